Source: an optimization exercise on an open RTL-to-GDS flow (aim: small area, a short achievable clock period and few clock cycles per item). Production flows keep margins and buffers that such runs may drop. Where RTL was checked, it was by simulation tests only, not by an equivalence proof against the original. The runs stand in the order in which they began. Some may have run side by side, so a run need not build on the results above it, and the first need not be the original design. Not every run is shown, and edits may drop behaviour that the tests do not exercise. No functional check of the RTL was part of runs 3 to 6. Power figures rest on the tool's default switching activity, not on a simulated workload.

## design/flow/design.v

```verilog
package rfc_pkg;
   localparam int DEPTH      = 16;
   localparam int ELEM_WIDTH = 32;
   localparam int PTR_W      = (DEPTH > 1) ? $clog2(DEPTH) : 1;
   localparam int CNT_W      = $clog2(DEPTH + 1);
   localparam int CAP_W      = 5;
   localparam int DATA_W     = 32;
   localparam int STAT_W     = 32;
   localparam int OCC_W      = 5;
   localparam logic [CAP_W-1:0] CAP_RESET = CAP_W'(16);
   localparam logic OP_ENQ = 1'b0;
   localparam logic OP_DEQ = 1'b1;
   localparam logic STATUS_DONE   = 1'b0;
   localparam logic STATUS_REJECT = 1'b1;
   typedef struct packed {
      logic clear;
      logic enq_ok;
      logic enq_full;
      logic deq_ok;
      logic deq_empty;
   } stat_evt_type;
   function automatic logic [CNT_W-1:0] eff_cap(input logic [CAP_W-1:0] cap);
      logic [CNT_W-1:0] res;
      if (cap == '0) begin
         res = CNT_W'(1);
      end else if (int'(cap) > DEPTH) begin
         res = CNT_W'(DEPTH);
      end else begin
         res = CNT_W'(cap);
      end
      eff_cap = res;
   endfunction
   function automatic logic [PTR_W-1:0] next_ptr(input logic [PTR_W-1:0] ptr,
                                                 input logic [CNT_W-1:0] cap);
      logic [CNT_W:0] nx;
      nx = (CNT_W+1)'(ptr) + (CNT_W+1)'(1);
      next_ptr = (nx >= (CNT_W+1)'(cap)) ? '0 : PTR_W'(nx);
   endfunction
endpackage
module rfc_ram #(
   parameter int WIDTH  = 32,
   parameter int DEPTH  = 16,
   parameter int ADDR_W = 4
) (
   input  logic              clock,
   input  logic              wr_en,
   input  logic [ADDR_W-1:0] wr_addr,
   input  logic [WIDTH-1:0]  wr_data,
   input  logic              rd_en,
   input  logic [ADDR_W-1:0] rd_addr,
   output logic [WIDTH-1:0]  rd_data
);
   logic [WIDTH-1:0] mem_ff [DEPTH];
   logic [WIDTH-1:0] rd_data_ff;
   always_ff @(posedge clock) begin
      if (wr_en) begin
         mem_ff[wr_addr] <= wr_data;
      end
   end
   always_ff @(posedge clock) begin
      if (rd_en) begin
         rd_data_ff <= mem_ff[rd_addr];
      end
   end
   assign rd_data = rd_data_ff;
endmodule
module rfc_stats (
   input  logic                         clock,
   input  logic                         reset,
   input  rfc_pkg::stat_evt_type        evt,
   output logic [rfc_pkg::STAT_W-1:0]   enq_ok_cnt,
   output logic [rfc_pkg::STAT_W-1:0]   enq_full_cnt,
   output logic [rfc_pkg::STAT_W-1:0]   deq_ok_cnt,
   output logic [rfc_pkg::STAT_W-1:0]   deq_empty_cnt
);
   logic [rfc_pkg::STAT_W-1:0] enq_ok_ff, enq_ok_in;
   logic [rfc_pkg::STAT_W-1:0] enq_full_ff, enq_full_in;
   logic [rfc_pkg::STAT_W-1:0] deq_ok_ff, deq_ok_in;
   logic [rfc_pkg::STAT_W-1:0] deq_empty_ff, deq_empty_in;
   function automatic logic [rfc_pkg::STAT_W-1:0] sat_inc(
      input logic [rfc_pkg::STAT_W-1:0] v, input logic hit);
      sat_inc = (hit && (v != '1)) ? v + rfc_pkg::STAT_W'(1) : v;
   endfunction
   always_comb begin
      enq_ok_in    = sat_inc(enq_ok_ff, evt.enq_ok);
      enq_full_in  = sat_inc(enq_full_ff, evt.enq_full);
      deq_ok_in    = sat_inc(deq_ok_ff, evt.deq_ok);
      deq_empty_in = sat_inc(deq_empty_ff, evt.deq_empty);
   end
   always_ff @(posedge clock) begin
      if (reset || evt.clear) begin
         enq_ok_ff    <= '0;
         enq_full_ff  <= '0;
         deq_ok_ff    <= '0;
         deq_empty_ff <= '0;
      end else begin
         enq_ok_ff    <= enq_ok_in;
         enq_full_ff  <= enq_full_in;
         deq_ok_ff    <= deq_ok_in;
         deq_empty_ff <= deq_empty_in;
      end
   end
   assign enq_ok_cnt    = enq_ok_ff;
   assign enq_full_cnt  = enq_full_ff;
   assign deq_ok_cnt    = deq_ok_ff;
   assign deq_empty_cnt = deq_empty_ff;
endmodule
module ring_fifo_with_counters (
   input  logic                          clock,
   input  logic                          reset,
   input  logic                          csr_wr_en,
   input  logic [rfc_pkg::CAP_W-1:0]     csr_wr_data,
   input  logic                          req_valid,
   output logic                          req_stall,
   input  logic                          req_op,
   input  logic [rfc_pkg::DATA_W-1:0]    req_data_in,
   output logic                          rsp_valid,
   input  logic                          rsp_stall,
   output logic                          rsp_status,
   output logic [rfc_pkg::DATA_W-1:0]    rsp_data_out,
   output logic                          rsp_is_empty,
   output logic                          rsp_is_full,
   output logic [rfc_pkg::OCC_W-1:0]     rsp_occupancy,
   output logic [rfc_pkg::STAT_W-1:0]    rsp_enqueue_count,
   output logic [rfc_pkg::STAT_W-1:0]    rsp_enqueue_full_count,
   output logic [rfc_pkg::STAT_W-1:0]    rsp_dequeue_count,
   output logic [rfc_pkg::STAT_W-1:0]    rsp_dequeue_empty_count
);
   typedef enum logic [1:0] {
      ST_IDLE = 2'b01,
      ST_DONE = 2'b10
   } state_type;
   state_type                       state_ff, state_in;
   logic [rfc_pkg::CAP_W-1:0]       cap_ff;
   logic [rfc_pkg::PTR_W-1:0]       wptr_ff, wptr_in;
   logic [rfc_pkg::PTR_W-1:0]       rptr_ff, rptr_in;
   logic [rfc_pkg::CNT_W-1:0]       fill_ff, fill_in;
   logic                            status_ff;
   logic                            took_ff;
   logic                            rsp_valid_ff, rsp_valid_in;
   logic                            rsp_status_ff;
   logic [rfc_pkg::DATA_W-1:0]      rsp_data_ff;
   logic                            rsp_empty_ff;
   logic                            rsp_full_ff;
   logic [rfc_pkg::OCC_W-1:0]       rsp_occ_ff;
   logic [rfc_pkg::STAT_W-1:0]      rsp_enq_ff, rsp_enq_full_ff;
   logic [rfc_pkg::STAT_W-1:0]      rsp_deq_ff, rsp_deq_empty_ff;
   logic [rfc_pkg::CNT_W-1:0]       cap_eff;
   logic                            accept;
   logic                            load;
   rfc_pkg::stat_evt_type           evt;
   logic [rfc_pkg::ELEM_WIDTH-1:0]  rd_data;
   logic [rfc_pkg::STAT_W-1:0]      enq_cnt, enq_full_cnt, deq_cnt, deq_empty_cnt;
   assign cap_eff   = rfc_pkg::eff_cap(cap_ff);
   assign accept    = req_valid && (state_ff == ST_IDLE);
   assign req_stall = (state_ff != ST_IDLE);
   assign load      = (state_ff == ST_DONE) && (!rsp_valid_ff || !rsp_stall);
   always_comb begin
      evt.clear     = csr_wr_en;
      evt.enq_ok    = accept && (req_op == rfc_pkg::OP_ENQ) && (fill_ff < cap_eff);
      evt.enq_full  = accept && (req_op == rfc_pkg::OP_ENQ) && !(fill_ff < cap_eff);
      evt.deq_ok    = accept && (req_op == rfc_pkg::OP_DEQ) && (fill_ff != '0);
      evt.deq_empty = accept && (req_op == rfc_pkg::OP_DEQ) && (fill_ff == '0);
   end
   always_comb begin
      wptr_in = wptr_ff;
      rptr_in = rptr_ff;
      fill_in = fill_ff;
      if (evt.enq_ok) begin
         wptr_in = rfc_pkg::next_ptr(wptr_ff, cap_eff);
         fill_in = fill_ff + rfc_pkg::CNT_W'(1);
      end
      if (evt.deq_ok) begin
         rptr_in = rfc_pkg::next_ptr(rptr_ff, cap_eff);
         fill_in = fill_ff - rfc_pkg::CNT_W'(1);
      end
   end
   always_comb begin
      state_in = state_ff;
      case (state_ff)
         ST_IDLE: begin
            if (accept) begin
               state_in = ST_DONE;
            end
         end
         ST_DONE: begin
            if (load) begin
               state_in = ST_IDLE;
            end
         end
         default: begin
            state_in = ST_IDLE;
         end
      endcase
   end
   always_comb begin
      rsp_valid_in = rsp_valid_ff;
      if (load) begin
         rsp_valid_in = 1'b1;
      end else if (!rsp_stall) begin
         rsp_valid_in = 1'b0;
      end
   end
   always_ff @(posedge clock) begin
      if (reset) begin
         state_ff     <= ST_IDLE;
         cap_ff       <= rfc_pkg::CAP_RESET;
         wptr_ff      <= '0;
         rptr_ff      <= '0;
         fill_ff      <= '0;
         rsp_valid_ff <= 1'b0;
      end else begin
         state_ff     <= state_in;
         rsp_valid_ff <= rsp_valid_in;
         if (csr_wr_en) begin
            cap_ff  <= csr_wr_data;
            wptr_ff <= '0;
            rptr_ff <= '0;
            fill_ff <= '0;
         end else begin
            wptr_ff <= wptr_in;
            rptr_ff <= rptr_in;
            fill_ff <= fill_in;
         end
      end
   end
   always_ff @(posedge clock) begin
      if (accept) begin
         status_ff <= (evt.enq_full || evt.deq_empty) ? rfc_pkg::STATUS_REJECT
                                                      : rfc_pkg::STATUS_DONE;
         took_ff   <= evt.deq_ok;
      end
      if (load) begin
         rsp_status_ff    <= status_ff;
         rsp_data_ff      <= took_ff ? rfc_pkg::DATA_W'(rd_data) : '0;
         rsp_empty_ff     <= (fill_ff == '0);
         rsp_full_ff      <= (fill_ff == cap_eff);
         rsp_occ_ff       <= rfc_pkg::OCC_W'(fill_ff);
         rsp_enq_ff       <= enq_cnt;
         rsp_enq_full_ff  <= enq_full_cnt;
         rsp_deq_ff       <= deq_cnt;
         rsp_deq_empty_ff <= deq_empty_cnt;
      end
   end
   rfc_ram #(
      .WIDTH  (rfc_pkg::ELEM_WIDTH),
      .DEPTH  (rfc_pkg::DEPTH),
      .ADDR_W (rfc_pkg::PTR_W)
   ) u_ram (
      .clock   (clock),
      .wr_en   (evt.enq_ok),
      .wr_addr (wptr_ff),
      .wr_data (req_data_in[rfc_pkg::ELEM_WIDTH-1:0]),
      .rd_en   (evt.deq_ok),
      .rd_addr (rptr_ff),
      .rd_data (rd_data)
   );
   rfc_stats u_stats (
      .clock         (clock),
      .reset         (reset),
      .evt           (evt),
      .enq_ok_cnt    (enq_cnt),
      .enq_full_cnt  (enq_full_cnt),
      .deq_ok_cnt    (deq_cnt),
      .deq_empty_cnt (deq_empty_cnt)
   );
   assign rsp_valid               = rsp_valid_ff;
   assign rsp_status              = rsp_status_ff;
   assign rsp_data_out            = rsp_data_ff;
   assign rsp_is_empty            = rsp_empty_ff;
   assign rsp_is_full             = rsp_full_ff;
   assign rsp_occupancy           = rsp_occ_ff;
   assign rsp_enqueue_count       = rsp_enq_ff;
   assign rsp_enqueue_full_count  = rsp_enq_full_ff;
   assign rsp_dequeue_count       = rsp_deq_ff;
   assign rsp_dequeue_empty_count = rsp_deq_empty_ff;
endmodule
```

## design/flow/run.sh

```bash
#!/bin/bash
# synth_recipe.tcl (not shown) runs the flow's synth.tcl, then flattens the netlist and writes it again
# the make line also repeats each setting of config.mk as NAME=value (left out here)
make -C /OpenROAD-flow-scripts/flow DESIGN_CONFIG=/design/flow/config.mk WORK_HOME=/design/flow/orfs CLKGATE_MAP_FILE= SYNTH_SCRIPT=/design/flow/synth_recipe.tcl finish
```

## design/flow/config.mk

```make
export PLATFORM = sky130hd
export DESIGN_NAME = ring_fifo_with_counters
export DESIGN_NICKNAME = ring_fifo_with_counters
export VERILOG_FILES = /design/flow/design.v
export SDC_FILE = /design/flow/constraint.sdc
export NUM_CORES = 4
export LEC_CHECK = 0
export CAP_MARGIN = 20
export CORE_MARGIN = 2
export CORE_UTILIZATION = 40
export SLEW_MARGIN = 20
```

## design/flow/constraint.sdc

```tcl
create_clock -name core_clock -period 4.0 [get_ports {clock}]
set_input_delay 0.8000 -clock core_clock [delete_from_list [all_inputs] [get_ports {clock}]]
set_output_delay 0.8000 -clock core_clock [all_outputs]
set_load 0.01 [all_outputs]
```

==> run summary, run 1 <==
The area fraction in and, or, nand and nor cells after synthesis came out at roughly 7.8%. Yosys printed 3 warnings. In this run, synthesis produced a sequential element count of 863. The distinct cell type count after synthesis came out at 59.

The post-cts hold buffer count is 0. The critical path is of the reg -> reg type. The synthesized area is 0.03306 mm2. The fraction of registers with async set or reset after synthesis is 0%. The number of flops mapped to enable cells by yosys came out at approximately 710. The combined area of the multi-input logic cells came out at roughly 0.0084 mm2. In this run the vertical extent of the chip is between 200 and 300 um. The final-report max-slew violation count is 0.

The total DRC errors in the routed layout came out at 0. The post-synthesis share of cell area spent on xor and xnor gates came out at under 10%. The arrival time reported for the critical path endpoint came out at 3670 ps. The relative slew slack is 33.91%. The critical path's slowest cell is sky130_fd_sc_hd__or4_1. Of the synthesized area, sequential elements account for 73.87%. The number of setup buffers added after CTS is 0. STA classifies the critical path endpoint as a register. The global placer's final weighted congestion is about 0.80. The main combinational cell family by area after synthesis is multiplexers. The via count of the first global-routing pass is 18180. The count of pins on the block boundary came out at roughly 210. The worst setup path is launched from a register. The most used flip-flop cell after synthesis is sky130_fd_sc_hd__edfxtp_1. The final net count came out at about 2200. Cells fill 48.67% of the core in the end.

The highest clock rate is ~320 MHz. The library cell used most frequently in the layout, excluding fill and tap cells, is sky130_fd_sc_hd__edfxtp_1. The overall via count from detail_route came out at roughly 18000. The violation count after the first detailed-route iteration came out at roughly 1300. The routing usage on met1 came out at 23.05%. The top register by number of flip-flops is u_ram.mem_ff.

The detail-routed via count per cell came out at between 5 and 6. The compound-cell area share of the yosys netlist came out at ~2.7%. Cell internal power was estimated by the tool at 14840 uW. Setup repair after global routing left no endpoint under its margin.

The dominant cell type by count on the critical path is sky130_fd_sc_hd__nand2_1. The floorplan has 105 rows. The tree is rooted in a sky130_fd_sc_hd__clkbuf_16. The setup TNS came out at 0 ps. The TritonCTS clock tree is done.

The post-synth net total is just under 2000. The core box area came out at between 0.08 and 0.09 mm2. The number of buffers inserted by port buffering is around 210. The clock passes through at most 3 buffers. After Yosys synthesis, full adders, half adders and majority gates account for about 1.1% of the synthesized area. The final number of setup-violating endpoints is 0. For the worst-skew pair, the clock arrives at the later sink with an insertion delay of around 640 ps.

The number of antenna violations at the first check in global routing is 4. The portion of synthesized area spent on multiplexers is about 11%. The biggest cell delay along the critical path came out at roughly 500 ps.

The post-cts repair resize count came out at 0. The global-route layer with the greatest usage is met2. The number of inserted filler cells in the final layout came out at 6857. Between clock sinks in the finished design, the worst skew comes to approximately 27 ps. The maximum vdd ir drop is around 0.00032 V. The first detailed-routing pass ran for 5 iterations. The number of nets with antenna violations after routing is 0. After clock tree synthesis, the clock-pin slew on the worst setup and hold paths is ~60 ps. In the global route stage, met2 resource usage came out at roughly 28%.

The first-pass GRT wire length came out at about 110000 um. The net switching fraction of the power came out at around 20%. The share of power burned in combinational logic came out at around 1.9%. In the post-synthesis netlist, the biggest area contributors are sky130_fd_sc_hd__edfxtp_1, sky130_fd_sc_hd__mux4_2, sky130_fd_sc_hd__dfxtp_1. The detailed-route wire length is 71310 um. The fraction of final layout cells sized beyond drive strength 1 came out at roughly 17%. The repair_antennas step left the layout with diodes totalling 0. The share of the synthesized area in the top cell type is 64.85%. The register with the most flip-flops in the layout has 512 of them. The clock network fraction of design power came out at about 45%. The sum of overflow across all layers after global routing came out at 0. The die area is between 0.08 and 0.09 mm2. The run finished with no timing, DRC or antenna violations. The minimum period implied by the final worst setup slack is approximately 3100 ps. The synthesized instance count is about 1900. Broken down by cell family, the worst path's largest delay share belongs to simple AND/OR/NAND/NOR gates. The final clock period utilization by the worst path came out at 78.11%. The synthesized area per cell is about 18 um2.

The switching power total came out at approximately 3700 uW. The tree built by TritonCTS fans out to roughly 860 sinks. The number of hold violations in the final report is 0. At the pin with the least slew margin, the transition time is 982.4 ps. The number of H-tree levels is 3. The part of the total power dissipated in sequential elements came out at a little over half. The power density over cell area came out at about 460 mW/mm2. In the layout the commonest cells are sky130_fd_sc_hd__edfxtp_1, sky130_fd_sc_hd__clkdlybuf4s50_1, sky130_fd_sc_hd__mux4_2. The required time of the critical path came out at 4550 ps. The classification of the worst-slack hold path is reg -> reg. The critical path goes through inv_1, nand2_1, ha_1, a21o_1, nand2_1, nand3b_1, nand3_1, buf_4, or4_1, a21oi_1. The sequential standard cell area is roughly 0.024 mm2.

The fraction of met3 tracks used by global routing is between 2 and 3%. The effective utilization at floorplan came out at approximately 40%. The post-detailed-placement half-perimeter wirelength came out at 44560 um. Across the run, the number of max-cap violations was 0. The largest net degree at the start of global routing came out at 104.

The largest fanout on the critical path is 23. The total clock buffers created by CTS came out at between 80 and 90. Summed over all instances, the cell type with the most area after synthesis is sky130_fd_sc_hd__edfxtp_1. Dividing the detail-routed wire length by the instance count gives 21.69 um. The x dimension of the die came out at slightly below 300 um. The global-route usage over all layers is between 15 and 20%. The number of buffers and inverters on the critical path is 2. The total power after layout is 18540 uW.

The relative area change from synthesis to final layout came out at 20.67%. The cell leakage power came out at ~0.013 uW.
-- power groups by stage --
stage	sequential [uW]	combinational, uW	clock, uW
after global placement	9950	354	0
after floorplan	9950	152	0
final	9760	360	8420
after global routing	9750	395	9010
after detailed placement	9950	368	0
after CTS	9760	369	8640
-- cells by family after synthesis --
group / Yosys count
XOR/XNOR: 84
flip-flops: 863
AO/OA/AOI/OAI: 141
multiplexers: 169
AND/OR/NAND/NOR: 485
adder cells (fa/ha/maj): 28
buffers and inverters: 104
-- metrics by stage --
stage / hold slack [ps] / instance area (um2) / setup slack, ps / cells
after floorplan: 400.3 / 33090 / 2.658 / 1874
after global placement: 423.7 / 36900 / 594.3 / 3125
after detailed placement: 423.5 / 36900 / 589.5 / 3125
after CTS: 436.7 / 39890 / 833.8 / 3288
after global routing: 459.6 / 39900 / 577.9 / 3288
final: 433.6 / 39900 / 875.4 / 3288
-- worst reg2reg max path, delay by kind of cell, from the launching register on --
kind / cells / cell delay, ps
AND/OR/NAND/NOR: 5 / 1550
adder cells (fa/ha/maj): 1 / 330
flip-flops: 1 / 340
buffers and inverters: 2 / 500
AO/OA/AOI/OAI: 2 / 310
-- cell usage after synthesis (5+ instances only) --
master / number
sky130_fd_sc_hd__edfxtp_1: 714
sky130_fd_sc_hd__mux4_2: 160
sky130_fd_sc_hd__dfxtp_1: 149
sky130_fd_sc_hd__nor2_1: 123
sky130_fd_sc_hd__nand2_1: 74
sky130_fd_sc_hd__clkbuf_1: 58
sky130_fd_sc_hd__a21oi_1: 56
sky130_fd_sc_hd__nand3_1: 49
sky130_fd_sc_hd__xor2_1: 45
sky130_fd_sc_hd__nand4_1: 43
sky130_fd_sc_hd__xnor2_1: 39
sky130_fd_sc_hd__and2_1: 37
sky130_fd_sc_hd__o21ai_0: 32
sky130_fd_sc_hd__or3_1: 31
sky130_fd_sc_hd__ha_1: 27
sky130_fd_sc_hd__nor3_1: 26
sky130_fd_sc_hd__inv_1: 25
sky130_fd_sc_hd__and4_1: 20
sky130_fd_sc_hd__and3_1: 18
sky130_fd_sc_hd__buf_1: 17
sky130_fd_sc_hd__or4_1: 17
sky130_fd_sc_hd__o31ai_1: 16
sky130_fd_sc_hd__nor4_1: 14
sky130_fd_sc_hd__mux2i_1: 9
sky130_fd_sc_hd__a21o_1: 7
sky130_fd_sc_hd__nand2b_1: 7
sky130_fd_sc_hd__or2_2: 5
-- final timing paths --
kind / slack [ps] / from / cells after the start / end
setup / recovery: 880 / cap_ff[4]$_SDFFE_PP1P_ / 10 / u_stats.enq_full_ff[15]$_SDFFE_PP0P_
hold / removal: 430 / status_ff$_DFFE_PN_ / 0 / rsp_status_ff$_DFFE_PP_
hold reg to reg: 430 / status_ff$_DFFE_PN_ / 0 / rsp_status_ff$_DFFE_PP_
setup reg to reg: 880 / cap_ff[4]$_SDFFE_PP1P_ / 10 / u_stats.enq_full_ff[15]$_SDFFE_PP0P_
-- area by class of cell --
cell class                 instances  share of cell area, %
sequential                       863                  61.24
tap                             1070                  3.356
inverter                          25                 0.2352
clock buffer                     111                  5.868
clock inverter                    52                  1.621
multi-input combinational        907                  21.08
timing repair buffer             260                  6.598
-- routing by layer --
layer | vias to the layer above | wire (um)
li1 | 7978 | -
met1 | 9147 | 31280
met2 | 429 | 35120
met3 | 94 | 3706
met4 | 4 | 1178
met5 | - | 27
Testbench counts, summed over its fixed seeds: cycles 28,824, items 14,400.
==> run 2: changes to the inputs <==
==> design/flow/design.v (replaced) <==
package rfc_pkg;
   localparam int DEPTH      = 16;
   localparam int ELEM_WIDTH = 32;
   localparam int PTR_W      = (DEPTH > 1) ? $clog2(DEPTH) : 1;
   localparam int CNT_W      = $clog2(DEPTH + 1);
   localparam int CAP_W      = 5;
   localparam int DATA_W     = 32;
   localparam int STAT_W     = 32;
   localparam int OCC_W      = 5;
   localparam logic [CAP_W-1:0] CAP_RESET = CAP_W'(16);
   localparam logic OP_ENQ = 1'b0;
   localparam logic OP_DEQ = 1'b1;
   localparam logic STATUS_DONE   = 1'b0;
   localparam logic STATUS_REJECT = 1'b1;
   typedef struct packed {
      logic clear;
      logic enq_ok;
      logic enq_full;
      logic deq_ok;
      logic deq_empty;
   } stat_evt_type;
   function automatic logic [CNT_W-1:0] eff_cap(input logic [CAP_W-1:0] cap);
      logic [CNT_W-1:0] res;
      if (cap == '0) begin
         res = CNT_W'(1);
      end else if (int'(cap) > DEPTH) begin
         res = CNT_W'(DEPTH);
      end else begin
         res = CNT_W'(cap);
      end
      eff_cap = res;
   endfunction
   function automatic logic [PTR_W-1:0] next_ptr(input logic [PTR_W-1:0] ptr,
                                                 input logic [CNT_W-1:0] cap);
      logic [CNT_W:0] nx;
      nx = (CNT_W+1)'(ptr) + (CNT_W+1)'(1);
      next_ptr = (nx >= (CNT_W+1)'(cap)) ? '0 : PTR_W'(nx);
   endfunction
endpackage
module rfc_ram #(
   parameter int WIDTH  = 32,
   parameter int DEPTH  = 16,
   parameter int ADDR_W = 4
) (
   input  logic              clock,
   input  logic              wr_en,
   input  logic [ADDR_W-1:0] wr_addr,
   input  logic [WIDTH-1:0]  wr_data,
   input  logic [ADDR_W-1:0] rd_addr,
   output logic [WIDTH-1:0]  rd_data
);
   logic [WIDTH-1:0] mem_ff [DEPTH];
   always_ff @(posedge clock) begin
      if (wr_en) begin
         mem_ff[wr_addr] <= wr_data;
      end
   end
   assign rd_data = mem_ff[rd_addr];
endmodule
module rfc_stats (
   input  logic                         clock,
   input  logic                         reset,
   input  rfc_pkg::stat_evt_type        evt,
   output logic [rfc_pkg::STAT_W-1:0]   enq_ok_cnt,
   output logic [rfc_pkg::STAT_W-1:0]   enq_full_cnt,
   output logic [rfc_pkg::STAT_W-1:0]   deq_ok_cnt,
   output logic [rfc_pkg::STAT_W-1:0]   deq_empty_cnt
);
   logic [rfc_pkg::STAT_W-1:0] enq_ok_ff;
   logic [rfc_pkg::STAT_W-1:0] enq_full_ff;
   logic [rfc_pkg::STAT_W-1:0] deq_ok_ff;
   logic [rfc_pkg::STAT_W-1:0] deq_empty_ff;
   function automatic logic [rfc_pkg::STAT_W-1:0] sat_inc(
      input logic [rfc_pkg::STAT_W-1:0] v);
      sat_inc = (v != '1) ? v + rfc_pkg::STAT_W'(1) : v;
   endfunction
   always_ff @(posedge clock) begin
      if (reset || evt.clear) begin
         enq_ok_ff    <= '0;
         enq_full_ff  <= '0;
         deq_ok_ff    <= '0;
         deq_empty_ff <= '0;
      end else begin
         if (evt.enq_ok)    enq_ok_ff    <= sat_inc(enq_ok_ff);
         if (evt.enq_full)  enq_full_ff  <= sat_inc(enq_full_ff);
         if (evt.deq_ok)    deq_ok_ff    <= sat_inc(deq_ok_ff);
         if (evt.deq_empty) deq_empty_ff <= sat_inc(deq_empty_ff);
      end
   end
   assign enq_ok_cnt    = enq_ok_ff;
   assign enq_full_cnt  = enq_full_ff;
   assign deq_ok_cnt    = deq_ok_ff;
   assign deq_empty_cnt = deq_empty_ff;
endmodule
module ring_fifo_with_counters (
   input  logic                          clock,
   input  logic                          reset,
   input  logic                          csr_wr_en,
   input  logic [rfc_pkg::CAP_W-1:0]     csr_wr_data,
   input  logic                          req_valid,
   output logic                          req_stall,
   input  logic                          req_op,
   input  logic [rfc_pkg::DATA_W-1:0]    req_data_in,
   output logic                          rsp_valid,
   input  logic                          rsp_stall,
   output logic                          rsp_status,
   output logic [rfc_pkg::DATA_W-1:0]    rsp_data_out,
   output logic                          rsp_is_empty,
   output logic                          rsp_is_full,
   output logic [rfc_pkg::OCC_W-1:0]     rsp_occupancy,
   output logic [rfc_pkg::STAT_W-1:0]    rsp_enqueue_count,
   output logic [rfc_pkg::STAT_W-1:0]    rsp_enqueue_full_count,
   output logic [rfc_pkg::STAT_W-1:0]    rsp_dequeue_count,
   output logic [rfc_pkg::STAT_W-1:0]    rsp_dequeue_empty_count
);
   logic [rfc_pkg::CNT_W-1:0]       cap_ff;      
   logic [rfc_pkg::PTR_W-1:0]       wptr_ff;
   logic [rfc_pkg::PTR_W-1:0]       rptr_ff;
   logic [rfc_pkg::PTR_W-1:0]       dptr_ff;     
   logic [rfc_pkg::CNT_W-1:0]       fill_ff;
   logic                            empty_ff;
   logic                            full_ff;
   logic                            rsp_valid_ff;
   logic                            status_ff;
   logic                            took_ff;
   logic                            accept;
   logic                            is_enq, is_deq;
   logic [rfc_pkg::CNT_W-1:0]       fill_in;
   rfc_pkg::stat_evt_type           evt;
   logic [rfc_pkg::ELEM_WIDTH-1:0]  rd_data;
   assign req_stall = rsp_valid_ff && rsp_stall;
   assign accept    = req_valid && !req_stall;
   assign is_enq    = accept && (req_op == rfc_pkg::OP_ENQ);
   assign is_deq    = accept && (req_op == rfc_pkg::OP_DEQ);
   always_comb begin
      evt.clear     = csr_wr_en;
      evt.enq_ok    = is_enq && !full_ff;
      evt.enq_full  = is_enq && full_ff;
      evt.deq_ok    = is_deq && !empty_ff;
      evt.deq_empty = is_deq && empty_ff;
   end
   always_comb begin
      fill_in = fill_ff;
      if (evt.enq_ok) fill_in = fill_ff + rfc_pkg::CNT_W'(1);
      if (evt.deq_ok) fill_in = fill_ff - rfc_pkg::CNT_W'(1);
   end
   always_ff @(posedge clock) begin
      if (reset) begin
         cap_ff       <= rfc_pkg::CNT_W'(rfc_pkg::DEPTH);
         wptr_ff      <= '0;
         rptr_ff      <= '0;
         fill_ff      <= '0;
         empty_ff     <= 1'b1;
         full_ff      <= 1'b0;
         rsp_valid_ff <= 1'b0;
      end else if (csr_wr_en) begin
         cap_ff       <= rfc_pkg::eff_cap(csr_wr_data);
         wptr_ff      <= '0;
         rptr_ff      <= '0;
         fill_ff      <= '0;
         empty_ff     <= 1'b1;
         full_ff      <= 1'b0;
         rsp_valid_ff <= 1'b0;
      end else begin
         rsp_valid_ff <= accept || req_stall;
         if (evt.enq_ok) wptr_ff <= wptr_ff + rfc_pkg::PTR_W'(1);
         if (evt.deq_ok) rptr_ff <= rptr_ff + rfc_pkg::PTR_W'(1);
         fill_ff  <= fill_in;
         empty_ff <= (fill_in == '0);
         full_ff  <= (fill_in == cap_ff);
      end
   end
   always_ff @(posedge clock) begin
      if (accept) begin
         status_ff <= evt.enq_full || evt.deq_empty;
         took_ff   <= evt.deq_ok;
         dptr_ff   <= rptr_ff;
      end
   end
   rfc_ram #(
      .WIDTH  (rfc_pkg::ELEM_WIDTH),
      .DEPTH  (rfc_pkg::DEPTH),
      .ADDR_W (rfc_pkg::PTR_W)
   ) u_ram (
      .clock   (clock),
      .wr_en   (evt.enq_ok),
      .wr_addr (wptr_ff),
      .wr_data (req_data_in[rfc_pkg::ELEM_WIDTH-1:0]),
      .rd_addr (dptr_ff),
      .rd_data (rd_data)
   );
   rfc_stats u_stats (
      .clock         (clock),
      .reset         (reset),
      .evt           (evt),
      .enq_ok_cnt    (rsp_enqueue_count),
      .enq_full_cnt  (rsp_enqueue_full_count),
      .deq_ok_cnt    (rsp_dequeue_count),
      .deq_empty_cnt (rsp_dequeue_empty_count)
   );
   assign rsp_valid     = rsp_valid_ff;
   assign rsp_status    = status_ff;
   assign rsp_data_out  = took_ff ? rd_data : '0;
   assign rsp_is_empty  = empty_ff;
   assign rsp_is_full   = full_ff;
   assign rsp_occupancy = rfc_pkg::OCC_W'(fill_ff);
endmodule
==> run 2 against run 1 <==
  * Sequential power down 23%
  * Global-route usage up 2.3 points
  * Clock-buffer cell count down 14
  * Combinational power up 71%
  * Highest routed layer unchanged
  * Still clean on timing, DRC and antenna
  * Largest power group unchanged
  * Critical endpoint is now rsp_data_out[17]
==> run summary, run 2 <==
The run finished with no timing, DRC or antenna violations. The detail-routed via count per cell came out at 5.683. The clock network latency to the later pin of the worst-skew pair is roughly 620 ps. The combined area of the multi-input logic cells is 0.008531 mm2. The startpoint identified for the worst register-to-register timing path is u_stats.enq_full_ff[0]$_SDFFE_PP0P_. In this run the tightest slew margin relative to its limit is a little over a third. The clock-pin slew of the registers on the worst-case setup and hold paths is around 50 ps. The synthesized area is approximately 0.027 mm2. The arrival time reported for the critical path endpoint came out at slightly above 3000 ps. The register with the most flip-flops in the final layout is u_ram.mem_ff. STA classifies the critical path endpoint as an output pin. The worst setup path is of the reg -> out kind.

Once the floorplan was initialized, standard cells occupied between 40% and 50% of the core. The tree is rooted in a sky130_fd_sc_hd__clkbuf_16. The max-cap check violation count is 0. The maximum vdd ir drop is 0.0002856 V.

The x dimension of the die is around 270 um. The post-synthesis cell type with the largest combined area is sky130_fd_sc_hd__edfxtp_1. The number of optimization iterations in the first detailed-route pass is 5. The sequential standard cell area came out at around 0.019 mm2. Dividing the detail-routed wire length by the instance count gives 23.31 um.

The final setup skew came out at 34.71 ps. The measured slew at the worst slew-check pin is about 970 ps. The largest fanout on the critical path is 22.

The fraction of registers with async set or reset after synthesis is 0%. The critical path goes through bufbuf_16, mux4_2, mux4_2, and2_1, clkdlybuf4s50_1. The overall via count from detail_route is between 15000 and 20000. The main combinational cell family by area after synthesis is multiplexers. The analysis attributes to cell leakage a power of slightly above 0.01 uW.

The finished layout holds 2900 standard cells, fillers aside. Detailed placement finished with a half-perimeter wire length of 39580 um. The number of buffers inserted by port buffering came out at ~210. The final number of setup-violating endpoints is 0. The final net count is between 2000 and 2500. After Yosys synthesis, XOR and XNOR cells account for approximately 1.1% of the synthesized area. The Yosys step of the flow raised 3 warnings. The post-cts hold buffer count came out at 0.

The final-report max-slew violation count was 0. The total clock buffers created by CTS is between 70 and 80. STA classifies the critical path startpoint as a register. The flip-flop count of the largest register after layout is between 500 and 600.

The startpoint identified for the worst hold timing path is dptr_ff[1]$_DFFE_PN_. Yosys instantiated no cell more often than sky130_fd_sc_hd__edfxtp_1. In this run the number of H-tree levels came out at 3. The power density over cell area is roughly 440 mW/mm2. The synthesis-stage register bit count is about 670.

The distinct cell type count after synthesis is 70. TritonCTS built the clock tree. After routing, the total negative slack on setup checks comes to 0 ps. The largest net degree at the start of global routing came out at ~60. The violation count after the first detailed-route iteration is approximately 1100.

The number of flops mapped to enable cells by yosys came out at between 500 and 600. The top cell type by area accounts for 56.73% of the synthesized area. The count of nets left with antenna violations once routing finished came out at 0. The final critical path takes up a little over nine tenths of the cycle. The core box area came out at between 0.06 and 0.07 mm2. The sequential area share after synthesis is about two thirds. The critical path's slowest cell is sky130_fd_sc_hd__mux4_2. The synthesized area per cell came out at between 15 and 20 um2. The number of antenna violations at the first check in global routing came out at 3.

Counting I/O delays and the setup requirement, the final critical path takes approximately 4000 ps. The detailed-route wire length came out at roughly 68000 um. The highest clock rate is between 200 and 300 MHz.

The global placer's final weighted congestion is around 0.80. The post-synthesis adder-cell area fraction came out at less than 1%. For this run, design rule violations remaining after detail routing come to 0.

In this design, the stage delay of the slowest critical-path cell is 530 ps. The most common flop cell mapped by yosys is sky130_fd_sc_hd__edfxtp_1. The row count is 95. The global-route usage over all layers came out at a little under a fifth. The layout has 5594 filler cells. The total number of clock tree sinks is between 600 and 700.

The leading cell type in the layout, fill and taps excluded is sky130_fd_sc_hd__edfxtp_1. The maximum buffer depth of the clock tree is 3. The area fraction in and, or, nand and nor cells after synthesis came out at 10.26%. The post-synth net total is between 1500 and 2000. Yosys attributes the largest share of cell area to sky130_fd_sc_hd__edfxtp_1, sky130_fd_sc_hd__mux4_2, sky130_fd_sc_hd__dfxtp_1. In the layout the commonest cells are sky130_fd_sc_hd__edfxtp_1, sky130_fd_sc_hd__clkdlybuf4s50_1, sky130_fd_sc_hd__mux4_2.

The synthesized netlist devotes ~5.2% of its cell area to compound gates. The classification of the worst-slack hold path is reg -> reg. The synthesized instance count is around 1700. The die area came out at a little over 0.07 mm2.

The fraction of final layout cells sized beyond drive strength 1 came out at ~18%. Summed over all layers, the global routing overflow is 0. Compared with the post-synthesis result, the final layout area differs by 22.65%. The number of hold violations in the final report came out at 0. The via count of the first global-routing pass came to between 15000 and 20000. Setup repair after global routing could not meet its margin everywhere. The die is about 270 um tall.

The count of pins on the block boundary is 213. The dominant cell type by count on the critical path is sky130_fd_sc_hd__mux4_2. For the worst setup path, the data required time is 3200 ps. After synthesis, the most frequently instantiated cells are sky130_fd_sc_hd__edfxtp_1, sky130_fd_sc_hd__mux4_2, sky130_fd_sc_hd__dfxtp_1. The mux share of post-synthesis cell area came out at a little over an eighth. The placed instance count came out at around 2800. The first-pass GRT wire length came out at approximately 100000 um.
## run 2: path summary, 6_finish.rpt
check                                                             to  slack (ps)  cells after the start
worst min register to register                              register         430                      2
worst max register to register  u_stats.enq_full_ff[28]$_SDFFE_PP0P_        1370                      6
worst max-delay path                                rsp_data_out[17]         110                      5
worst min-delay path                                        register         430                      2
## run 2: layout make-up
type | instances | area share [%]
Antenna cell | 1 | 0.007440
Clock inverter | 34 | 1.008
Sequential cell | 671 | 55.39
Timing Repair Buffer | 267 | 8.750
Tap cell | 873 | 3.248
Clock buffer | 97 | 6.008
Inverter | 19 | 0.2269
Multi-Input combinational cell | 938 | 25.36
## run 2: per-layer routing
layer  track usage, %  part of all wire, %  up-vias
met5                0                0.068        -
met4            4.479                  1.7        6
met3            5.628                  7.0       96
met2            33.21                   50      415
met1            23.67                   41     8500
li1                 -                    -     7464
## run 2: repair_timing
item | in CTS | in global routing
endpoints found under the setup margin | 19 | 13
resized for setup | 3 | 1
endpoints found under the hold margin | 0 | 0
setup buffers | 1 | 1
cloned | 1 | 2
## run 2: stage by stage
step	hold slack [ps]	worst slack (ps)	power [uW]	util (%)	instance area [um2]
final	431.6	105.9	14760	49.81	33630
after global routing	468.8	-27.95	15240	49.81	33630
after CTS	432.7	27.00	14940	49.70	33550
after detailed placement	435.1	547.8	8317	46.12	31140
after global placement	429.3	573.1	8304	46.12	31140
after floorplan	415.3	529.7	8031	-	27440
## run 2: report_power, final
group	internal, uW	switching (uW)
combinational	307	306
sequential	7530	28.2
clock	3840	2750
## run 2: kinds of logic (layout without fill, tap and decap cells)
| family | Yosys count | in the layout |
|---|---|---|
| AOI/OAI and AO/OA | 236 | 236 |
| xor gates and xnor gates | 30 | 30 |
| adders and majority gates | 11 | 11 |
| buffers and inverters | 101 | 417 |
| DFF | 671 | 671 |
| muxes | 170 | 170 |
| other | 0 | 1 |
| and+or+nand+nor | 491 | 491 |
## run 2: critical path, delay by kind of cell (launching register included)
| kind | cells | cell delay [ps] |
|---|---|---|
| multiplexers | 2 | 980 |
| buffers and inverters | 2 | 870 |
| flip-flops | 1 | 470 |
| AND/OR/NAND/NOR | 1 | 160 |
Testbench counts for the RTL of run 2, summed over its fixed seeds: cycles 14,424, items 14,400.
==> run 3: changes to the inputs <==
--- a/design/flow/design.v
+++ b/design/flow/design.v
@@ -116,13 +116,12 @@
    logic [rfc_pkg::CNT_W-1:0]       cap_ff;      
    logic [rfc_pkg::PTR_W-1:0]       wptr_ff;
    logic [rfc_pkg::PTR_W-1:0]       rptr_ff;
-   logic [rfc_pkg::PTR_W-1:0]       dptr_ff;     
    logic [rfc_pkg::CNT_W-1:0]       fill_ff;
    logic                            empty_ff;
    logic                            full_ff;
    logic                            rsp_valid_ff;
    logic                            status_ff;
-   logic                            took_ff;
+   logic [rfc_pkg::DATA_W-1:0]      data_ff;
    logic                            accept;
    logic                            is_enq, is_deq;
    logic [rfc_pkg::CNT_W-1:0]       fill_in;
@@ -171,10 +170,9 @@
       end
    end
    always_ff @(posedge clock) begin
-      if (accept) begin
-         status_ff <= evt.enq_full || evt.deq_empty;
-         took_ff   <= evt.deq_ok;
-         dptr_ff   <= rptr_ff;
+      if (!req_stall) begin
+         status_ff <= (req_op == rfc_pkg::OP_ENQ) ? full_ff : empty_ff;
+         data_ff   <= ((req_op == rfc_pkg::OP_DEQ) && !empty_ff) ? rd_data : '0;
       end
    end
    rfc_ram #(
@@ -183,10 +181,10 @@
       .ADDR_W (rfc_pkg::PTR_W)
    ) u_ram (
       .clock   (clock),
-      .wr_en   (evt.enq_ok),
+      .wr_en   (!fill_ff[rfc_pkg::CNT_W-1]),
       .wr_addr (wptr_ff),
       .wr_data (req_data_in[rfc_pkg::ELEM_WIDTH-1:0]),
-      .rd_addr (dptr_ff),
+      .rd_addr (rptr_ff),
       .rd_data (rd_data)
    );
    rfc_stats u_stats (
@@ -200,7 +198,7 @@
    );
    assign rsp_valid     = rsp_valid_ff;
    assign rsp_status    = status_ff;
-   assign rsp_data_out  = took_ff ? rd_data : '0;
+   assign rsp_data_out  = data_ff;
    assign rsp_is_empty  = empty_ff;
    assign rsp_is_full   = full_ff;
    assign rsp_occupancy = rfc_pkg::OCC_W'(fill_ff);
--- a/design/flow/config.mk
+++ b/design/flow/config.mk
@@ -5,7 +5,9 @@
 export SDC_FILE = /design/flow/constraint.sdc
 export NUM_CORES = 4
 export LEC_CHECK = 0
+export ABC_CLOCK_PERIOD_IN_PS = 2200
 export CAP_MARGIN = 20
 export CORE_MARGIN = 2
-export CORE_UTILIZATION = 40
+export CORE_UTILIZATION = 65
+export SETUP_SLACK_MARGIN = 1.6
 export SLEW_MARGIN = 20
==> run 3 against run 2 <==
  * Still clean
  * Via count grew 6.9%
  * Sequential share of layout area grew 1.8 points
  * Cell area grew 1.2%
  * Register-to-register slack gained 250 ps
  * Combinational power shrank 33%
  * Sequential cell count grew 23
  * Critical path type unchanged
==> run summary, run 3 <==
The worst hold path stage count is 2. The detail-routed via count per cell came out at 6.686. The highest clock rate came out at 409.3 MHz.

The biggest cell delay along the critical path came out at ~530 ps. The post-detailed-placement half-perimeter wirelength is between 30000 and 40000 um. The final net count came out at 2050. The number of antenna violations at the first check in global routing is 2. The average wire per standard cell came out at between 20 and 30 um. The number of H-tree levels is 3. The post-placement setup slack came out at approximately 680 ps. The number of hold violations in the final report is 0. The number of optimization iterations in the first detailed-route pass is 6. The largest net degree at the start of global routing came out at 50. The combined area of the multi-input logic cells came out at just under 0.009 mm2. The number of flops mapped to enable cells by yosys is around 550. The violation count after the first detailed-route iteration came out at between 1500 and 2000.

The first-pass GRT wire length came out at around 100000 um. The leading cell type in the layout, fill and taps excluded is sky130_fd_sc_hd__edfxtp_1. The sequential area share after synthesis came out at between 60 and 70%. The global-route usage over all layers is a little under a third. The floorplan step defined a core boundary enclosing ~0.043 mm2. The critical path goes through nand2_2, inv_1, clkdlybuf4s50_1.

The max-cap check violation count is 0. The power density over cell area came out at around 430 mW/mm2. The maximum vdd ir drop came out at roughly 0.00042 V.

The relative slew slack came out at 34.60%. The endpoint identified for the worst register-to-register timing path is data_ff[14]$_SDFFCE_PN0N_. The post-synth net total came out at approximately 1800.

The count of pins on the block boundary came out at about 210. The synthesized instance count came out at 1733. The detailed-route wire length came out at just over 70000 um.

The row count is 76. The largest fanout on the critical path came out at 4. sky130_fd_sc_hd__edfxtp_1 takes more of the synthesized area than any other cell. sky130_fd_sc_hd__edfxtp_1 is the most common cell in the netlist. The clock-pin slew of the registers on the worst-case setup and hold paths is 60 ps. Ranked by instance count, the synthesized netlist is headed by sky130_fd_sc_hd__edfxtp_1, sky130_fd_sc_hd__mux4_2, sky130_fd_sc_hd__dfxtp_1. The synthesized area per cell is approximately 16 um2.

The number of synthesis warnings came out at 3. The die area came out at about 0.045 mm2. The via count of the first global-routing pass is between 15000 and 20000. The classification of the worst-slack hold path is reg -> reg.

The setup TNS is 0 ps. The measured slew at the worst slew-check pin is 981.0 ps. After clock tree synthesis, the flow added hold-fix buffers numbering 0.

The run finished with no timing, DRC or antenna violations. The path with the worst hold slack has its endpoint at cap_ff[0]$_SDFFE_PP0P_. The total power after layout came out at 14570 uW. The share of the synthesized area in the top cell type is just under 60%.

The top register by number of flip-flops is u_ram.mem_ff. The startpoint identified for the worst hold timing path is cap_ff[0]$_SDFFE_PP0P_. The slowest stage of the critical path is the sky130_fd_sc_hd__clkdlybuf4s50_1 cell. The cell leakage power came out at approximately 0.011 uW. The top cell types in the final layout, fill and taps aside, are sky130_fd_sc_hd__edfxtp_1, sky130_fd_sc_hd__mux4_2, sky130_fd_sc_hd__clkdlybuf4s50_1. The final clock period utilization by the worst path is 61.08%. In the post-synthesis netlist, the biggest area contributors are sky130_fd_sc_hd__edfxtp_1, sky130_fd_sc_hd__mux4_2, sky130_fd_sc_hd__dfxtp_1.

The final setup skew came out at ~15 ps. Setup repair after global routing could not meet its margin everywhere. The synthesis-stage register bit count is between 600 and 700. Setup violations remaining at the end of the flow were counted as 0. The final-report max-slew violation count was 0.

The total DRC errors in the routed layout came out at 0. The synthesized area is 0.02826 mm2. CTS placed an instance of sky130_fd_sc_hd__clkbuf_16 at the clock tree root. The type of element launching the critical path is a register. The worst path needs between 2000 and 2500 ps of the cycle, external delays included. In this run, distinct cell masters in the synthesized netlist total 66.

The die height is between 200 and 250 um. The fraction of registers with async set or reset after synthesis is 0%. STA classifies the critical path endpoint as an output pin.

The sequential standard cell area is roughly 0.019 mm2. The x dimension of the die is roughly 210 um. The TritonCTS clock tree is done. STA puts the critical path data required time at roughly 3200 ps. The number of buffers inserted by port buffering is 212. The effective utilization at floorplan came out at between 60% and 70%. The number of nets with antenna violations after routing is 0.

The relative area change from synthesis to final layout is 20.42%. Data on the critical path arrives at its endpoint at around 1600 ps. The worst register-to-register path has a depth of 4. For this run the aggregate overflow at the end of global routing stands at 0. The fraction of final layout cells sized beyond drive strength 1 is 22.34%. The startpoint identified for the worst register-to-register timing path is rptr_ff[1]$_SDFFE_PP0P_. The total number of clock tree sinks came out at between 600 and 700. The critical path in this run is classified as reg -> out.

The clock network latency to the later pin of the worst-skew pair is 600 ps. The register-to-register setup slack came out at ~1600 ps. The global placer's final weighted congestion came out at around 0.87. Among all flip-flop cells after synthesis, the most frequent one is sky130_fd_sc_hd__edfxtp_1. In this run, CTS created clock tree buffers numbering just over 70. The number of inserted filler cells in the final layout is approximately 2400. The overall via count from detail_route came out at 17630. The worst-case hold slack is a little under 500 ps. The setup slack of the critical path after layout is roughly 1600 ps. The register with the most flip-flops in the layout has about 510 of them. Counting along the longest clock path gives a buffer depth of 3.
-- run 3: cell count changes in the layout (fill, tap and decap cells not counted), moves of 22 or more --
| cell | before | now |
|---|---|---|
| sky130_fd_sc_hd__clkdlybuf4s50_1 | 212 | 155 |
| sky130_fd_sc_hd__dfxtp_2 | 2 | 64 |
| sky130_fd_sc_hd__dlygate4sd2_1 | 0 | 34 |
| sky130_fd_sc_hd__dfxtp_1 | 149 | 80 |
| sky130_fd_sc_hd__buf_4 | 25 | 48 |
| sky130_fd_sc_hd__edfxtp_1 | 518 | 545 |
| sky130_fd_sc_hd__dlymetal6s2s_1 | 0 | 22 |
-- run 3: worst max-delay path by stage --
stage                                          to  slack, ps               startpoint
3_3_place_gp    u_stats.deq_ok_ff[3]$_SDFFE_PP0P_        780                   req_op
3_5_place_dp                   full_ff$_SDFF_PP0_        680                   req_op
6_report                                req_stall       1560  rsp_valid_ff$_SDFF_PP0_
5_1_grt        u_stats.deq_ok_ff[30]$_SDFFE_PP0P_       1500                req_valid
4_1_cts                                 req_stall       1460                rsp_stall
2_1_floorplan       u_ram.mem_ff[13][0]$_DFFE_PP_       1420  wptr_ff[2]$_SDFFE_PP0P_
-- run 3: through the flow --
| stage | util (%) | std cells | area, um2 |
|---|---|---|---|
| finish | 79.17 | 2636 | 34030 |
| global route | 79.17 | 2636 | 34030 |
| CTS | 78.49 | 2623 | 33740 |
| detailed placement | 72.76 | 2477 | 31270 |
| global placement | 72.76 | 2477 | 31270 |
| floorplan | - | 1733 | 28280 |
-- run 3: timing repair --
action	in CTS	in global routing
setup buffers	18	11
gates resized for setup	106	56
cloned	1	1
pin swaps	10	4
endpoints found under the setup margin	304	139
-- run 3: final cells by class --
type	instances	share of cell area [%]
flip-flops and latches	694	57.15
multi-input cells	927	25.62
repair buffers	279	8.416
clock buffers	87	5.397
well taps	585	2.151
clock inverters	40	1.007
inverters	23	0.2537
diodes	1	0.007353
-- run 3: per-layer routing --
metal / up-vias / GRT usage (%) / wire [um]
met1: 9014 / 43.17 / 27630
li1: 7579 / - / -
met2: 905 / 52.60 / 35990
met4: 2 / 10.51 / 1760
met5: - / 0 / 16
met3: 125 / 5.731 / 5487
-- run 3: logic make-up after synthesis --
family                     count (synthesis)  synth area share, %
AOI/OAI and AO/OA                        232                5.083
xor gates and xnor gates                  24               0.9431
adders and majority gates                 11               0.4870
buffers and inverters                    112                1.634
DFF                                      694                68.47
muxes                                    175                13.28
and+or+nand+nor                          485                10.10
-- run 3: power breakdown --
part / switching, uW / internal (uW)
sequential: 26.9 / 7830
combinational: 229 / 180
clock: 2750 / 3550
-- run 3: worst max-delay path: cells and delay by family (launching register included) --
kind	cells	cell delay, ps
buf+inv	2	600
simple gates	1	70
flops	1	380
==> run 4: changes to the inputs <==
--- a/design/flow/config.mk
+++ b/design/flow/config.mk
@@ -8,6 +8,6 @@
 export ABC_CLOCK_PERIOD_IN_PS = 2200
 export CAP_MARGIN = 20
 export CORE_MARGIN = 2
-export CORE_UTILIZATION = 65
+export CORE_UTILIZATION = 40
 export SETUP_SLACK_MARGIN = 1.6
 export SLEW_MARGIN = 20
==> run 4 against run 3 <==
  * Cell area is 1.9% higher
  * Non-clock buffer count is 7 lower
  * Clock skew rose by 29 ps
  * Wire length is 0.11% lower
  * Fmax shrank 1.6%
  * Sequential share of layout area decreased by 1.0 points
  * Critical endpoint unchanged
  * Largest power group unchanged
==> run summary, run 4 <==
The fraction of final layout cells sized beyond drive strength 1 is between 20 and 25%. After synthesis, the cell types taking the most area are sky130_fd_sc_hd__edfxtp_1, sky130_fd_sc_hd__mux4_2, sky130_fd_sc_hd__dfxtp_1. The row count is 97.

The synthesis-stage register bit count is 694. The number of synthesis warnings came out at 3. The commonest cells after synthesis are sky130_fd_sc_hd__edfxtp_1, sky130_fd_sc_hd__mux4_2, sky130_fd_sc_hd__dfxtp_1.

Wires add up to 70800 um. The max-cap check violation count is 0. The global-route usage over all layers is between 10% and 20%. The fraction of registers with async set or reset after synthesis is 0%. The repair_antennas step left the layout with diodes totalling 0. The die height came out at about 270 um.

Measured along the x axis, the die boundary spans roughly 270 um. The synthesized instance count came out at between 1500 and 2000. TritonCTS built the clock tree. The sum of overflow across all layers after global routing is 0.

The library cell used most frequently in the layout, excluding fill and tap cells, is sky130_fd_sc_hd__edfxtp_1. The cell at the root of the clock tree is sky130_fd_sc_hd__clkbuf_16. The share of the synthesized area in the top cell type came out at between 50% and 60%. The final setup skew came out at approximately 45 ps. For the pin with the worst max-slew slack, the measured transition is ~900 ps. The clock-pin slew of the registers on the worst-case setup and hold paths came out at 60 ps. In this run the number of H-tree levels came out at 3. At the later pin of the worst-skew pair, clock insertion delay measures about 640 ps.

The post-synthesis cell type with the largest combined area is sky130_fd_sc_hd__edfxtp_1. The number of flops mapped to enable cells by yosys is between 500 and 600. The maximum buffer depth of the clock tree came out at 3. The violation count after the first detailed-route iteration is approximately 1300. In the post-synthesis netlist, the cell with the most instances is sky130_fd_sc_hd__edfxtp_1. The final number of setup-violating endpoints is 0. The number of nets with antenna violations after routing came out at 0. The worst pin sits at a relative slew slack of between 30% and 40%. The number of hold violations in the final report came out at 0. The count of pins on the block boundary came out at roughly 210. The effective utilization at floorplan is 40.35%. The cell leakage power came out at approximately 0.011 uW. The critical path capture point type is an output pin.

The setup TNS came out at 0 ps. The final-report max-slew violation count came out at 0. The final clock period utilization by the worst path came out at between 60% and 70%. The largest net degree at the start of global routing came out at between 60 and 70. The post-detailed-placement half-perimeter wirelength is 40290 um.

The average wire per standard cell came out at 23.69 um. The total DRC errors in the routed layout is 0. Among all flip-flop cells after synthesis, the most frequent one is sky130_fd_sc_hd__edfxtp_1. The largest fanout on the critical path is 4.

The final net count came out at between 2000 and 2500. The highest clock rate came out at just over 400 MHz. The number of optimization iterations in the first detailed-route pass came out at 5. The type of the worst setup path is reg -> out. STA classifies the critical path startpoint as a register. The number of antenna violations at the first check in global routing was 4. The synthesized area came out at between 0.02 and 0.03 mm2. The number of inserted filler cells in the final layout came out at about 5800. The first-pass GRT wire length is 106100 um. The flip-flop count of the largest register after layout is between 500 and 600. The floorplan step defined a die boundary enclosing between 0.07 and 0.08 mm2. Counting flops per register, the top entry is u_ram.mem_ff.

The via count of the first global-routing pass is between 15000 and 20000. The top cell types in the final layout, fill and taps aside, are sky130_fd_sc_hd__edfxtp_1, sky130_fd_sc_hd__mux4_2, sky130_fd_sc_hd__clkdlybuf4s50_1. The core box area came out at between 0.07 and 0.08 mm2.

At the end of routability-driven placement, the weighted congestion stood at slightly above 0.8. Counting tap cells, the placed design contains a total of about 2800 instances. The distinct cell type count after synthesis came out at 66. The synthesized area per cell came out at approximately 16 um2. At the worst endpoint, the required time is ~3200 ps. The flow ran to the end and the layout has no timing, DRC or antenna violations.

The maximum vdd ir drop is 0.0003083 V. Using the TritonRoute via totals, the vias-per-cell ratio works out to between 5 and 6. The total number of clock tree sinks is between 600 and 700. The number of buffers inserted by port buffering came out at 212.

The overall via count from detail_route came out at ~17000. The arrival time reported for the critical path endpoint came out at roughly 1700 ps. The total clock buffers created by CTS is 74. The count of cells in the finished layout, fillers not included, comes to between 2000 and 3000. The minimum period implied by the final worst setup slack came out at 2483 ps.

Setup repair after global routing could not meet its margin everywhere. The relative area change from synthesis to final layout came out at 22.71%. The share of the Yosys chip area taken by registers is between 60 and 70%.

Counting every net in the synthesized netlist gives roughly 1800. In this run the worst hold path is classified as in -> reg. For this design the ratio of total power to cell area is between 400 and 500 mW/mm2.
==> run 4: cell counts after synthesis <==
No cell type changed its count.
==> run 4: path summary, 6_finish.rpt <==
| path | end | start | cells past startpoint | slack, ps |
|---|---|---|---|---|
| setup / recovery | req_stall | rsp_valid_ff$_SDFF_PP0_ | 3 | 1520 |
| setup reg to reg | data_ff[4]$_SDFFCE_PN0N_ | rptr_ff[0]$_SDFFE_PP0P_ | 5 | 1690 |
| hold / removal | rsp_valid_ff$_SDFF_PP0_ | req_valid | 2 | 460 |
| hold reg to reg | u_stats.deq_empty_ff[1]$_SDFFE_PP0P_ | u_stats.deq_empty_ff[1]$_SDFFE_PP0P_ | 2 | 490 |
==> run 4: layout make-up <==
type | instances | area [um2] | area share [%]
Clock buffer | 93 | 1966 | 5.668
Multi-Input combinational cell | 929 | 8700 | 25.09
Tap cell | 940 | 1176 | 3.392
Timing Repair Buffer | 272 | 2763 | 7.967
Sequential cell | 694 | 19460 | 56.12
Inverter | 23 | 86.33 | 0.2490
Clock inverter | 38 | 526.8 | 1.519
==> run 4: worst max-delay path, cell delays in order, from the launching register on <==
cell	delay, ps
sky130_fd_sc_hd__dfxtp_2	380
sky130_fd_sc_hd__nand2_2	80
sky130_fd_sc_hd__inv_1	70
sky130_fd_sc_hd__clkdlybuf4s50_1	530
==> run 4: report_power, final <==
group / leakage, uW / internal (uW) / switching, uW
logic: 0.00400 / 175 / 228
clock network: 0.00120 / 4170 / 2850
registers: 0.00628 / 7830 / 22.5
total: 0.0115 / 12200 / 3100
==> run 4: metal layers <==
layer / routed length, um / GRT usage [%] / part of all wire, %
met1: 29160 / 25.12 / 41
met2: 35890 / 32.89 / 51
met3: 4266 / 3.627 / 6.0
met4: 1445 / 5.146 / 2.0
met5: 36 / 0 / 0.051
==> run 4: kinds of logic (layout without fill, tap and decap cells) <==
| kind of cell | after synthesis | in the layout | share of synthesized area, % |
|---|---|---|---|
| adder cells (fa/ha/maj) | 11 | 11 | 0.4870 |
| XOR/XNOR | 24 | 24 | 0.9431 |
| flip-flops | 694 | 694 | 68.47 |
| multiplexers | 175 | 175 | 13.28 |
| AO/OA/AOI/OAI | 232 | 233 | 5.083 |
| buffers and inverters | 112 | 426 | 1.634 |
| AND/OR/NAND/NOR | 485 | 486 | 10.10 |
==> run 4: what timing repair did <==
action,4_1_cts,5_1_grt
setup buffers,13,6
pin swaps,5,7
resized for setup,159,54
setup endpoints to repair,231,143
hold buffers,0,0
gates cloned,0,2
==> run 4: per-stage QoR <==
| step | hold slack, ps | area [um2] | worst slack, ps | utilization (%) | total power [uW] |
|---|---|---|---|---|---|
| floorplan | 446.5 | 28280 | 1418 | - | 8177 |
| global placement | 478.0 | 31770 | 662.5 | 45.36 | 8390 |
| detailed placement | 491.6 | 31770 | 608.4 | 45.36 | 8404 |
| CTS | 496.9 | 34450 | 1399 | 49.19 | 15410 |
| global route | 472.9 | 34680 | 1437 | 49.52 | 15730 |
| finish | 461.1 | 34680 | 1517 | 49.52 | 15260 |
==> run 5: changes to the inputs <==
==> design/flow/flow/run.sh (new file) <==
#!/bin/bash
# Own layout flow: the standard ORFS layout (standard.sh), except that the
# ports are buffered with a plain buffer cell instead of the resizer's default
# pick (a slow delay cell).
set -euo pipefail
export BUFFER_PORTS_ARGS="-buffer_cell sky130_fd_sc_hd__buf_2"
bash standard.sh > flow_make.log 2>&1
==> design/flow/standard.sh (new file) <==
#!/bin/bash
# synth_recipe.tcl (not shown) runs the flow's synth.tcl, then flattens the netlist and writes it again
# the make line also repeats each setting of config.mk as NAME=value (left out here)
make -C /OpenROAD-flow-scripts/flow DESIGN_CONFIG=/design/flow/config.mk WORK_HOME=/design/flow/orfs CLKGATE_MAP_FILE= SYNTH_SCRIPT=/design/flow/synth_recipe.tcl "${@:-finish}"
--- a/design/flow/config.mk
+++ b/design/flow/config.mk
@@ -8,6 +8,6 @@
 export ABC_CLOCK_PERIOD_IN_PS = 2200
 export CAP_MARGIN = 20
 export CORE_MARGIN = 2
-export CORE_UTILIZATION = 40
-export SETUP_SLACK_MARGIN = 1.6
+export CORE_UTILIZATION = 65
+export SETUP_SLACK_MARGIN = 1.8
 export SLEW_MARGIN = 20
removed: design/flow/run.sh
==> run 5 against run 4 <==
  * Clock skew down 26 ps
  * Synthesized area is the same
  * Worst setup slack better by 230 ps
  * Utilization is 29 points higher
  * Cell area is 3.1% lower
  * Critical path type is now reg -> reg
  * Still clean on timing, DRC and antenna
  * Combinational power fell by 7.4%
  * Sequential power is essentially flat
==> run summary, run 5 <==
The run finished with no timing, DRC or antenna violations. The effective utilization at floorplan is between 60% and 70%. No sink is reached through more buffers than the 3 on the longest clock path. For the worst setup path, the data required time is around 4400 ps. The library cell used most frequently in the layout, excluding fill and tap cells, is sky130_fd_sc_hd__edfxtp_1.

The max-cap check violation count is 0. The final layout contains between 2000 and 2500 nets. The final setup skew is between 15 and 20 ps. The post-synth net total came out at about 1800. The core box area is 0.04298 mm2.

STA classifies the critical path endpoint as a register. The post-route netlist has about 32% of its cells at a drive strength greater than 1. The cell at the root of the clock tree is sky130_fd_sc_hd__clkbuf_16. The top register by number of flip-flops is u_ram.mem_ff.

By startpoint and endpoint, the worst setup path is classified as reg -> reg. The share of the synthesized area in the top cell type came out at between 50% and 60%. The register-to-register setup slack came out at 1750 ps. For this run, design rule violations remaining after detail routing come to 0.

The terminus of the critical flop-to-flop path is data_ff[17]$_SDFFCE_PN0N_. The die area is ~0.045 mm2. The beginning of the worst register-to-register path is rptr_ff[0]$_SDFFE_PP0P_. Global routing used 32.61% of the available tracks across all layers. Among all flip-flop cells after synthesis, the most frequent one is sky130_fd_sc_hd__edfxtp_1. For this design the static power due to leakage is 0.01114 uW. Sorting the synthesized cells by area gives the leading types as sky130_fd_sc_hd__edfxtp_1, sky130_fd_sc_hd__mux4_2, sky130_fd_sc_hd__dfxtp_1. The row count came out at between 70 and 80. Headroom to the max-slew limit came out at around two fifths. The worst hold path terminates at rsp_valid_ff$_SDFF_PP0_. The worst hold path stage count came out at 2. Leaving out fill and tap cells, the most frequent cells in the layout are sky130_fd_sc_hd__edfxtp_1, sky130_fd_sc_hd__buf_2, sky130_fd_sc_hd__mux4_2. The largest total area in the synthesized netlist belongs to sky130_fd_sc_hd__edfxtp_1. The largest net degree at the start of global routing is 50. The startpoint identified for the worst hold timing path is req_valid. Setup repair after global routing could not meet its margin everywhere.

Sorting the synthesized cells by how often they occur yields sky130_fd_sc_hd__edfxtp_1, sky130_fd_sc_hd__mux4_2, sky130_fd_sc_hd__dfxtp_1. The count of pins on the block boundary came out at about 210. The biggest cell delay along the critical path came out at approximately 540 ps. Dividing the detail-routed via count by the number of cells gives roughly 6.7. The critical path's slowest cell is sky130_fd_sc_hd__mux4_2. The via count of the first global-routing pass came out at roughly 17000.

The congestion estimate from routability-driven global placement came to between 0.8 and 0.9. The power density over cell area came out at roughly 440 mW/mm2. Summed over all layers, the routed wires come to approximately 74000 um.

The number of synthesis warnings is 3. The final-report max-slew violation count is 0. The clock network latency to the later pin of the worst-skew pair is between 600 and 700 ps. The worst setup path is launched from a register.

At the end of the flow the core is filled with cells to roughly 80%. Before antenna repair, the detailed router went through 5 iterations. The setup TNS came out at 0 ps.

The number of hold violations in the final report is 0. The average wire per standard cell is 27.68 um. The total clock buffers created by CTS is between 70 and 80. The number of antenna violations at the first check in global routing is 6. The total number of clock tree sinks is about 690. Summed over all nets, the half-perimeter wirelength after detailed placement is ~38000 um. The number of nets with antenna violations after routing came out at 0.

The final clock period utilization by the worst path is between 50% and 60%. In the synthesized netlist the async set-or-reset flop fraction comes to 0%. The number of H-tree levels is 3. Synthesis handed over a netlist of around 1700 instances. The share of the Yosys chip area taken by registers is between 60 and 70%. The maximum vdd ir drop is between 0.0004 and 0.0005 V. The measured slew at the worst slew-check pin came out at 886.1 ps.

The synthesized area per cell is approximately 16 um2. For this block, the via count after detailed routing is between 15000 and 20000. TritonCTS built the clock tree. The relative area change from synthesis to final layout is 18.87%. The number of inserted filler cells in the final layout is about 2400. The synthesis-stage register bit count is 694.

The floorplan step set the die width to 212.5 um. The sum of overflow across all layers after global routing came out at 0. The first-pass GRT wire length is between 100000 and 150000 um. The distinct cell type count after synthesis is 66. Traced cell by cell, the critical path runs through buf_12, buf_12, buf_16, mux4_2, mux4_2, and2_4. sky130_fd_sc_hd__edfxtp_1 is the most common cell in the netlist. The flip-flop count of the largest register after layout is around 510. The number of buffers inserted by port buffering is around 210. The die height came out at between 200 and 250 um.

The clock-pin slew of the registers on the worst-case setup and hold paths is ~60 ps. The highest clock rate is 444.6 MHz. The final number of setup-violating endpoints is 0.

The depth of the most critical reg-to-reg path is 6. Of all nets on the critical path, the largest fanout is 5. The worst path needs between 2000 and 2500 ps of the cycle, external delays included. The violation count after the first detailed-route iteration is between 2000 and 2500. STA puts the critical path data arrival time at 2620 ps. The synthesized design contains 545 enable-type register cells. The synthesized area is about 0.028 mm2.

The worst hold path belongs to the class in -> reg.
run 5: how the worst max path moves through the flow:
stage                                 startpoint                            endpoint  slack (ps)
6_report                 rptr_ff[0]$_SDFFE_PP0P_           data_ff[17]$_SDFFCE_PN0N_        1750
5_1_grt                  rptr_ff[0]$_SDFFE_PP0P_           data_ff[17]$_SDFFCE_PN0N_        1720
4_1_cts        u_stats.deq_ok_ff[0]$_SDFFE_PP0P_  u_stats.deq_ok_ff[18]$_SDFFE_PP0P_        1740
3_5_place_dp                           rsp_stall  u_stats.enq_ok_ff[25]$_SDFFE_PP0P_        1010
3_3_place_gp                           rsp_stall  u_stats.enq_ok_ff[29]$_SDFFE_PP0P_        1140
2_1_floorplan            wptr_ff[2]$_SDFFE_PP0P_       u_ram.mem_ff[13][0]$_DFFE_PP_        1420
run 5: logic make-up (layout without fill, tap and decap cells):
| group | count (synthesis) | count (layout) | share of synthesized area [%] |
|---|---|---|---|
| flip-flops | 694 | 694 | 68.47 |
| AND/OR/NAND/NOR | 485 | 485 | 10.10 |
| AO/OA/AOI/OAI | 232 | 232 | 5.083 |
| multiplexers | 175 | 175 | 13.28 |
| buffers and inverters | 112 | 461 | 1.634 |
| XOR/XNOR | 24 | 24 | 0.9431 |
| adder cells (fa/ha/maj) | 11 | 11 | 0.4870 |
| other | 0 | 4 | 0 |
run 5: stage by stage:
step                std cells  total power [uW]  setup slack, ps  hold WS [ps]  area, um2
floorplan                1733              8184             1418         446.5      28450
global placement         2476              8337             1137         463.8      30210
detailed placement       2476              8351             1005         463.1      30210
CTS                      2653             14950             1740         425.4      33260
global route             2669             15260             1718         449.8      33580
finish                   2671             14940             1751         457.4      33590
run 5: what timing repair did:
action | 4_1_cts | 5_1_grt
endpoints found under the setup margin | 407 | 110
gates cloned | 7 | 3
setup buffers | 40 | 11
gates resized for setup | 36 | 47
hold buffers | 0 | 0
pin swaps | 20 | 8
run 5: where the power goes:
group,switching [uW],internal (uW)
clock network,2770,3940
registers,28.8,7820
logic,232,141
run 5: per-layer routing:
metal	vias to the layer above	track usage, %	share of wire (%)
li1	7649	-	-
met1	9073	44.18	38
met2	890	53.68	50
met3	153	5.820	8.6
met4	4	12.30	3.3
met5	-	0	0.027
run 5: cell type report:
cell class | instances | area (um2) | area share, %
flip-flops and latches | 694 | 19390 | 57.72
repair buffers | 308 | 2212 | 6.586
well taps | 585 | 732.0 | 2.179
clock inverters | 44 | 422.9 | 1.259
clock buffers | 86 | 1918 | 5.710
multi-input cells | 927 | 8820 | 26.26
diodes | 4 | 10.01 | 0.02980
inverters | 23 | 86.33 | 0.2570
run 5: worst max-delay path: cells and delay by family, from the launching register on:
kind | cells | cell delay (ps)
buffers and inverters | 3 | 430
DFF | 1 | 370
muxes | 2 | 1030
and+or+nand+nor | 1 | 170
==> run 6: changes to the inputs <==
==> design/flow/flow/run.sh (replaced) <==
#!/bin/bash
# Own layout flow: the standard ORFS layout (standard.sh), except that the
# ports are buffered with a plain buffer cell instead of the resizer's default
# pick (a slow delay cell), and the resizer may swap cells across footprints
# so that timing repair can resize those buffers.
set -euo pipefail
export BUFFER_PORTS_ARGS="-buffer_cell sky130_fd_sc_hd__buf_2"
export MAKEFLAGS="MATCH_CELL_FOOTPRINT=0"
bash standard.sh > flow_make.log 2>&1
==> run 6 against run 5 <==
  * Still clean on timing, DRC and antenna
  * Synthesized area is the same
  * Worst setup slack lost 41 ps
  * Utilization shrank 0.12 points
  * Clock-buffer cell count grew 9
  * Synthesized cell count is the same
  * Power shrank 1.3%
  * Die area is the same
==> run summary, run 6 <==
The flow ran to the end and the layout has no timing, DRC or antenna violations. After detailed routing, the number of vias per cell comes to 6.705. The total clock buffers created by CTS came out at 70. The clock network latency to the later pin of the worst-skew pair is 620 ps. The share of the core filled with cells in the final layout came out at about four fifths. Of the total power, the share spent switching nets is 20.80%. The die covers around 0.045 mm2.

Synthesis handed over a netlist of approximately 1700 instances. Relative to the synthesized area, the layout overhead comes to 18.68%. Summing the areas of all compound-gate instances in the mapped netlist gives 5.083% of the synthesized area. The synthesized design contains about 550 enable-type register cells. In the routed design, unresolved DRC markers number 0. The setup TNS is 0 ps.

The main combinational cell family by area after synthesis is multiplexers. The post-placement setup slack is approximately 960 ps. The clock network fraction of design power came out at around 44%. The number of optimization iterations in the first detailed-route pass came out at 5. The cell at the root of the clock tree is sky130_fd_sc_hd__clkbuf_16. The overall via count from detail_route is approximately 18000. The post-synthesis share of cell area spent on xor and xnor gates came out at less than 1%.

The path class of the tightest hold or removal check is in -> reg. The global-route usage over all layers is roughly 32%. The post-synthesis cell type with the largest combined area is sky130_fd_sc_hd__edfxtp_1.

The library cell used most frequently in the layout, excluding fill and tap cells, is sky130_fd_sc_hd__edfxtp_1. The post-detailed-placement half-perimeter wirelength came out at 37600 um. The net count of the finished layout is between 2000 and 2500. The final-report max-slew violation count came out at 0.

At the end of routability-driven placement, the weighted congestion stood at around 0.86. The highest clock rate came out at 436.8 MHz. The distinct cell type count after synthesis is 66. The maximum buffer depth of the clock tree is 3.

In this run the worst setup path begins at rptr_ff[0]$_SDFFE_PP0P_. The switching power total is between 3000 and 4000 uW. The worst-case hold slack is around 450 ps. The number of synthesis warnings came out at 3.

The largest net degree at the start of global routing is 76. The minimum period implied by the final worst setup slack is approximately 2300 ps. The register with the most flip-flops in the layout has slightly above 500 of them. The startpoint identified for the worst register-to-register timing path is rptr_ff[0]$_SDFFE_PP0P_. The row count came out at 76. The effective utilization at floorplan is between 60% and 70%. The via count of the first global-routing pass is 17250. For this design, the sink count on the clock tree is between 600 and 700.

The start point of the worst hold path is csr_wr_data[1]. The number of buffers inserted by port buffering is ~210. The fraction of final layout cells sized beyond drive strength 1 is a little under a third.

The required time of the critical path is roughly 4400 ps. The die height is about 210 um. The internal power of the cells totals around 12000 uW. The final setup skew is 26.34 ps. The clock-pin slew of the registers on the worst-case setup and hold paths came out at 60 ps. The most used flip-flop cell after synthesis is sky130_fd_sc_hd__edfxtp_1. Of the total synthesized cell area, the portion taken by full adders, half adders and majority gates is less than 1%. Measured along the x axis, the die boundary spans about 210 um.

After Yosys synthesis, and, or, nand and nor cells account for roughly a tenth of the synthesized area. The post-cts hold buffer count is 0. For this design the ratio of total power to cell area is ~440 mW/mm2. The largest fanout on the critical path came out at 6.

The maximum vdd ir drop came out at ~0.00043 V. The number of hold violations in the final report came out at 0. sky130_fd_sc_hd__edfxtp_1 is the most common cell in the netlist.

STA classifies the critical path endpoint as a register. The number of antenna violations at the first check in global routing is 2. By area the synthesized netlist is led by sky130_fd_sc_hd__edfxtp_1, sky130_fd_sc_hd__mux4_2, sky130_fd_sc_hd__dfxtp_1. Summed over its instances, the top area cell type makes up between 50% and 60% of the synthesized netlist area. The arrival time reported for the critical path endpoint came out at ~2700 ps. Leaving out fill and tap cells, the most frequent cells in the layout are sky130_fd_sc_hd__edfxtp_1, sky130_fd_sc_hd__buf_2, sky130_fd_sc_hd__mux4_2.

The number of nets with antenna violations after routing is 0. The synthesized area is between 0.02 and 0.03 mm2. Setup violations remaining at the end of the flow were counted as 0.

The cell leakage power is 0.01115 uW. The region available for standard cell placement spans 0.04298 mm2. u_ram.mem_ff holds more flip-flops than any other register. The number of H-tree levels is 3. The detailed-route wire length is 72640 um. The final clock period utilization by the worst path came out at 57.24%. The type of the worst setup path is reg -> reg. The number of nets in the synthesized netlist is 1787.

After synthesis, flip-flops and latches occupy 68.47% of the total area. TritonCTS built the clock tree. The max-cap check violation count came out at 0. The relative slew slack came out at between 40% and 50%. The violation count after the first detailed-route iteration is around 2200.

The average wire per standard cell is 27.20 um. The count of pins on the block boundary is around 210. Multiplexer cells account for between 10% and 20% of the synthesized area. The measured slew at the worst slew-check pin came out at between 800 and 900 ps. For this run the aggregate overflow at the end of global routing stands at 0.

The synthesized area per cell came out at between 15 and 20 um2. Across all setup checks in the final design, the least slack found is around 1700 ps. The part of the total power dissipated in sequential elements came out at a little over half. The fraction of registers with async set or reset after synthesis came out at 0%. Setup repair after global routing could not meet its margin everywhere. The synthesis-stage register bit count came out at ~700. By count the netlist is led by sky130_fd_sc_hd__edfxtp_1, sky130_fd_sc_hd__mux4_2, sky130_fd_sc_hd__dfxtp_1. The first-pass GRT wire length is ~110000 um. The share of power burned in combinational logic came out at under 10%. The type of element launching the critical path is a register.
[run 6: cell counts after synthesis]
No cell type changed its count.
[run 6: final timing paths]
check / end / slack, ps / cells past startpoint
worst max-delay path: data_ff[5]$_SDFFCE_PN0N_ / 1710 / 6
worst min-delay path: cap_ff[1]$_SDFFE_PP0P_ / 450 / 3
worst max register to register: data_ff[5]$_SDFFCE_PN0N_ / 1710 / 6
worst min register to register: cap_ff[3]$_SDFFE_PP0P_ / 470 / 2
[run 6: per-layer routing]
metal | global-route usage (%) | share of wire (%)
met4 | 11.04 | 3.0
met2 | 52.11 | 49
met1 | 44.81 | 39
met5 | 0 | 0.018
met3 | 7.134 | 9.3
[run 6: repair_timing]
item	4_1_cts	5_1_grt
setup buffers	32	13
setup endpoints to repair	437	229
pin swaps	17	9
cloned	9	4
hold endpoints to repair	0	0
gates resized for setup	30	52
[run 6: kinds of logic after synthesis]
kind of cell | Yosys count
mux | 175
xor+xnor | 24
flops | 694
fa+ha+maj | 11
buf+inv | 112
simple gates | 485
compound gates | 232
[run 6: final cells by class]
type	instances	area, um2
repair buffers	313	2245
multi-input cells	928	8823
flip-flops and latches	694	19380
inverters	23	86.33
fillers	2422	9443
clock inverters	32	334.1
diodes	1	2.502
clock buffers	95	1939
well taps	585	732.0
[run 6: worst max-delay path, stage by stage, from the launching register on]
cell                        delay, ps
sky130_fd_sc_hd__dfxtp_4          420
sky130_fd_sc_hd__buf_12           160
sky130_fd_sc_hd__buf_8            110
sky130_fd_sc_hd__clkbuf_16        150
sky130_fd_sc_hd__mux4_2           510
sky130_fd_sc_hd__mux4_2           510
sky130_fd_sc_hd__and2_4           170
[run 6: power groups by stage]
stage / Sequential (uW) / Combinational (uW) / Clock [uW]
after floorplan: 8010 / 174 / 0
after global routing: 7850 / 406 / 6840
after CTS: 7850 / 366 / 6530
final: 7850 / 379 / 6510
after detailed placement: 8000 / 347 / 0
after global placement: 8000 / 337 / 0
[run 6: through the flow]
step / power [uW] / area, um2 / cells
after floorplan: 8184 / 28440 / 1733
after global placement: 8336 / 30270 / 2485
after detailed placement: 8351 / 30270 / 2485
after CTS: 14750 / 33180 / 2653
after global routing: 15100 / 33540 / 2671
final: 14740 / 33540 / 2671
==> run 7: changes to the inputs <==
--- a/design/flow/design.v
+++ b/design/flow/design.v
@@ -46,7 +46,7 @@
    input  logic              wr_en,
    input  logic [ADDR_W-1:0] wr_addr,
    input  logic [WIDTH-1:0]  wr_data,
-   input  logic [ADDR_W-1:0] rd_addr,
+   input  logic [DEPTH-1:0]  rd_sel,
    output logic [WIDTH-1:0]  rd_data
 );
    logic [WIDTH-1:0] mem_ff [DEPTH];
@@ -55,7 +55,12 @@
          mem_ff[wr_addr] <= wr_data;
       end
    end
-   assign rd_data = mem_ff[rd_addr];
+   always_comb begin
+      rd_data = '0;
+      for (int i = 0; i < DEPTH; i++) begin
+         rd_data |= mem_ff[i] & {WIDTH{rd_sel[i]}};
+      end
+   end
 endmodule
 module rfc_stats (
    input  logic                         clock,
@@ -72,7 +77,9 @@
    logic [rfc_pkg::STAT_W-1:0] deq_empty_ff;
    function automatic logic [rfc_pkg::STAT_W-1:0] sat_inc(
       input logic [rfc_pkg::STAT_W-1:0] v);
-      sat_inc = (v != '1) ? v + rfc_pkg::STAT_W'(1) : v;
+      logic [rfc_pkg::STAT_W:0] s;
+      s = {1'b0, v} + (rfc_pkg::STAT_W+1)'(1);
+      sat_inc = s[rfc_pkg::STAT_W-1:0] | {rfc_pkg::STAT_W{s[rfc_pkg::STAT_W]}};
    endfunction
    always_ff @(posedge clock) begin
       if (reset || evt.clear) begin
@@ -115,7 +122,7 @@
 );
    logic [rfc_pkg::CNT_W-1:0]       cap_ff;      
    logic [rfc_pkg::PTR_W-1:0]       wptr_ff;
-   logic [rfc_pkg::PTR_W-1:0]       rptr_ff;
+   logic [rfc_pkg::DEPTH-1:0]       rsel_ff;     
    logic [rfc_pkg::CNT_W-1:0]       fill_ff;
    logic                            empty_ff;
    logic                            full_ff;
@@ -147,7 +154,7 @@
       if (reset) begin
          cap_ff       <= rfc_pkg::CNT_W'(rfc_pkg::DEPTH);
          wptr_ff      <= '0;
-         rptr_ff      <= '0;
+         rsel_ff      <= rfc_pkg::DEPTH'(1);
          fill_ff      <= '0;
          empty_ff     <= 1'b1;
          full_ff      <= 1'b0;
@@ -155,7 +162,7 @@
       end else if (csr_wr_en) begin
          cap_ff       <= rfc_pkg::eff_cap(csr_wr_data);
          wptr_ff      <= '0;
-         rptr_ff      <= '0;
+         rsel_ff      <= rfc_pkg::DEPTH'(1);
          fill_ff      <= '0;
          empty_ff     <= 1'b1;
          full_ff      <= 1'b0;
@@ -163,7 +170,7 @@
       end else begin
          rsp_valid_ff <= accept || req_stall;
          if (evt.enq_ok) wptr_ff <= wptr_ff + rfc_pkg::PTR_W'(1);
-         if (evt.deq_ok) rptr_ff <= rptr_ff + rfc_pkg::PTR_W'(1);
+         if (evt.deq_ok) rsel_ff <= {rsel_ff[rfc_pkg::DEPTH-2:0], rsel_ff[rfc_pkg::DEPTH-1]};
          fill_ff  <= fill_in;
          empty_ff <= (fill_in == '0);
          full_ff  <= (fill_in == cap_ff);
@@ -184,7 +191,7 @@
       .wr_en   (!fill_ff[rfc_pkg::CNT_W-1]),
       .wr_addr (wptr_ff),
       .wr_data (req_data_in[rfc_pkg::ELEM_WIDTH-1:0]),
-      .rd_addr (rptr_ff),
+      .rd_sel  (rsel_ff),
       .rd_data (rd_data)
    );
    rfc_stats u_stats (
==> design/flow/flow/run.sh (replaced) <==
#!/bin/bash
# Own layout flow: the standard ORFS layout (standard.sh), except that the
# ports are buffered with a plain buffer cell instead of the resizer's default
# pick (a slow delay cell).
set -euo pipefail
export BUFFER_PORTS_ARGS="-buffer_cell sky130_fd_sc_hd__buf_2"
bash standard.sh > flow_make.log 2>&1
--- a/design/flow/config.mk
+++ b/design/flow/config.mk
@@ -9,5 +9,7 @@
 export CAP_MARGIN = 20
 export CORE_MARGIN = 2
 export CORE_UTILIZATION = 65
+export CTS_BUF_LIST = sky130_fd_sc_hd__clkbuf_4 sky130_fd_sc_hd__clkbuf_8
+export CTS_CLUSTER_SIZE = 24
 export SETUP_SLACK_MARGIN = 1.8
 export SLEW_MARGIN = 20
==> run 7 against run 6 <==
  * Still clean on timing, DRC and antenna
  * Highest routed layer unchanged
  * Critical endpoint is now req_stall
  * Critical path type is now reg -> out
  * First-iteration DRC count shrank 13%
  * Sequential cell count rose by 12
  * Critical path depth down 3
  * Via count up 0.35%
  * Utilization down 1.0 points
  * Clock-buffer cell count is 58 higher
  * Global-route usage fell by 0.50 points
  * Clock power fell by 8.3%
  * Sequential power up 2%
  * Final cell count up 2.0%
  * Combinational power decreased by 15%
==> run summary, run 7 <==
The run finished with no timing, DRC or antenna violations. The violation count after the first detailed-route iteration is about 2000. The biggest cell delay along the critical path is 390 ps. The floorplan step defined a die boundary enclosing 0.04303 mm2. The commonest cells after synthesis are sky130_fd_sc_hd__edfxtp_1, sky130_fd_sc_hd__dfxtp_1, sky130_fd_sc_hd__a21oi_1. Across the VDD grid, the largest voltage drop is 0.0005373 V. Counting I/O delays and the setup requirement, the final critical path takes around 2200 ps. Static timing analysis puts the maximum clock frequency at ~460 MHz. The max-cap check violation count is 0. The effective utilization at floorplan came out at between 60% and 70%. The fraction of met3 tracks used by global routing is 7.443%. Yosys printed 3 warnings. The beginning of the worst register-to-register path is rsel_ff[4]$_SDFFE_PP0P_. The synthesized design devotes to its leading area cell type between 60% and 70% of total area.

The distinct cell type count after synthesis came out at 56. The arrival time reported for the critical path endpoint is 1360 ps. The power density over cell area came out at ~450 mW/mm2. The sum of overflow across all layers after global routing is 0.

The final setup skew came out at roughly 27 ps. The row count came out at 74. Setup repair after global routing could not meet its margin everywhere.

The clock-pin slew of the registers on the worst-case setup and hold paths came out at 60 ps. The cell at the root of the clock tree is sky130_fd_sc_hd__clkbuf_8. After detailed routing, the number of remaining DRC violations is 0. For this design the static power due to leakage is 0.01068 uW. The start point of the worst hold path is req_valid. The synthesized instance count came out at roughly 1800.

The critical path goes through nand2_2, inv_1, buf_2. The largest fanout on the critical path is 4. After synthesis, flip-flops and latches occupy approximately 73% of the total area. The met2 demand-to-capacity share in global routing came out at 48.74%. The critical path starts at rsp_valid_ff$_SDFF_PP0_.

The number of nets with antenna violations after routing came out at 0. The fraction of final layout cells sized beyond drive strength 1 is between 20 and 30%. In this run the deepest clock path goes through 3 buffers. The global placer's final weighted congestion came out at about 0.9.

The post-synth net total came out at about 1900. STA classifies the critical path startpoint as a register. The global-route usage over all layers came out at a little under a third. The library cell used most frequently in the layout, excluding fill and tap cells, is sky130_fd_sc_hd__edfxtp_1. In this run the vertical extent of the chip is 207.4 um. The average wire per standard cell is 25.63 um.

Together, buffers and inverters on the worst path number 2. The cell area that synthesis handed to floorplanning was around 0.027 mm2. The first-pass GRT wire length came out at ~100000 um. The fraction of registers with async set or reset after synthesis came out at 0%. The most used flip-flop cell after synthesis is sky130_fd_sc_hd__edfxtp_1. The final net count is approximately 2200. The measured slew at the worst slew-check pin is 1287 ps. Wires add up to between 60000 and 70000 um. Setup violations remaining at the end of the flow were counted as 0. The region available for standard cell placement spans between 0.04 and 0.05 mm2. The top register by number of flip-flops is u_ram.mem_ff. The number of hold violations in the final report is 0.

The tree built by TritonCTS fans out to 706 sinks. The number of optimization iterations in the first detailed-route pass is 5. The share of the core filled with cells in the final layout is 77.00%.

The final clock period utilization by the worst path came out at a little over half. The library cell with the highest instance count after synthesis is sky130_fd_sc_hd__edfxtp_1. The flip-flop count of the largest register after layout came out at between 500 and 600. The worst setup path is captured at an output pin.

The number of buffers inserted by port buffering came out at roughly 210. The total clock buffers created by CTS came out at around 110. TritonCTS built the clock tree.

The routing usage on met1 is 45.90%. The final-report max-slew violation count is 0. The relative slew slack came out at roughly 14%.

The overall via count from detail_route came out at ~18000. The largest net degree at the start of global routing is 77. The clock network latency to the later pin of the worst-skew pair came out at 710 ps.

The detail-routed via count per cell is roughly 6.6. The post-detailed-placement half-perimeter wirelength is 36840 um. The required time of the critical path is ~3200 ps. By area the synthesized netlist is led by sky130_fd_sc_hd__edfxtp_1, sky130_fd_sc_hd__dfxtp_1, sky130_fd_sc_hd__a221oi_1.

The synthesis-stage register bit count is 706. The setup TNS is 0 ps. After global routing, the most crowded layer is met2. After synthesis, the mean cell area works out to approximately 15 um2.

The post-cts hold buffer count came out at 0. Yosys mapped a number of flops with a built-in enable equal to 545. By startpoint and endpoint, the worst setup path is classified as reg -> out.

The number of antenna violations at the first check in global routing is 4. The count of pins on the block boundary is ~210. The classification of the worst-slack hold path is in -> reg. The floorplan step set the die width to slightly above 200 um.

The via count of the first global-routing pass was roughly 17000. Total power for the finished layout comes to 14270 uW. The relative area change from synthesis to final layout is 16.88%. In the layout the commonest cells are sky130_fd_sc_hd__edfxtp_1, sky130_fd_sc_hd__buf_2, sky130_fd_sc_hd__dfxtp_1.

Among all stages on the critical path, the largest delay is contributed by sky130_fd_sc_hd__dfxtp_2. Summed over all instances, the cell type with the most area after synthesis is sky130_fd_sc_hd__edfxtp_1. The number of H-tree levels came out at 3. The family with the most delay on the worst path is flip-flops.
## run 7: worst paths after layout
path / to / depth (start not counted) / slack (ps)
worst max register to register: data_ff[21]$_SDFFCE_PN0N_ / 4 / 1860
worst min-delay path: rsp_valid_ff$_SDFF_PP0_ / 2 / 350
worst max-delay path: req_stall / 3 / 1840
worst min register to register: cap_ff[0]$_SDFFE_PP0P_ / 2 / 500
## run 7: per-layer routing
layer	vias to the layer above	wire (um)
met5	-	11
met4	2	1961
met3	143	7698
met2	996	32660
met1	8951	27510
li1	7879	-
## run 7: power breakdown
group          leakage, uW  switching, uW  internal (uW)
clock              0.00117           2730           3240
sequential         0.00635           24.1           7950
combinational      0.00316            219            102
## run 7: worst register-to-register path, cell delays in order, from the launching register on
cell and delay (ps):
sky130_fd_sc_hd__dfxtp_1 790, sky130_fd_sc_hd__buf_4 510, sky130_fd_sc_hd__a22oi_1 180, sky130_fd_sc_hd__and3_1 240, sky130_fd_sc_hd__a31oi_1 240
## run 7: kinds of logic after synthesis
logic type,Yosys count,share of synthesized area (%)
AOI/OAI and AO/OA,468,12.47
xor gates and xnor gates,108,3.721
adders and majority gates,10,0.4651
buffers and inverters,131,1.912
DFF,706,72.82
and+or+nand+nor,417,8.610
## run 7: through the flow
step	setup slack (ps)	instance area [um2]	hold slack (ps)	instances
2_1_floorplan	1322	27300	456.1	1840
4_1_cts	1797	31300	314.1	2717
5_1_grt	1774	31440	342.1	2724
3_3_place_gp	986.2	28990	475.5	2512
3_5_place_dp	851.6	28990	486.7	2512
6_report	1841	31440	354.1	2725
## run 7: timing repair
item                                    in CTS  in global routing
setup buffers                                5                  5
pin swaps                                    5                  3
resized for setup                           21                 24
endpoints found under the setup margin     275                182
## run 7: area by class of cell
| class | instances | area (um2) |
|---|---|---|
| repair buffers | 264 | 1543 |
| clock inverters | 47 | 315.3 |
| inverters | 17 | 63.81 |
| diodes | 3 | 7.507 |
| fillers | 2474 | 9392 |
| clock buffers | 153 | 1887 |
| multi-input cells | 1003 | 7347 |
| well taps | 532 | 665.6 |
| flip-flops and latches | 706 | 19610 |
Testbench counts for the RTL of run 7, summed over its fixed seeds: cycles 14,424, items 14,400.
==> run 8: changes to the inputs <==
--- a/design/flow/config.mk
+++ b/design/flow/config.mk
@@ -9,7 +9,5 @@
 export CAP_MARGIN = 20
 export CORE_MARGIN = 2
 export CORE_UTILIZATION = 65
-export CTS_BUF_LIST = sky130_fd_sc_hd__clkbuf_4 sky130_fd_sc_hd__clkbuf_8
-export CTS_CLUSTER_SIZE = 24
 export SETUP_SLACK_MARGIN = 1.8
 export SLEW_MARGIN = 20
==> run 8 against run 7 <==
  * Worst setup slack improved by 15 ps
  * Global-route usage is 0.099 points higher
  * First-iteration DRC count rose by 16%
  * Still clean on timing, DRC and antenna
  * Non-clock buffer count is 1 lower
  * Combinational power barely moved
==> run summary, run 8 <==
The count of pins on the block boundary came out at around 210. Ranked by total cell area, the synthesized netlist is headed by sky130_fd_sc_hd__edfxtp_1, sky130_fd_sc_hd__dfxtp_1, sky130_fd_sc_hd__a221oi_1. The synthesized area is between 0.02 and 0.03 mm2. The post-cts hold buffer count came out at 0. Among all flip-flop cells after synthesis, the most frequent one is sky130_fd_sc_hd__edfxtp_1.

The number of synthesis warnings is 3. Setup slack on the worst reg-to-reg path comes out at 1890 ps. The number of antenna violations at the first check in global routing is 3.

At the end of the flow, the number of nets in the layout was around 2100. The type of element launching the critical path is a register. The max-cap check violation count came out at 0. The final clock period utilization by the worst path came out at a little over half. STA classifies the critical path endpoint as an output pin.

The total clock buffers created by CTS came out at 70. The overall via count from detail_route came out at between 15000 and 20000. At the later pin of the worst-skew pair, clock insertion delay measures 620 ps.

The number of buffers inserted by port buffering is about 210. The floorplan step defined a die boundary enclosing ~0.043 mm2. The fraction of final layout cells sized beyond drive strength 1 is 22.47%. The part of the total power dissipated in sequential elements came out at between 50 and 60%. The launching instance or port of the critical path is fill_ff[4]$_SDFF_PP0_. Leaving out fill and tap cells, the most frequent cell in the layout is sky130_fd_sc_hd__edfxtp_1. The global-route usage over all layers came out at 32.07%. The number of H-tree levels is 3.

Measured along the x axis, the die boundary spans between 200 and 250 um. The post-synthesis cell type with the largest combined area is sky130_fd_sc_hd__edfxtp_1. The minimum period implied by the final worst setup slack is 2144 ps. The relative area change from synthesis to final layout came out at 16.85%. The run finished with no timing, DRC or antenna violations.

For hold timing, the worst endpoint is cap_ff[0]$_SDFFE_PP0P_. Synthesis inferred ~700 register bits. STA puts the critical path data arrival time at roughly 1300 ps. The terminus of the critical flop-to-flop path is u_stats.enq_ok_ff[29]$_SDFFE_PP0P_. The die height came out at between 200 and 250 um. The number of inserted filler cells in the final layout is about 2500. The net switching fraction of the power came out at between 20% and 30%. The cell family contributing the most delay on the critical path is flip-flops. The core box area came out at roughly 0.041 mm2. After floorplanning, the core was divided into between 70 and 80 placement rows. The share of power burned in combinational logic is between 2 and 2.5%.

The synthesized area per cell came out at 14.62 um2. The clock passes through at most 3 buffers. The power density over cell area is ~460 mW/mm2. Dividing the detail-routed wire length by the instance count gives between 20 and 30 um. The internal cell power is 11580 uW. The detailed-route wire length came out at 70240 um.

The total power after layout is ~15000 uW. The setup TNS is 0 ps. The beginning of the worst register-to-register path is full_ff$_SDFF_PP0_.

The global placer's final weighted congestion is just under 0.9. The top register by number of flip-flops is u_ram.mem_ff. The relative slew slack came out at 19.63%. The number of nets in the synthesized netlist is roughly 1900. The top cell types in the final layout, fill and taps aside, are sky130_fd_sc_hd__edfxtp_1, sky130_fd_sc_hd__buf_2, sky130_fd_sc_hd__dfxtp_1. Once the floorplan was initialized, standard cells occupied about 66% of the core. The final-report max-slew violation count came out at 0. The worst hold path begins at reset.

Counting distinct cell types in the post-synthesis netlist gives 56. The cell at the root of the clock tree is sky130_fd_sc_hd__clkbuf_16. The highest clock rate came out at roughly 470 MHz.

The maximum vdd ir drop is between 0.0004 and 0.0005 V. The total DRC errors in the routed layout came out at 0. Ranked by instance count, the synthesized netlist is headed by sky130_fd_sc_hd__edfxtp_1, sky130_fd_sc_hd__dfxtp_1, sky130_fd_sc_hd__a21oi_1. Setup repair after global routing could not meet its margin everywhere. Counting cells, the worst reg-to-reg path comes to 5.

Clock skew on the completed layout was measured at 26.42 ps. In the routed layout, each cell is associated on average with a via count of between 6 and 7. The signal on the critical path passes through buf_2. The first-pass GRT wire length came out at ~100000 um. The number of nets with antenna violations after routing came out at 0. The buffering stage count on the worst path with inverters included came out at 1. The biggest cell delay along the critical path is about 530 ps. The worst setup path is of the reg -> out kind. The clock-pin slew of the registers on the worst-case setup and hold paths came out at approximately 60 ps. The largest fanout on the critical path is 7. The share of the synthesized area in the top cell type came out at about three fifths. The switching power total is around 3000 uW.

TritonCTS built the clock tree. Summed over all nets, the half-perimeter wirelength after detailed placement is about 37000 um. The critical path's slowest cell is sky130_fd_sc_hd__dfxtp_2. In this run, the clock network consumes 43.2% of the power.

The required time of the critical path came out at roughly 3200 ps. The synthesized instance count came out at between 1500 and 2000. The flip-flop count of the largest register after layout came out at about 510. The via count of the first global-routing pass is 16740. For this run, the register share of the synthesized area comes to between 70% and 80%.

Yosys instantiated no cell more often than sky130_fd_sc_hd__edfxtp_1. The synthesized design contains approximately 550 enable-type register cells. The number of hold violations in the final report is 0. The worst hold path stage count is 2. The classification of the worst-slack hold path is in -> reg. For the pin with the worst max-slew slack, the measured transition is around 1200 ps.

The total number of clock tree sinks is roughly 710. The cell leakage power came out at approximately 0.011 uW. The sum of overflow across all layers after global routing is 0. The first routing iteration left ~2300 violations. The fraction of registers with async set or reset after synthesis is 0%. Entering global routing, the biggest net connects between 70 and 80 pins. The final number of setup-violating endpoints came out at 0. Before antenna repair, the detailed router went through 5 iterations.
## run 8: cell counts after synthesis
No cell type changed its count.
## run 8: what timing repair did
item / in CTS / in global routing
pin swaps: 5 / 4
setup buffers: 5 / 4
resized for setup: 18 / 20
setup endpoints to repair: 286 / 250
## run 8: kinds of logic (layout without fill, tap and decap cells)
family / count (synthesis) / count (layout) / synth area share (%)
adder cells (fa/ha/maj): 10 / 10 / 0.4651
XOR/XNOR: 108 / 108 / 3.721
flip-flops: 706 / 706 / 72.82
other: 0 / 2 / 0
AND/OR/NAND/NOR: 417 / 417 / 8.610
AO/OA/AOI/OAI: 468 / 468 / 12.47
buffers and inverters: 131 / 405 / 1.912
## run 8: area by class of cell
| type | instances | area (um2) | area share, % |
|---|---|---|---|
| flip-flops and latches | 706 | 19600 | 62.36 |
| diodes | 2 | 5.005 | 0.01592 |
| multi-input cells | 1003 | 7346 | 23.37 |
| inverters | 17 | 63.81 | 0.2030 |
| well taps | 532 | 665.6 | 2.118 |
| clock inverters | 36 | 364.1 | 1.158 |
| repair buffers | 263 | 1531 | 4.872 |
| clock buffers | 89 | 1854 | 5.899 |
## run 8: per-layer routing
layer	GRT usage (%)	share of wire, %	up-vias
met1	46.76	39	8880
met3	5.794	11	170
met2	49.14	47	1056
met5	0	0.019	-
met4	11.75	3.0	2
li1	-	-	7768
## run 8: through the flow
stage          cell area [um2]  hold slack (ps)  setup slack (ps)  utilization (%)  instances
3_3_place_gp             28990            475.5             986.2            71.00       2512
5_1_grt                  31430            453.3              1796            76.97       2647
3_5_place_dp             28990            486.7             851.6            71.00       2512
2_1_floorplan            27300            456.1              1322                -       1840
4_1_cts                  31310            414.8              1789            76.67       2642
6_report                 31430            450.0              1856            76.98       2648
## run 8: worst max-delay path by stage
stage	slack [ps]	end	depth (start not counted)
2_1_floorplan	1320	u_ram.mem_ff[15][0]$_DFFE_PP_	3
3_3_place_gp	990	u_stats.deq_ok_ff[4]$_SDFFE_PP0P_	6
3_5_place_dp	850	u_stats.deq_ok_ff[5]$_SDFFE_PP0P_	6
4_1_cts	1790	u_stats.enq_ok_ff[20]$_SDFFE_PP0P_	5
5_1_grt	1800	u_stats.enq_ok_ff[29]$_SDFFE_PP0P_	5
6_report	1860	rsp_occupancy[4]	1
## run 8: power groups by stage
stage,clock network [uW],registers [uW],logic [uW]
final,6300,7970,322
after global routing,6620,7970,347
after CTS,6370,7970,315
after detailed placement,0,8130,312
after global placement,0,8120,303
after floorplan,0,8140,141
==> run 9: changes to the inputs <==
--- a/design/flow/config.mk
+++ b/design/flow/config.mk
@@ -9,5 +9,5 @@
 export CAP_MARGIN = 20
 export CORE_MARGIN = 2
 export CORE_UTILIZATION = 65
-export SETUP_SLACK_MARGIN = 1.8
+export SETUP_SLACK_MARGIN = 1.5
 export SLEW_MARGIN = 20
==> run 9 against run 8 <==
  * Synthesized area stayed put
  * Power is 1.1% higher
  * Utilization is 1.1 points lower
  * Wire length is 1.6% higher
  * Clock power is 3% higher
==> run summary, run 9 <==
The clock-pin slew of the registers on the worst-case setup and hold paths is around 60 ps. The required time of the critical path is 3200 ps. The number of H-tree levels came out at 3. Ranked by flip-flop count, first place goes to u_ram.mem_ff.

The core box area is 0.04083 mm2. The final setup skew came out at 13.51 ps. After synthesis, the most frequently instantiated cells are sky130_fd_sc_hd__edfxtp_1, sky130_fd_sc_hd__dfxtp_1, sky130_fd_sc_hd__a21oi_1. The final net count came out at ~2100.

The fraction of registers with async set or reset after synthesis came out at 0%. The measured slew at the worst slew-check pin is around 1200 ps. The cell leakage power came out at between 0.01 and 0.015 uW. In this run, distinct cell masters in the synthesized netlist total 56.

At the worst endpoint, the arrival time is 1610 ps. The post-synth net total is around 1900. The family with the most delay on the worst path is flip-flops. The relative area change from synthesis to final layout is 15.23%. By startpoint and endpoint, the worst setup path is classified as reg -> out. The relative slew slack is roughly a fifth. The number of nets with antenna violations after routing came out at 0. sky130_fd_sc_hd__edfxtp_1 is the most common cell in the netlist. The largest fanout on the critical path is 13. The die height is about 210 um.

The number of inserted filler cells in the final layout is 2502. Yosys printed 3 warnings. The switching power total is about 2900 uW. The global placer's final weighted congestion came out at roughly 0.9. The total power after layout is approximately 15000 uW. The row count came out at 74. The synthesized instance count came out at around 1800. The post-synthesis cell type with the largest combined area is sky130_fd_sc_hd__edfxtp_1. The buffering stage count on the worst path with inverters included came out at 1.

The total number of clock tree sinks is between 700 and 800. The die covers between 0.04 and 0.05 mm2. The post-placement setup slack is about 820 ps.

The flow ran to the end and the layout has no timing, DRC or antenna violations. The critical path capture point type is an output pin. TritonCTS built the clock tree.

The final number of setup-violating endpoints is 0. The maximum vdd ir drop is between 0.0005 and 0.0006 V. The number of optimization iterations in the first detailed-route pass came out at 5.

The combined area of the multi-input logic cells is just under 0.007 mm2. Summing the sequential cell areas from Yosys gives 72.82% of the chip area. The average wire per standard cell is between 20 and 30 um.

The largest net degree at the start of global routing came out at 75. The overall via count from detail_route is around 18000. The worst-case hold slack is between 400 and 500 ps. For this run, the leading register cell type out of synthesis is sky130_fd_sc_hd__edfxtp_1. Combinational logic burns around 2.1% of the power.

The number of hold violations in the final report came out at 0. The power density over cell area is between 400 and 500 mW/mm2. The number of buffers inserted by port buffering came out at ~210. The violation count after the first detailed-route iteration came out at roughly 2100.

Using the TritonRoute via totals, the vias-per-cell ratio works out to 6.742. The final-report max-slew violation count is 0. At the later pin of the worst-skew pair, clock insertion delay measures between 500 and 600 ps. The non-filler instance count after layout is around 2600. The number of flops mapped to enable cells by yosys is ~550. In this design, the stage delay of the slowest critical-path cell is about 760 ps. The placed instance count is approximately 2500. The clock network fraction of design power came out at 43.8%. Sequential cells burn a little over half of the power. Leaving out fill and tap cells, the most frequent cells in the layout are sky130_fd_sc_hd__edfxtp_1, sky130_fd_sc_hd__buf_2, sky130_fd_sc_hd__dfxtp_1. Of the cells placed in the final design, the portion with a size suffix greater than 1 is around a fifth.

Timing would allow up to approximately 420 MHz. The final clock period utilization by the worst path is between 60% and 70%. The synthesized area is 0.02690 mm2. Leaving out fill and tap cells, the most frequent cell in the layout is sky130_fd_sc_hd__edfxtp_1. The register with the most flip-flops in the layout has 512 of them.

By area the synthesized netlist is led by sky130_fd_sc_hd__edfxtp_1, sky130_fd_sc_hd__dfxtp_1, sky130_fd_sc_hd__a221oi_1. The global-route usage over all layers came out at between 30% and 40%. The minimum period implied by the final worst setup slack is between 2000 and 2500 ps. The cell at the root of the clock tree is sky130_fd_sc_hd__clkbuf_16.

The path class of the tightest hold or removal check is in -> reg. The max-cap check violation count came out at 0. The setup slack of the critical path after layout came out at ~1600 ps.

The setup TNS is 0 ps. The total clock buffers created by CTS came out at 70. Traced cell by cell, the critical path runs through buf_2. For this run the aggregate overflow at the end of global routing stands at 0. Setup repair after global routing left no endpoint under its margin.

The effective utilization at floorplan came out at roughly two thirds. During I/O placement, the number of pins put on the boundary was between 200 and 250. In this run the mean area of a mapped cell was approximately 15 um2. The net switching fraction of the power is around a fifth. The maximum buffer depth of the clock tree is 3. The internal cell power came out at about 12000 uW. The via count of the first global-routing pass came out at 16980. Among all stages on the critical path, the largest delay is contributed by sky130_fd_sc_hd__dfxtp_1. The first global-routing pass estimated 105000 um of wire. The worst setup path is launched from a register. The number of antenna violations at the first check in global routing was 5.

After synthesis, the largest area contributor takes up 60.84% of total cell area. The HPWL after detailed placement is ~38000 um. The x dimension of the die came out at about 210 um. The sequential standard cell area came out at a little under 0.02 mm2. The detailed-route wire length came out at a little over 70000 um. The total DRC errors in the routed layout came out at 0. In this run, synthesis produced a sequential element count of 706.
[run 9: changes by cell type in the layout (fill, tap and decap cells not counted), moves of 5 or more]
cell,delta
sky130_fd_sc_hd__nor4_2,-7
sky130_fd_sc_hd__bufinv_16,+5
sky130_fd_sc_hd__clkinv_2,-5
sky130_fd_sc_hd__nor3_2,+6
sky130_fd_sc_hd__a21oi_2,-43
sky130_fd_sc_hd__dfxtp_2,-5
sky130_fd_sc_hd__buf_4,+11
sky130_fd_sc_hd__a21oi_1,+43
sky130_fd_sc_hd__buf_6,-8
sky130_fd_sc_hd__nor3_4,-8
sky130_fd_sc_hd__nor4_1,+11
[run 9: path summary, 6_finish.rpt]
check,startpoint,to,slack [ps],cells past startpoint
worst min-delay path,req_valid,rsp_valid_ff$_SDFF_PP0_,470,2
worst max-delay path,fill_ff[4]$_SDFF_PP0_,rsp_occupancy[4],1590,1
worst min register to register,cap_ff[3]$_SDFFE_PP0P_,cap_ff[3]$_SDFFE_PP0P_,490,2
worst max register to register,fill_ff[4]$_SDFF_PP0_,u_ram.mem_ff[5][22]$_DFFE_PP_,1600,2
[run 9: repair_timing]
action / CTS / global route
setup endpoints to repair: 61 / 94
hold buffers: 0 / 0
pin swaps: 1 / 3
gates resized for setup: 3 / 4
cloned: 0 / 1
setup buffers: 2 / 1
[run 9: cell families after synthesis]
family	count (synthesis)	share of synthesized area [%]
fa+ha+maj	10	0.4651
simple gates	417	8.610
xor+xnor	108	3.721
buf+inv	131	1.912
compound gates	468	12.47
flops	706	72.82
[run 9: area by class of cell]
cell class | instances | area share (%)
Antenna cell | 2 | 0.01615
Clock buffer | 88 | 6.075
Clock inverter | 34 | 1.171
Inverter | 17 | 0.2059
Multi-Input combinational cell | 1004 | 22.42
Sequential cell | 706 | 63.23
Tap cell | 532 | 2.147
Timing Repair Buffer | 263 | 4.739
[run 9: per-layer routing]
metal	track usage, %	wire length (um)	share of wire (%)
met1	44.98	27970	39
met2	51.63	33460	47
met3	7.156	7545	11
met4	11.31	2335	3.3
met5	0	30	0.042
[run 9: power groups by stage]
stage | Combinational [uW] | Sequential, uW | Clock (uW)
2_1_floorplan | 134 | 8140 | 0
3_3_place_gp | 300 | 8130 | 0
3_5_place_dp | 308 | 8130 | 0
4_1_cts | 309 | 7970 | 6510
5_1_grt | 339 | 7970 | 6780
6_report | 313 | 7970 | 6470
[run 9: per-stage QoR]
step | utilization [%] | instance area [um2]
3_5_place_dp | 70.27 | 28690
4_1_cts | 75.82 | 30960
6_report | 75.91 | 31000
5_1_grt | 75.91 | 30990
3_3_place_gp | 70.26 | 28690
2_1_floorplan | - | 26920
==> run 10: changes to the inputs <==
--- a/design/flow/config.mk
+++ b/design/flow/config.mk
@@ -9,5 +9,5 @@
 export CAP_MARGIN = 20
 export CORE_MARGIN = 2
 export CORE_UTILIZATION = 65
-export SETUP_SLACK_MARGIN = 1.5
+export SETUP_SLACK_MARGIN = 1.9
 export SLEW_MARGIN = 20
==> run 10 against run 9 <==
  * Critical endpoint is now u_stats.enq_ok_ff[21]$_SDFFE_PP0P_
  * Wire length is 0.75% lower
  * Sequential cell count stayed put
  * Cell area grew 2.0%
==> run summary, run 10 <==
The die height is approximately 210 um. Counting flops with a built-in enable in the synthesized netlist gives ~550. The maximum buffer depth of the clock tree is 3. The synthesized area came out at roughly 0.027 mm2. The setup TNS came out at 0 ps. The power density over cell area is approximately 460 mW/mm2. The placed instance count is 2511. The row count came out at 74. The final number of setup-violating endpoints came out at 0. Across the VDD grid, the largest voltage drop is ~0.00044 V. The via count of the first global-routing pass came to 17190.

For this run, global-route usage on met3 was measured as roughly 6.3%. For this run, the slowest stage of the critical path takes slightly above 600 ps. The number of H-tree levels is 3. The final-report max-slew violation count came out at 0. The non-filler instance count after layout came out at ~2700. From synthesis to final layout, the design area changed by 17.49%. Pin placement for this block handled 213 I/O pins. In the global route stage, met2 resource usage came out at between 50% and 60%. In the global route stage, met1 resource usage came out at around 47%.

The post-detailed-placement half-perimeter wirelength is ~37000 um. The number of hold violations in the final report is 0. The detail-routed via count per cell is just under 7. Wires add up to 70810 um. At the end of routability-driven placement, the weighted congestion stood at a little under 0.9. The number of buffers inserted by port buffering is 212. The post-placement setup slack is approximately 1100 ps. The cell leakage power is 0.01082 uW. For this design, the slowest cell found on the critical path is sky130_fd_sc_hd__or4_4. The later pin in the worst-skew pair is clocked with a latency of 590 ps. The type of element launching the critical path is a primary input.

The largest fanout on the critical path came out at 11. The minimum period implied by the final worst setup slack is 2068 ps. For the worst setup path, the data required time is ~4500 ps. The sum of overflow across all layers after global routing came out at 0. The post-synth net total came out at between 1500 and 2000.

The type of the worst setup path is in -> reg. TritonCTS built the clock tree. Setup slack on the critical path of the routed design comes to 1932 ps.

In this run the most critical hold path is launched from reset. The critical path capture point type is a register. In this run, post-CTS hold repair placed 0 buffers. The effective utilization at floorplan came out at 65.88%.

The average wire per standard cell is 26.66 um. The core box area came out at 0.04083 mm2. The classification of the worst-slack hold path is in -> reg. Setup repair after global routing could not meet its margin everywhere. In the synthesized netlist, the cells that appear most often are sky130_fd_sc_hd__edfxtp_1, sky130_fd_sc_hd__dfxtp_1, sky130_fd_sc_hd__a21oi_1.

The synthesized instance count is 1840. The top register by number of flip-flops is u_ram.mem_ff. The first-pass GRT wire length is around 110000 um. In the layout the commonest cells are sky130_fd_sc_hd__edfxtp_1, sky130_fd_sc_hd__buf_2, sky130_fd_sc_hd__dfxtp_1. The largest net degree at the start of global routing came out at 60. The flip-flop count of the largest register after layout came out at about 500.

Following the worst setup path forward leads to its endpoint at u_stats.enq_ok_ff[21]$_SDFFE_PP0P_. The number of synthesis warnings came out at 3. In the finished design, the share of the clock period the worst path needs comes to around half. The die covers approximately 0.043 mm2. At the end of the flow, the number of nets in the layout was between 2000 and 2500.

The first detailed-routing pass took 5 iterations. The highest clock rate came out at slightly below 500 MHz. The most used flip-flop cell after synthesis is sky130_fd_sc_hd__edfxtp_1. The violation count after the first detailed-route iteration came out at 2119.

The launching instance or port of the critical path is req_op. The count of nets left with antenna violations once routing finished came out at 0. The depth of the most critical reg-to-reg path came out at 5.

Traced cell by cell, the critical path runs through buf_2, or2_4, or4_4, nor2_4, nand2_4, a21oi_2. The startpoint identified for the worst register-to-register timing path is full_ff$_SDFF_PP0_. The measured slew at the worst slew-check pin is ~1200 ps. The global-route layer with the greatest usage is met2. The run finished with no timing, DRC or antenna violations. Leaving out fill and tap cells, the most frequent cell in the layout is sky130_fd_sc_hd__edfxtp_1.

The terminus of the critical flop-to-flop path is u_stats.enq_ok_ff[21]$_SDFFE_PP0P_. The relative slew slack came out at a little under a fifth. CTS saw between 700 and 800 sinks.

Sorting the synthesized cells by area gives the leading types as sky130_fd_sc_hd__edfxtp_1, sky130_fd_sc_hd__dfxtp_1, sky130_fd_sc_hd__a221oi_1. The synthesized area per cell came out at 14.62 um2. The fraction of final layout cells sized beyond drive strength 1 came out at around a quarter. The fraction of registers with async set or reset after synthesis is 0%.

For this block, the via count after detailed routing is 17910. Max-cap violations in this run came to 0. The post-synthesis cell type with the largest combined area is sky130_fd_sc_hd__edfxtp_1. The synthesis-stage register bit count came out at 706. The sequential area share after synthesis came out at between 70 and 80%. Data arrives at the worst endpoint at 2580 ps.

In the routed design, unresolved DRC markers number 0. The clock-pin slew of the registers on the worst-case setup and hold paths came out at about 60 ps. The number of clock buffers added by TritonCTS is 70.

For this run, the total global-route usage over all layers was measured as between 30% and 40%. The number of different library cells used by synthesis comes to 56. The x dimension of the die came out at a little over 200 um. The number of antenna violations at the first check in global routing is 3. The final setup skew is just under 20 ps. The cell at the root of the clock tree is sky130_fd_sc_hd__clkbuf_16. The share of the synthesized area in the top cell type is 60.84%.

The register-to-register setup slack is just under 2000 ps. The most common cell in the synthesized netlist is sky130_fd_sc_hd__edfxtp_1.
-- run 10: cell count changes in the layout (fill, tap and decap cells not counted), moves of 5 or more --
cell / previous run / this run
sky130_fd_sc_hd__dfxtp_2: 5 / 15
sky130_fd_sc_hd__nand2_4: 0 / 5
sky130_fd_sc_hd__nor3_4: 2 / 11
sky130_fd_sc_hd__dfxtp_1: 155 / 143
sky130_fd_sc_hd__a21oi_2: 0 / 44
sky130_fd_sc_hd__nor3_2: 8 / 2
sky130_fd_sc_hd__a21oi_1: 133 / 89
sky130_fd_sc_hd__nor4_1: 19 / 8
sky130_fd_sc_hd__buf_4: 49 / 54
sky130_fd_sc_hd__nor4_4: 3 / 14
-- run 10: layout make-up --
type | instances | area (um2)
Sequential cell | 706 | 19620
Fill cell | 2404 | 9226
Multi-Input combinational cell | 1004 | 7453
Clock buffer | 93 | 1922
Timing Repair Buffer | 276 | 1632
Tap cell | 532 | 665.6
Clock inverter | 27 | 247.7
Inverter | 17 | 63.81
Antenna cell | 1 | 2.502
-- run 10: how the worst min path moves through the flow --
stage,to,slack [ps],cells after the start
after detailed placement,cap_ff[0]$_SDFFE_PP0P_,490,2
after floorplan,cap_ff[3]$_SDFFE_PP0P_,460,2
final,cap_ff[1]$_SDFFE_PP0P_,470,2
after CTS,rsp_valid_ff$_SDFF_PP0_,440,2
after global routing,cap_ff[1]$_SDFFE_PP0P_,470,2
after global placement,u_stats.deq_empty_ff[0]$_SDFFE_PP0P_,480,1
-- run 10: logic make-up (layout without fill, tap and decap cells) --
family / after synthesis / count (layout) / synth area share, %
flip-flops: 706 / 706 / 72.82
AO/OA/AOI/OAI: 468 / 468 / 12.47
AND/OR/NAND/NOR: 417 / 418 / 8.610
buffers and inverters: 131 / 413 / 1.912
XOR/XNOR: 108 / 108 / 3.721
adder cells (fa/ha/maj): 10 / 10 / 0.4651
other: 0 / 1 / 0
-- run 10: repair_timing --
| item | 4_1_cts | 5_1_grt |
|---|---|---|
| pin swaps | 9 | 6 |
| setup buffers | 15 | 8 |
| endpoints found under the setup margin | 456 | 131 |
| resized for setup | 23 | 20 |
| gates cloned | 0 | 1 |
-- run 10: routing by layer --
metal	part of all wire, %	vias up	routed length [um]
met4	3.0	4	2145
met1	40	8857	28030
met2	47	1088	33000
met5	0.030	-	21
li1	-	7807	-
met3	11	153	7615
-- run 10: critical path: cells and delay by family --
family                 cells  cell delay, ps
AOI/OAI and AO/OA          1             170
buffers and inverters      1             180
and+or+nand+nor            4            1420
-- run 10: where the power goes --
part           internal [uW]  switching [uW]  leakage [uW]
clock                   3680            2590       0.00106
sequential              7950            25.2       0.00635
combinational            103             218       0.00341
-- run 10: stage by stage --
stage                     area [um2]  power (uW)  hold WS [ps]  util [%]
final                          31610       14570         465.1     77.40
after global routing           31600       14930         466.2     77.40
after CTS                      31470       14630         442.0     77.07
after detailed placement       29070        8441         493.6     71.19
after global placement         29070        8430         479.4     71.19
after floorplan                27450        8281         456.1         -
==> run 11: changes to the inputs <==
--- a/design/flow/config.mk
+++ b/design/flow/config.mk
@@ -8,6 +8,6 @@
 export ABC_CLOCK_PERIOD_IN_PS = 2200
 export CAP_MARGIN = 20
 export CORE_MARGIN = 2
-export CORE_UTILIZATION = 65
+export CORE_UTILIZATION = 75
 export SETUP_SLACK_MARGIN = 1.9
 export SLEW_MARGIN = 20
==> run 11 against run 10 <==
  * Sequential power is essentially flat
  * Critical path type is now reg -> out
  * Clock power up 4.3%
  * Power up 2.1%
  * Cell area increased by 0.55%
  * Largest power group unchanged
  * Non-clock buffer count grew 11
  * Still clean on timing, DRC and antenna
==> run summary, run 11 <==
The relative slew slack is between 40% and 50%. Summing every instance area after synthesis gives ~0.027 mm2. IR analysis of the VDD net gives a maximum drop of about 0.00061 V. The synthesis-stage register bit count came out at a little over 700. The final clock period utilization by the worst path came out at 54.86%. Measured along the y axis, the die boundary spans around 190 um. The internal cell power is 11870 uW. In the synthesized netlist, the cells that appear most often are sky130_fd_sc_hd__edfxtp_1, sky130_fd_sc_hd__dfxtp_1, sky130_fd_sc_hd__a21oi_1.

The initial utilization of the core area, before any placement, comes to around three quarters. OpenSTA, run right after detailed placement, puts the worst setup slack at between 1000 and 1500 ps. The mux share of post-synthesis cell area is 0%. The number of flops mapped to enable cells by yosys came out at 545. The region available for standard cell placement spans between 0.03 and 0.04 mm2. The largest fanout on the critical path came out at 1. The power density over cell area came out at approximately 470 mW/mm2.

Registers are responsible for approximately 54% of the overall power. The number of buffers inserted by port buffering came out at 212. The family with the most delay on the worst path is flip-flops. The startpoint identified for the worst hold timing path is csr_wr_data[1]. After synthesis, the mean cell area works out to 14.62 um2.

Setup repair after global routing could not meet its margin everywhere. By area the synthesized netlist is led by sky130_fd_sc_hd__edfxtp_1, sky130_fd_sc_hd__dfxtp_1, sky130_fd_sc_hd__a221oi_1. The total clock buffers created by CTS came out at 67.

The worst-case hold slack came out at ~460 ps. The via count of the first global-routing pass is between 15000 and 20000. Of the cells placed in the final design, the portion with a size suffix greater than 1 is between 20% and 30%. The post-detailed-placement half-perimeter wirelength is 37950 um. The net switching fraction of the power is 20.21%. For this run, global-route usage on met3 was measured as a little over a tenth.

The clock-pin slew of the registers on the worst-case setup and hold paths came out at around 90 ps. The most critical setup path has its startpoint at data_ff[12]$_SDFFCE_PN0N_. The row count came out at 69. The synthesized netlist devotes between 10% and 20% of its cell area to compound gates.

Data on the critical path is required at its endpoint by roughly 3200 ps. Max-cap violations in this run came to 0. The post-synth net total came out at ~1900. The final layout contains routed wiring with a total length of between 70000 and 80000 um.

After global routing the overflow that remains totals 0. The final number of setup-violating endpoints came out at 0. The setup slack of the critical path after layout came out at 1806 ps. The maximum buffer depth of the clock tree came out at 3. The final-report max-slew violation count is 0. In the layout the commonest cells are sky130_fd_sc_hd__edfxtp_1, sky130_fd_sc_hd__buf_2, sky130_fd_sc_hd__dfxtp_1. The detail-routed via count per cell came out at roughly 7.5. The run finished with no timing, DRC or antenna violations. Counting flops with an async set or reset pin after synthesis yields a share of 0%. The beginning of the worst register-to-register path is rsel_ff[14]$_SDFFE_PP0P_. On the critical path, the stage with the largest delay is an instance of sky130_fd_sc_hd__edfxtp_1.

The largest net degree at the start of global routing came out at 63. The final setup skew is approximately 46 ps. The count of pins on the block boundary came out at approximately 210. The number of antenna violations at the first check in global routing was 5. The overall via count from detail_route came out at 19560. The post-synthesis share of cell area spent on xor and xnor gates came out at between 3 and 4%. Global routing used a little under three fifths of the available met1 tracks. The global placer's final weighted congestion came out at about 0.9.

The post-synthesis adder-cell area fraction is 0.4651%. The number of hold violations in the final report came out at 0. The minimum period implied by the final worst setup slack is ~2200 ps.

The type of element launching the critical path is a register. The number of synthesis warnings is 3. STA classifies the critical path endpoint as an output pin. The cell sitting at the root of the clock tree is a sky130_fd_sc_hd__clkbuf_16. The relative area change from synthesis to final layout came out at 18.14%. The met2 demand-to-capacity share in global routing is between 60 and 70%. The switching power total is between 3000 and 4000 uW. The share of power burned in combinational logic is ~2.3%. The number of inserted filler cells in the final layout is around 1300.

For this run, the post-layout net count is 2137. The flip-flop count of the largest register after layout is ~510. The first-pass GRT wire length came out at ~120000 um. The number of H-tree levels came out at 3.

Counting flops per register, the top entry is u_ram.mem_ff. Measured along the x axis, the die boundary spans ~190 um. TritonCTS built the clock tree. Counting every instance in the synthesized netlist gives about 1800. The clock network fraction of design power came out at 44.0%. For the worst setup path, the data arrival time is around 1400 ps. Measured in cells, the most critical reg-to-reg path has a length of 5.

The setup path with the least slack is of type reg -> out. The biggest cell delay along the critical path came out at 560 ps. The global-route layer with the greatest usage is met2. The register-to-register setup slack came out at 1890 ps. Of the post-synthesis cell area, the dominant cell type holds about three fifths.

The area fraction in and, or, nand and nor cells after synthesis came out at under 10%. The distinct cell type count after synthesis is 56. After synthesis, the largest family of logic cells by area is compound AO/OA/AOI/OAI gates. The highest clock rate came out at 455.7 MHz. The buffering stage count on the worst path with inverters included is 1. Summed over all cells, the static leakage comes to 0.01095 uW.

The post-cts hold buffer count is 0. In this run the number of cells on the critical path is 1. The measured slew at the worst slew-check pin is around 870 ps.

The classification of the worst-slack hold path is in -> reg. In this run the worst setup path terminates at rsp_data_out[12]. The violation count after the first detailed-route iteration is around 2900. The library cell with the highest instance count after synthesis is sky130_fd_sc_hd__edfxtp_1.

The most common flop cell mapped by yosys is sky130_fd_sc_hd__edfxtp_1. The global-route usage over all layers came out at ~42%. The critical path goes through buf_2. The average wire per standard cell came out at between 30 and 40 um.

The setup TNS came out at 0 ps. The die area came out at 0.03740 mm2. The sequential area share after synthesis is between 70 and 80%. The number of nets with antenna violations after routing is 0. The total DRC errors in the routed layout is 0. sky130_fd_sc_hd__edfxtp_1 takes more of the synthesized area than any other cell. Leaving out fill and tap cells, the most frequent cell in the layout is sky130_fd_sc_hd__edfxtp_1. The number of optimization iterations in the first detailed-route pass came out at 6. The clock network latency to the later pin of the worst-skew pair is 610 ps.

The total number of clock tree sinks came out at between 700 and 800. The terminus of the critical flop-to-flop path is data_ff[18]$_SDFFCE_PN0N_.
## run 11: changes by cell type in the layout (fill, tap and decap cells not counted), sizes merged
cell and delta:
nand2 +1, clkbuf -12, inv +2, buf +11, bufinv +5, clkinvlp +2
diode +2
## run 11: final cells by class
cell class	count	area, um2	share of cell area, %
flip-flops and latches	706	19610	61.70
multi-input cells	1005	7513	23.64
clock buffers	81	1782	5.607
well taps	461	576.8	1.815
clock inverters	36	427.9	1.347
inverters	17	63.81	0.2008
repair buffers	287	1799	5.662
diodes	3	7.507	0.02362
## run 11: per-stage QoR
stage | instance area [um2] | cells | utilization, % | total power, uW
3_5_place_dp | 29040 | 2446 | 81.85 | 8443
3_3_place_gp | 29040 | 2446 | 81.85 | 8426
4_1_cts | 31530 | 2578 | 88.85 | 14850
2_1_floorplan | 27450 | 1840 | - | 8281
6_report | 31780 | 2596 | 89.56 | 14880
5_1_grt | 31780 | 2595 | 89.56 | 15140
## run 11: cells by family after synthesis
logic type,after synthesis
compound gates,468
xor+xnor,108
fa+ha+maj,10
buf+inv,131
flops,706
simple gates,417
## run 11: worst min-delay path by stage
stage                     slack, ps                              endpoint  cells after the start
after floorplan                 460                cap_ff[3]$_SDFFE_PP0P_                      2
after global placement          480  u_stats.deq_empty_ff[0]$_SDFFE_PP0P_                      1
after detailed placement        490                cap_ff[3]$_SDFFE_PP0P_                      2
after CTS                       450                cap_ff[1]$_SDFFE_PP0P_                      2
after global routing            470                cap_ff[1]$_SDFFE_PP0P_                      2
final                           460                cap_ff[1]$_SDFFE_PP0P_                      3
## run 11: power by group through the flow
stage                     Combinational [uW]  Sequential [uW]  Clock [uW]
final                                    343             7980        6550
after global routing                     362             7980        6800
after CTS                                326             7980        6550
after detailed placement                 313             8130           0
after global placement                   301             8120           0
after floorplan                          145             8140           0
## run 11: layer usage
layer  wire, um  share of wire, %  vias up
met1      26650                33     9393
met5         13             0.016        -
met2      36710                46     1936
met4       4737               5.9        2
li1           -                 -     7805
met3      11580                15      419
## run 11: timing repair
item                       in CTS  in global routing
gates cloned                    0                  2
resized for setup              25                 31
setup endpoints to repair     423                145
setup buffers                  15                 13
pin swaps                      10                 10
==> run 12: changes to the inputs <==
--- a/design/flow/config.mk
+++ b/design/flow/config.mk
@@ -8,6 +8,8 @@
 export ABC_CLOCK_PERIOD_IN_PS = 2200
 export CAP_MARGIN = 20
 export CORE_MARGIN = 2
-export CORE_UTILIZATION = 75
+export CORE_UTILIZATION = 65
+export CTS_CLUSTER_DIAMETER = 60
+export CTS_CLUSTER_SIZE = 30
 export SETUP_SLACK_MARGIN = 1.9
 export SLEW_MARGIN = 20
==> run 12 against run 11 <==
  * Still clean on timing, DRC and antenna
  * Fmax increased by 6.1%
  * Sequential power about the same
  * Wire length decreased by 13%
  * Clock skew decreased by 21 ps
  * Clock-buffer cell count decreased by 40
  * Worst setup slack improved by 130 ps
  * Sequential cell count unchanged
  * Die area increased by 15%
  * Global-route usage decreased by 10 points
  * Synthesized cell count unchanged
  * Worst hold slack got worse by 5.6 ps
  * Critical path depth unchanged
  * Largest cell class unchanged
==> run summary, run 12 <==
The effective utilization at floorplan is between 60% and 70%. The min-delay analysis places its worst path in the category in -> reg. After clock tree synthesis, the flow added hold-fix buffers numbering 0. The die area is ~0.043 mm2. The relative slew slack is between 20% and 30%. The number of nets handed over by synthesis was ~1900. After synthesis the netlist holds a flip-flop and latch count of a little over 700. At the pin with the least slew margin, the transition time is between 1000 and 1500 ps. The clock network fraction of design power is 36.2%.

In this run the count of I/O pins placed on the die edge is ~210. In the layout the commonest cells are sky130_fd_sc_hd__edfxtp_1, sky130_fd_sc_hd__buf_2, sky130_fd_sc_hd__dfxtp_1. The internal power of the cells totals roughly 10000 uW. The Yosys step of the flow raised 3 warnings. The cell area reported after detailed placement is a little under 0.03 mm2.

Dividing the detail-routed wire length by the instance count gives between 20 and 30 um. The most critical setup path has its startpoint at fill_ff[3]$_SDFF_PP0_. The final clock period utilization by the worst path came out at between 50 and 60%. The final setup skew came out at ~25 ps. The maximum buffer depth of the clock tree is 3. The max-cap check violation count came out at 0.

In the final timing run, aggregate negative setup slack is 0 ps. The relative area change from synthesis to final layout is 14.63%. The flow ran to the end and the layout has no timing, DRC or antenna violations.

The die height came out at 207.4 um. Global routing finished with a remaining overflow of 0. Setup violations remaining at the end of the flow were counted as 0. In this run the biggest area consumer among cell types represents roughly three fifths of the synthesized area.

The routing usage on met1 is 46.22%. The TritonCTS clock tree is done. The overall via count from detail_route came out at between 15000 and 20000. The met2 demand-to-capacity share in global routing came out at 49.68%. The critical path goes through buf_2.

The count of nets left with antenna violations once routing finished came out at 0. The maximum vdd ir drop is 0.0003977 V. The via count of the first global-routing pass is 16710.

The final standard cell area without fillers is 0.03084 mm2. The largest fanout on the critical path came out at 5. The detail-routed via count per cell is 6.807.

STA classifies the critical path startpoint as a register. The sequential area share after synthesis is between 70% and 80%. The global placer's final weighted congestion is 0.8810. Data arrives at the worst endpoint at roughly 1300 ps.

Among cell families on the critical path, the largest total delay comes from flip-flops. After synthesis the cells add up to about 0.027 mm2. The flip-flop count of the largest register after layout came out at 512. The number of hold violations in the final report is 0.

The number of antenna violations at the first check in global routing came out at 4. The region available for standard cell placement spans between 0.04 and 0.05 mm2. Detailed placement ended at an HPWL of 36660 um.

The worst setup path is of the reg -> out kind. The most common flop cell mapped by yosys is sky130_fd_sc_hd__edfxtp_1. The register-to-register setup slack came out at just under 2000 ps.

Setup repair after global routing could not meet its margin everywhere. The power density over cell area came out at approximately 420 mW/mm2. Each instance of the synthesized netlist takes up on average between 10 and 15 um2. For this run, global-route usage on met3 was measured as about 5.3%.

The violation count after the first detailed-route iteration came out at around 2300. The fraction of registers with async set or reset after synthesis is 0%. The highest clock rate came out at a little under 500 MHz. The worst setup path is captured at an output pin. The final-report max-slew violation count was 0. The row count came out at 74.

In the synthesized netlist, the number of instances is roughly 1800. The switching power total came out at between 2000 and 3000 uW. The beginning of the worst register-to-register path is rsel_ff[12]$_SDFFE_PP0P_. Among all cell types in the netlist, the one instantiated most often is sky130_fd_sc_hd__edfxtp_1.

CTS placed an instance of sky130_fd_sc_hd__clkbuf_16 at the clock tree root. The share of total power dissipated in combinational logic is about 2.5%. The first global-routing pass estimated slightly above 100000 um of wire. The cell leakage power came out at between 0.01 and 0.015 uW. The largest net degree at the start of global routing is 60. The buffering stage count on the worst path with inverters included came out at 1. Sorting the synthesized cells by area gives the leading types as sky130_fd_sc_hd__edfxtp_1, sky130_fd_sc_hd__dfxtp_1, sky130_fd_sc_hd__a221oi_1.

The net switching fraction of the power is roughly 22%. The number of optimization iterations in the first detailed-route pass is 5. The part of the total power dissipated in sequential elements came out at around three fifths.

The total number of clock tree sinks is between 700 and 800. The total clock buffers created by CTS is between 40 and 50. The x dimension of the die is 207.4 um. The top register by number of flip-flops is u_ram.mem_ff.

The distinct cell type count after synthesis came out at 56. After clock tree synthesis, the clock-pin slew on the worst setup and hold paths is 90 ps. Clock latency on the worst-skew pair, taken at its later pin, is ~590 ps. Leaving out fill and tap cells, the most frequent cell in the layout is sky130_fd_sc_hd__edfxtp_1. The fraction of final layout cells sized beyond drive strength 1 came out at a little under a quarter. The detailed-route wire length came out at between 60000 and 70000 um. The required time of the critical path came out at between 3000 and 4000 ps. The post-synthesis cell type with the largest combined area is sky130_fd_sc_hd__edfxtp_1.

On the worst path, the slowest cell contributes a delay of approximately 490 ps. The number of H-tree levels came out at 2. The critical path's slowest cell is sky130_fd_sc_hd__dfxtp_1.

The total DRC errors in the routed layout came out at 0. The number of buffers inserted by port buffering is approximately 210. The global-route layer with the greatest usage is met2. The number of flops mapped to enable cells by yosys is roughly 550. For this run, the total global-route usage over all layers was measured as around a third. The startpoint identified for the worst hold timing path is req_valid. By count the netlist is led by sky130_fd_sc_hd__edfxtp_1, sky130_fd_sc_hd__dfxtp_1, sky130_fd_sc_hd__a21oi_1.

The total power after layout is approximately 13000 uW. The smallest clock period supported by the final layout is computed as 2068 ps. The final net count came out at approximately 2100.
[run 12: cell counts after synthesis]
No cell type changed its count.
[run 12: repair_timing]
action	4_1_cts	5_1_grt
resized for setup	25	23
endpoints found under the setup margin	452	171
pin swaps	8	6
setup buffers	12	10
[run 12: power by group through the flow]
stage / Sequential (uW) / Combinational (uW) / Clock (uW)
after floorplan: 8140 / 145 / 0
after global placement: 8120 / 305 / 0
after detailed placement: 8130 / 313 / 0
after CTS: 7960 / 316 / 4750
after global routing: 7960 / 347 / 4990
final: 7960 / 321 / 4700
[run 12: final cells by class]
cell class                      instances  area [um2]
Sequential cell                       706       19620
Fill cell                            2499        9996
Multi-Input combinational cell       1003        7452
Timing Repair Buffer                  275        1615
Clock buffer                           41        1026
Tap cell                              532       665.6
Clock inverter                         31       387.9
Inverter                               17       63.81
Antenna cell                            1       2.502
[run 12: worst paths after layout]
| check | cells past startpoint | endpoint |
|---|---|---|
| min | 2 | rsp_valid_ff$_SDFF_PP0_ |
| min reg2reg | 2 | cap_ff[0]$_SDFFE_PP0P_ |
| max | 1 | rsp_occupancy[3] |
| max reg2reg | 4 | data_ff[25]$_SDFFCE_PN0N_ |
[run 12: per-layer routing]
metal / part of all wire, % / wire length (um)
met1: 39 / 27100
met2: 47 / 32590
met3: 11 / 7534
met4: 3.0 / 2100
met5: 0.055 / 38
[run 12: logic make-up after synthesis]
logic type               synth area share (%)
AO/OA/AOI/OAI                           12.47
XOR/XNOR                                3.721
adder cells (fa/ha/maj)                0.4651
buffers and inverters                   1.912
flip-flops                              72.82
AND/OR/NAND/NOR                         8.610
[run 12: metrics by stage]
step,util [%],hold slack [ps],setup slack [ps],std cells
3_5_place_dp,71.19,493.6,1108,2511
4_1_cts,75.14,431.5,1599,2595
5_1_grt,75.52,457.4,1883,2606
6_report,75.52,456.7,1932,2606
2_1_floorplan,-,456.1,1505,1840
3_3_place_gp,71.19,479.4,1165,2511
==> run 13: changes to the inputs <==
--- a/design/flow/config.mk
+++ b/design/flow/config.mk
@@ -9,7 +9,7 @@
 export CAP_MARGIN = 20
 export CORE_MARGIN = 2
 export CORE_UTILIZATION = 65
-export CTS_CLUSTER_DIAMETER = 60
-export CTS_CLUSTER_SIZE = 30
-export SETUP_SLACK_MARGIN = 1.9
+export CTS_CLUSTER_DIAMETER = 70
+export CTS_CLUSTER_SIZE = 35
+export SETUP_SLACK_MARGIN = 2.1
 export SLEW_MARGIN = 20
==> run 13 against run 12 <==
  * Still clean on timing, DRC and antenna
  * Clock power decreased by 4.3%
  * Cell area increased by 8.5%
  * Register-to-register slack got worse by 60 ps
  * Clock skew increased by 18 ps
  * Critical endpoint is now u_stats.enq_ok_ff[8]$_SDFFE_PP0P_
==> run summary, run 13 <==
The share of power burned in combinational logic is 3.1%. Setup repair after global routing could not meet its margin everywhere. For this block, the initial DRC count from the detailed router was approximately 2500. The number of nets with antenna violations after routing came out at 0. The run finished with no timing, DRC or antenna violations. The post-synth net total came out at around 1900. The power density over cell area is approximately 380 mW/mm2. After synthesis, the netlist uses 56 different library cells. After detailed routing, the average wire length per cell comes to between 20 and 30 um. The buffering stage count on the worst path with inverters included is 4. Leaving out fill and tap cells, the most frequent cells in the layout are sky130_fd_sc_hd__edfxtp_1, sky130_fd_sc_hd__buf_4, sky130_fd_sc_hd__buf_2. The x dimension of the die is just over 200 um. Entering global routing, the biggest net connects 63 pins. Once the floorplan was initialized, standard cells occupied 65.88% of the core.

The flip-flop count of the largest register after layout is 512. The overall via count from detail_route came out at between 15000 and 20000. The leading cell type in the layout, fill and taps excluded is sky130_fd_sc_hd__edfxtp_1. The signal on the critical path passes through buf_6, a21bo_4, buf_12, buf_12, nor4_4, buf_4, nand3_2, xor2_2, a21oi_2. The clock-pin slew of the registers on the worst-case setup and hold paths came out at about 90 ps. between 200 and 250 I/O pins were placed. The number of flops mapped to enable cells by yosys came out at 545. After synthesis, the most frequently instantiated cells are sky130_fd_sc_hd__edfxtp_1, sky130_fd_sc_hd__dfxtp_1, sky130_fd_sc_hd__a21oi_1. The final clock period utilization by the worst path came out at 52.21%. The tree built by TritonCTS fans out to between 700 and 800 sinks.

The worst hold path belongs to the class reg -> reg. Using the TritonRoute via totals, the vias-per-cell ratio works out to 6.968. The minimum period implied by the final worst setup slack came out at ~2100 ps. By area the synthesized netlist is led by sky130_fd_sc_hd__edfxtp_1, sky130_fd_sc_hd__dfxtp_1, sky130_fd_sc_hd__a221oi_1.

The maximum buffer depth of the clock tree is 3. The share of the synthesized area in the top cell type is roughly 60%. The share of the Yosys chip area taken by registers is between 70% and 80%.

The highest clock rate came out at approximately 480 MHz. The number of synthesis warnings is 3. The post-synthesis cell type with the largest combined area is sky130_fd_sc_hd__edfxtp_1. The number of antenna violations at the first check in global routing came out at 4. The final net count is approximately 2300. Of all nets on the critical path, the largest fanout is 5. The final number of setup-violating endpoints came out at 0. The cell sitting at the root of the clock tree is a sky130_fd_sc_hd__clkbuf_16.

The fraction of final layout cells sized beyond drive strength 1 came out at a little under two fifths. The row count came out at 74. The max-cap check violation count came out at 0. The number of optimization iterations in the first detailed-route pass is 5. The number of hold violations in the final report was 0. By instance count, the cell type seen most on the critical path is sky130_fd_sc_hd__buf_12. The most common cell in the synthesized netlist is sky130_fd_sc_hd__edfxtp_1. The global placer's final weighted congestion came out at ~0.9. The largest single stage delay on the critical path is 390 ps. The final-report max-slew violation count is 0. Clock latency on the worst-skew pair, taken at its later pin, is around 600 ps. In this design, the largest share of critical-path delay is due to buffers and inverters.

TritonCTS built the clock tree. The critical path's slowest cell is sky130_fd_sc_hd__nor4_4. The required time of the critical path came out at between 4000 and 5000 ps. The worst setup path is launched from a register.

In this run the worst setup path begins at rsp_valid_ff$_SDFF_PP0_. The synthesized area per cell is 14.62 um2. The post-cts hold buffer count came out at 0.

The number of buffers inserted by port buffering is between 200 and 250. The startpoint identified for the worst register-to-register timing path is rsp_valid_ff$_SDFF_PP0_. The type of the worst setup path is reg -> reg. The arrival time reported for the critical path endpoint came out at approximately 2600 ps.

The total clock buffers created by CTS is 37. The clock network fraction of design power came out at 35.2%. The die height is roughly 210 um. The detailed-route wire length came out at 79740 um. The relative slew slack is a little under half.

The die area is between 0.04 and 0.05 mm2. The total DRC errors in the routed layout is 0. The maximum vdd ir drop is 0.0005419 V. The via count of the first global-routing pass came out at 17540. For this design the total switching power over the nets is ~2800 uW.

The setup TNS is 0 ps. The mapped netlist covers 0.02690 mm2. The sum of overflow across all layers after global routing is 0. Between clock sinks in the finished design, the worst skew comes to ~43 ps. The post-detailed-placement half-perimeter wirelength is between 30000 and 40000 um. In this run switching power makes up a little over a fifth of total power.

In this run, synthesis produced a sequential element count of 706. The most common flop cell mapped by yosys is sky130_fd_sc_hd__edfxtp_1. The worst setup path is captured at a register. The measured slew at the worst slew-check pin came out at 799.3 ps. For this design the static power due to leakage is about 0.012 uW. The internal cell power is 9995 uW.

The number of H-tree levels came out at 2. The placed instance count came out at 2509. The non-filler instance count after layout came out at approximately 2800. Counting flops with an async set or reset pin after synthesis yields a share of 0%. Relative to the synthesized area, the layout overhead comes to 24.43%. The worst hold path begins at u_stats.deq_empty_ff[0]$_SDFFE_PP0P_.

The register with the most flip-flops in the final layout is u_ram.mem_ff. The first global-routing pass estimated around 110000 um of wire. The region available for standard cell placement spans 0.04083 mm2. Global routing used about 34% of the available tracks across all layers.

Counting every instance in the synthesized netlist gives about 1800. The part of the total power dissipated in sequential elements is just over 60%.
-- run 13: cell families after synthesis --
group           after synthesis  share of synthesized area [%]
flops                       706                          72.82
xor+xnor                    108                          3.721
fa+ha+maj                    10                         0.4651
simple gates                417                          8.610
buf+inv                     131                          1.912
compound gates              468                          12.47
-- run 13: power groups by stage --
| stage | registers (uW) | logic, uW | clock network (uW) |
|---|---|---|---|
| 6_report | 7910 | 396 | 4500 |
| 5_1_grt | 7910 | 422 | 4750 |
| 4_1_cts | 7920 | 364 | 4500 |
| 3_5_place_dp | 8130 | 317 | 0 |
| 3_3_place_gp | 8130 | 308 | 0 |
| 2_1_floorplan | 8140 | 155 | 0 |
-- run 13: routing by layer --
metal	up-vias	share of wire, %	wire [um]	global-route usage, %
met5	-	0.019	15	0
met3	247	12	9473	7.958
met4	2	4.2	3381	14.16
met2	1330	47	37340	52.94
li1	8082	-	-	-
met1	9640	37	29530	47.39
-- run 13: repair_timing --
item,in CTS,in global routing
resized for setup,296,131
pin swaps,40,46
setup endpoints to repair,723,293
cloned,9,9
setup buffers,126,50
-- run 13: worst reg2reg max path: stages (launching register included) --
cell and delay [ps]:
sky130_fd_sc_hd__dfxtp_4 370, sky130_fd_sc_hd__buf_6 130, sky130_fd_sc_hd__a21bo_4 230, sky130_fd_sc_hd__buf_12 140
sky130_fd_sc_hd__buf_12 120, sky130_fd_sc_hd__nor4_4 390, sky130_fd_sc_hd__buf_4 210, sky130_fd_sc_hd__nand3_2 110
sky130_fd_sc_hd__xor2_2 210, sky130_fd_sc_hd__a21oi_2 70
-- run 13: final cells by class --
cell class,count,area (um2)
flip-flops and latches,706,19990
repair buffers,427,3094
diodes,3,7.507
well taps,532,665.6
fillers,2025,7360
clock inverters,23,302.8
clock buffers,41,972.2
multi-input cells,1021,8374
inverters,17,66.31
-- run 13: path summary, 6_finish.rpt --
path / endpoint / slack [ps] / cells past startpoint
min reg2reg: u_stats.deq_empty_ff[0]$_SDFFE_PP0P_ / 470 / 1
max: u_stats.enq_ok_ff[8]$_SDFFE_PP0P_ / 1910 / 9
min: u_stats.deq_empty_ff[0]$_SDFFE_PP0P_ / 470 / 1
max reg2reg: u_stats.enq_ok_ff[8]$_SDFFE_PP0P_ / 1910 / 9
-- run 13: metrics by stage --
step	instance area (um2)	utilization [%]	hold slack [ps]	setup slack, ps	total power, uW
floorplan	27750	-	456.1	1585	8292
global placement	29180	71.47	485.6	1165	8435
detailed placement	29180	71.47	504.5	1108	8447
CTS	32360	79.25	465.9	1773	12780
global route	33470	81.97	482.2	1839	13080
finish	33470	81.98	469.7	1912	12810
==> run 14: changes to the inputs <==
--- a/design/flow/config.mk
+++ b/design/flow/config.mk
@@ -5,11 +5,11 @@
 export SDC_FILE = /design/flow/constraint.sdc
 export NUM_CORES = 4
 export LEC_CHECK = 0
-export ABC_CLOCK_PERIOD_IN_PS = 2200
+export ABC_CLOCK_PERIOD_IN_PS = 1600
 export CAP_MARGIN = 20
 export CORE_MARGIN = 2
 export CORE_UTILIZATION = 65
 export CTS_CLUSTER_DIAMETER = 70
 export CTS_CLUSTER_SIZE = 35
-export SETUP_SLACK_MARGIN = 2.1
+export SETUP_SLACK_MARGIN = 2.0
 export SLEW_MARGIN = 20
==> run 14 against run 13 <==
  * Still clean on timing, DRC and antenna
  * Clock-buffer cell count down 2
  * First-iteration DRC count down 19%
  * Sequential cell count unchanged
  * Largest cell class unchanged
  * Highest routed layer unchanged
==> run summary, run 14 <==
The flow ran to the end and the layout has no timing, DRC or antenna violations. The measured slew at the worst slew-check pin came out at between 1000 and 1500 ps. The die height is between 200 and 250 um.

The number of H-tree levels came out at 2. The number of buffers inserted by port buffering came out at 212. The HPWL after detailed placement is 36940 um.

Walking the worst path, the cells encountered are nand2_4, inv_4, buf_6. The first global-routing pass estimated between 100000 and 150000 um of wire. Setup repair after global routing could not meet its margin everywhere. The clock network latency to the later pin of the worst-skew pair came out at roughly 600 ps. Along the worst path, the maximum fanout reaches 6.

After floorplanning, the core was divided into 74 placement rows. Power spread over the standard cell area amounts to between 400 and 500 mW/mm2. The x dimension of the die came out at just over 200 um. The average wire per standard cell is approximately 27 um. The worst register-to-register path has a setup slack of ~2000 ps. The final number of setup-violating endpoints came out at 0. The total number of clock tree sinks came out at 706. Using the TritonRoute via totals, the vias-per-cell ratio works out to 6.834.

For this run, the top clock speed supported by timing is about 500 MHz. The sequential area share after synthesis is 72.82%. The slowest stage of the critical path belongs to the cell sky130_fd_sc_hd__dfxtp_4. The compound-cell area share of the yosys netlist came out at between 10% and 20%. Max-cap violations in this run came to 0.

The biggest cell delay along the critical path is around 420 ps. The library cell with the highest instance count after synthesis is sky130_fd_sc_hd__edfxtp_1. The post-cts hold buffer count is 0. The arrival time reported for the critical path endpoint is 1210 ps.

The setup TNS came out at 0 ps. The most common flop cell mapped by yosys is sky130_fd_sc_hd__edfxtp_1. The core box area is 0.04083 mm2. STA classifies the critical path startpoint as a register. The sequential standard cell area is between 0.015 and 0.02 mm2. The final clock period utilization by the worst path came out at between 50% and 60%. The number of antenna violations at the first check in global routing is 2. Summed over all layers, the routed wires come to around 70000 um. After synthesis, the mean cell area works out to between 10 and 15 um2.

The final setup skew came out at ~33 ps. In this run the worst setup path begins at rsp_valid_ff$_SDFF_PP0_. Summed over all cells, the static leakage comes to approximately 0.010 uW.

For this block, the initial DRC count from the detailed router was ~2000. Once detail routing completed, the nets flagged for antenna violations numbered 0. The total DRC errors in the routed layout came out at 0. The required time of the critical path is 3200 ps. The biggest area contributor in the post-synthesis netlist is sky130_fd_sc_hd__edfxtp_1. The total clock buffers created by CTS is 36. The critical path ends at req_stall.

The via count of the first global-routing pass is ~17000. The share of the core filled with cells in the final layout is roughly three quarters. After synthesis, the largest family of logic cells by area is compound AO/OA/AOI/OAI gates.

The global placer's final weighted congestion came out at 0.8734. The final-report max-slew violation count is 0. Counting flops with a built-in enable in the synthesized netlist gives between 500 and 600. With fillers left out, the area of the finished cells amounts to between 0.03 and 0.04 mm2. The die area came out at between 0.04 and 0.05 mm2. The share of the synthesized area in the top cell type came out at between 60% and 70%. The mux share of post-synthesis cell area is 0%.

The maximum vdd ir drop came out at 0.0006085 V. The first TritonRoute pass finished after 5 iterations. The terminus of the critical flop-to-flop path is data_ff[7]$_SDFFCE_PN0N_.

The area fraction in and, or, nand and nor cells after synthesis is between 8 and 9%. The number of synthesis warnings is 3. The count of pins on the block boundary is 213.

The final net count came out at between 2000 and 2500. The fraction of registers with async set or reset after synthesis is 0%. The relative slew slack came out at between 20% and 30%. Fill cells in the final layout number 2474. The synthesized instance count came out at roughly 1800.

Entering global routing, the biggest net connects 69 pins. After global routing the overflow that remains totals 0. The non-filler instance count after layout is about 2600. The type of the worst setup path is reg -> out. When the netlist entered floorplanning its net count stood at about 1900. The final route contains around 18000 vias. The minimum period implied by the final worst setup slack is between 2000 and 2500 ps. The number of hold violations in the final report is 0. For the worst flop-to-flop path, the logic depth is 4. The fraction of final layout cells sized beyond drive strength 1 is 26.83%.

The distinct cell type count after synthesis came out at between 50 and 60. In the post-synthesis netlist, the biggest area contributors are sky130_fd_sc_hd__edfxtp_1, sky130_fd_sc_hd__dfxtp_1, sky130_fd_sc_hd__a221oi_1. The synthesis-stage register bit count is about 710. The global-route usage over all layers is between 30 and 40%. The leading cell type in the layout, fill and taps excluded is sky130_fd_sc_hd__edfxtp_1.

The post-synthesis adder-cell area fraction came out at less than 1%. The cell at the root of the clock tree is sky130_fd_sc_hd__clkbuf_16. The combined area of the multi-input logic cells came out at about 0.0075 mm2.

The worst setup path is captured at an output pin. From synthesis to final layout, the design area changed by 15.52%. The worst hold path belongs to the class in -> reg. The cell area reported after detailed placement is 0.02901 mm2.

In this run the critical register-to-register path is launched from rsel_ff[11]$_SDFFE_PP0P_. The maximum buffer depth of the clock tree came out at 3. TritonCTS built the clock tree.

Ranked by instance count, the synthesized netlist is headed by sky130_fd_sc_hd__edfxtp_1, sky130_fd_sc_hd__dfxtp_1, sky130_fd_sc_hd__a21oi_1. The flip-flop count of the largest register after layout is 512. The top register by number of flip-flops is u_ram.mem_ff. The top cell types in the final layout, fill and taps aside, are sky130_fd_sc_hd__edfxtp_1, sky130_fd_sc_hd__buf_2, sky130_fd_sc_hd__a22o_1, sky130_fd_sc_hd__a221oi_1, sky130_fd_sc_hd__dfxtp_1. After synthesis the cells add up to 0.02690 mm2. The synthesized netlist devotes roughly 3.7% of its cell area to XOR and XNOR gates. The clock-pin slew of the registers on the worst-case setup and hold paths is ~80 ps.

The effective utilization at floorplan came out at 65.88%. The number of placed instances, taps included, is around 2500.
run 14: cell families after synthesis:
| kind of cell | after synthesis |
|---|---|
| simple gates | 417 |
| flops | 706 |
| fa+ha+maj | 10 |
| xor+xnor | 108 |
| buf+inv | 131 |
| compound gates | 468 |
run 14: how the worst min path moves through the flow:
stage,startpoint,end,slack (ps),cells past startpoint
final,reset,cap_ff[3]$_SDFFE_PP0P_,470,2
after global routing,reset,cap_ff[3]$_SDFFE_PP0P_,470,2
after CTS,reset,cap_ff[3]$_SDFFE_PP0P_,440,2
after detailed placement,rsel_ff[15]$_SDFFE_PP0P_,rsel_ff[0]$_SDFFE_PP1P_,470,2
after global placement,rsel_ff[15]$_SDFFE_PP0P_,rsel_ff[0]$_SDFFE_PP1P_,450,2
after floorplan,cap_ff[3]$_SDFFE_PP0P_,cap_ff[3]$_SDFFE_PP0P_,460,2
run 14: repair_timing:
| action | CTS | global route |
|---|---|---|
| setup buffers | 37 | 14 |
| cloned | 3 | 1 |
| endpoints found under the hold margin | 0 | 0 |
| setup endpoints to repair | 555 | 242 |
| resized for setup | 72 | 66 |
| pin swaps | 18 | 14 |
run 14: power breakdown:
group	total (uW)	internal (uW)	leakage (uW)	switching [uW]
registers	7950	7930	0.00638	26.2
clock network	4300	1890	0.000590	2410
logic	340	114	0.00344	226
run 14: critical path: cells and delay by family (launching register included):
kind,cells,cell delay (ps)
simple gates,1,70
buf+inv,2,150
flops,1,420
run 14: cell type report:
type / count / area share, %
flip-flops and latches: 706 / 63.46
multi-input cells: 1007 / 24.29
repair buffers: 298 / 6.004
clock buffers: 39 / 3.036
well taps: 532 / 2.142
clock inverters: 24 / 0.8456
inverters: 17 / 0.2134
diodes: 1 / 0.008053
run 14: per-layer routing:
layer	share of wire (%)	track usage, %	wire, um	vias up
li1	-	-	-	7762
met1	39	45.70	27680	8991
met2	48	51.20	33890	1013
met3	11	6.415	7502	164
met4	3.0	9.507	2104	2
met5	0.0098	0	7	-
run 14: metrics by stage:
stage / worst slack, ps / total power (uW) / hold slack [ps]
after floorplan: 1585 / 8284 / 456.1
after global placement: 1180 / 8429 / 448.6
after detailed placement: 1134 / 8444 / 469.1
after CTS: 1969 / 12620 / 439.3
after global routing: 1951 / 12880 / 468.5
final: 1992 / 12590 / 470.0
==> run 15: changes to the inputs <==
--- a/design/flow/config.mk
+++ b/design/flow/config.mk
@@ -5,7 +5,7 @@
 export SDC_FILE = /design/flow/constraint.sdc
 export NUM_CORES = 4
 export LEC_CHECK = 0
-export ABC_CLOCK_PERIOD_IN_PS = 1600
+export ABC_CLOCK_PERIOD_IN_PS = 2200
 export CAP_MARGIN = 20
 export CORE_MARGIN = 2
 export CORE_UTILIZATION = 65
==> run 15 against run 14 <==
  * Worst hold slack unchanged
  * Highest routed layer unchanged
  * Critical endpoint unchanged
  * Utilization unchanged
  * Still clean
  * Clock-buffer cell count is the same
==> run summary, run 15 <==
The total clock buffers created by CTS came out at 36. The required time of the critical path is ~3200 ps. The total overflow left after global routing is 0. The core box area is approximately 0.041 mm2. The arrival time reported for the critical path endpoint came out at roughly 1200 ps.

The worst register-to-register path has a depth of 4. The synthesized instance count came out at between 1500 and 2000. Across all register-to-register paths, the minimum setup slack is 2010 ps. The first global-routing pass estimated 103900 um of wire. The sequential area share after synthesis is ~73%. The overall via count from detail_route is ~18000. The number of buffers inserted by port buffering came out at ~210. The total number of clock tree sinks came out at between 700 and 800. The synthesized area per cell is around 15 um2. The flip-flop count of the largest register after layout is ~510. For this block, the initial DRC count from the detailed router was between 2000 and 2500. The synthesized design spends more area on one cell type than any other, namely sky130_fd_sc_hd__edfxtp_1.

Setup repair after global routing could not meet its margin everywhere. The total DRC errors in the routed layout is 0. The minimum period implied by the final worst setup slack is 2008 ps. STA classifies the critical path startpoint as a register. The post-synth net total is about 1900. The relative area change from synthesis to final layout came out at 15.52%.

At the end of routability-driven placement, the weighted congestion stood at 0.8734. In the layout the commonest cells are sky130_fd_sc_hd__edfxtp_1, sky130_fd_sc_hd__buf_2, sky130_fd_sc_hd__a22o_1, sky130_fd_sc_hd__a221oi_1, sky130_fd_sc_hd__dfxtp_1. After detailed routing, the average wire length per cell comes to 27.13 um. The clock network latency to the later pin of the worst-skew pair came out at about 600 ps. The setup slack of the critical path after layout is 1992 ps. The largest net degree at the start of global routing is 69. The number of synthesis warnings came out at 3. The terminus of the critical flop-to-flop path is data_ff[7]$_SDFFCE_PN0N_. By area the synthesized netlist is led by sky130_fd_sc_hd__edfxtp_1, sky130_fd_sc_hd__dfxtp_1, sky130_fd_sc_hd__a221oi_1. The relative slew slack came out at 22.10%.

The die height is roughly 210 um. The maximum vdd ir drop is around 0.0006 V. The final-report max-slew violation count came out at 0. The die area is 0.04303 mm2.

Using the TritonRoute via totals, the vias-per-cell ratio works out to between 6 and 7. In this run the clock root is driven by a sky130_fd_sc_hd__clkbuf_16. In this run the worst setup path begins at rsp_valid_ff$_SDFF_PP0_. The clock-pin slew of the registers on the worst-case setup and hold paths came out at roughly 80 ps. The global-route usage over all layers is approximately a third. The most common flop cell mapped by yosys is sky130_fd_sc_hd__edfxtp_1. STA classifies the critical path endpoint as an output pin. The library cell used most frequently in the layout, excluding fill and tap cells, is sky130_fd_sc_hd__edfxtp_1. The synthesis-stage register bit count is between 700 and 800. The setup TNS is 0 ps. The number of flops mapped to enable cells by yosys came out at roughly 550. Counting instances in the post-synthesis netlist gives the leading cell types as sky130_fd_sc_hd__edfxtp_1, sky130_fd_sc_hd__dfxtp_1, sky130_fd_sc_hd__a21oi_1. The worst hold path belongs to the class in -> reg. TritonCTS built the clock tree. The final setup skew is roughly 33 ps. The initial utilization of the core area, before any placement, comes to between 60% and 70%.

The largest fanout on the critical path is 6. The number of hold violations in the final report is 0. In the final layout, the share of cells above drive strength 1 is 26.83%. Counting flops per register, the top entry is u_ram.mem_ff. The synthesized area is around 0.027 mm2. The startpoint identified for the worst register-to-register timing path is rsel_ff[11]$_SDFFE_PP0P_.

In this run the horizontal extent of the chip is 207.4 um. The final clock period utilization by the worst path came out at about half. The worst setup path is of the reg -> out kind.

Setup violations remaining at the end of the flow were counted as 0. The power density over cell area came out at 405.2 mW/mm2. The measured slew at the worst slew-check pin is roughly 1200 ps. The share of the core filled with cells in the final layout came out at about 76%. The detailed-route wire length came out at between 70000 and 80000 um.

Of all flip-flops after synthesis, the portion carrying an async set or reset was 0%. The number of antenna violations at the first check in global routing is 2. Static timing analysis puts the maximum clock frequency at around 500 MHz.

The synthesized netlist contains 56 unique library cells. Counting instances, the worst hold path has a depth of 2. For this design the top-level I/O count stands at 213.

The max-cap check violation count came out at 0. The post-placement setup slack is roughly 1100 ps. The number of nets with antenna violations after routing came out at 0. The post-cts hold buffer count is 0.

The first TritonRoute pass finished after 5 iterations. In the post-synthesis netlist, the cell with the most instances is sky130_fd_sc_hd__edfxtp_1. The H-tree generated during clock tree synthesis spans 2 levels. The clock passes through at most 3 buffers. The flow ran to the end and the layout has no timing, DRC or antenna violations.

The final net count is between 2000 and 2500. The via count of the first global-routing pass is about 17000. Of the post-synthesis cell area, the dominant cell type holds 60.84%.

The most critical setup path has its endpoint at req_stall. The post-detailed-placement half-perimeter wirelength is around 37000 um. In this run the static leakage power is roughly 0.010 uW. The row count came out at 74.
run 15: cell counts after synthesis:
No cell type changed its count.
run 15: per-layer routing:
metal | up-vias | wire, um | global-route usage (%) | part of all wire (%)
li1 | 7762 | - | - | -
met1 | 8991 | 27680 | 45.70 | 39
met2 | 1013 | 33890 | 51.20 | 48
met3 | 164 | 7502 | 6.415 | 11
met4 | 2 | 2104 | 9.507 | 3.0
met5 | - | 7 | 0 | 0.0098
run 15: how the worst min path moves through the flow:
stage,start,to
after floorplan,cap_ff[3]$_SDFFE_PP0P_,cap_ff[3]$_SDFFE_PP0P_
final,reset,cap_ff[3]$_SDFFE_PP0P_
after global placement,rsel_ff[15]$_SDFFE_PP0P_,rsel_ff[0]$_SDFFE_PP1P_
after global routing,reset,cap_ff[3]$_SDFFE_PP0P_
after CTS,reset,cap_ff[3]$_SDFFE_PP0P_
after detailed placement,rsel_ff[15]$_SDFFE_PP0P_,rsel_ff[0]$_SDFFE_PP1P_
run 15: per-stage QoR:
step	cells	power, uW	area [um2]	hold slack (ps)
detailed placement	2505	8444	29010	469.1
global placement	2505	8429	29010	448.6
global route	2623	12880	31070	468.5
CTS	2608	12620	30740	439.3
finish	2624	12590	31070	470.0
floorplan	1840	8284	27540	456.1
run 15: area by class of cell:
class / count / area (um2)
Sequential cell: 706 / 19720
Clock inverter: 24 / 262.8
Antenna cell: 1 / 2.502
Fill cell: 2474 / 9758
Inverter: 17 / 66.31
Multi-Input combinational cell: 1007 / 7548
Tap cell: 532 / 665.6
Clock buffer: 39 / 943.4
Timing Repair Buffer: 298 / 1866
run 15: worst max-delay path, stage by stage, from the launching register on:
cell and delay (ps):
sky130_fd_sc_hd__dfxtp_4 420, sky130_fd_sc_hd__nand2_4 70, sky130_fd_sc_hd__inv_4 60, sky130_fd_sc_hd__buf_6 90
run 15: what timing repair did:
action | 4_1_cts | 5_1_grt
pin swaps | 18 | 14
endpoints found under the setup margin | 555 | 242
gates cloned | 3 | 1
gates resized for setup | 72 | 66
setup buffers | 37 | 14
run 15: kinds of logic (layout without fill, tap and decap cells):
logic type	Yosys count	count (layout)	share of synthesized area, %
DFF	706	706	72.82
and+or+nand+nor	417	419	8.610
buffers and inverters	131	378	1.912
adders and majority gates	10	10	0.4651
AOI/OAI and AO/OA	468	470	12.47
other	0	1	0
xor gates and xnor gates	108	108	3.721
run 15: report_power, final:
part	switching, uW	internal [uW]	total (uW)
logic	226	114	340
registers	26.2	7930	7950
clock network	2410	1890	4300
total	2660	9930	12600
==> run 16: changes to the inputs <==
--- a/design/flow/config.mk
+++ b/design/flow/config.mk
@@ -8,7 +8,7 @@
 export ABC_CLOCK_PERIOD_IN_PS = 2200
 export CAP_MARGIN = 20
 export CORE_MARGIN = 2
-export CORE_UTILIZATION = 65
+export CORE_UTILIZATION = 58
 export CTS_CLUSTER_DIAMETER = 70
 export CTS_CLUSTER_SIZE = 35
 export SETUP_SLACK_MARGIN = 2.0
==> run 16 against run 15 <==
  * Largest cell class unchanged
  * First-iteration DRC count fell by 6.4%
  * Still clean
  * Highest routed layer unchanged
  * Synthesized area stayed put
  * Worst setup slack lost 65 ps
==> run summary, run 16 <==
The maximum vdd ir drop is 0.0003565 V. In this run, CTS created clock tree buffers numbering 37. Of all cell types, the one taking the most synthesized area is sky130_fd_sc_hd__edfxtp_1. TritonCTS built the clock tree. The synthesized area per cell came out at 14.62 um2.

Setup repair after global routing could not meet its margin everywhere. Summing every instance area after synthesis gives about 0.027 mm2. In this design, the largest share of critical-path delay is due to flip-flops. The post-cts hold buffer count is 0. The type of element launching the critical path is a register. The number of H-tree levels came out at 2. In the layout the commonest cells are sky130_fd_sc_hd__edfxtp_1, sky130_fd_sc_hd__buf_2, sky130_fd_sc_hd__a22o_1, sky130_fd_sc_hd__a221oi_1, sky130_fd_sc_hd__a21oi_1. The critical path's slowest cell is sky130_fd_sc_hd__edfxtp_1. The distinct cell type count after synthesis is between 50 and 60. Yosys mapped a number of flops with a built-in enable equal to roughly 550. The final-report max-slew violation count is 0. Across the routed clock network, the largest skew measured is between 30 and 40 ps. After detailed routing, the number of vias per cell comes to 6.605. In this run, synthesis produced a sequential element count of 706. The cell sitting at the root of the clock tree is a sky130_fd_sc_hd__clkbuf_16. The first-pass GRT wire length is roughly 110000 um. The max-cap check violation count is 0. The die height came out at around 220 um.

The floorplan step defined a die boundary enclosing ~0.048 mm2. The global-route usage over all layers came out at between 30% and 40%. The overall via count from detail_route came out at 17740. The required time of the critical path came out at between 3000 and 4000 ps. The post-synth net total came out at roughly 1900. For this block, the initial DRC count from the detailed router was 1915.

The x dimension of the die came out at ~220 um. Cell internal power was estimated by the tool at between 9000 and 10000 uW. The worst hold path belongs to the class in -> reg.

Summed over all layers, the routed wires come to 72690 um. By startpoint and endpoint, the worst setup path is classified as reg -> out. At the pin with the least slew margin, the transition time is around 850 ps. The most common cell in the synthesized netlist is sky130_fd_sc_hd__edfxtp_1. In the post-synthesis netlist, the biggest area contributors are sky130_fd_sc_hd__edfxtp_1, sky130_fd_sc_hd__dfxtp_1, sky130_fd_sc_hd__a221oi_1.

The count of pins on the block boundary came out at about 210. The global placer's final weighted congestion came out at about 0.84. The share of power burned in combinational logic is approximately 2.6%. Sequential cells account for 62.3% of the total power.

The arrival time reported for the critical path endpoint came out at approximately 1300 ps. The share of the synthesized area in the top cell type is between 60% and 70%. The via count of the first global-routing pass came out at roughly 17000. The flow ran to the end and the layout has no timing, DRC or antenna violations.

The final clock period utilization by the worst path came out at between 50% and 60%. The core box area is about 0.046 mm2. The register with the most flip-flops in the final layout is u_ram.mem_ff.

After detailed routing, the number of remaining DRC violations is 0. The synthesized instance count came out at between 1500 and 2000. Walking the worst path, the cells encountered are buf_2. The highest clock rate came out at approximately 480 MHz. The minimum period implied by the final worst setup slack is 2073 ps. The effective utilization at floorplan is 59.02%.

The number of nets with antenna violations after routing came out at 0. The library cell used most frequently in the layout, excluding fill and tap cells, is sky130_fd_sc_hd__edfxtp_1. The initialized floorplan defines about 80 standard-cell rows.

The net switching fraction of the power came out at 21.96%. After layout, the design draws a total of ~13000 uW. After synthesis, flip-flops and latches occupy roughly 73% of the total area. The number of optimization iterations in the first detailed-route pass is 5. The number of hold violations in the final report came out at 0. The biggest cell delay along the critical path is about 500 ps. The register with the most flip-flops in the layout has 512 of them.

The final number of setup-violating endpoints is 0. Hold is met by between 400 and 500 ps. The relative slew slack is 43.24%. The number of synthesis warnings came out at 3. The clock network fraction of design power is between 30% and 40%. After clock tree synthesis, the clock-pin slew on the worst setup and hold paths is 120 ps.

For this run, the leading register cell type out of synthesis is sky130_fd_sc_hd__edfxtp_1. The setup TNS came out at 0 ps. Cells with a size suffix above 1 make up between 20% and 30% of the layout. The fraction of registers with async set or reset after synthesis came out at 0%. The later pin in the worst-skew pair is clocked with a latency of around 600 ps.

The count of buffers added on input and output ports is around 210. The post-detailed-placement half-perimeter wirelength came out at roughly 39000 um. The buffering stage count on the worst path with inverters included came out at 1. The cell leakage power came out at approximately 0.010 uW. Entering global routing, the biggest net connects between 60 and 70 pins. The average wire per standard cell came out at about 27 um.

STA classifies the critical path endpoint as an output pin. The number of antenna violations at the first check in global routing came to 3. The final net count is roughly 2100.

The power density over cell area came out at approximately 400 mW/mm2. The largest fanout on the critical path is 1. The area growth from synthesis to layout is 15.89%. The switching power total is approximately 2800 uW. The total overflow left after global routing is 0. Sorting the synthesized cells by how often they occur yields sky130_fd_sc_hd__edfxtp_1, sky130_fd_sc_hd__dfxtp_1, sky130_fd_sc_hd__a21oi_1. The maximum buffer depth of the clock tree came out at 3. The total number of clock tree sinks is roughly 710.
==> run 16: cell counts after synthesis <==
No cell type changed its count.
==> run 16: worst paths after layout <==
path,start,endpoint,slack [ps],depth (start not counted)
hold reg to reg,u_stats.deq_empty_ff[0]$_SDFFE_PP0P_,u_stats.deq_empty_ff[0]$_SDFFE_PP0P_,480,1
setup reg to reg,rsel_ff[2]$_SDFFE_PP0P_,data_ff[24]$_SDFFCE_PN0N_,2030,4
setup / recovery,data_ff[18]$_SDFFCE_PN0N_,rsp_data_out[18],1930,1
hold / removal,reset,cap_ff[0]$_SDFFE_PP0P_,470,2
==> run 16: metrics by stage <==
| stage | setup slack, ps | util, % | cell area, um2 | cells |
|---|---|---|---|---|
| final | 1927 | 68.40 | 31170 | 2686 |
| after global routing | 1884 | 68.39 | 31170 | 2685 |
| after CTS | 1888 | 67.76 | 30880 | 2672 |
| after detailed placement | 1124 | 63.88 | 29120 | 2577 |
| after global placement | 1166 | 63.88 | 29120 | 2577 |
| after floorplan | 1585 | - | 27540 | 1840 |
==> run 16: area by class of cell <==
type	instances	area, um2
diodes	2	5.005
clock buffers	38	929.6
clock inverters	26	354.1
fillers	3156	14400
inverters	17	66.31
multi-input cells	1008	7547
flip-flops and latches	706	19780
well taps	600	750.7
repair buffers	289	1744
==> run 16: power groups by stage <==
stage	Clock [uW]	Combinational [uW]	Sequential (uW)
detailed placement	0	316	8130
floorplan	0	148	8140
global route	4800	356	7960
global placement	0	308	8130
CTS	4550	325	7960
finish	4480	327	7950
==> run 16: kinds of logic after synthesis <==
| group | after synthesis | synth area share, % |
|---|---|---|
| xor+xnor | 108 | 3.721 |
| simple gates | 417 | 8.610 |
| buf+inv | 131 | 1.912 |
| flops | 706 | 72.82 |
| fa+ha+maj | 10 | 0.4651 |
| compound gates | 468 | 12.47 |
==> run 16: timing repair <==
item / CTS / global route
gates cloned: 3 / 2
setup buffers: 28 / 10
gates resized for setup: 97 / 73
setup endpoints to repair: 528 / 423
pin swaps: 17 / 13
==> run 16: layer usage <==
metal | vias up | part of all wire [%] | global-route usage, %
met3 | 94 | 9.4 | 4.962
met1 | 9041 | 42 | 44.45
met4 | 4 | 1.9 | 6.441
met5 | - | 0.033 | 0
met2 | 858 | 47 | 47.33
li1 | 7743 | - | -
==> run 17: changes to the inputs <==
==> design/flow/flow/run.sh (replaced) <==
#!/bin/bash
# Own layout flow: the standard ORFS layout (standard.sh), except that the
# ports are buffered with a plain buffer cell instead of the resizer's default
# pick (a slow delay cell).
set -euo pipefail
export BUFFER_PORTS_ARGS="-buffer_cell sky130_fd_sc_hd__buf_1"
bash standard.sh > flow_make.log 2>&1
--- a/design/flow/config.mk
+++ b/design/flow/config.mk
@@ -8,7 +8,7 @@
 export ABC_CLOCK_PERIOD_IN_PS = 2200
 export CAP_MARGIN = 20
 export CORE_MARGIN = 2
-export CORE_UTILIZATION = 58
+export CORE_UTILIZATION = 65
 export CTS_CLUSTER_DIAMETER = 70
 export CTS_CLUSTER_SIZE = 35
 export SETUP_SLACK_MARGIN = 2.0
==> run 17 against run 16 <==
  * Critical path depth is 2 higher
  * Sequential cell count stayed put
  * Sequential share of layout area is 0.16 points higher
  * Combinational power is 4% higher
  * Power is 0.74% lower
  * Via count is 1.4% higher
  * Fmax is 1.0% lower
  * Utilization is 7.6 points higher
  * Clock power is 2% lower
  * Final cell count is 2.5% lower
==> run summary, run 17 <==
Along the worst path, the maximum fanout reaches 2. The cell leakage power is between 0.009 and 0.01 uW. Detailed routing inserted a total of ~18000 vias. The number of inserted filler cells in the final layout came out at roughly 2500.

The sum of overflow across all layers after global routing is 0. The relative slew slack is 20.38%. The synthesized area came out at 0.02690 mm2.

sky130_fd_sc_hd__edfxtp_1 is the most common cell in the netlist. The floorplan step defined a die boundary enclosing ~0.043 mm2. In this run the most critical hold path is launched from u_stats.enq_ok_ff[0]$_SDFFE_PP0P_.

Of all cell types, the one taking the most synthesized area is sky130_fd_sc_hd__edfxtp_1. The number of buffers inserted by port buffering came out at 212. Setup repair after global routing could not meet its margin everywhere. The arrival time reported for the critical path endpoint is between 1000 and 1500 ps. The die height came out at between 200 and 250 um. The type of element launching the critical path is a register. The average wire per standard cell is between 20 and 30 um. The detail-routed via count per cell is approximately 6.9. The first-pass GRT wire length is 104200 um. For hold timing, the worst endpoint is u_stats.enq_ok_ff[0]$_SDFFE_PP0P_. In the final layout, the share of cells above drive strength 1 is 19.30%.

The power density over cell area came out at around 410 mW/mm2. The placed instance count came out at 2502. The total clock buffers created by CTS is 37.

The clock network latency to the later pin of the worst-skew pair is around 600 ps. The global-route usage over all layers came out at roughly 32%. The terminus of the critical flop-to-flop path is u_stats.enq_ok_ff[18]$_SDFFE_PP0P_. The row count is 74. The number of H-tree levels is 2. The final setup skew came out at approximately 40 ps. The maximum vdd ir drop came out at about 0.00046 V. The beginning of the worst register-to-register path is rsp_valid_ff$_SDFF_PP0_. The relative area change from synthesis to final layout is 15.31%. around 210 I/O pins were placed. After synthesis, the share of flip-flops with an asynchronous set or reset is 0%.

The largest net degree at the start of global routing is 74. The clock-pin slew of the registers on the worst-case setup and hold paths came out at 90 ps. The TritonCTS clock tree is done. The post-synth net total came out at 1893. The top register by number of flip-flops is u_ram.mem_ff. In the synthesized netlist the dominant register cell turns out to be sky130_fd_sc_hd__edfxtp_1.

For the worst flop-to-flop path, the logic depth is 7. The synthesized area per cell is approximately 15 um2. The number of optimization iterations in the first detailed-route pass came out at 5. The violation count after the first detailed-route iteration came out at roughly 2400.

In this run the remaining antenna-violating nets after routing total 0. The critical path is of the reg -> out type. The tool flagged a number of max-cap violations equal to 0. The total DRC errors in the routed layout came out at 0. In the layout the commonest cells are sky130_fd_sc_hd__edfxtp_1, sky130_fd_sc_hd__buf_1, sky130_fd_sc_hd__a22o_1, sky130_fd_sc_hd__a221oi_1, sky130_fd_sc_hd__a21oi_1. The sequential standard cell area came out at around 0.020 mm2. STA classifies the critical path endpoint as an output pin.

The final number of setup-violating endpoints came out at 0. The Yosys step of the flow raised 3 warnings. The detailed-route wire length came out at 71700 um. The worst path uses between 50% and 60% of the clock period.

The highest clock rate is between 400 and 500 MHz. The total power after layout came out at about 13000 uW. Once layout is complete, the utilization of the core stands at between 70% and 80%. The non-filler instance count after layout is around 2600. The via count of the first global-routing pass came out at 16670. The synthesized instance count is 1840.

The core box area came out at 0.04083 mm2. The setup TNS is 0 ps. The sequential area share after synthesis is around 73%.

The final layout contains 2111 nets. The register-to-register setup slack came out at around 1900 ps. The distinct cell type count after synthesis came out at between 50 and 60. The run finished with no timing, DRC or antenna violations. Yosys mapped a number of flops with a built-in enable equal to between 500 and 600. The post-cts hold buffer count came out at 0. The worst-case hold slack came out at 487.4 ps. The post-detailed-placement half-perimeter wirelength came out at 36500 um. The worst path in the final design needs a cycle of ~2100 ps, including I/O delays and setup. STA puts the critical path data required time at about 3200 ps. Measured along the x axis, the die boundary spans between 200 and 250 um.

The leading cell type in the layout, fill and taps excluded is sky130_fd_sc_hd__edfxtp_1. The maximum buffer depth of the clock tree is 3. For the pin with the worst max-slew slack, the measured transition is 1194 ps. The flip-flop count of the largest register after layout is slightly above 500. The number of hold violations in the final report is 0. The combined area of the multi-input logic cells came out at roughly 0.0078 mm2. The tree is rooted in a sky130_fd_sc_hd__clkbuf_16. After synthesis, the most frequently instantiated cells are sky130_fd_sc_hd__edfxtp_1, sky130_fd_sc_hd__dfxtp_1, sky130_fd_sc_hd__a21oi_1. The worst hold path stage count came out at 1. After synthesis, the cell types taking the most area are sky130_fd_sc_hd__edfxtp_1, sky130_fd_sc_hd__dfxtp_1, sky130_fd_sc_hd__a221oi_1. For this configuration, the core starts out at a cell density of roughly two thirds. The final-report max-slew violation count is 0. The share of synthesized area in the top cell type comes to ~61%. The worst hold path belongs to the class reg -> reg.

The total number of clock tree sinks came out at around 710. The number of antenna violations at the first check in global routing was 4. The global placer's final weighted congestion is around 0.9.

The synthesis-stage register bit count came out at about 710.
==> run 17: cell types whose count changed in the layout (fill, tap and decap cells not counted), moves of 12 or more <==
cell	change
sky130_fd_sc_hd__buf_1	+178
sky130_fd_sc_hd__buf_2	-191
sky130_fd_sc_hd__clkbuf_2	+13
sky130_fd_sc_hd__dfxtp_1	+21
sky130_fd_sc_hd__dfxtp_2	-12
==> run 17: per-stage QoR <==
| stage | setup WS [ps] | cell area, um2 |
|---|---|---|
| global placement | 1044 | 28700 |
| global route | 1840 | 31020 |
| detailed placement | 880.8 | 28730 |
| CTS | 1668 | 30470 |
| finish | 1906 | 31020 |
| floorplan | 1585 | 27540 |
==> run 17: power breakdown <==
part,switching (uW),internal (uW),total (uW)
sequential,26.2,7930,7960
clock,2490,1880,4370
combinational,233,106,339
total,2750,9910,12700
==> run 17: how the worst max path moves through the flow <==
stage                       startpoint                            endpoint  depth (start not counted)
6_report       rsp_valid_ff$_SDFF_PP0_                           req_stall                          3
5_1_grt        rsp_valid_ff$_SDFF_PP0_  u_stats.enq_ok_ff[18]$_SDFFE_PP0P_                          7
4_1_cts                      rsp_stall                           req_stall                          4
3_5_place_dp                    req_op  u_stats.deq_ok_ff[15]$_SDFFE_PP0P_                          6
3_3_place_gp                    req_op   u_stats.deq_ok_ff[6]$_SDFFE_PP0P_                          6
2_1_floorplan                   req_op  u_stats.enq_ok_ff[30]$_SDFFE_PP0P_                          7
==> run 17: worst max-delay path, cell delays in order (launching register included) <==
cell,delay [ps]
sky130_fd_sc_hd__dfxtp_4,410
sky130_fd_sc_hd__nand2_8,60
sky130_fd_sc_hd__inv_1,90
sky130_fd_sc_hd__buf_1,160
==> run 17: cell families after synthesis <==
logic type               after synthesis  synth area share (%)
flip-flops                           706                 72.82
AO/OA/AOI/OAI                        468                 12.47
AND/OR/NAND/NOR                      417                 8.610
buffers and inverters                131                 1.912
XOR/XNOR                             108                 3.721
adder cells (fa/ha/maj)               10                0.4651
==> run 17: cell type report <==
cell class,instances,share of cell area [%]
Timing Repair Buffer,285,4.986
Tap cell,532,2.146
Antenna cell,3,0.02420
Clock buffer,39,3.074
Multi-Input combinational cell,1011,25.04
Clock inverter,25,0.9237
Sequential cell,706,63.60
Inverter,17,0.2057
==> run 17: metal layers <==
| layer | global-route usage (%) | part of all wire, % | wire length, um |
|---|---|---|---|
| met5 | 0 | 0.015 | 11 |
| met1 | 46.92 | 39 | 27940 |
| met2 | 50.41 | 47 | 33990 |
| met4 | 10.15 | 2.6 | 1829 |
| met3 | 5.598 | 11 | 7915 |
==> run 17: repair_timing <==
| action | in CTS | in global routing |
|---|---|---|
| setup buffers | 29 | 12 |
| setup endpoints to repair | 571 | 319 |
| gates cloned | 3 | 5 |
| pin swaps | 17 | 33 |
| gates resized for setup | 105 | 103 |
==> run 18: changes to the inputs <==
==> design/flow/flow/run.sh (replaced) <==
#!/bin/bash
# Own layout flow: the standard ORFS layout (standard.sh), except that the
# ports are buffered with a plain buffer cell instead of the resizer's default
# pick (a slow delay cell).
set -euo pipefail
export BUFFER_PORTS_ARGS="-buffer_cell sky130_fd_sc_hd__buf_2"
bash standard.sh > flow_make.log 2>&1
--- a/design/flow/config.mk
+++ b/design/flow/config.mk
@@ -11,5 +11,6 @@
 export CORE_UTILIZATION = 65
 export CTS_CLUSTER_DIAMETER = 70
 export CTS_CLUSTER_SIZE = 35
+export PLACE_DENSITY = 0.75
 export SETUP_SLACK_MARGIN = 2.0
 export SLEW_MARGIN = 20
==> run 18 against run 17 <==
  * Clock skew is 6.1 ps lower
  * Highest routed layer unchanged
  * Clock power is 1% lower
  * Critical path depth is 2 lower
  * Largest cell class unchanged
  * Register-to-register slack better by 50 ps
  * Synthesized cell count stayed put
  * Global-route usage is 0.63 points lower
==> run summary, run 18 <==
The clock arrives with between 30 and 40 ps of skew. The core region is 0.04083 mm2. Global routing finished with a remaining overflow of 0. The leading cell type in the layout, fill and taps excluded is sky130_fd_sc_hd__edfxtp_1. The library cells used most frequently in the layout, excluding fill and tap cells, are sky130_fd_sc_hd__edfxtp_1, sky130_fd_sc_hd__buf_2, sky130_fd_sc_hd__a22o_1, sky130_fd_sc_hd__a221oi_1, sky130_fd_sc_hd__a21oi_1. Yosys attributes the largest share of cell area to sky130_fd_sc_hd__edfxtp_1, sky130_fd_sc_hd__dfxtp_1, sky130_fd_sc_hd__a221oi_1. For this run, the slowest stage of the critical path takes 480 ps. The H-tree generated during clock tree synthesis spans 2 levels. The relative slew slack is between 50 and 60%.

The worst setup path is launched from a register. The total number of clock tree sinks is 706. The row count came out at 74.

The measured slew at the worst slew-check pin is just over 700 ps. The number of synthesis warnings is 3. The detailed router placed about 18000 vias in this run. In this run, the number of DRC markers left after iteration 0 of detailed routing was approximately 2200. The highest clock rate is 487.2 MHz. TritonCTS built the clock tree. The final-report max-slew violation count is 0. The synthesized area came out at ~0.027 mm2. Setup repair after global routing could not meet its margin everywhere. The register with the most flip-flops in the final layout is u_ram.mem_ff. The max-cap check violation count is 0. The number of hold violations in the final report came out at 0. The die height came out at 207.4 um. The global placer's final weighted congestion came out at 0.8971. The largest net degree at the start of global routing is 63. The share of synthesized area in the top cell type comes to 60.84%. The final number of setup-violating endpoints came out at 0. The run finished with no timing, DRC or antenna violations. The total DRC errors in the routed layout came out at 0. Of the synthesized area, sequential elements account for between 70% and 80%. sky130_fd_sc_hd__edfxtp_1 is the most common cell in the netlist. By count the netlist is led by sky130_fd_sc_hd__edfxtp_1, sky130_fd_sc_hd__dfxtp_1, sky130_fd_sc_hd__a21oi_1. The detailed-route wire length came out at between 60000 and 70000 um. The total clock buffers created by CTS is 36. Summed over all instances, the cell type with the most area after synthesis is sky130_fd_sc_hd__edfxtp_1. Dividing the detail-routed wire length by the instance count gives 26.73 um.

The family with the most delay on the worst path is flip-flops. The worst hold path belongs to the class in -> reg. For this design the top-level I/O count stands at between 200 and 250.

The wire-length estimate of the detail-placed layout is between 30000 and 40000 um. The final net count is 2110. The first global-routing pass estimated 102300 um of wire.

The post-cts hold buffer count came out at 0. The number of optimization iterations in the first detailed-route pass came out at 5. The buffering stage count on the worst path with inverters included is 1.

The fraction of registers with async set or reset after synthesis came out at 0%. The synthesized design contains ~710 register bits. The fraction of final layout cells sized beyond drive strength 1 is between 20% and 30%. The worst setup path is captured at an output pin. The via count of the first global-routing pass came to between 15000 and 20000.

The distinct cell type count after synthesis is 56. The synthesized design contains 545 enable-type register cells. The post-synth net total came out at 1893. The cell leakage power came out at about 0.010 uW.

The area growth from synthesis to layout is 15.07%. At the worst endpoint, the required time is 3200 ps. Clock-pin slew was measured on the worst setup and hold paths at about 110 ps. The effective utilization at floorplan came out at between 60% and 70%. The clock network latency to the later pin of the worst-skew pair came out at 590 ps. The number of nets with antenna violations after routing is 0. The worst-case hold slack came out at approximately 480 ps. Data arrives at the worst endpoint at about 1300 ps.

The signal on the critical path passes through buf_2. The maximum vdd ir drop is roughly 0.00044 V. The number of antenna violations at the first check in global routing is 6.

The detail-routed via count per cell came out at just under 7. From left edge to right edge, the die measures between 200 and 250 um. The final critical path takes up about half of the cycle. The global-route usage over all layers came out at between 30% and 40%. The power density over cell area came out at 407.4 mW/mm2. The synthesized area per cell is between 10 and 15 um2. After technology mapping, the gate count stands at 1840. The maximum buffer depth of the clock tree came out at 3.

Counting I/O delays and the setup requirement, the final critical path takes just over 2000 ps. The most common flop cell mapped by yosys is sky130_fd_sc_hd__edfxtp_1. The die area is 0.04303 mm2. The critical path's slowest cell is sky130_fd_sc_hd__edfxtp_1. The largest fanout on the critical path is 1. The setup path with the least slack is of type reg -> out. The setup TNS came out at 0 ps.

The flip-flop count of the largest register after layout came out at about 510. The cell at the root of the clock tree is sky130_fd_sc_hd__clkbuf_16. During placement, the flow inserted port buffers numbering about 210.
-- run 18: cell count changes in the layout (fill, tap and decap cells not counted), sizes merged --
cell,delta
and3,-1
bufinv,+1
inv,-1
nand2,-1
clkbuf,-13
clkinvlp,+1
clkinv,-3
buf,+16
nor2,-1
diode,+1
-- run 18: cells by family after synthesis --
kind of cell	synth area share [%]
adders and majority gates	0.4651
buffers and inverters	1.912
and+or+nand+nor	8.610
DFF	72.82
xor gates and xnor gates	3.721
AOI/OAI and AO/OA	12.47
-- run 18: area by class of cell --
| type | count | area [um2] |
|---|---|---|
| Tap cell | 532 | 665.6 |
| Multi-Input combinational cell | 1008 | 7551 |
| Sequential cell | 706 | 19700 |
| Inverter | 17 | 66.31 |
| Antenna cell | 4 | 10.01 |
| Fill cell | 2475 | 9879 |
| Clock inverter | 23 | 280.3 |
| Timing Repair Buffer | 288 | 1744 |
| Clock buffer | 39 | 933.4 |
-- run 18: where the power goes --
| group | internal [uW] | switching, uW |
|---|---|---|
| Clock | 1890 | 2430 |
| Combinational | 111 | 224 |
| Sequential | 7930 | 26.5 |
| Total | 9930 | 2680 |
-- run 18: per-stage QoR --
| step | instance area, um2 | worst slack (ps) | std cells | total power [uW] | util, % |
|---|---|---|---|---|---|
| final | 30950 | 1948 | 2617 | 12610 | 75.80 |
| after global routing | 30950 | 1915 | 2617 | 12930 | 75.80 |
| after CTS | 30620 | 1938 | 2595 | 12650 | 75.00 |
| after detailed placement | 29040 | 1141 | 2510 | 8440 | 71.12 |
| after global placement | 29040 | 1174 | 2510 | 8426 | 71.12 |
| after floorplan | 27540 | 1585 | 1840 | 8284 | - |
-- run 18: final timing paths --
path                                                         from                            endpoint  slack, ps  cells after the start
worst max-delay path                     data_ff[4]$_SDFFCE_PN0N_                     rsp_data_out[4]       1950                      1
worst max register to register            rsp_valid_ff$_SDFF_PP0_  u_stats.enq_ok_ff[20]$_SDFFE_PP0P_       1970                      5
worst min register to register  u_stats.enq_ok_ff[0]$_SDFFE_PP0P_   u_stats.enq_ok_ff[0]$_SDFFE_PP0P_        480                      1
worst min-delay path                                        reset              cap_ff[0]$_SDFFE_PP0P_        480                      2
-- run 18: what timing repair did --
| action | CTS | global route |
|---|---|---|
| cloned | 2 | 3 |
| setup buffers | 21 | 15 |
| pin swaps | 18 | 20 |
| endpoints found under the setup margin | 609 | 201 |
| resized for setup | 71 | 54 |
-- run 18: per-layer routing --
metal | vias up | share of wire [%] | GRT usage (%)
li1 | 7724 | - | -
met1 | 8928 | 39 | 45.10
met2 | 1084 | 47 | 50.22
met3 | 130 | 11 | 5.507
met4 | 4 | 2.9 | 10.30
met5 | - | 0.034 | 0
==> run 19: changes to the inputs <==
--- a/design/flow/config.mk
+++ b/design/flow/config.mk
@@ -11,6 +11,5 @@
 export CORE_UTILIZATION = 65
 export CTS_CLUSTER_DIAMETER = 70
 export CTS_CLUSTER_SIZE = 35
-export PLACE_DENSITY = 0.75
-export SETUP_SLACK_MARGIN = 2.0
+export SETUP_SLACK_MARGIN = 2.05
 export SLEW_MARGIN = 20
==> run 19 against run 18 <==
  * Global-route usage increased by 0.69 points
  * Clock skew increased by 3.7 ps
  * Cell area increased by 3.4%
  * Clock power increased by 2%
  * Synthesized cell count unchanged
  * Highest routed layer unchanged
  * Still clean
  * Critical path type unchanged
==> run summary, run 19 <==
The flow ran to the end and the layout has no timing, DRC or antenna violations. The core box area is a little over 0.04 mm2. Row generation in the floorplan step produced 74 rows.

The sequential area share after synthesis came out at about 73%. The max-cap check violation count came out at 0. The worst pin sits at a relative slew slack of a little over half. The final net count is 2159.

The top cell types in the final layout, fill and taps aside, are sky130_fd_sc_hd__edfxtp_1, sky130_fd_sc_hd__buf_2, sky130_fd_sc_hd__dfxtp_2. The analysis attributes to cell leakage a power of around 0.011 uW. The number of hold violations in the final report is 0. The most common flop cell mapped by yosys is sky130_fd_sc_hd__edfxtp_1. The minimum period implied by the final worst setup slack came out at between 2000 and 2500 ps.

For the final routed database, the setup TNS stands at 0 ps. The cell that appears most often on the critical path is sky130_fd_sc_hd__buf_6. Clock latency on the worst-skew pair, taken at its later pin, is 590 ps. The worst register-to-register path begins at rsp_valid_ff$_SDFF_PP0_. The share of power burned in combinational logic is 2.8%.

The type of element launching the critical path is a register. The final-report max-slew violation count is 0. The number of inserted filler cells in the final layout came out at 2302.

The highest clock rate came out at a little under 500 MHz. Ranked by instance count, the synthesized netlist is headed by sky130_fd_sc_hd__edfxtp_1, sky130_fd_sc_hd__dfxtp_1, sky130_fd_sc_hd__a21oi_1. From synthesis to final layout, the design area changed by 18.94%. The post-cts hold buffer count came out at 0. Sorting the synthesized cells by area gives the leading types as sky130_fd_sc_hd__edfxtp_1, sky130_fd_sc_hd__dfxtp_1, sky130_fd_sc_hd__a221oi_1. For the worst setup path, the data required time is roughly 3200 ps. The number of H-tree levels came out at 2. The synthesized area per cell came out at around 15 um2. The power density over cell area came out at ~400 mW/mm2. The TritonCTS clock tree is done. The critical path goes through buf_6, nand2_8, inv_6, buf_6. The number of buffers inserted by port buffering came out at around 210. The synthesized instance count came out at between 1500 and 2000. The maximum buffer depth of the clock tree is 3. The clock network accounts for between 30% and 40% of the total power. The post-synth net total is ~1900. The leading cell type in the layout, fill and taps excluded is sky130_fd_sc_hd__edfxtp_1. Buffers inserted during clock tree synthesis total 37. The global placer's final weighted congestion came out at roughly 0.86.

The via count of the first global-routing pass came to ~17000. The final clock period utilization by the worst path came out at between 50 and 60%. After detailed routing, the number of remaining DRC violations is 0. The share of the synthesized area in the top cell type came out at between 60% and 70%.

The number of nets with antenna violations after routing came out at 0. The violation count after the first detailed-route iteration came out at around 2200. The effective utilization at floorplan is about two thirds.

Internal power comes to 9979 uW. The register with the most flip-flops in the layout has 512 of them. The design draws about 13000 uW. The slowest stage of the critical path is the sky130_fd_sc_hd__dfxtp_4 cell.

The die height came out at around 210 um. The combined area of the multi-input logic cells is around 0.0080 mm2. The post-detailed-placement half-perimeter wirelength came out at roughly 37000 um.

The distinct cell type count after synthesis came out at 56. The part of the total power dissipated in sequential elements is 62.4%. The sequential standard cell area came out at between 0.015 and 0.02 mm2. The number of antenna violations at the first check in global routing is 4.

The largest net degree at the start of global routing came out at 63. The detail-routed via count per cell is ~6.8. The number of optimization iterations in the first detailed-route pass is 5. The maximum vdd ir drop is between 0.0005 and 0.0006 V. The number of synthesis warnings came out at 3. The biggest cell delay along the critical path is between 300 and 400 ps. The cell at the root of the clock tree is sky130_fd_sc_hd__clkbuf_16. Data on the critical path arrives at its endpoint at 1270 ps. The count of pins on the block boundary came out at ~210. The top register by number of flip-flops is u_ram.mem_ff. The most common cell in the synthesized netlist is sky130_fd_sc_hd__edfxtp_1. Setup repair after global routing could not meet its margin everywhere.

After synthesis the cells add up to 0.02690 mm2. The critical path is of the reg -> out type. Summed over all layers, the global routing overflow is 0. Of all cell types, the one taking the most synthesized area is sky130_fd_sc_hd__edfxtp_1.

The measured slew at the worst slew-check pin is 698.2 ps. After clock tree synthesis, the clock-pin slew on the worst setup and hold paths is 90 ps. The floorplan step set the die width to 207.4 um. The fraction of registers with async set or reset after synthesis came out at 0%. Counting flops with a built-in enable in the synthesized netlist gives between 500 and 600. The largest fanout on the critical path came out at 3. The finished layout holds between 2000 and 3000 standard cells, fillers aside. The average wire per standard cell came out at approximately 27 um. The switching power total is between 2000 and 3000 uW. The total number of clock tree sinks is about 700. In this run, placement finished with an instance count of 2507. The startpoint identified for the worst hold timing path is u_stats.deq_empty_ff[0]$_SDFFE_PP0P_. The overall via count from detail_route is between 15000 and 20000.

The die area is about 0.043 mm2. The final layout contains routed wiring with a total length of 72420 um. The first-pass GRT wire length came out at roughly 100000 um. The classification of the worst-slack hold path is reg -> reg. In this run the worst setup path begins at rsp_valid_ff$_SDFF_PP0_. The global-route usage over all layers is about 32%. The fraction of final layout cells sized beyond drive strength 1 is 32.61%.

The final setup skew is ~37 ps. Setup violations remaining at the end of the flow were counted as 0. The net switching fraction of the power came out at between 20% and 30%. The synthesis-stage register bit count is 706. The worst setup path is captured at an output pin.
==> run 19: cell types whose count changed in the layout (fill, tap and decap cells not counted), sizes merged, moves of 2 or more <==
| cell | change |
|---|---|
| nand2 | +5 |
| buf | +42 |
| clkinv | -2 |
| clkinvlp | +2 |
| inv | +2 |
==> run 19: cell type report <==
type	instances	share of cell area, %
repair buffers	330	6.930
clock buffers	39	2.949
flip-flops and latches	706	61.94
well taps	532	2.081
multi-input cells	1014	24.85
inverters	17	0.2151
clock inverters	25	1.013
diodes	3	0.02346
==> run 19: what timing repair did <==
action | CTS | global route
gates cloned | 3 | 8
gates resized for setup | 149 | 130
hold endpoints to repair | 0 | 0
endpoints found under the setup margin | 669 | 451
pin swaps | 27 | 43
setup buffers | 48 | 33
==> run 19: critical path: cells and delay by family (launching register included) <==
| kind | cells | cell delay (ps) |
|---|---|---|
| DFF | 1 | 380 |
| buffers and inverters | 3 | 270 |
| and+or+nand+nor | 1 | 50 |
==> run 19: metrics by stage <==
stage | util [%] | area, um2 | hold slack, ps | worst slack (ps)
final | 78.35 | 31990 | 472.9 | 1932
after global routing | 78.34 | 31990 | 462.9 | 1891
after CTS | 76.14 | 31090 | 437.7 | 1562
after detailed placement | 71.18 | 29060 | 494.0 | 1111
after global placement | 71.17 | 29060 | 484.3 | 1165
after floorplan | - | 27630 | 456.1 | 1585
==> run 19: layer usage <==
metal | GRT usage [%] | share of wire [%] | vias to the layer above | routed length, um
li1 | - | - | 7843 | -
met1 | 45.79 | 38 | 9122 | 27570
met2 | 52.17 | 48 | 1067 | 35100
met3 | 4.705 | 10 | 161 | 7454
met4 | 10.89 | 3.2 | 2 | 2282
met5 | 0 | 0.019 | - | 14
==> run 19: cell families (layout without fill, tap and decap cells) <==
logic type	after synthesis	in the layout	share of synthesized area [%]
flops	706	706	72.82
fa+ha+maj	10	10	0.4651
buf+inv	131	411	1.912
xor+xnor	108	108	3.721
compound gates	468	469	12.47
other cells	0	3	0
simple gates	417	427	8.610
==> run 19: worst paths after layout <==
| kind | endpoint | slack (ps) | depth (start not counted) |
|---|---|---|---|
| setup / recovery | req_stall | 1930 | 4 |
| hold / removal | u_stats.deq_empty_ff[0]$_SDFFE_PP0P_ | 470 | 1 |
| setup reg to reg | u_stats.enq_ok_ff[20]$_SDFFE_PP0P_ | 1980 | 7 |
| hold reg to reg | u_stats.deq_empty_ff[0]$_SDFFE_PP0P_ | 470 | 1 |
==> run 19: power groups by stage <==
stage                     clock, uW  combinational, uW  sequential, uW
after floorplan                   0                151            8140
after global placement            0                305            8130
after detailed placement          0                314            8130
after CTS                      4470                337            7950
after global routing           4680                388            7950
final                          4410                362            7940

-- static timing again, ports no longer ideal --
In the flow no input, the clock included, has a driving cell. The finished layouts below were timed again as built, in two steps. Step 1 sets driving cells, clkbuf_16 on the clock port and buf_2 on the other inputs (assumed; they add their load-dependent delay and slew). Step 2, shift: input delay + t, output delay - t, t = (earliest + latest rising clock arrival at the registers) / 2. This alone moves slack from input paths to output paths. Three values: no drivers, after step 1, after step 2; two values: the first two.
run | t (ns) | slack for setup (ns) | clock arrival spread, ns | slew at the worst register clock pin (ns) | worst slew at a driven data input, ns
run 1 | 0.698 | 0.875 / 0.875 / 0.475 | 0.034 / 0.033 | 0.06 / 0.06 | 0.12
run 2 | 0.667 | 0.106 / 0.041 / 0.588 | 0.035 / 0.035 | 0.06 / 0.06 | 0.11
run 3 | 0.655 | 1.557 / 1.496 / 0.952 | 0.020 / 0.020 | 0.07 / 0.07 | 0.10
run 4 | 0.678 | 1.517 / 1.453 / 1.162 | 0.046 / 0.046 | 0.06 / 0.06 | 0.14
run 5 | 0.657 | 1.751 / 1.751 / 1.214 | 0.026 / 0.026 | 0.07 / 0.07 | 0.10
run 6 | 0.669 | 1.710 / 1.710 / 1.325 | 0.027 / 0.027 | 0.07 / 0.07 | 0.09
run 7 | 0.746 | 1.841 / 1.791 / 1.311 | 0.027 / 0.027 | 0.07 / 0.07 | 0.12
run 8 | 0.665 | 1.856 / 1.795 / 1.247 | 0.027 / 0.027 | 0.07 / 0.07 | 0.11
run 9 | 0.636 | 1.591 / 1.533 / 1.179 | 0.016 / 0.016 | 0.06 / 0.06 | 0.12
run 10 | 0.639 | 1.932 / 1.875 / 1.311 | 0.021 / 0.022 | 0.07 / 0.07 | 0.10
run 11 | 0.643 | 1.806 / 1.750 / 1.316 | 0.051 / 0.051 | 0.09 / 0.09 | 0.11
run 12 | 0.637 | 1.932 / 1.877 / 1.352 | 0.026 / 0.026 | 0.11 / 0.11 | 0.11
run 13 | 0.643 | 1.912 / 1.912 / 1.369 | 0.044 / 0.043 | 0.12 / 0.12 | 0.09
run 14 | 0.635 | 1.992 / 1.933 / 1.405 | 0.039 / 0.039 | 0.12 / 0.12 | 0.08
run 15 | 0.635 | 1.992 / 1.933 / 1.405 | 0.039 / 0.039 | 0.12 / 0.12 | 0.08
run 16 | 0.644 | 1.927 / 1.869 / 1.437 | 0.038 / 0.038 | 0.12 / 0.12 | 0.10
run 17 | 0.633 | 1.906 / 1.849 / 1.424 | 0.046 / 0.046 | 0.12 / 0.12 | 0.11
run 18 | 0.631 | 1.948 / 1.891 / 1.336 | 0.036 / 0.037 | 0.12 / 0.12 | 0.09
run 19 | 0.629 | 1.932 / 1.878 / 1.392 | 0.038 / 0.037 | 0.12 / 0.12 | 0.10
After both steps every run listed still meets setup and hold. The setup slack of run 10, which loses most, moves by -0.057 ns with the drivers and by -0.621 ns with both steps.
